This design comes from an exercise in tuning for small area on the open sky130 flow, not from production work. At most, simulation tests tie the RTL to the original design; equivalence was not proved. The runs stand in the order in which they began. Some may have run side by side, so a run need not build on the results above it, and the first need not be the original design. Not every run is shown, and edits may drop behaviour that the tests do not exercise. Only the layout flow was run in runs 3 to 5; the RTL was not checked for function there. The clock port is modelled as an ideal driver; clocking choices that lean on that would not hold on a real chip.

$ cat flow/config.mk
export PLATFORM = sky130hd
export DESIGN_NAME = nipcb_top
export DESIGN_NICKNAME = nipcb_top
export VERILOG_FILES = /design/flow/design.v
export SDC_FILE = /design/flow/constraint.sdc
export NUM_CORES = 4
export LEC_CHECK = 0
export CAP_MARGIN = 20
export CORE_MARGIN = 2
export CORE_UTILIZATION = 40
export SLEW_MARGIN = 20
$ cat flow/constraint.sdc
create_clock -name core_clock -period 6.0 [get_ports {HCLK}]
set_input_delay 1.2000 -clock core_clock [delete_from_list [all_inputs] [get_ports {HCLK}]]
set_output_delay 1.2000 -clock core_clock [all_outputs]
set_load 0.01 [all_outputs]
$ cat flow/design.v
`timescale 1ns/1ns
package nipcb_pkg;
	localparam int DATA_WIDTH = 32;
	localparam int DATA_BYTES = DATA_WIDTH / 8;
	localparam int ADDR_W = 8;
	localparam int REG_COUNT = 11;
	localparam int REG_IDX_W = 4;
	localparam int MAG_W = 16;
	localparam int CH_COUNT = 4;
	localparam int CH_W = $clog2(CH_COUNT);
	localparam logic [REG_IDX_W-1:0] REG_TRIG = 4'd0;
	localparam logic [REG_IDX_W-1:0] REG_FLAGS = 4'd1;
	localparam logic [REG_IDX_W-1:0] REG_CONF = 4'd2;
	localparam logic [REG_IDX_W-1:0] REG_CH_SEL = 4'd3;
	localparam logic [REG_IDX_W-1:0] REG_CYC_HIGH = 4'd4;
	localparam logic [REG_IDX_W-1:0] REG_CYC_LOW = 4'd5;
	localparam logic [REG_IDX_W-1:0] REG_CYC_DELAY = 4'd6;
	localparam logic [REG_IDX_W-1:0] REG_CYC_STALL = 4'd7;
	localparam logic [REG_IDX_W-1:0] REG_CYC_COUNT = 4'd8;
	localparam logic [REG_IDX_W-1:0] REG_MAG_HIGH = 4'd9;
	localparam logic [REG_IDX_W-1:0] REG_MAG_LOW = 4'd10;
	typedef struct packed {
		logic [DATA_WIDTH-2:0] reserved;
		logic stim_start;
	} nipcb_trig_s;
	typedef union packed {
		logic [DATA_WIDTH-1:0] raw;
		nipcb_trig_s trig;
	} nipcb_wdata_u;
	typedef struct packed {
		logic valid;
		logic [REG_IDX_W-1:0] index;
		logic [DATA_BYTES-1:0] strb;
		nipcb_wdata_u data;
	} nipcb_reg_wr_s;
	typedef struct packed {
		logic [CH_W-1:0] channel;
		logic [DATA_WIDTH-1:0] cycles_high;
		logic [DATA_WIDTH-1:0] cycles_low;
		logic [DATA_WIDTH-1:0] cycles_delay;
		logic [DATA_WIDTH-1:0] cycles_stall;
		logic [DATA_WIDTH-1:0] pulse_count;
		logic [MAG_W-1:0] mag_high;
		logic [MAG_W-1:0] mag_low;
	} nipcb_stim_cfg_s;
	typedef struct packed {
		logic [CH_COUNT-1:0] en;
		logic [MAG_W-1:0] mag;
	} nipcb_stim_out_s;
endpackage
`timescale 1ns/1ns
import nipcb_pkg::*;
module nipcb_ahb_ctrl #(
	parameter int unsigned ADDR_BASE = 0
) (
	input logic HCLK,
	input logic HRESETn,
	input logic HSEL,
	input logic [nipcb_pkg::ADDR_W-1:0] HADDR,
	input logic [1:0] HTRANS,
	input logic [2:0] HSIZE,
	input logic HWRITE,
	input logic [nipcb_pkg::DATA_WIDTH-1:0] HWDATA,
	input logic HREADY,
	output logic [nipcb_pkg::DATA_WIDTH-1:0] HRDATA,
	output logic HREADYOUT,
	output logic HRESP,
	output nipcb_pkg::nipcb_reg_wr_s reg_wr,
	output logic [nipcb_pkg::REG_IDX_W-1:0] rd_index,
	input logic [nipcb_pkg::DATA_WIDTH-1:0] rd_data
);
	localparam logic [2:0] SIZE_BYTE = 3'b000;
	localparam logic [2:0] SIZE_HALF = 3'b001;
	localparam logic [2:0] SIZE_WORD = 3'b010;
	localparam logic RESP_OKAY = 1'b0;
	localparam logic RESP_ERROR = 1'b1;
	localparam int unsigned WIN_BYTES = REG_COUNT * DATA_BYTES;
	logic accept;
	logic [31:0] addr_ext;
	logic [31:0] offset;
	logic [REG_IDX_W-1:0] idx;
	logic in_range;
	logic bad;
	logic [DATA_BYTES-1:0] strb;
	logic dp_read;
	logic dp_write;
	logic err_first;
	logic err_second;
	logic [REG_IDX_W-1:0] dp_idx;
	logic [DATA_BYTES-1:0] dp_strb;
	assign accept = HSEL && HTRANS[1] && HREADY;
	assign addr_ext = 32'(HADDR);
	assign offset = addr_ext - ADDR_BASE;
	assign idx = offset[REG_IDX_W+1:2];
	assign in_range = (addr_ext >= ADDR_BASE) && (addr_ext < ADDR_BASE + WIN_BYTES);
	assign bad = !in_range || (HSIZE > SIZE_WORD) || (HWRITE && idx == REG_FLAGS);
	always_comb begin
		case (HSIZE)
			SIZE_BYTE: strb = 4'b0001 << HADDR[1:0];
			SIZE_HALF: strb = HADDR[1] ? 4'b1100 : 4'b0011;
			default: strb = 4'b1111;
		endcase
	end
	always_ff @(posedge HCLK) begin
		if (!HRESETn) begin
			dp_read <= 1'b0;
			dp_write <= 1'b0;
			err_first <= 1'b0;
			err_second <= 1'b0;
		end else begin
			dp_read <= accept && !bad && !HWRITE;
			dp_write <= accept && !bad && HWRITE;
			err_first <= accept && bad;
			err_second <= err_first;
		end
	end
	always_ff @(posedge HCLK) begin
		if (accept) begin
			dp_idx <= idx;
			dp_strb <= strb;
		end
	end
	assign HREADYOUT = !err_first;
	assign HRESP = (err_first || err_second) ? RESP_ERROR : RESP_OKAY;
	assign rd_index = dp_idx;
	assign HRDATA = dp_read ? rd_data : '0;
	always_comb begin
		reg_wr.valid = dp_write;
		reg_wr.index = dp_idx;
		reg_wr.strb = dp_strb;
		reg_wr.data.raw = HWDATA;
	end
endmodule
`timescale 1ns/1ns
import nipcb_pkg::*;
module nipcb_reg_bank (
	input logic HCLK,
	input logic HRESETn,
	input nipcb_pkg::nipcb_reg_wr_s reg_wr,
	input logic [nipcb_pkg::REG_IDX_W-1:0] rd_index,
	output logic [nipcb_pkg::DATA_WIDTH-1:0] rd_data,
	input logic running,
	output logic stim_start,
	output nipcb_pkg::nipcb_stim_cfg_s stim_cfg
);
	logic [REG_MAG_LOW:REG_CONF][DATA_WIDTH-1:0] regs;
	logic wr_param;
	logic trig_wr;
	logic enable;
	logic [DATA_WIDTH-1:0] wr_mask;
	function automatic logic [DATA_WIDTH-1:0] impl_mask(input logic [REG_IDX_W-1:0] idx);
		case (idx)
			REG_CONF: impl_mask = {{(DATA_WIDTH-1){1'b0}}, 1'b1};
			REG_CH_SEL: impl_mask = {{(DATA_WIDTH-CH_W){1'b0}}, {CH_W{1'b1}}};
			REG_MAG_HIGH,
			REG_MAG_LOW: impl_mask = {{(DATA_WIDTH-MAG_W){1'b0}}, {MAG_W{1'b1}}};
			default: impl_mask = '1;
		endcase
	endfunction
	assign wr_param = reg_wr.valid && (reg_wr.index >= REG_CONF) &&
		(reg_wr.index <= REG_MAG_LOW);
	assign wr_mask = impl_mask(reg_wr.index);
	always_ff @(posedge HCLK) begin
		if (!HRESETn) begin
			for (int i = REG_CONF; i <= REG_MAG_LOW; i++) begin
				regs[i] <= '0;
			end
		end else if (wr_param) begin
			for (int b = 0; b < DATA_BYTES; b++) begin
				if (reg_wr.strb[b]) begin
					regs[reg_wr.index][b*8 +: 8] <= reg_wr.data.raw[b*8 +: 8] & wr_mask[b*8 +: 8];
				end
			end
		end
	end
	assign trig_wr = reg_wr.valid && (reg_wr.index == REG_TRIG) && reg_wr.strb[0] &&
		reg_wr.data.trig.stim_start;
	assign enable = regs[REG_CONF][0];
	always_ff @(posedge HCLK) begin
		if (!HRESETn) begin
			stim_start <= 1'b0;
		end else begin
			stim_start <= trig_wr && enable && !running;
		end
	end
	always_comb begin
		rd_data = '0;
		if (rd_index == REG_FLAGS) begin
			rd_data[0] = running;
		end else if (rd_index >= REG_CONF && rd_index <= REG_MAG_LOW) begin
			rd_data = regs[rd_index];
		end
	end
	always_comb begin
		stim_cfg.channel = regs[REG_CH_SEL][CH_W-1:0];
		stim_cfg.cycles_high = regs[REG_CYC_HIGH];
		stim_cfg.cycles_low = regs[REG_CYC_LOW];
		stim_cfg.cycles_delay = regs[REG_CYC_DELAY];
		stim_cfg.cycles_stall = regs[REG_CYC_STALL];
		stim_cfg.pulse_count = regs[REG_CYC_COUNT];
		stim_cfg.mag_high = regs[REG_MAG_HIGH][MAG_W-1:0];
		stim_cfg.mag_low = regs[REG_MAG_LOW][MAG_W-1:0];
	end
endmodule
`timescale 1ns/1ns
import nipcb_pkg::*;
module nipcb_stim_sequencer (
	input logic HCLK,
	input logic HRESETn,
	input logic stim_start,
	input nipcb_pkg::nipcb_stim_cfg_s stim_cfg,
	output logic running,
	output nipcb_pkg::nipcb_stim_out_s stim_out
);
	localparam logic [2:0] ST_IDLE = 3'd0;
	localparam logic [2:0] ST_DELAY = 3'd1;
	localparam logic [2:0] ST_HIGH = 3'd2;
	localparam logic [2:0] ST_LOW = 3'd3;
	localparam logic [2:0] ST_STALL = 3'd4;
	logic [2:0] state;
	logic [DATA_WIDTH-1:0] phase_cnt;
	logic [DATA_WIDTH-1:0] pulse_left;
	logic phase_done;
	nipcb_pkg::nipcb_stim_cfg_s cfg_q;
	function automatic logic [DATA_WIDTH-1:0] last_of(input logic [DATA_WIDTH-1:0] n);
		last_of = (n == '0) ? '0 : n - 1'b1;
	endfunction
	assign phase_done = (phase_cnt == '0);
	assign running = (state != ST_IDLE);
	always_ff @(posedge HCLK) begin
		if (state == ST_IDLE) begin
			cfg_q <= stim_cfg;
		end
	end
	always_ff @(posedge HCLK) begin
		if (!HRESETn) begin
			state <= ST_IDLE;
			phase_cnt <= '0;
			pulse_left <= '0;
		end else if (state != ST_IDLE && !phase_done) begin
			phase_cnt <= phase_cnt - 1'b1;
		end else begin
			case (state)
				ST_IDLE: begin
					if (stim_start) begin
						pulse_left <= last_of(stim_cfg.pulse_count);
						if (stim_cfg.cycles_delay != '0) begin
							state <= ST_DELAY;
							phase_cnt <= stim_cfg.cycles_delay - 1'b1;
						end else begin
							state <= ST_HIGH;
							phase_cnt <= last_of(stim_cfg.cycles_high);
						end
					end
				end
				ST_DELAY: begin
					state <= ST_HIGH;
					phase_cnt <= last_of(cfg_q.cycles_high);
				end
				ST_HIGH: begin
					state <= ST_LOW;
					phase_cnt <= last_of(cfg_q.cycles_low);
				end
				ST_LOW: begin
					if (cfg_q.cycles_stall != '0) begin
						state <= ST_STALL;
						phase_cnt <= cfg_q.cycles_stall - 1'b1;
					end else if (pulse_left == '0) begin
						state <= ST_IDLE;
					end else begin
						pulse_left <= pulse_left - 1'b1;
						state <= ST_HIGH;
						phase_cnt <= last_of(cfg_q.cycles_high);
					end
				end
				ST_STALL: begin
					if (pulse_left == '0) begin
						state <= ST_IDLE;
					end else begin
						pulse_left <= pulse_left - 1'b1;
						state <= ST_HIGH;
						phase_cnt <= last_of(cfg_q.cycles_high);
					end
				end
				default: state <= ST_IDLE;
			endcase
		end
	end
	always_comb begin
		stim_out = '0;
		if (state == ST_HIGH || state == ST_LOW) begin
			stim_out.en = {{(CH_COUNT-1){1'b0}}, 1'b1} << cfg_q.channel;
			stim_out.mag = (state == ST_HIGH) ? cfg_q.mag_high : cfg_q.mag_low;
		end
	end
endmodule
`timescale 1ns/1ns
import nipcb_pkg::*;
module nipcb_top #(
	parameter int unsigned ADDR_BASE = 0
) (
	input logic HCLK,
	input logic HRESETn,
	input logic HSEL,
	input logic [nipcb_pkg::ADDR_W-1:0] HADDR,
	input logic [1:0] HTRANS,
	input logic [2:0] HSIZE,
	input logic HWRITE,
	input logic [nipcb_pkg::DATA_WIDTH-1:0] HWDATA,
	input logic HREADY,
	output logic [nipcb_pkg::DATA_WIDTH-1:0] HRDATA,
	output logic HREADYOUT,
	output logic HRESP,
	output logic [nipcb_pkg::CH_COUNT+nipcb_pkg::MAG_W-1:0] stim_out
);
	nipcb_pkg::nipcb_reg_wr_s reg_wr;
	logic [REG_IDX_W-1:0] rd_index;
	logic [DATA_WIDTH-1:0] rd_data;
	nipcb_pkg::nipcb_stim_cfg_s stim_cfg;
	logic stim_start;
	logic running;
	nipcb_pkg::nipcb_stim_out_s stim_out_s;
	assign stim_out = stim_out_s;
	nipcb_ahb_ctrl #(
		.ADDR_BASE (ADDR_BASE)
	) i_ahb_ctrl (
		.HCLK (HCLK),
		.HRESETn (HRESETn),
		.HSEL (HSEL),
		.HADDR (HADDR),
		.HTRANS (HTRANS),
		.HSIZE (HSIZE),
		.HWRITE (HWRITE),
		.HWDATA (HWDATA),
		.HREADY (HREADY),
		.HRDATA (HRDATA),
		.HREADYOUT (HREADYOUT),
		.HRESP (HRESP),
		.reg_wr (reg_wr),
		.rd_index (rd_index),
		.rd_data (rd_data)
	);
	nipcb_reg_bank i_reg_bank (
		.HCLK (HCLK),
		.HRESETn (HRESETn),
		.reg_wr (reg_wr),
		.rd_index (rd_index),
		.rd_data (rd_data),
		.running (running),
		.stim_start (stim_start),
		.stim_cfg (stim_cfg)
	);
	nipcb_stim_sequencer i_stim_sequencer (
		.HCLK (HCLK),
		.HRESETn (HRESETn),
		.stim_start (stim_start),
		.stim_cfg (stim_cfg),
		.running (running),
		.stim_out (stim_out_s)
	);
endmodule
$ cat flow/run.sh
#!/bin/bash
# synth_recipe.tcl (not shown) runs the flow's synth.tcl, then flattens the netlist and writes it again
# the make line also repeats each setting of config.mk as NAME=value (left out here)
make -C /OpenROAD-flow-scripts/flow DESIGN_CONFIG=/design/flow/config.mk WORK_HOME=/design/flow/orfs CLKGATE_MAP_FILE= SYNTH_SCRIPT=/design/flow/synth_recipe.tcl finish
==> results of run 1 <==
-- cells by family after synthesis --
kind of cell | synth area share (%)
compound gates | 16.3
xor+xnor | 5.19
fa+ha+maj | 1.18
buf+inv | 3.60
flops | 41.0
mux | 7.67
simple gates | 25.0
-- metal layers --
| metal | track usage [%] | part of all wire [%] |
|---|---|---|
| met1 | 38.1 | 44 |
| met2 | 41.7 | 45 |
| met3 | 3.60 | 7.9 |
| met4 | 9.14 | 3.5 |
| met5 | 0 | 0 |
-- worst register-to-register path: stages (launching register included) --
cell and delay, ns:
edfxtp_1 0.36, buf_4 0.25, inv_2 0.10, buf_4 0.63
nand2_1 0.17, buf_4 0.25, nand2_1 0.16, nor2_1 0.10
ha_1 0.41, nor4bb_1 0.33, nand4_1 0.14, a21oi_1 0.29
nor3b_1 0.62, nand3_1 0.62, mux2i_1 0.34, nor2_1 0.06
-- per-stage QoR --
| stage | utilization (%) | area [sq um] | cells | hold slack, ns | setup slack [ns] |
|---|---|---|---|---|---|
| after floorplan | - | 27700 | 3279 | 0.406 | 0.530 |
| after global placement | 42.9 | 29400 | 4097 | 0.439 | 1.32 |
| after detailed placement | 43.0 | 29400 | 4098 | 0.437 | 1.24 |
| after CTS | 45.5 | 31200 | 4198 | 0.453 | 0.650 |
| after global routing | 45.6 | 31200 | 4198 | 0.465 | 0.472 |
| final | 45.6 | 31200 | 4198 | 0.448 | 0.641 |
-- flip-flops by register name, summed over array words and instances, names as in the netlist --
signal,cells
i_ahb_ctrl.dp_idx,4
i_ahb_ctrl.dp_read,1
i_ahb_ctrl.dp_strb,4
i_ahb_ctrl.dp_write,1
i_ahb_ctrl.err_first,1
i_ahb_ctrl.err_second,1
i_reg_bank.regs,288
i_reg_bank.stim_start,1
i_stim_sequencer.cfg_q,130
i_stim_sequencer.phase_cnt,32
i_stim_sequencer.pulse_left,32
i_stim_sequencer.state,3
-- area by class of cell --
type                    count  share of cell area [%]
multi-input cells        2531                    49.4
flip-flops and latches    498                    36.4
clock buffers              77                    4.90
repair buffers            151                    4.51
well taps                 882                    3.54
clock inverters            23                   0.794
inverters                  36                   0.473
-- cell usage in the layout, fill, tap and decap left out, types with 26 or more instances in the layout --
| cell | Yosys | routed |
|---|---|---|
| a21oi_1 | 371 | 370 |
| buf_4 | 4 | 46 |
| clkbuf_16 | 0 | 55 |
| clkdlybuf4s50_1 | 0 | 101 |
| dfxtp_1 | 360 | 360 |
| edfxtp_1 | 138 | 138 |
| ha_1 | 26 | 26 |
| inv_1 | 34 | 33 |
| mux2_2 | 63 | 63 |
| mux2i_1 | 141 | 141 |
| nand2_1 | 288 | 288 |
| nand3_1 | 98 | 98 |
| nand4_1 | 89 | 89 |
| nor2_1 | 444 | 441 |
| nor3_1 | 109 | 107 |
| nor4_1 | 95 | 94 |
| o21ai_0 | 162 | 162 |
| o22ai_1 | 32 | 32 |
| or2_2 | 36 | 36 |
| or4_1 | 31 | 31 |
| xnor2_1 | 82 | 82 |
| xor2_1 | 82 | 82 |
-- worst paths after layout --
check | to | slack, ns | depth (start not counted)
max | HRDATA[6] | 0.64 | 11
min | i_ahb_ctrl.err_second$_SDFF_PN0_ | 0.45 | 2
max reg2reg | i_reg_bank.regs[259]$_SDFFE_PN0P_ | 1.05 | 15
min reg2reg | i_ahb_ctrl.err_second$_SDFF_PN0_ | 0.45 | 2
==> flow_metrics.env, run 1 <==
export IMPL_drc_errors=0
export IMPL_dieArea_sq_um=71300
export IMPL_status="finished clean"
export IMPL_layout_drive_gt1_share_pct=8.56
export IMPL_cts_tree="built"
export IMPL_path_clk_slew_ns=0.06
export IMPL_holdCritPathClass="flop to flop"
export IMPL_cp_common_cell="buf_4"
export IMPL_drt_iter0_drc=2578
export IMPL_min_period_over_period_pct=89.3
export IMPL_ff_latch_area_sq_um=11400
export IMPL_postRouteAntennaNets=0
export IMPL_max_slew_worst_pin_slew_ns=1.19
export IMPL_synth_common_cells="nor2_1 (444), a21oi_1 (371), dfxtp_1 (360)"
export IMPL_synth_edf_count=138
export IMPL_required_ns=4.80
export IMPL_grt_overflow=0
export IMPL_fmax_mhz=187
export IMPL_cp_slowest_cell="nor2b_2"
export IMPL_dpl_hpwl_microns=71200
export IMPL_vias=25600
export IMPL_clockBufferDepth=3
export IMPL_rsz0062_at_grt="no"
export IMPL_slew_viol_final=0
export IMPL_crit_chain="buf_4, inv_2, ha_1, ha_1, buf_4, nor2b_2, buf_4, o21ai_0, a21oi_1, nor4_1, clkdlybuf4s50_1"
export IMPL_cts_sinks=498
export IMPL_dr_pass1_iters=7
export IMPL_initial_utilization_pct=40.4
export IMPL_maxSlewHeadroom_pct=20.5
export IMPL_grt_pass1_vias=23300
export IMPL_num_fill_cells=6815
export IMPL_viasPerCell=6.11
export IMPL_coreArea_sq_um=68500
export IMPL_synth_cell_types=90
export IMPL_diodes=0
export IMPL_place_gp_congestion=0.982
export IMPL_grtUsageTotal_pct=26.8
export IMPL_period_needed_ns=5.36
export IMPL_cap_violations=0
export IMPL_critPathCaptureType="primary output"
export IMPL_synth_top_flop_cell="dfxtp_1"
export IMPL_synth_area_leaders="dfxtp_1 (26%), edfxtp_1 (15%), a21oi_1 (6.7%), nor2_1 (6.0%), mux2i_1 (5.1%)"
export IMPL_grt_pass1_wl_microns=147000
export IMPL_yosysMostFrequentCell="nor2_1"
export IMPL_grt_start_max_net_pins=134
export IMPL_synth_top_area_share_pct=26.1
export IMPL_setup_tns_ns=0
export IMPL_totalWireLength_microns=97800
export IMPL_yosysWarnings=3
export IMPL_htreeDepth=2
export IMPL_syn_to_final_growth_pct=12.8
export IMPL_critical_path_arrival_ns=4.16
export IMPL_cp_top_family="buffers and inverters"
export IMPL_worstPathMaxFanout=23
export IMPL_root_buffer="clkbuf_16"
export IMPL_r2r_start="i_ahb_ctrl.dp_idx[1]$_DFFE_PP_"
export IMPL_syn_mean_instance_area_sq_um=8.43
export IMPL_crit_path_start_kind="flop"
export IMPL_antenna_found_initial=1
export IMPL_clk_latency_ns=0.62
export IMPL_chipWidth_microns=267
export IMPL_cp_startpoint="i_ahb_ctrl.dp_idx[1]$_DFFE_PP_"
export IMPL_num_io_pins=104
export IMPL_cp_num_buf_inv=5
export IMPL_rows=96
export IMPL_numCtsBuffers=53
export IMPL_syn_area_sq_um=27700
export IMPL_slowest_delay_ns=0.72
export IMPL_die_h_microns=267
export IMPL_multi_input_area_sq_um=15400
export IMPL_ys_async_sr_fraction_pct=0
export IMPL_ys_seq_elements=498
export IMPL_clock_skew_ns=0.0219
export IMPL_hold_start="i_ahb_ctrl.err_first$_SDFF_PN0_"
export IMPL_ctsHoldBuffers=0
export IMPL_setup_viol=0
export IMPL_synth_top_area_cell="dfxtp_1"
export IMPL_fin_nets=3347
export IMPL_worstSetupPathType="flop to primary output"
export IMPL_post_cts_setup_buffers=0
export IMPL_wl_per_cell_microns=23.3
export IMPL_synthCells=3279
export IMPL_hold_viol=0
export IMPL_port_buffers=102
export IMPL_ys_seq_area_share_pct=41.0
export IMPL_cts_resized=0
export IMPL_synth_fp_nets=3355
Power of run 1 is not shown: the default activity estimate is doubtful for this run.
==> inputs of run 2 (changes only) <==
==> flow/design.v (replaced) <==
`timescale 1ns/1ns
package nipcb_pkg;
	localparam int DATA_WIDTH = 32;
	localparam int MAG_W = 16;
	localparam int CH_COUNT = 4;
endpackage
`timescale 1ns/1ns
`timescale 1ns/1ns
`timescale 1ns/1ns
`timescale 1ns/1ns
module nipcb_top #(
	parameter int unsigned ADDR_BASE = 0
) (
	input logic HCLK,
	input logic HRESETn,
	input logic HSEL,
	input logic [7:0] HADDR,
	input logic [1:0] HTRANS,
	input logic [2:0] HSIZE,
	input logic HWRITE,
	input logic [31:0] HWDATA,
	input logic HREADY,
	output logic [31:0] HRDATA,
	output logic HREADYOUT,
	output logic HRESP,
	output logic [19:0] stim_out
);
	logic accept;
	logic bad;
	logic [3:0] strb;
	logic dp_read;
	logic dp_write;
	logic err_first;
	logic err_second;
	logic [3:0] dp_idx;
	logic [3:0] dp_strb;
	assign accept = HSEL && HTRANS[1] && HREADY;
	assign bad = (HADDR >= 8'd44) || HSIZE[2] || (HSIZE[1] && HSIZE[0]) ||
		(HWRITE && HADDR[5:2] == 4'd1);
	always_comb begin
		case (HSIZE[1:0])
			2'b00: strb = 4'b0001 << HADDR[1:0];
			2'b01: strb = HADDR[1] ? 4'b1100 : 4'b0011;
			default: strb = 4'b1111;
		endcase
	end
	always_ff @(posedge HCLK) begin
		if (!HRESETn) begin
			dp_read <= 1'b0;
			dp_write <= 1'b0;
			err_first <= 1'b0;
			err_second <= 1'b0;
		end else begin
			dp_read <= accept && !bad && !HWRITE;
			dp_write <= accept && !bad && HWRITE;
			err_first <= accept && bad;
			err_second <= err_first;
		end
	end
	always_ff @(posedge HCLK) begin
		dp_idx <= HADDR[5:2];
		dp_strb <= strb;
	end
	assign HREADYOUT = !err_first;
	assign HRESP = err_first || err_second;
	logic conf;
	logic [1:0] ch_sel;
	logic [31:0] cyc_high, cyc_low, cyc_delay, cyc_stall, cyc_count;
	logic [15:0] mag_high, mag_low;
	logic [31:0] wdata;
	logic [3:0] lane;
	logic sel_conf, sel_ch, sel_high, sel_low, sel_delay, sel_stall, sel_count;
	logic sel_magh, sel_magl, sel_trig;
	assign wdata = HRESETn ? HWDATA : 32'd0;
	assign lane = HRESETn ? (dp_write ? dp_strb : 4'b0000) : 4'b1111;
	assign sel_trig = dp_idx == 4'd0;
	assign sel_conf = dp_idx == 4'd2;
	assign sel_ch = dp_idx == 4'd3;
	assign sel_high = dp_idx == 4'd4;
	assign sel_low = dp_idx == 4'd5;
	assign sel_delay = dp_idx == 4'd6;
	assign sel_stall = dp_idx == 4'd7;
	assign sel_count = dp_idx[3] && dp_idx[1:0] == 2'd0;
	assign sel_magh = dp_idx[3] && dp_idx[1:0] == 2'd1;
	assign sel_magl = dp_idx[3] && dp_idx[1];
	always_ff @(posedge HCLK) begin
		if (lane[0] && (sel_conf || !HRESETn)) conf <= wdata[0];
		if (lane[0] && (sel_ch || !HRESETn)) ch_sel <= wdata[1:0];
		for (int b = 0; b < 4; b++) begin
			if (lane[b] && (sel_high || !HRESETn)) cyc_high[b*8 +: 8] <= wdata[b*8 +: 8];
			if (lane[b] && (sel_low || !HRESETn)) cyc_low[b*8 +: 8] <= wdata[b*8 +: 8];
			if (lane[b] && (sel_delay || !HRESETn)) cyc_delay[b*8 +: 8] <= wdata[b*8 +: 8];
			if (lane[b] && (sel_stall || !HRESETn)) cyc_stall[b*8 +: 8] <= wdata[b*8 +: 8];
			if (lane[b] && (sel_count || !HRESETn)) cyc_count[b*8 +: 8] <= wdata[b*8 +: 8];
		end
		for (int b = 0; b < 2; b++) begin
			if (lane[b] && (sel_magh || !HRESETn)) mag_high[b*8 +: 8] <= wdata[b*8 +: 8];
			if (lane[b] && (sel_magl || !HRESETn)) mag_low[b*8 +: 8] <= wdata[b*8 +: 8];
		end
	end
	localparam logic [2:0] ST_IDLE = 3'b000;
	localparam logic [2:0] ST_DELAY = 3'b001;
	localparam logic [2:0] ST_STALL = 3'b011;
	localparam logic [2:0] ST_HIGH = 3'b110;
	localparam logic [2:0] ST_LOW = 3'b100;
	logic [2:0] state;
	logic running;
	logic stim_start;
	logic [31:0] cnt;
	logic [31:0] pulses;
	logic cnt_last;
	logic pulse_last;
	logic [1:0] q_ch;
	logic [31:0] q_high, q_low, q_stall;
	logic [15:0] q_magh, q_magl;
	assign running = state[2] || state[0];
	always_ff @(posedge HCLK) begin
		if (!HRESETn) begin
			stim_start <= 1'b0;
		end else begin
			stim_start <= dp_write && sel_trig && dp_strb[0] && HWDATA[0] && conf && !running;
		end
	end
	always_ff @(posedge HCLK) begin
		if (!running) begin
			q_ch <= ch_sel;
			q_high <= cyc_high;
			q_low <= cyc_low;
			q_stall <= cyc_stall;
			q_magh <= mag_high;
			q_magl <= mag_low;
		end
	end
	assign cnt_last = cnt[31:1] == 31'd0;
	assign pulse_last = pulses[31:1] == 31'd0;
	always_ff @(posedge HCLK) begin
		if (running && !cnt_last) begin
			cnt <= cnt - 1'b1;
		end else begin
			case (state)
				ST_IDLE: cnt <= (cyc_delay != 32'd0) ? cyc_delay : cyc_high;
				ST_HIGH: cnt <= q_low;
				ST_LOW: cnt <= (q_stall != 32'd0) ? q_stall : q_high;
				default: cnt <= q_high;
			endcase
		end
	end
	always_ff @(posedge HCLK) begin
		if (!running) begin
			pulses <= cyc_count;
		end else if (cnt_last && (state == ST_STALL || (state == ST_LOW && q_stall == 32'd0))) begin
			pulses <= pulses - 1'b1;
		end
	end
	always_ff @(posedge HCLK) begin
		if (!HRESETn) begin
			state <= ST_IDLE;
		end else if (!running) begin
			if (stim_start) state <= (cyc_delay != 32'd0) ? ST_DELAY : ST_HIGH;
		end else if (cnt_last) begin
			case (state)
				ST_DELAY: state <= ST_HIGH;
				ST_HIGH: state <= ST_LOW;
				default: begin
					if (state == ST_LOW && q_stall != 32'd0) state <= ST_STALL;
					else if (pulse_last) state <= ST_IDLE;
					else state <= ST_HIGH;
				end
			endcase
		end
	end
	always_comb begin
		stim_out = 20'd0;
		if (state[2]) begin
			stim_out[19:16] = 4'b0001 << q_ch;
			stim_out[15:0] = state[1] ? q_magh : q_magl;
		end
	end
	always_comb begin
		HRDATA = 32'd0;
		if (dp_read) begin
			case (dp_idx)
				4'd1: HRDATA[0] = running;
				4'd2: HRDATA[0] = conf;
				4'd3: HRDATA[1:0] = ch_sel;
				4'd4: HRDATA = cyc_high;
				4'd5: HRDATA = cyc_low;
				4'd6: HRDATA = cyc_delay;
				4'd7: HRDATA = cyc_stall;
				4'd8: HRDATA = cyc_count;
				4'd9: HRDATA[15:0] = mag_high;
				4'd10: HRDATA[15:0] = mag_low;
				default: HRDATA = 32'd0;
			endcase
		end
	end
endmodule
==> run 2 against run 1 <==
Non-clock buffer count is 20 lower. Cell count is 54% lower. Count of clock-buffer cells in the layout down 20. Via count decreased by 56%. Synthesized cell count fell by 61%. Routed wire length shrank 52%. Critical path depth shrank 5. Largest cell class is now sequential cells.
==> flow_metrics.env, run 2 <==
export IMPL_status="finished clean"
export IMPL_hold_start="cyc_low[26]$_DFFE_PP_"
export IMPL_grtUsageTotal_pct=21.1
export IMPL_crit_chain="nand2b_1, nor2_2, buf_4, a22oi_1, a31oi_1, clkdlybuf4s50_1"
export IMPL_clock_skew_ns=0.0332
export IMPL_synth_fp_nets=1319
export IMPL_synth_area_leaders="edfxtp_1 (63%), dfxtp_1 (5.7%), a22oi_1 (3.6%), nor2_1 (2.4%), nand2_1 (2.2%)"
export IMPL_path_clk_slew_ns=0.06
export IMPL_hold_viol=0
export IMPL_wl_met2_microns=22100
export IMPL_dr_pass1_iters=8
export IMPL_setup_viol=0
export IMPL_port_buffers=102
export IMPL_yosys_area_share_adder_pct=0.147
export IMPL_synth_top_flop_cell="edfxtp_1"
export IMPL_dr_wl_met3_microns=3470
export IMPL_required_ns=4.80
export IMPL_wl_per_cell_microns=24.1
export IMPL_grt_overflow=0
export IMPL_dieArea_sq_um=44200
export IMPL_clockBufferDepth=3
export IMPL_antenna_found_initial=0
export IMPL_rsz0062_at_grt="no"
export IMPL_layout_drive_gt1_share_pct=10.4
export IMPL_syn_area_sq_um=17000
export IMPL_die_h_microns=210
export IMPL_ys_async_sr_fraction_pct=0
export IMPL_htreeDepth=2
export IMPL_syn_mean_instance_area_sq_um=13.4
export IMPL_cp_startpoint="dp_idx[2]$_DFF_P_"
export IMPL_chipWidth_microns=210
export IMPL_viasPerCell=5.83
export IMPL_worstSetupPathType="flop to primary output"
export IMPL_numCtsBuffers=42
export IMPL_synth_top_area_share_pct=63.0
export IMPL_num_io_pins=104
export IMPL_min_period_over_period_pct=81.0
export IMPL_highest_layer="met4"
export IMPL_dpl_hpwl_microns=30400
export IMPL_vias=11300
export IMPL_slowest_delay_ns=0.83
export IMPL_grt_pass1_vias=11200
export IMPL_fin_nets=1422
export IMPL_worstPathMaxFanout=17
export IMPL_root_buffer="clkbuf_16"
export IMPL_synth_edf_count=357
export IMPL_postRouteAntennaNets=0
export IMPL_cts_tree="built"
export IMPL_grt_start_max_net_pins=80
export IMPL_synth_cell_types=63
export IMPL_rows=75
export IMPL_drc_errors=0
export IMPL_diodes=0
export IMPL_max_slew_worst_pin_slew_ns=1.23
export IMPL_r2r_start="cyc_delay[1]$_DFFE_PP_"
export IMPL_yosysMostFrequentCell="edfxtp_1"
export IMPL_synth_common_cells="edfxtp_1 (357), nor2_1 (107), nand2_1 (101)"
export IMPL_grt_pass1_wl_microns=70100
export IMPL_cts_sinks=405
export IMPL_coreArea_sq_um=41900
export IMPL_cts_resized=0
export IMPL_critical_path_arrival_ns=3.66
export IMPL_synth_xor_area_share_pct=2.68
export IMPL_slew_viol_final=0
export IMPL_cp_slowest_cell="nor2_2"
export IMPL_ys_seq_elements=405
export IMPL_maxSlewHeadroom_pct=17.8
export IMPL_drt_iter0_drc=1314
export IMPL_initial_utilization_pct=40.5
export IMPL_synthCells=1267
export IMPL_synth_comb_area_leader="compound AO/OA/AOI/OAI gates"
export IMPL_period_needed_ns=4.86
export IMPL_totalWireLength_microns=46800
export IMPL_cap_violations=0
export IMPL_synth_top_area_cell="edfxtp_1"
export IMPL_wl_met1_microns=20000
export IMPL_syn_to_final_growth_pct=18.1
export IMPL_layout_cells_most_common="edfxtp_1"
export IMPL_synth_simple_area_share_pct=11.4
export IMPL_post_cts_setup_buffers=0
export IMPL_synth_compound_area_share_pct=12.9
export IMPL_fmax_mhz=206
export IMPL_layout_common_cells="edfxtp_1 (357), nor2_1 (103), nand2_1 (101), clkdlybuf4s50_1 (101), a22oi_1 (81)"
export IMPL_clk_latency_ns=0.55
export IMPL_crit_path_start_kind="flop"
export IMPL_yosysWarnings=1
export IMPL_ctsHoldBuffers=0
export IMPL_muxShareOfSynthArea_pct=1.94
export IMPL_setup_tns_ns=0
export IMPL_place_gp_congestion=0.837
export IMPL_ys_seq_area_share_pct=68.7
export IMPL_critPathCaptureType="primary output"
export IMPL_holdCritPathClass="flop to flop"
run 2: changes by cell type in the layout (fill, tap and decap cells not counted), moves of 108 or more:
cell,delta
nor2_1,-338
a21oi_1,-318
dfxtp_1,-313
edfxtp_1,+219
nand2_1,-187
o21ai_0,-120
mux2i_1,-108
run 2: logic make-up after synthesis:
logic type,after synthesis
fa+ha+maj,2
simple gates,380
buf+inv,82
mux,33
compound gates,313
xor+xnor,52
flops,405
run 2: layer usage:
| layer | global-route usage (%) | vias up |
|---|---|---|
| li1 | - | 5128 |
| met4 | 6.19 | 0 |
| met3 | 3.67 | 77 |
| met2 | 34.7 | 458 |
| met1 | 28.9 | 5650 |
| met5 | 0 | - |
run 2: final cells by class:
class / instances / area (sq um)
Clock buffer: 57 / 1150
Timing Repair Buffer: 131 / 1250
Multi-Input combinational cell: 780 / 5020
Tap cell: 539 / 674
Clock inverter: 20 / 254
Inverter: 10 / 42.5
Sequential cell: 405 / 11700
Fill cell: 3638 / 21900
run 2: worst paths after layout:
path	cells after the start	end	slack, ns
worst max-delay path	6	HRDATA[16]	1.14
worst min-delay path	0	q_low[26]$_DFFE_PP_	0.45
worst max register to register	7	cnt[22]$_DFF_P_	2.55
worst min register to register	0	q_low[26]$_DFFE_PP_	0.45
run 2: worst max-delay path, delay by kind of cell, from the launching register on:
kind	cells	cell delay [ns]
buffers and inverters	2	1.03
and+or+nand+nor	2	1.08
AOI/OAI and AO/OA	2	0.48
DFF	1	0.51
run 2: through the flow:
step | setup slack, ns | std cells | utilization [%] | area (sq um) | hold WS (ns)
after floorplan | 0.567 | 1267 | - | 17000 | 0.426
after global placement | 1.78 | 1864 | 44.4 | 18600 | 0.431
after detailed placement | 1.74 | 1864 | 44.5 | 18600 | 0.433
after CTS | 1.13 | 1941 | 47.8 | 20100 | 0.447
after global routing | 1.07 | 1942 | 47.9 | 20100 | 0.456
final | 1.14 | 1942 | 47.9 | 20100 | 0.446
Power of run 2 is not shown: the default activity estimate is doubtful for this run.
==> inputs of run 3 (changes only) <==
--- a/flow/design.v
+++ b/flow/design.v
@@ -126,3 +126,2 @@
 			q_ch <= ch_sel;
-			q_high <= cyc_high;
 			q_low <= cyc_low;
@@ -135,2 +134,5 @@
 	assign pulse_last = pulses[31:1] == 31'd0;
+	logic [31:0] qh_d;
+	assign qh_d = running ? q_high : cyc_high;
+	always_ff @(posedge HCLK) q_high <= qh_d;
 	always_ff @(posedge HCLK) begin
@@ -140,6 +142,6 @@
 			case (state)
-				ST_IDLE: cnt <= (cyc_delay != 32'd0) ? cyc_delay : cyc_high;
+				ST_IDLE: cnt <= (cyc_delay != 32'd0) ? cyc_delay : qh_d;
 				ST_HIGH: cnt <= q_low;
-				ST_LOW: cnt <= (q_stall != 32'd0) ? q_stall : q_high;
-				default: cnt <= q_high;
+				ST_LOW: cnt <= (q_stall != 32'd0) ? q_stall : qh_d;
+				default: cnt <= qh_d;
 			endcase
--- a/flow/config.mk
+++ b/flow/config.mk
@@ -10,2 +10,4 @@
 export CORE_UTILIZATION = 40
+export CTS_BUF_LIST = sky130_fd_sc_hd__clkbuf_4
+export CTS_CLUSTER_SIZE = 12
 export SLEW_MARGIN = 20
==> run 3 against run 2 <==
First-iteration DRC count rose by 24%. Still clean. Sequential cell count unchanged. Clock skew rose by 0.0076 ns. Global-route usage increased by 0.65 points. Die area is 1.1% lower. Largest cell class unchanged.
==> flow_metrics.env, run 3 <==
export IMPL_synth_area_leaders="edfxtp_1 (58%), dfxtp_1 (9.5%), a22oi_1 (3.9%), nand2_1 (3.8%), o21ai_0 (2.3%)"
export IMPL_yosysWarnings=1
export IMPL_num_io_pins=104
export IMPL_synth_fp_nets=1375
export IMPL_cp_startpoint="dp_idx[1]$_DFF_P_"
export IMPL_cap_violations=0
export IMPL_grt_pass1_wl_microns=71900
export IMPL_synth_top_area_cell="edfxtp_1"
export IMPL_whs_ns=0.433
export IMPL_synth_top_area_share_pct=58.1
export IMPL_synth_cell_types=54
export IMPL_ctsHoldBuffers=0
export IMPL_status="finished clean"
export IMPL_postRouteAntennaNets=0
export IMPL_initial_utilization_pct=40.3
export IMPL_syn_area_sq_um=16800
export IMPL_place_gp_congestion=0.855
export IMPL_grtUsageTotal_pct=21.8
export IMPL_ys_seq_elements=405
export IMPL_cts_sinks=405
export IMPL_layout_common_cells="edfxtp_1 (325), nand2_1 (169), clkbuf_4 (155), clkdlybuf4s50_1 (101), a22oi_1 (87)"
export IMPL_critical_path_arrival_ns=3.95
export IMPL_ys_async_sr_fraction_pct=0
export IMPL_layout_drive_gt1_share_pct=15.3
export IMPL_dieArea_sq_um=43700
export IMPL_cts_tree="built"
export IMPL_ys_seq_area_share_pct=67.6
export IMPL_syn_mean_instance_area_sq_um=12.7
export IMPL_critPathCaptureType="primary output"
export IMPL_port_buffers=102
export IMPL_setup_viol=0
export IMPL_drc_errors=0
export IMPL_fin_nets=1540
export IMPL_slew_viol_final=0
export IMPL_rsz0062_at_grt="no"
export IMPL_path_clk_slew_ns=0.07
export IMPL_numCtsBuffers=100
export IMPL_viasPerCell=5.71
export IMPL_die_h_microns=209
export IMPL_r2r_start="state[0]$_SDFFE_PN0P_"
export IMPL_holdPathStages=0
export IMPL_yosysMostFrequentCell="edfxtp_1"
export IMPL_final_area_sq_um=19900
export IMPL_synth_top_flop_cell="edfxtp_1"
export IMPL_crit_path_start_kind="flop"
export IMPL_chipWidth_microns=209
export IMPL_grt_start_max_net_pins=100
export IMPL_rr_worst_depth=9
export IMPL_dpl_hpwl_microns=30900
export IMPL_drt_iter0_drc=1625
export IMPL_root_buffer="clkbuf_4"
export IMPL_r2r_slack_ns=2.17
export IMPL_syn_to_final_growth_pct=18.4
export IMPL_cp_endpoint="HRDATA[26]"
export IMPL_antenna_found_initial=1
export IMPL_placed_area_sq_um=18500
export IMPL_stdcell_count=2109
export IMPL_maxSlewHeadroom_pct=24.3
export IMPL_cts_resized=0
export IMPL_fmax_mhz=194
export IMPL_worstPathMaxFanout=17
export IMPL_grt_pass1_vias=12100
export IMPL_vias=12000
export IMPL_rows=75
export IMPL_totalWireLength_microns=47600
export IMPL_coreArea_sq_um=41700
export IMPL_rr_endpoint="cnt[21]$_DFF_P_"
export IMPL_synth_edf_count=325
export IMPL_wl_per_cell_microns=22.6
export IMPL_layout_cells_most_common="edfxtp_1"
export IMPL_required_ns=4.80
export IMPL_setup_tns_ns=0
export IMPL_grt_overflow=0
export IMPL_clock_skew_ns=0.0408
export IMPL_dpl_cell_count=1924
export IMPL_clk_latency_ns=0.75
export IMPL_min_period_over_period_pct=85.8
export IMPL_post_cts_setup_buffers=0
export IMPL_period_needed_ns=5.15
export IMPL_dr_pass1_iters=6
export IMPL_synthCells=1323
export IMPL_htreeDepth=3
export IMPL_max_slew_worst_pin_slew_ns=1.13
export IMPL_clockBufferDepth=3
export IMPL_hold_viol=0
export IMPL_holdCritPathClass="flop to flop"
export IMPL_synth_common_cells="edfxtp_1 (325), nand2_1 (169), a22oi_1 (87)"
export IMPL_worstSetupPathType="flop to primary output"
run 3: cell count changes after synthesis, moves of 13 or more:
| cell | change |
|---|---|
| nand2_1 | +68 |
| nor2_1 | -33 |
| dfxtp_1 | +32 |
| edfxtp_1 | -32 |
| a21oi_2 | -24 |
| o21ai_0 | +23 |
| a31oi_1 | +16 |
| a21oi_1 | -13 |
| inv_1 | +13 |
run 3: cell type report:
class | instances | area, sq um
fillers | 3818 | 21800
flip-flops and latches | 405 | 11400
multi-input cells | 821 | 5130
repair buffers | 137 | 1300
clock buffers | 155 | 1160
well taps | 539 | 674
clock inverters | 28 | 169
inverters | 23 | 91.3
diodes | 1 | 2.50
run 3: worst min-delay path by stage:
stage | from | slack, ns | end
after floorplan | q_high[0]$_DFF_P_ | 0.42 | q_high[0]$_DFF_P_
after global routing | cyc_low[26]$_DFFE_PP_ | 0.45 | q_low[26]$_DFFE_PP_
after global placement | cyc_stall[19]$_DFFE_PP_ | 0.43 | q_stall[19]$_DFFE_PP_
after detailed placement | cyc_low[23]$_DFFE_PP_ | 0.43 | q_low[23]$_DFFE_PP_
after CTS | cyc_low[9]$_DFFE_PP_ | 0.43 | q_low[9]$_DFFE_PP_
final | cyc_low[9]$_DFFE_PP_ | 0.43 | q_low[9]$_DFFE_PP_
run 3: critical path, cell delays in order (launching register included):
cell and delay (ns):
dfxtp_1 0.75, nand2_1 0.20, nor2_2 0.84, buf_4 0.40
a22oi_1 0.11, a31oi_1 0.29, clkdlybuf4s50_1 0.60
run 3: kinds of logic after synthesis:
family / synth area share, %
adders and majority gates: 0.149
xor gates and xnor gates: 2.92
and+or+nand+nor: 11.3
AOI/OAI and AO/OA: 12.9
DFF: 67.6
buffers and inverters: 2.38
muxes: 2.77
run 3: per-layer routing:
metal	track usage [%]	part of all wire (%)
met2	34.9	48
met3	4.73	8.2
met5	0	0
met4	7.59	2.1
met1	29.4	42
run 3: through the flow:
| stage | utilization [%] | setup slack [ns] |
|---|---|---|
| 3_5_place_dp | 44.5 | 1.64 |
| 4_1_cts | 47.7 | 0.798 |
| 2_1_floorplan | - | 1.26 |
| 3_3_place_gp | 44.5 | 1.65 |
| 6_report | 47.7 | 0.854 |
| 5_1_grt | 47.7 | 0.673 |
Power of run 3 is not shown: the default activity estimate is doubtful for this run.
==> inputs of run 4 (changes only) <==
--- a/flow/config.mk
+++ b/flow/config.mk
@@ -10,4 +10,4 @@
 export CORE_UTILIZATION = 40
-export CTS_BUF_LIST = sky130_fd_sc_hd__clkbuf_4
-export CTS_CLUSTER_SIZE = 12
+export CTS_BUF_LIST = sky130_fd_sc_hd__clkbuf_8
+export CTS_CLUSTER_SIZE = 20
 export SLEW_MARGIN = 20
==> run 4 against run 3 <==
First-iteration DRC count shrank 6.5%. Die area stayed put. Count of clock-buffer cells in the layout decreased by 81. Synthesized cell count unchanged. Non-clock buffer count unchanged. Cell area down 0.23%. Highest routed layer unchanged. Cell count shrank 3.0%. Register-to-register slack gained 0.02 ns. Sequential cell count did not move. Hold slack improved by 0.0069 ns. Routed wire length up 0.16%.
==> flow_metrics.env, run 4 <==
export IMPL_status="finished clean"
export IMPL_num_fill_cells=3786
export IMPL_synth_top_area_share_pct=58.1
export IMPL_fmax_mhz=199
export IMPL_busiest_layer="met2"
export IMPL_rsz0062_at_grt="no"
export IMPL_crit_chain="nand2_1, nor2_2, buf_4, a22oi_1, a31oi_1, clkdlybuf4s50_1"
export IMPL_grt_pass1_vias=11900
export IMPL_vias=11700
export IMPL_use_met3_pct=4.88
export IMPL_ys_async_sr_fraction_pct=0
export IMPL_hold_start="cyc_low[11]$_DFFE_PP_"
export IMPL_postRouteAntennaNets=0
export IMPL_port_buffers=102
export IMPL_rr_endpoint="cnt[21]$_DFF_P_"
export IMPL_setup_viol=0
export IMPL_antenna_found_initial=0
export IMPL_synth_area_leaders="edfxtp_1 (58%), dfxtp_1 (9.5%), a22oi_1 (3.9%), nand2_1 (3.8%), o21ai_0 (2.3%)"
export IMPL_grt_start_max_net_pins=100
export IMPL_syn_mean_instance_area_sq_um=12.7
export IMPL_ys_seq_area_share_pct=67.6
export IMPL_dr_pass1_iters=6
export IMPL_ys_seq_elements=405
export IMPL_layout_common_cells="edfxtp_1 (325), nand2_1 (169), clkdlybuf4s50_1 (101), a22oi_1 (87), dfxtp_1 (80)"
export IMPL_place_gp_congestion=0.855
export IMPL_grtUsageTotal_pct=21.7
export IMPL_rows=75
export IMPL_cap_violations=0
export IMPL_slowest_delay_ns=0.84
export IMPL_r2r_slack_ns=2.19
export IMPL_synth_top_flop_cell="edfxtp_1"
export IMPL_dieArea_sq_um=43700
export IMPL_chipWidth_microns=209
export IMPL_totalWireLength_microns=47700
export IMPL_final_area_sq_um=19800
export IMPL_holdCritPathClass="flop to flop"
export IMPL_grt_pass1_wl_microns=71500
export IMPL_hold_viol=0
export IMPL_viasPerCell=5.74
export IMPL_cp_startpoint="dp_idx[1]$_DFF_P_"
export IMPL_ff_latch_area_sq_um=11400
export IMPL_layout_drive_gt1_share_pct=10.6
export IMPL_crit_path_start_kind="flop"
export IMPL_post_cts_setup_buffers=0
export IMPL_clock_skew_ns=0.0291
export IMPL_synth_top_area_cell="edfxtp_1"
export IMPL_synth_common_cells="edfxtp_1 (325), nand2_1 (169), a22oi_1 (87)"
export IMPL_clockBufferDepth=3
export IMPL_yosysMostFrequentCell="edfxtp_1"
export IMPL_die_h_microns=209
export IMPL_coreArea_sq_um=41700
export IMPL_synthCells=1323
export IMPL_num_io_pins=104
export IMPL_dpl_hpwl_microns=30900
export IMPL_wl_per_cell_microns=23.3
export IMPL_synth_cell_types=54
export IMPL_drc_errors=0
export IMPL_yosysWarnings=1
export IMPL_htreeDepth=3
export IMPL_diodes=0
export IMPL_numCtsBuffers=67
export IMPL_cts_sinks=405
export IMPL_maxSlewHeadroom_pct=23.8
export IMPL_syn_to_final_growth_pct=18.1
export IMPL_multi_input_area_sq_um=5130
export IMPL_r2r_start="state[0]$_SDFFE_PN0P_"
export IMPL_path_clk_slew_ns=0.07
export IMPL_fin_nets=1507
export IMPL_synth_edf_count=325
export IMPL_min_period_over_period_pct=83.6
export IMPL_critPathCaptureType="primary output"
export IMPL_ctsHoldBuffers=0
export IMPL_rr_worst_depth=9
export IMPL_cts_tree="built"
export IMPL_use_met2_pct=35.0
export IMPL_clk_latency_ns=0.60
export IMPL_placed_area_sq_um=18500
export IMPL_grt_overflow=0
export IMPL_initial_utilization_pct=40.3
export IMPL_worstSetupPathType="flop to primary output"
export IMPL_drt_iter0_drc=1520
export IMPL_synth_fp_nets=1375
export IMPL_max_slew_worst_pin_slew_ns=1.14
export IMPL_cts_resized=0
export IMPL_required_ns=4.80
export IMPL_syn_area_sq_um=16800
export IMPL_critical_path_arrival_ns=3.82
export IMPL_root_buffer="clkbuf_8"
export IMPL_worstPathMaxFanout=17
export IMPL_cp_slowest_cell="nor2_2"
export IMPL_slew_viol_final=0
export IMPL_cp_endpoint="HRDATA[26]"
export IMPL_setup_tns_ns=0
export IMPL_layout_cells_most_common="edfxtp_1"
export IMPL_met1_usage_pct=29.1
export IMPL_period_needed_ns=5.02
run 4: metal layers:
| layer | up-vias | wire length [microns] | part of all wire [%] |
|---|---|---|---|
| met5 | - | 0 | 0 |
| li1 | 5344 | - | - |
| met2 | 530 | 22600 | 47 |
| met1 | 5785 | 20100 | 42 |
| met4 | 0 | 1080 | 2.3 |
| met3 | 75 | 3970 | 8.3 |
run 4: cell families (layout without fill, tap and decap cells):
kind of cell,after synthesis,in the layout,synth area share [%]
flip-flops,405,405,67.6
AND/OR/NAND/NOR,403,403,11.3
AO/OA/AOI/OAI,316,316,12.9
buffers and inverters,97,280,2.38
XOR/XNOR,56,56,2.92
multiplexers,44,44,2.77
adder cells (fa/ha/maj),2,2,0.149
run 4: worst min path at each step:
stage,endpoint,slack [ns],cells after the start
after floorplan,q_high[0]$_DFF_P_,0.42,2
after global placement,q_stall[19]$_DFFE_PP_,0.43,0
after detailed placement,q_low[23]$_DFFE_PP_,0.43,0
after CTS,q_stall[27]$_DFFE_PP_,0.44,0
after global routing,q_low[11]$_DFFE_PP_,0.45,0
final,q_low[11]$_DFFE_PP_,0.44,0
run 4: critical path: cells and delay by family (launching register included):
kind / cells / cell delay [ns]
AND/OR/NAND/NOR: 2 / 1.04
AO/OA/AOI/OAI: 2 / 0.42
flip-flops: 1 / 0.75
buffers and inverters: 2 / 1.01
run 4: area by class of cell:
class	instances	share of cell area [%]
Sequential cell	405	57.2
Clock inverter	46	1.36
Timing Repair Buffer	137	6.54
Inverter	23	0.460
Tap cell	539	3.40
Multi-Input combinational cell	821	25.9
Clock buffer	74	5.13
run 4: metrics by stage:
| stage | cells | hold slack [ns] | utilization (%) | setup WS [ns] |
|---|---|---|---|---|
| floorplan | 1323 | 0.418 | - | 1.26 |
| global placement | 1924 | 0.430 | 44.5 | 1.65 |
| detailed placement | 1924 | 0.433 | 44.5 | 1.64 |
| CTS | 2044 | 0.437 | 47.6 | 0.980 |
| global route | 2045 | 0.449 | 47.6 | 0.852 |
| finish | 2045 | 0.440 | 47.6 | 0.981 |
Power of run 4 is not shown: the default activity estimate is doubtful for this run.
==> inputs of run 5 (changes only) <==
==> flow/flow/run.sh (new file) <==
#!/bin/bash
# Standard ORFS layout with three changes to how the layout is made:
#  - synthesis maps the combinational logic with an area-oriented ABC script (flow/area.abc);
#    the registers, their names and cell types are those of the standard synthesis,
#  - ports are buffered with the smallest buffer,
#  - clock tree built with mid-size buffers and no dummy loads.
set -euo pipefail
work=$(pwd)
abc_script=$work/flow/area.abc

# The standard flow's synthesis script, with ABC pointed at the area script
{
	printf 'proc abc {args} {\n'
	printf '  set i [lsearch -exact $args -script]\n'
	printf '  if {$i >= 0} { lset args [expr {$i + 1}] %s }\n' "$abc_script"
	printf '  yosys abc {*}$args\n'
	printf '}\n'
	cat synth_recipe.tcl
} > area_synth.tcl

export BUFFER_PORTS_ARGS="-buffer_cell sky130_fd_sc_hd__buf_1"
export CTS_ARGS="-sink_clustering_enable -repair_clock_nets -dont_use_dummy_load -buf_list sky130_fd_sc_hd__clkbuf_8 -sink_clustering_size 24 -sink_clustering_max_diameter 60"

bash standard.sh SYNTH_SCRIPT="$work/area_synth.tcl" finish > "$work/flow.log" 2>&1
==> flow/flow/area.abc (new file) <==
strash
balance -l; resub -K 6 -l; rewrite -l; resub -K 6 -N 2 -l; refactor -l; resub -K 8 -l; balance -l; resub -K 8 -N 2 -l; rewrite -l; resub -K 10 -l; rewrite -z -l; resub -K 10 -N 2 -l; balance -l; resub -K 12 -l; refactor -z -l; resub -K 12 -N 2 -l; rewrite -z -l; balance -l
&get -n
&st
&dch
&nf -R 1000
&put
strash
balance -l; resub -K 6 -l; rewrite -l; resub -K 6 -N 2 -l; refactor -l; resub -K 8 -l; balance -l; resub -K 8 -N 2 -l; rewrite -l; resub -K 10 -l; rewrite -z -l; resub -K 10 -N 2 -l; balance -l; resub -K 12 -l; refactor -z -l; resub -K 12 -N 2 -l; rewrite -z -l; balance -l
&get -n
&st
&dch
&nf -R 1000
&put
topo
==> flow/standard.sh (new file) <==
#!/bin/bash
# synth_recipe.tcl (not shown) runs the flow's synth.tcl, then flattens the netlist and writes it again
# the make line also repeats each setting of config.mk as NAME=value (left out here)
make -C /OpenROAD-flow-scripts/flow DESIGN_CONFIG=/design/flow/config.mk WORK_HOME=/design/flow/orfs CLKGATE_MAP_FILE= SYNTH_SCRIPT=/design/flow/synth_recipe.tcl "${@:-finish}"
--- a/flow/config.mk
+++ b/flow/config.mk
@@ -10,4 +10,2 @@
 export CORE_UTILIZATION = 40
-export CTS_BUF_LIST = sky130_fd_sc_hd__clkbuf_8
-export CTS_CLUSTER_SIZE = 20
 export SLEW_MARGIN = 20
removed: flow/run.sh
==> run 5 against run 4 <==
Fmax increased by 4.8%. Non-clock buffer count decreased by 3. Hold slack got worse by 0.0069 ns. Core utilization decreased by 2.4 points. Die area decreased by 5.5%. Cell area decreased by 11%. Worst setup slack improved by 0.23 ns. Critical path depth increased by 2. Global-route usage about the same. First-iteration DRC count increased by 17%.
==> flow_metrics.env, run 5 <==
export IMPL_worstPathMaxFanout=17
export IMPL_setup_viol=0
export IMPL_dr_pass1_iters=7
export IMPL_ctsHoldBuffers=0
export IMPL_grt_overflow=0
export IMPL_viasPerCell=5.96
export IMPL_die_h_microns=203
export IMPL_synth_edf_count=325
export IMPL_totalWireLength_microns=45000
export IMPL_holdCritPathClass="flop to flop"
export IMPL_period_needed_ns=4.79
export IMPL_path_clk_slew_ns=0.11
export IMPL_layout_drive_gt1_share_pct=5.75
export IMPL_ys_async_sr_fraction_pct=0
export IMPL_rsz0062_at_grt="no"
export IMPL_dpl_hpwl_microns=29500
export IMPL_critPathCaptureType="primary output"
export IMPL_whs_ns=0.433
export IMPL_clk_latency_ns=0.65
export IMPL_post_cts_setup_buffers=0
export IMPL_grtUsageTotal_pct=21.7
export IMPL_syn_mean_instance_area_sq_um=13.1
export IMPL_htreeDepth=1
export IMPL_setup_ws_ns=1.21
export IMPL_worstSetupPathType="flop to primary output"
export IMPL_vias=11300
export IMPL_grt_start_max_net_pins=78
export IMPL_coreArea_sq_um=38900
export IMPL_synth_common_cells="edfxtp_1 (325), nand2_1 (158), nor2_1 (121)"
export IMPL_rows=72
export IMPL_numCtsBuffers=30
export IMPL_setup_tns_ns=0
export IMPL_layout_cells_most_common="edfxtp_1"
export IMPL_cts_resized=0
export IMPL_hold_viol=0
export IMPL_root_buffer="clkbuf_8"
export IMPL_yosysWarnings=1
export IMPL_ys_seq_elements=405
export IMPL_rr_endpoint="pulses[30]$_DFFE_PP_"
export IMPL_diodes=0
export IMPL_num_io_pins=104
export IMPL_layout_common_cells="edfxtp_1 (325), nand2_1 (158), nor2_1 (116), buf_1 (101), a21oi_1 (85)"
export IMPL_crit_path_start_kind="flop"
export IMPL_maxSlewHeadroom_pct=21.1
export IMPL_antenna_found_initial=0
export IMPL_grt_pass1_vias=10900
export IMPL_synth_top_area_cell="edfxtp_1"
export IMPL_synth_top_flop_cell="edfxtp_1"
export IMPL_fmax_mhz=209
export IMPL_initial_utilization_pct=40.8
export IMPL_r2r_slack_ns=1.46
export IMPL_clock_skew_ns=0.0793
export IMPL_slew_viol_final=0
export IMPL_synth_top_area_share_pct=61.5
export IMPL_cap_violations=0
export IMPL_required_ns=4.80
export IMPL_grt_pass1_wl_microns=67500
export IMPL_synth_fp_nets=1262
export IMPL_min_period_over_period_pct=79.8
export IMPL_num_fill_cells=3604
export IMPL_wl_per_cell_microns=23.8
export IMPL_synth_area_leaders="edfxtp_1 (62%), dfxtp_1 (10%), a222oi_1 (4.9%), nand2_1 (3.7%), nor2_1 (2.9%)"
export IMPL_yosysMostFrequentCell="edfxtp_1"
export IMPL_max_slew_worst_pin_slew_ns=1.17
export IMPL_dieArea_sq_um=41300
export IMPL_clockBufferDepth=3
export IMPL_r2r_start="pulses[5]$_DFFE_PP_"
export IMPL_syn_to_final_growth_pct=11.0
export IMPL_cts_sinks=405
export IMPL_port_buffers=102
export IMPL_cp_startpoint="dp_idx[2]$_DFF_P_"
export IMPL_ys_seq_area_share_pct=71.6
export IMPL_cts_tree="built"
export IMPL_syn_area_sq_um=15900
export IMPL_drt_iter0_drc=1773
export IMPL_pre_cts_slack_ns=1.54
export IMPL_cp_endpoint="HRDATA[0]"
export IMPL_place_gp_congestion=0.836
export IMPL_synthCells=1210
export IMPL_fin_nets=1428
export IMPL_rr_worst_depth=13
export IMPL_status="finished clean"
export IMPL_drc_errors=0
export IMPL_synth_cell_types=37
export IMPL_postRouteAntennaNets=0
export IMPL_critical_path_arrival_ns=3.59
export IMPL_chipWidth_microns=203
[run 5: per-layer routing]
metal  vias to the layer above  track usage (%)  share of wire (%)
met5                         -                0                  0
met2                       586             34.5                 46
met4                         0             6.41                2.2
li1                       5071                -                  -
met3                        69             3.37                9.1
met1                      5554             30.9                 43
[run 5: area by class of cell]
type / instances / area (sq um) / area share (%)
Tap cell: 518 / 648 / 3.68
Multi-Input combinational cell: 777 / 4450 / 25.3
Inverter: 28 / 110 / 0.625
Clock buffer: 30 / 413 / 2.35
Timing Repair Buffer: 134 / 624 / 3.55
Sequential cell: 405 / 11400 / 64.5
[run 5: worst max-delay path, cell delays in order (launching register included)]
cell and delay (ns):
dfxtp_1 0.49, nor2b_1 0.46, and2_1 0.90, buf_4 0.45, a222oi_1 0.13, nand2_1 0.12
nor2_1 0.05, a21oi_1 0.19, buf_1 0.19
[run 5: logic make-up after synthesis]
kind of cell / share of synthesized area (%)
AND/OR/NAND/NOR: 12.6
flip-flops: 71.6
AO/OA/AOI/OAI: 13.6
buffers and inverters: 0.663
XOR/XNOR: 1.33
adder cells (fa/ha/maj): 0.158
[run 5: stage by stage]
stage                     cell area, sq um  instances  util (%)
after floorplan                      15900       1210         -
after global placement               17200       1862      44.1
after detailed placement             17200       1862      44.2
after CTS                            17600       1892      45.2
after global routing                 17600       1892      45.2
final                                17600       1892      45.2
[run 5: how the worst min path moves through the flow]
stage,start,endpoint,cells after the start
after floorplan,q_high[30]$_DFF_P_,q_high[30]$_DFF_P_,2
after detailed placement,cyc_stall[21]$_DFFE_PP_,q_stall[21]$_DFFE_PP_,0
after global placement,q_high[14]$_DFF_P_,q_high[14]$_DFF_P_,2
final,cyc_low[16]$_DFFE_PP_,q_low[16]$_DFFE_PP_,0
after CTS,cyc_low[16]$_DFFE_PP_,q_low[16]$_DFFE_PP_,0
after global routing,cyc_low[16]$_DFFE_PP_,q_low[16]$_DFFE_PP_,0
Power of run 5 is not shown: the default activity estimate is doubtful for this run.
==> inputs of run 6 (changes only) <==
--- a/flow/design.v
+++ b/flow/design.v
@@ -137,5 +137,7 @@
 	always_ff @(posedge HCLK) q_high <= qh_d;
+	logic [31:0] dec_out;
+	assign dec_out = (cnt_last ? pulses : cnt) - 1'b1;
 	always_ff @(posedge HCLK) begin
 		if (running && !cnt_last) begin
-			cnt <= cnt - 1'b1;
+			cnt <= dec_out;
 		end else begin
@@ -153,3 +155,3 @@
 		end else if (cnt_last && (state == ST_STALL || (state == ST_LOW && q_stall == 32'd0))) begin
-			pulses <= pulses - 1'b1;
+			pulses <= dec_out;
 		end
--- a/flow/flow/run.sh
+++ b/flow/flow/run.sh
@@ -21,3 +21,3 @@
 export BUFFER_PORTS_ARGS="-buffer_cell sky130_fd_sc_hd__buf_1"
-export CTS_ARGS="-sink_clustering_enable -repair_clock_nets -dont_use_dummy_load -buf_list sky130_fd_sc_hd__clkbuf_8 -sink_clustering_size 24 -sink_clustering_max_diameter 60"
+export CTS_ARGS="-sink_clustering_enable -repair_clock_nets -dont_use_dummy_load -buf_list sky130_fd_sc_hd__clkbuf_8 -sink_clustering_size 16 -sink_clustering_max_diameter 50"
 
==> run 6 against run 5 <==
Still clean. Via count is 2.0% lower. Worst setup slack worse by 0.82 ns. Die area is 0.68% lower. Fmax is 15% lower. Non-clock buffer count is 3 higher. Global-route usage is 0.42 points lower. Synthesized area is 0.69% lower. Sequential cell count stayed put. Hold slack worse by 0.0063 ns. Cell count is 0.69% lower. Critical endpoint is now pulses[31]$_DFFE_PP_.
==> flow_metrics.env, run 6 <==
export IMPL_crit_path_start_kind="flop"
export IMPL_place_gp_congestion=0.902
export IMPL_synth_comb_area_leader="compound AO/OA/AOI/OAI gates"
export IMPL_coreArea_sq_um=38700
export IMPL_fmax_mhz=178
export IMPL_drc_errors=0
export IMPL_clock_skew_ns=0.0492
export IMPL_rows=72
export IMPL_syn_area_sq_um=15800
export IMPL_synthCells=1189
export IMPL_ys_seq_elements=405
export IMPL_critPathCaptureType="flop"
export IMPL_yosys_area_share_adder_pct=0.0794
export IMPL_holdCritPathClass="flop to flop"
export IMPL_synth_top_area_cell="edfxtp_1"
export IMPL_cp_slowest_cell="dfxtp_1"
export IMPL_dr_pass1_iters=6
export IMPL_grtUsageTotal_pct=21.3
export IMPL_totalWireLength_microns=44600
export IMPL_layout_drive_gt1_share_pct=7.94
export IMPL_fin_nets=1414
export IMPL_synth_top_area_share_pct=62.0
export IMPL_worstSetupPathType="flop to flop"
export IMPL_antenna_found_initial=0
export IMPL_synth_cell_types=43
export IMPL_postRouteAntennaNets=0
export IMPL_rr_worst_depth=28
export IMPL_period_needed_ns=5.61
export IMPL_cap_violations=0
export IMPL_grt_pass1_vias=10900
export IMPL_initial_utilization_pct=40.7
export IMPL_viasPerCell=5.88
export IMPL_worstPathMaxFanout=4
export IMPL_muxShareOfSynthArea_pct=0.191
export IMPL_diodes=0
export IMPL_layout_common_cells="edfxtp_1 (325), nand2_1 (194), a21oi_1 (120), buf_1 (101), dfxtp_1 (80)"
export IMPL_root_buffer="clkbuf_8"
export IMPL_yosysMostFrequentCell="edfxtp_1"
export IMPL_min_period_over_period_pct=93.5
export IMPL_cp_common_cell="nand2_1"
export IMPL_final_area_sq_um=17700
export IMPL_num_io_pins=104
export IMPL_yosysWarnings=1
export IMPL_rsz0062_at_grt="yes"
export IMPL_ys_async_sr_fraction_pct=0
export IMPL_synth_xor_area_share_pct=0.612
export IMPL_ctsHoldBuffers=0
export IMPL_cts_tree="built"
export IMPL_htreeDepth=2
export IMPL_slowest_delay_ns=0.33
export IMPL_required_ns=6.31
export IMPL_synth_top_flop_cell="edfxtp_1"
export IMPL_synth_simple_area_share_pct=11.9
export IMPL_hold_viol=0
export IMPL_synth_common_cells="edfxtp_1 (325), nand2_1 (194), a21oi_1 (127)"
export IMPL_max_slew_worst_pin_slew_ns=1.17
export IMPL_clk_latency_ns=0.56
export IMPL_holdPathStages=0
export IMPL_wl_per_cell_microns=23.7
export IMPL_synth_fp_nets=1240
export IMPL_syn_to_final_growth_pct=12.6
export IMPL_vias=11100
export IMPL_status="finished clean"
export IMPL_grt_pass1_wl_microns=66000
export IMPL_cts_sinks=405
export IMPL_grt_start_max_net_pins=61
export IMPL_chipWidth_microns=202
export IMPL_whs_ns=0.427
export IMPL_slew_viol_final=0
export IMPL_drt_iter0_drc=1223
export IMPL_dieArea_sq_um=41000
export IMPL_numCtsBuffers=35
export IMPL_synth_compound_area_share_pct=14.6
export IMPL_die_h_microns=202
export IMPL_synth_edf_count=325
export IMPL_setup_tns_ns=0
export IMPL_syn_mean_instance_area_sq_um=13.2
export IMPL_port_buffers=102
export IMPL_layout_cells_most_common="edfxtp_1"
export IMPL_maxSlewHeadroom_pct=22.2
export IMPL_critical_path_arrival_ns=5.92
export IMPL_grt_overflow=0
export IMPL_dpl_hpwl_microns=28500
export IMPL_r2r_slack_ns=0.39
export IMPL_path_clk_slew_ns=0.09
export IMPL_clockBufferDepth=3
export IMPL_placed_area_sq_um=17100
export IMPL_setup_viol=0
export IMPL_ys_seq_area_share_pct=72.1
export IMPL_synth_area_leaders="edfxtp_1 (62%), dfxtp_1 (10%), nand2_1 (4.6%), a21oi_1 (4.0%), a222oi_1 (3.2%)"
-- run 6: cell types whose count changed after synthesis, moves of 8 or more --
cell      change
a31oi_1      -47
o21ai_0      -19
nand2_1      +36
xnor2_1       -8
a221oi_1     +25
a222oi_1     -27
a21oi_1      +37
a22oi_1      +14
a221o_1      +12
nor2_1       -46
or3_1        -13
a21o_1       +10
or4_1        -12
-- run 6: repair_timing --
action,4_1_cts,5_1_grt
gates resized for setup,0,17
endpoints found under the setup margin,0,6
setup buffers,0,1
-- run 6: path summary, 6_finish.rpt --
path                                              to             startpoint
worst max register to register  pulses[31]$_DFFE_PP_        cnt[21]$_DFF_P_
worst max-delay path            pulses[31]$_DFFE_PP_        cnt[21]$_DFF_P_
worst min register to register   q_low[23]$_DFFE_PP_  cyc_low[23]$_DFFE_PP_
worst min-delay path             q_low[23]$_DFFE_PP_  cyc_low[23]$_DFFE_PP_
-- run 6: final cells by class --
class,instances,area [sq um]
Clock buffer,35,482
Multi-Input combinational cell,761,4500
Sequential cell,405,11400
Inverter,23,91.3
Tap cell,518,648
Timing Repair Buffer,137,647
Fill cell,3542,21000
-- run 6: cells by family (layout without fill, tap and decap cells) --
| family | after synthesis | after routing |
|---|---|---|
| mux | 3 | 3 |
| xor+xnor | 11 | 11 |
| flops | 405 | 405 |
| fa+ha+maj | 1 | 1 |
| buf+inv | 23 | 195 |
| compound gates | 336 | 336 |
| simple gates | 410 | 410 |
-- run 6: worst max-delay path, delay by kind of cell, from the launching register on --
| kind | cells | cell delay [ns] |
|---|---|---|
| flip-flops | 1 | 0.33 |
| AO/OA/AOI/OAI | 3 | 0.53 |
| multiplexers | 1 | 0.27 |
| AND/OR/NAND/NOR | 24 | 4.23 |
-- run 6: stage by stage --
stage               utilization (%)  cells  setup slack, ns
finish                         45.8   1879            0.392
global route                   45.8   1879          -0.0445
detailed placement             44.1   1841            0.206
CTS                            45.4   1876            0.180
floorplan                         -   1189           0.0957
global placement               44.1   1840            0.243
-- run 6: per-layer routing --
| layer | vias to the layer above | global-route usage [%] | share of wire [%] |
|---|---|---|---|
| met5 | - | 0 | 0 |
| met2 | 526 | 33.4 | 46 |
| met1 | 5450 | 29.5 | 43 |
| li1 | 5001 | - | - |
| met4 | 0 | 6.54 | 2.5 |
| met3 | 75 | 4.92 | 8.9 |
Power of run 6 is not shown: the default activity estimate is doubtful for this run.
==> inputs of run 7 (changes only) <==
--- a/flow/config.mk
+++ b/flow/config.mk
@@ -9,3 +9,3 @@
 export CORE_MARGIN = 2
-export CORE_UTILIZATION = 40
+export CORE_UTILIZATION = 65
 export SLEW_MARGIN = 20
==> run 7 against run 6 <==
Critical path depth fell by 6. First-iteration DRC count grew 53%. Via count up 1.6%. Fmax is 0.78% lower. Critical endpoint is now pulses[30]$_DFFE_PP_.
==> flow_metrics.env, run 7 <==
export IMPL_status="finished clean"
export IMPL_num_io_pins=104
export IMPL_place_gp_congestion=0.902
export IMPL_num_fill_cells=1606
export IMPL_r2r_start="cnt[17]$_DFF_P_"
export IMPL_muxShareOfSynthArea_pct=0.191
export IMPL_diodes=0
export IMPL_layout_common_cells="edfxtp_1 (325), nand2_1 (194), a21oi_1 (123), buf_1 (101), dfxtp_1 (80)"
export IMPL_cts_sinks=405
export IMPL_min_period_over_period_pct=94.2
export IMPL_max_slew_worst_pin_slew_ns=1.15
export IMPL_yosysMostFrequentCell="edfxtp_1"
export IMPL_maxSlewHeadroom_pct=22.9
export IMPL_clockBufferDepth=3
export IMPL_syn_mean_instance_area_sq_um=13.2
export IMPL_synth_top_flop_cell="edfxtp_1"
export IMPL_grt_start_max_net_pins=56
export IMPL_synth_edf_count=325
export IMPL_critical_path_arrival_ns=5.92
export IMPL_dr_pass1_iters=7
export IMPL_synth_cell_types=43
export IMPL_synth_common_cells="edfxtp_1 (325), nand2_1 (194), a21oi_1 (127)"
export IMPL_rows=56
export IMPL_syn_to_final_growth_pct=10.7
export IMPL_clk_latency_ns=0.57
export IMPL_pre_cts_slack_ns=0.180
export IMPL_multi_input_area_sq_um=4460
export IMPL_viasPerCell=6.70
export IMPL_ys_seq_area_share_pct=72.1
export IMPL_fmax_mhz=177
export IMPL_antenna_found_initial=0
export IMPL_period_needed_ns=5.65
export IMPL_hold_start="mag_low[8]$_DFFE_PP_"
export IMPL_synth_xor_area_share_pct=0.612
export IMPL_cap_violations=0
export IMPL_ctsHoldBuffers=0
export IMPL_totalWireLength_microns=41400
export IMPL_htreeDepth=2
export IMPL_synth_top_area_share_pct=62.0
export IMPL_postRouteAntennaNets=0
export IMPL_hold_viol=0
export IMPL_setup_viol=0
export IMPL_rr_worst_depth=22
export IMPL_initial_utilization_pct=66.7
export IMPL_crit_path_start_kind="flop"
export IMPL_wl_per_cell_microns=24.7
export IMPL_required_ns=6.27
export IMPL_synth_compound_area_share_pct=14.6
export IMPL_post_cts_setup_buffers=0
export IMPL_root_buffer="clkbuf_8"
export IMPL_ys_seq_elements=405
export IMPL_coreArea_sq_um=23600
export IMPL_cts_resized=0
export IMPL_grt_overflow=0
export IMPL_worstSetupPathType="flop to flop"
export IMPL_chipWidth_microns=160
export IMPL_layout_cells_most_common="edfxtp_1"
export IMPL_die_h_microns=160
export IMPL_ff_latch_area_sq_um=11400
export IMPL_drc_errors=0
export IMPL_synth_area_leaders="edfxtp_1 (62%), dfxtp_1 (10%), nand2_1 (4.6%), a21oi_1 (4.0%), a222oi_1 (3.2%)"
export IMPL_grt_pass1_wl_microns=62700
export IMPL_numCtsBuffers=37
export IMPL_grt_pass1_vias=10800
export IMPL_cts_tree="built"
export IMPL_synth_top_area_cell="edfxtp_1"
export IMPL_dieArea_sq_um=25500
export IMPL_worstPathMaxFanout=4
export IMPL_synth_comb_area_leader="compound AO/OA/AOI/OAI gates"
export IMPL_cp_startpoint="cnt[17]$_DFF_P_"
export IMPL_yosys_area_share_adder_pct=0.0794
export IMPL_syn_area_sq_um=15800
export IMPL_holdCritPathClass="flop to flop"
export IMPL_placed_area_sq_um=16800
export IMPL_r2r_slack_ns=0.35
export IMPL_critPathCaptureType="flop"
export IMPL_min_to="q_magl[8]$_DFFE_PP_"
export IMPL_vias=11200
export IMPL_rsz0062_at_grt="yes"
export IMPL_synth_fp_nets=1240
export IMPL_clock_skew_ns=0.0574
export IMPL_dpl_hpwl_microns=26000
export IMPL_grtUsageTotal_pct=32.4
export IMPL_holdPathStages=0
export IMPL_slew_viol_final=0
export IMPL_rr_endpoint="pulses[30]$_DFFE_PP_"
export IMPL_yosysWarnings=1
export IMPL_port_buffers=102
export IMPL_path_clk_slew_ns=0.09
export IMPL_final_area_sq_um=17400
export IMPL_synthCells=1189
export IMPL_drt_iter0_drc=1876
export IMPL_fin_nets=1410
export IMPL_synth_simple_area_share_pct=11.9
export IMPL_layout_drive_gt1_share_pct=7.59
export IMPL_setup_ws_ns=0.348
export IMPL_ys_async_sr_fraction_pct=0
-- run 7: cell families after synthesis --
kind of cell / count (synthesis)
muxes: 3
adders and majority gates: 1
DFF: 405
buffers and inverters: 23
and+or+nand+nor: 410
AOI/OAI and AO/OA: 336
xor gates and xnor gates: 11
-- run 7: area by class of cell --
type                            count  area share (%)
Sequential cell                   405            65.2
Multi-Input combinational cell    761            25.6
Timing Repair Buffer              131            3.52
Clock buffer                       37            2.92
Tap cell                          319            2.29
Inverter                           23           0.524
-- run 7: how the worst max path moves through the flow --
stage                                      end  slack [ns]  depth (start not counted)
after floorplan           pulses[31]$_DFFE_PP_         0.1                         28
after global placement    pulses[31]$_DFFE_PP_        0.31                         28
after detailed placement  pulses[31]$_DFFE_PP_        0.18                         28
after CTS                 pulses[31]$_DFFE_PP_        0.05                         28
after global routing      pulses[31]$_DFFE_PP_       -0.03                         28
final                     pulses[30]$_DFFE_PP_        0.35                         22
-- run 7: stage by stage --
| step | instances | hold slack, ns | setup TNS [ns] | util (%) |
|---|---|---|---|---|
| finish | 1676 | 0.429 | 0 | 73.8 |
| global placement | 1639 | 0.424 | 0 | 71.3 |
| floorplan | 1189 | 0.406 | 0 | - |
| CTS | 1676 | 0.429 | 0 | 73.4 |
| global route | 1676 | 0.427 | -0.0324 | 73.8 |
| detailed placement | 1639 | 0.431 | 0 | 71.3 |
-- run 7: routing by layer --
metal	vias to the layer above	wire [microns]	global-route usage, %
li1	5012	-	-
met1	5403	16800	48.4
met2	729	19100	50.2
met3	87	4390	4.49
met4	0	1120	10.4
met5	-	0	0
-- run 7: critical path, cell delays in order, from the launching register on --
cell and delay, ns:
dfxtp_1 0.34, nor4_4 0.33, nand4_1 0.25, nor2_4 0.21, mux2i_1 0.25, buf_4 0.15
ha_1 0.19, nand4_1 0.11, or3_1 0.44, nor4_2 0.31, nand2_1 0.14, or3_1 0.44
nor3_2 0.22, nand2_1 0.07, nor2_1 0.20, and3_1 0.19, and2_0 0.21, nand4_1 0.15
or2_0 0.28, a211o_1 0.32, nor3_1 0.23, xor2_1 0.25, a21oi_1 0.10
Power of run 7 is not shown: the default activity estimate is doubtful for this run.
==> inputs of run 8 (changes only) <==
--- a/flow/config.mk
+++ b/flow/config.mk
@@ -7,5 +7,5 @@
 export LEC_CHECK = 0
-export CAP_MARGIN = 20
+export CAP_MARGIN = 5
 export CORE_MARGIN = 2
 export CORE_UTILIZATION = 65
-export SLEW_MARGIN = 20
+export SLEW_MARGIN = 5
==> run 8 against run 7 <==
Critical path depth unchanged. Hold slack got worse by 0.013 ns. Synthesized area unchanged. Sequential cell count unchanged. Global-route usage decreased by 0.24 points. Non-clock buffer count unchanged. Clock skew decreased by 0.0046 ns. Cell count about the same. Highest routed layer unchanged. Critical endpoint unchanged. Core utilization decreased by 0.11 points. Still clean. Die area unchanged. Via count increased by 0.15%.
==> flow_metrics.env, run 8 <==
export IMPL_clock_skew_ns=0.0528
export IMPL_num_fill_cells=1607
export IMPL_postRouteAntennaNets=0
export IMPL_drt_iter0_drc=1977
export IMPL_synth_top_area_share_pct=62.0
export IMPL_critPathCaptureType="flop"
export IMPL_hold_viol=0
export IMPL_synth_top_flop_cell="edfxtp_1"
export IMPL_synth_fp_nets=1240
export IMPL_clockBufferDepth=3
export IMPL_antenna_found_initial=0
export IMPL_path_clk_slew_ns=0.10
export IMPL_ctsHoldBuffers=0
export IMPL_synthCells=1189
export IMPL_cp_startpoint="cnt[13]$_DFF_P_"
export IMPL_synth_common_cells="edfxtp_1 (325), nand2_1 (194), a21oi_1 (127)"
export IMPL_slew_viol_final=0
export IMPL_max_slew_worst_pin_slew_ns=1.30
export IMPL_syn_mean_instance_area_sq_um=13.2
export IMPL_dr_pass1_iters=8
export IMPL_cts_resized=0
export IMPL_dieArea_sq_um=25500
export IMPL_clk_latency_ns=0.57
export IMPL_synth_edf_count=325
export IMPL_ys_seq_elements=405
export IMPL_cts_tree="built"
export IMPL_cap_violations=0
export IMPL_synth_area_leaders="edfxtp_1 (62%), dfxtp_1 (10%), nand2_1 (4.6%), a21oi_1 (4.0%), a222oi_1 (3.2%)"
export IMPL_layout_drive_gt1_share_pct=7.23
export IMPL_place_gp_congestion=0.902
export IMPL_grt_pass1_wl_microns=62400
export IMPL_rr_worst_depth=22
export IMPL_htreeDepth=2
export IMPL_rr_endpoint="pulses[30]$_DFFE_PP_"
export IMPL_ys_seq_area_share_pct=72.1
export IMPL_viasPerCell=6.72
export IMPL_r2r_slack_ns=0.29
export IMPL_syn_to_final_growth_pct=10.5
export IMPL_grt_start_max_net_pins=56
export IMPL_drc_errors=0
export IMPL_yosysMostFrequentCell="edfxtp_1"
export IMPL_crit_path_start_kind="flop"
export IMPL_grt_pass1_vias=10700
export IMPL_die_h_microns=160
export IMPL_root_buffer="clkbuf_8"
export IMPL_port_buffers=102
export IMPL_status="finished clean"
export IMPL_cp_endpoint="pulses[30]$_DFFE_PP_"
export IMPL_rows=56
export IMPL_whs_ns=0.416
export IMPL_syn_area_sq_um=15800
export IMPL_post_cts_setup_buffers=0
export IMPL_wl_per_cell_microns=24.6
export IMPL_diodes=0
export IMPL_setup_viol=0
export IMPL_num_io_pins=104
export IMPL_worstSetupPathType="flop to flop"
export IMPL_totalWireLength_microns=41300
export IMPL_required_ns=6.28
export IMPL_synth_cell_types=43
export IMPL_holdCritPathClass="flop to flop"
export IMPL_layout_common_cells="edfxtp_1 (325), nand2_1 (194), a21oi_1 (126), buf_1 (101), dfxtp_1 (80)"
export IMPL_dpl_hpwl_microns=26000
export IMPL_critical_path_arrival_ns=6.00
export IMPL_initial_utilization_pct=66.7
export IMPL_numCtsBuffers=36
export IMPL_chipWidth_microns=160
export IMPL_worstPathMaxFanout=4
export IMPL_r2r_start="cnt[13]$_DFF_P_"
export IMPL_fin_nets=1409
export IMPL_maxSlewHeadroom_pct=13.6
export IMPL_synth_top_area_cell="edfxtp_1"
export IMPL_layout_cells_most_common="edfxtp_1"
export IMPL_min_period_over_period_pct=95.2
export IMPL_vias=11200
export IMPL_coreArea_sq_um=23600
export IMPL_yosysWarnings=1
export IMPL_fmax_mhz=175
export IMPL_grtUsageTotal_pct=32.1
export IMPL_ys_async_sr_fraction_pct=0
export IMPL_period_needed_ns=5.71
export IMPL_grt_overflow=0
export IMPL_cts_sinks=405
[run 8: how the worst min path moves through the flow]
stage / from / slack [ns] / cells after the start / to
after floorplan: cnt[0]$_DFF_P_ / 0.41 / 1 / cnt[0]$_DFF_P_
after global placement: q_high[30]$_DFF_P_ / 0.42 / 2 / q_high[30]$_DFF_P_
after detailed placement: cnt[0]$_DFF_P_ / 0.43 / 1 / cnt[0]$_DFF_P_
after CTS: mag_low[4]$_DFFE_PP_ / 0.41 / 0 / q_magl[4]$_DFFE_PP_
after global routing: mag_low[4]$_DFFE_PP_ / 0.42 / 0 / q_magl[4]$_DFFE_PP_
final: mag_low[4]$_DFFE_PP_ / 0.42 / 0 / q_magl[4]$_DFFE_PP_
[run 8: metal layers]
layer	track usage [%]	share of wire (%)
met1	48.7	41
met2	49.5	46
met3	4.91	11
met4	8.84	2.3
met5	0	0
[run 8: stage by stage]
stage / worst slack [ns] / cells / setup TNS, ns / instance area, sq um / util (%)
floorplan: 0.0957 / 1189 / 0 / 15800 / -
global placement: 0.307 / 1639 / 0 / 16800 / 71.3
detailed placement: 0.203 / 1639 / 0 / 16800 / 71.3
CTS: 0.167 / 1675 / 0 / 17300 / 73.4
global route: -0.0533 / 1675 / -0.0795 / 17400 / 73.7
finish: 0.286 / 1675 / 0 / 17400 / 73.7
[run 8: cells by family (layout without fill, tap and decap cells)]
kind of cell	after synthesis	in the layout	share of synthesized area, %
simple gates	410	410	11.9
flops	405	405	72.1
compound gates	336	336	14.6
buf+inv	23	190	0.548
xor+xnor	11	11	0.612
mux	3	3	0.191
fa+ha+maj	1	1	0.0794
[run 8: critical path: stages (launching register included)]
cell	delay, ns
dfxtp_1	0.34
nor4_2	0.40
nand4_1	0.22
nor2_4	0.23
mux2i_2	0.26
buf_4	0.15
ha_1	0.20
nand4_1	0.12
or3_1	0.44
nor4_2	0.33
nand2_1	0.13
or3_1	0.44
nor3_2	0.24
nand2_1	0.07
nor2_1	0.19
and3_1	0.19
and2_0	0.20
nand4_1	0.15
or2_0	0.28
a211o_1	0.32
nor3_1	0.22
xor2_1	0.23
a21oi_1	0.09
[run 8: area by class of cell]
cell class,count,area [sq um],share of cell area (%)
multi-input combinational,761,4450,25.6
timing repair buffer,131,614,3.53
tap,319,399,2.29
clock buffer,36,495,2.85
inverter,23,91.3,0.525
sequential,405,11400,65.3
Power of run 8 is not shown: the default activity estimate is doubtful for this run.
==> inputs of run 9 (changes only) <==
--- a/flow/flow/run.sh
+++ b/flow/flow/run.sh
@@ -2,3 +2,4 @@
 # Standard ORFS layout with three changes to how the layout is made:
-#  - synthesis maps the combinational logic with an area-oriented ABC script (flow/area.abc);
+#  - synthesis maps the combinational logic with an area-oriented ABC script (flow/area.abc,
+#    a timed deep resynthesis pass, then two rounds of rewriting and area mapping);
 #    the registers, their names and cell types are those of the standard synthesis,
--- a/flow/flow/area.abc
+++ b/flow/flow/area.abc
@@ -1,2 +1,5 @@
 strash
+&get -n
+&deepsyn -T 60
+&put
 balance -l; resub -K 6 -l; rewrite -l; resub -K 6 -N 2 -l; refactor -l; resub -K 8 -l; balance -l; resub -K 8 -N 2 -l; rewrite -l; resub -K 10 -l; rewrite -z -l; resub -K 10 -N 2 -l; balance -l; resub -K 12 -l; refactor -z -l; resub -K 12 -N 2 -l; rewrite -z -l; balance -l
==> run 9 against run 8 <==
Global-route usage up 0.19 points. Worst setup slack improved by 0.22 ns. Sequential share of layout area grew 1.2 points. Sequential cell count did not move. Core utilization decreased by 0.89 points. Still clean on timing, DRC and antenna. Cell area fell by 1.8%.
==> flow_metrics.env, run 9 <==
export IMPL_initial_utilization_pct=66.4
export IMPL_cp_common_cell="nand3_1"
export IMPL_use_met3_pct=5.51
export IMPL_root_buffer="clkbuf_8"
export IMPL_num_fill_cells=1601
export IMPL_met1_usage_pct=47.7
export IMPL_antenna_found_initial=0
export IMPL_drc_errors=0
export IMPL_r2r_start="cnt[25]$_DFF_P_"
export IMPL_ys_seq_elements=405
export IMPL_status="finished clean"
export IMPL_syn_mean_instance_area_sq_um=13.8
export IMPL_clk_latency_ns=0.56
export IMPL_holdPathStages=0
export IMPL_slowest_delay_ns=0.43
export IMPL_max_slew_worst_pin_slew_ns=1.34
export IMPL_setup_viol=0
export IMPL_r2r_slack_ns=0.51
export IMPL_worstSetupPathType="flop to flop"
export IMPL_hold_viol=0
export IMPL_coreArea_sq_um=23500
export IMPL_cp_slowest_cell="nor4bb_1"
export IMPL_yosysMostFrequentCell="edfxtp_1"
export IMPL_critPathCaptureType="flop"
export IMPL_min_to="q_stall[14]$_DFFE_PP_"
export IMPL_synthCells=1129
export IMPL_busiest_layer="met2"
export IMPL_rr_endpoint="pulses[31]$_DFFE_PP_"
export IMPL_cp_num_buf_inv=4
export IMPL_synth_fp_nets=1180
export IMPL_postRouteAntennaNets=0
export IMPL_layout_cells_most_common="edfxtp_1"
export IMPL_chipWidth_microns=159
export IMPL_synth_edf_count=325
export IMPL_crit_path_start_kind="flop"
export IMPL_ys_seq_area_share_pct=72.9
export IMPL_clock_skew_ns=0.0457
export IMPL_worstPathMaxFanout=3
export IMPL_synth_top_area_cell="edfxtp_1"
export IMPL_cap_violations=0
export IMPL_slew_viol_final=0
export IMPL_use_met2_pct=50.3
export IMPL_grt_pass1_vias=10600
export IMPL_viasPerCell=6.77
export IMPL_required_ns=6.27
export IMPL_synth_common_cells="edfxtp_1 (325), nand2_1 (184), a21oi_1 (104)"
export IMPL_totalWireLength_microns=41000
export IMPL_grt_start_max_net_pins=80
export IMPL_layout_common_cells="edfxtp_1 (325), nand2_1 (184), a21oi_1 (104), buf_1 (101), dfxtp_1 (80)"
export IMPL_diodes=0
export IMPL_numCtsBuffers=36
export IMPL_clockBufferDepth=3
export IMPL_dieArea_sq_um=25200
export IMPL_cts_sinks=405
export IMPL_cts_tree="built"
export IMPL_synth_top_flop_cell="edfxtp_1"
export IMPL_hold_start="cyc_stall[14]$_DFFE_PP_"
export IMPL_syn_area_sq_um=15600
export IMPL_num_io_pins=104
export IMPL_holdCritPathClass="flop to flop"
export IMPL_place_gp_congestion=0.930
export IMPL_layout_drive_gt1_share_pct=5.68
export IMPL_path_clk_slew_ns=0.10
export IMPL_dpl_hpwl_microns=26100
export IMPL_grtUsageTotal_pct=32.3
export IMPL_critical_path_arrival_ns=5.76
export IMPL_synth_cell_types=40
export IMPL_post_cts_setup_buffers=0
export IMPL_min_period_over_period_pct=91.5
export IMPL_synth_area_leaders="edfxtp_1 (63%), dfxtp_1 (10%), nand2_1 (4.4%), a222oi_1 (4.0%), a21oi_1 (3.3%)"
export IMPL_rsz0062_at_grt="no"
export IMPL_rows=56
export IMPL_ys_async_sr_fraction_pct=0
export IMPL_maxSlewHeadroom_pct=10.8
export IMPL_wl_per_cell_microns=25.5
export IMPL_die_h_microns=159
export IMPL_htreeDepth=2
export IMPL_cp_top_family="simple AND/OR/NAND/NOR gates"
export IMPL_synth_top_area_share_pct=62.7
export IMPL_drt_iter0_drc=1720
export IMPL_yosysWarnings=1
export IMPL_rr_worst_depth=25
export IMPL_syn_to_final_growth_pct=9.77
export IMPL_port_buffers=102
export IMPL_grt_overflow=0
export IMPL_setup_tns_ns=0
export IMPL_dr_pass1_iters=8
export IMPL_fin_nets=1339
export IMPL_grt_pass1_wl_microns=62000
export IMPL_period_needed_ns=5.49
export IMPL_fmax_mhz=182
export IMPL_vias=10900
## run 9: cell count changes after synthesis, moves of 13 or more
cell      delta
a221oi_1    -16
a21oi_1     -23
nor2_1      -23
and3_1      +13
a22o_1      +19
## run 9: repair_timing
action,4_1_cts,5_1_grt
resized for setup,0,1
hold buffers,0,0
setup endpoints to repair,0,1
## run 9: through the flow
stage	cell area, sq um	cells	hold slack (ns)	util [%]	setup WS (ns)
floorplan	15600	1129	0.418	-	0.206
global placement	16600	1569	0.427	70.7	0.639
detailed placement	16600	1569	0.434	70.7	0.566
CTS	17100	1605	0.436	72.8	0.516
global route	17100	1605	0.433	72.8	0.0217
finish	17100	1605	0.437	72.8	0.507
## run 9: per-layer routing
metal	vias to the layer above	wire [microns]
met5	-	0
met2	730	18900
met4	0	1000
met1	5256	16300
li1	4805	-
met3	77	4800
## run 9: cell type report
class | instances | area, sq um | share of cell area (%)
repair buffers | 121 | 539 | 3.15
multi-input cells | 712 | 4250 | 24.9
flip-flops and latches | 405 | 11400 | 66.4
clock buffers | 36 | 495 | 2.90
well taps | 319 | 399 | 2.33
inverters | 12 | 50.0 | 0.293
## run 9: worst max-delay path by stage
stage | startpoint | endpoint | slack [ns] | cells after the start
floorplan | state[0]$_SDFFE_PN0P_ | pulses[0]$_DFFE_PP_ | 0.21 | 4
global placement | cnt[25]$_DFF_P_ | pulses[31]$_DFFE_PP_ | 0.64 | 25
detailed placement | cnt[25]$_DFF_P_ | pulses[31]$_DFFE_PP_ | 0.57 | 25
CTS | cnt[25]$_DFF_P_ | pulses[31]$_DFFE_PP_ | 0.52 | 25
global route | cnt[25]$_DFF_P_ | pulses[31]$_DFFE_PP_ | 0.02 | 25
finish | cnt[25]$_DFF_P_ | pulses[31]$_DFFE_PP_ | 0.51 | 25
## run 9: cell families (layout without fill, tap and decap cells)
| kind of cell | after synthesis | in the layout | synth area share, % |
|---|---|---|---|
| DFF | 405 | 405 | 72.9 |
| and+or+nand+nor | 377 | 377 | 11.3 |
| AOI/OAI and AO/OA | 305 | 305 | 13.8 |
| xor gates and xnor gates | 28 | 28 | 1.57 |
| buffers and inverters | 12 | 169 | 0.289 |
| adders and majority gates | 1 | 1 | 0.0803 |
| muxes | 1 | 1 | 0.0643 |
Power of run 9 is not shown: the default activity estimate is doubtful for this run.
==> inputs of run 10 (changes only) <==
--- a/flow/design.v
+++ b/flow/design.v
@@ -133,3 +133,3 @@
 	assign cnt_last = cnt[31:1] == 31'd0;
-	assign pulse_last = pulses[31:1] == 31'd0;
+	assign pulse_last = pulse_last_q;
 	logic [31:0] qh_d;
@@ -151,8 +151,16 @@
 	end
-	always_ff @(posedge HCLK) begin
+	logic [31:0] pulses_d;
+	logic pulse_last_q;
+	always_comb begin
 		if (!running) begin
-			pulses <= cyc_count;
+			pulses_d = cyc_count;
 		end else if (cnt_last && (state == ST_STALL || (state == ST_LOW && q_stall == 32'd0))) begin
-			pulses <= dec_out;
-		end
+			pulses_d = dec_out;
+		end else begin
+			pulses_d = pulses;
+		end
+	end
+	always_ff @(posedge HCLK) begin
+		pulses <= pulses_d;
+		pulse_last_q <= pulses_d[31:1] == 31'd0;
 	end
@@ -183,18 +191,19 @@
 	always_comb begin
-		HRDATA = 32'd0;
-		if (dp_read) begin
-			case (dp_idx)
-				4'd1: HRDATA[0] = running;
-				4'd2: HRDATA[0] = conf;
-				4'd3: HRDATA[1:0] = ch_sel;
-				4'd4: HRDATA = cyc_high;
-				4'd5: HRDATA = cyc_low;
-				4'd6: HRDATA = cyc_delay;
-				4'd7: HRDATA = cyc_stall;
-				4'd8: HRDATA = cyc_count;
-				4'd9: HRDATA[15:0] = mag_high;
-				4'd10: HRDATA[15:0] = mag_low;
-				default: HRDATA = 32'd0;
-			endcase
-		end
+		logic rd_flags, rd_conf, rd_ch, rd_high, rd_low, rd_delay, rd_stall, rd_count, rd_magh, rd_magl;
+		rd_flags = dp_read && dp_idx == 4'd1;
+		rd_conf = dp_read && sel_conf;
+		rd_ch = dp_read && sel_ch;
+		rd_high = dp_read && sel_high;
+		rd_low = dp_read && sel_low;
+		rd_delay = dp_read && sel_delay;
+		rd_stall = dp_read && sel_stall;
+		rd_count = dp_read && sel_count;
+		rd_magh = dp_read && sel_magh;
+		rd_magl = dp_read && sel_magl;
+		HRDATA = ({32{rd_high}} & cyc_high) | ({32{rd_low}} & cyc_low) |
+			({32{rd_delay}} & cyc_delay) | ({32{rd_stall}} & cyc_stall) |
+			({32{rd_count}} & cyc_count) |
+			({32{rd_magh}} & {16'd0, mag_high}) | ({32{rd_magl}} & {16'd0, mag_low}) |
+			({32{rd_ch}} & {30'd0, ch_sel}) | ({32{rd_conf}} & {31'd0, conf}) |
+			({32{rd_flags}} & {31'd0, running});
 	end
--- a/flow/flow/run.sh
+++ b/flow/flow/run.sh
@@ -22,3 +22,3 @@
 export BUFFER_PORTS_ARGS="-buffer_cell sky130_fd_sc_hd__buf_1"
-export CTS_ARGS="-sink_clustering_enable -repair_clock_nets -dont_use_dummy_load -buf_list sky130_fd_sc_hd__clkbuf_8 -sink_clustering_size 16 -sink_clustering_max_diameter 50"
+export CTS_ARGS="-sink_clustering_enable -repair_clock_nets -dont_use_dummy_load -buf_list sky130_fd_sc_hd__clkbuf_16 -sink_clustering_size 32 -sink_clustering_max_diameter 80"
 
--- a/flow/flow/area.abc
+++ b/flow/flow/area.abc
@@ -1,5 +1,2 @@
 strash
-&get -n
-&deepsyn -T 60
-&put
 balance -l; resub -K 6 -l; rewrite -l; resub -K 6 -N 2 -l; refactor -l; resub -K 8 -l; balance -l; resub -K 8 -N 2 -l; rewrite -l; resub -K 10 -l; rewrite -z -l; resub -K 10 -N 2 -l; balance -l; resub -K 12 -l; refactor -z -l; resub -K 12 -N 2 -l; rewrite -z -l; balance -l
==> run 10 against run 9 <==
Still clean. Synthesized cell count grew 2.8%. Register-to-register slack lost 0.19 ns. Critical path depth shrank 2. Global-route usage grew 0.64 points. Via count grew 0.36%. Critical path type unchanged.
==> flow_metrics.env, run 10 <==
export IMPL_grt_start_max_net_pins=81
export IMPL_clock_skew_ns=0.0375
export IMPL_dr_pass1_iters=7
export IMPL_wl_per_cell_microns=25.2
export IMPL_grtUsageTotal_pct=33.0
export IMPL_cts_tree="built"
export IMPL_cap_violations=0
export IMPL_syn_to_final_growth_pct=10.2
export IMPL_synth_top_flop_cell="edfxtp_1"
export IMPL_die_h_microns=158
export IMPL_layout_common_cells="edfxtp_1 (294), nand2_1 (160), dfxtp_1 (112), buf_1 (101), a21oi_1 (83)"
export IMPL_worstPathMaxFanout=3
export IMPL_synth_edf_count=294
export IMPL_cp_num_buf_inv=1
export IMPL_coreArea_sq_um=23400
export IMPL_totalWireLength_microns=41200
export IMPL_required_ns=6.42
export IMPL_period_needed_ns=5.68
export IMPL_synth_common_cells="edfxtp_1 (294), nand2_1 (160), dfxtp_1 (112)"
export IMPL_syn_mean_instance_area_sq_um=13.3
export IMPL_ys_seq_area_share_pct=71.6
export IMPL_clockBufferDepth=3
export IMPL_rsz0062_at_grt="no"
export IMPL_setup_viol=0
export IMPL_grt_overflow=0
export IMPL_layout_drive_gt1_share_pct=6.00
export IMPL_synth_cell_types=41
export IMPL_ctsHoldBuffers=0
export IMPL_initial_utilization_pct=66.1
export IMPL_yosysMostFrequentCell="edfxtp_1"
export IMPL_yosysWarnings=1
export IMPL_worstSetupPathType="flop to flop"
export IMPL_crit_path_start_kind="flop"
export IMPL_layout_cells_most_common="edfxtp_1"
export IMPL_crit_chain="nor4_2, nand4_1, buf_4, nor2_4, mux2i_1, ha_1, and3_1, and2_0, and3_1, nand2_1, xor2_1, nand2_1, nand2_1, or4_1, nor4_1, or4b_1, nor3_1, nand4b_1, or4_1, nor4_1, nor3b_1, nor4b_2, nor4b_2"
export IMPL_cp_top_family="simple AND/OR/NAND/NOR gates"
export IMPL_diodes=0
export IMPL_status="finished clean"
export IMPL_dieArea_sq_um=25000
export IMPL_rr_worst_depth=23
export IMPL_place_gp_congestion=0.916
export IMPL_holdPathStages=2
export IMPL_clk_latency_ns=0.53
export IMPL_root_buffer="clkbuf_16"
export IMPL_hold_start="err_first$_SDFF_PN0_"
export IMPL_critical_path_arrival_ns=6.10
export IMPL_synth_top_area_share_pct=57.1
export IMPL_holdCritPathClass="flop to flop"
export IMPL_slew_viol_final=0
export IMPL_critPathCaptureType="flop"
export IMPL_chipWidth_microns=158
export IMPL_grt_pass1_wl_microns=60300
export IMPL_syn_area_sq_um=15500
export IMPL_vias=10900
export IMPL_ys_async_sr_fraction_pct=0
export IMPL_grt_pass1_vias=10200
export IMPL_rr_endpoint="pulse_last_q$_DFF_P_"
export IMPL_num_io_pins=104
export IMPL_r2r_slack_ns=0.32
export IMPL_min_period_over_period_pct=94.6
export IMPL_path_clk_slew_ns=0.11
export IMPL_cp_slowest_cell="or4_1"
export IMPL_antenna_found_initial=0
export IMPL_rows=56
export IMPL_ys_seq_elements=406
export IMPL_cp_common_cell="nand2_1"
export IMPL_fmax_mhz=176
export IMPL_numCtsBuffers=16
export IMPL_synth_top_area_cell="edfxtp_1"
export IMPL_fin_nets=1369
export IMPL_postRouteAntennaNets=0
export IMPL_min_to="err_second$_SDFF_PN0_"
export IMPL_port_buffers=102
export IMPL_viasPerCell=6.67
export IMPL_setup_tns_ns=0
export IMPL_dpl_hpwl_microns=26000
export IMPL_synthCells=1161
export IMPL_r2r_start="cnt[18]$_DFF_P_"
export IMPL_cts_sinks=406
export IMPL_slowest_delay_ns=0.55
export IMPL_max_slew_worst_pin_slew_ns=1.22
export IMPL_drt_iter0_drc=1663
export IMPL_synth_fp_nets=1212
export IMPL_maxSlewHeadroom_pct=18.8
export IMPL_drc_errors=0
export IMPL_htreeDepth=1
export IMPL_synth_area_leaders="edfxtp_1 (57%), dfxtp_1 (14%), nand2_1 (3.9%), a222oi_1 (3.5%), a21oi_1 (2.7%)"
export IMPL_num_fill_cells=1657
export IMPL_cp_depth=23
export IMPL_hold_viol=0
-- run 10: changes by cell type in the layout (fill, tap and decap cells not counted), moves of 21 or more --
cell	change
clkbuf_8	-36
edfxtp_1	-31
dfxtp_1	+32
nand2_1	-24
nor2_1	+29
a22oi_1	+36
a21oi_1	-21
-- run 10: layout make-up --
type | instances | area, sq um | area share (%)
Clock buffer | 16 | 400 | 2.35
Inverter | 32 | 133 | 0.778
Multi-Input combinational cell | 723 | 4370 | 25.7
Sequential cell | 406 | 11100 | 65.0
Tap cell | 319 | 399 | 2.34
Timing Repair Buffer | 139 | 662 | 3.88
-- run 10: worst reg2reg max path: stages, from the launching register on --
cell and delay [ns]:
dfxtp_1 0.34, nor4_2 0.33, nand4_1 0.13, buf_4 0.17, nor2_4 0.15, mux2i_1 0.27, ha_1 0.21, and3_1 0.19
and2_0 0.16, and3_1 0.23, nand2_1 0.09, xor2_1 0.19, nand2_1 0.08, nand2_1 0.06, or4_1 0.55, nor4_1 0.22
or4b_1 0.51, nor3_1 0.16, nand4b_1 0.15, or4_1 0.46, nor4_1 0.20, nor3b_1 0.26, nor4b_2 0.22, nor4b_2 0.25
-- run 10: how the worst max path moves through the flow --
stage                                startpoint              endpoint  slack (ns)
after CTS                       cnt[18]$_DFF_P_  pulse_last_q$_DFF_P_        0.04
after floorplan           state[2]$_SDFFE_PN0P_  pulse_last_q$_DFF_P_        0.04
final                           cnt[18]$_DFF_P_  pulse_last_q$_DFF_P_        0.32
after global routing            cnt[18]$_DFF_P_  pulse_last_q$_DFF_P_        0.03
after detailed placement        cnt[17]$_DFF_P_  pulse_last_q$_DFF_P_        0.13
after global placement          cnt[17]$_DFF_P_  pulse_last_q$_DFF_P_        0.20
-- run 10: cell families (layout without fill, tap and decap cells) --
logic type,Yosys count,count (layout),share of synthesized area [%]
flip-flops,406,406,71.6
buffers and inverters,32,187,0.777
AND/OR/NAND/NOR,386,386,11.7
AO/OA/AOI/OAI,299,299,13.7
multiplexers,8,8,0.518
adder cells (fa/ha/maj),1,1,0.0809
XOR/XNOR,29,29,1.64
-- run 10: through the flow --
stage | utilization (%) | area, sq um | hold WS, ns | std cells | setup WS (ns)
floorplan | - | 15500 | 0.403 | 1161 | 0.0361
finish | 72.8 | 17000 | 0.441 | 1635 | 0.322
global placement | 70.7 | 16600 | 0.413 | 1617 | 0.205
CTS | 72.5 | 17000 | 0.439 | 1633 | 0.0390
detailed placement | 70.7 | 16600 | 0.430 | 1617 | 0.131
global route | 72.8 | 17000 | 0.445 | 1635 | 0.0318
-- run 10: metal layers --
metal | routed length (microns) | track usage, % | part of all wire, %
met3 | 4260 | 5.91 | 10
met5 | 0 | 0 | 0
met4 | 727 | 7.89 | 1.8
met1 | 16800 | 47.7 | 41
met2 | 19400 | 52.9 | 47
-- run 10: repair_timing --
item | 4_1_cts | 5_1_grt
resized for setup | 0 | 12
endpoints found under the hold margin | 0 | 0
setup buffers | 0 | 2
endpoints found under the setup margin | 0 | 2
Power of run 10 is not shown: the default activity estimate is doubtful for this run.
==> inputs of run 11 (changes only) <==
--- a/flow/flow/run.sh
+++ b/flow/flow/run.sh
@@ -22,3 +22,3 @@
 export BUFFER_PORTS_ARGS="-buffer_cell sky130_fd_sc_hd__buf_1"
-export CTS_ARGS="-sink_clustering_enable -repair_clock_nets -dont_use_dummy_load -buf_list sky130_fd_sc_hd__clkbuf_16 -sink_clustering_size 32 -sink_clustering_max_diameter 80"
+export CTS_ARGS="-sink_clustering_enable -repair_clock_nets -dont_use_dummy_load -buf_list sky130_fd_sc_hd__clkbuf_4 -sink_clustering_size 8 -sink_clustering_max_diameter 30"
 
==> run 11 against run 10 <==
Still clean. Critical path depth shrank 1. Cell area grew 0.87%. Routed wire length grew 1.8%. Sequential share of layout area shrank 0.56 points. Count of clock-buffer cells in the layout grew 56. Global-route usage grew 0.81 points. Critical path type unchanged. Critical endpoint unchanged. Largest cell class unchanged.
==> flow_metrics.env, run 11 <==
export IMPL_status="finished clean"
export IMPL_wl_per_cell_microns=24.8
export IMPL_worstPathMaxFanout=3
export IMPL_dpl_hpwl_microns=26000
export IMPL_rsz0062_at_grt="no"
export IMPL_maxSlewHeadroom_pct=22.6
export IMPL_synth_cell_types=41
export IMPL_crit_chain="nor4_1, nand4_1, nor2_4, mux2i_1, ha_1, and3_1, and2_0, and3_1, nand2_1, xor2_1, nand2_1, nand2_1, or4_1, nor4_1, or4b_1, nor3_1, nand4b_1, or4_1, nor4_1, nor3b_1, nor4b_2, nor4b_2"
export IMPL_clock_skew_ns=0.0706
export IMPL_ys_async_sr_fraction_pct=0
export IMPL_fmax_mhz=177
export IMPL_path_clk_slew_ns=0.09
export IMPL_synth_common_cells="edfxtp_1 (294), nand2_1 (160), dfxtp_1 (112)"
export IMPL_holdCritPathClass="flop to flop"
export IMPL_cap_violations=0
export IMPL_grt_pass1_wl_microns=61300
export IMPL_postRouteAntennaNets=0
export IMPL_layout_cells_most_common="edfxtp_1"
export IMPL_antenna_found_initial=1
export IMPL_htreeDepth=3
export IMPL_min_period_over_period_pct=94.1
export IMPL_totalWireLength_microns=41900
export IMPL_max_slew_worst_pin_slew_ns=1.16
export IMPL_crit_path_start_kind="flop"
export IMPL_synth_top_area_cell="edfxtp_1"
export IMPL_dr_pass1_iters=10
export IMPL_die_h_microns=158
export IMPL_setup_tns_ns=0
export IMPL_clockBufferDepth=3
export IMPL_viasPerCell=6.61
export IMPL_synth_area_leaders="edfxtp_1 (57%), dfxtp_1 (14%), nand2_1 (3.9%), a222oi_1 (3.5%), a21oi_1 (2.7%)"
export IMPL_period_needed_ns=5.65
export IMPL_grt_overflow=0
export IMPL_synthCells=1161
export IMPL_ys_seq_elements=406
export IMPL_synth_top_area_share_pct=57.1
export IMPL_cp_slowest_cell="or4_1"
export IMPL_ctsHoldBuffers=0
export IMPL_synth_fp_nets=1212
export IMPL_place_gp_congestion=0.916
export IMPL_grt_start_max_net_pins=81
export IMPL_worstSetupPathType="flop to flop"
export IMPL_drc_errors=0
export IMPL_drt_iter0_drc=1708
export IMPL_setup_viol=0
export IMPL_yosysMostFrequentCell="edfxtp_1"
export IMPL_syn_mean_instance_area_sq_um=13.3
export IMPL_port_buffers=102
export IMPL_grtUsageTotal_pct=33.8
export IMPL_syn_area_sq_um=15500
export IMPL_ys_seq_area_share_pct=71.6
export IMPL_slowest_delay_ns=0.54
export IMPL_clk_latency_ns=0.71
export IMPL_critical_path_arrival_ns=6.22
export IMPL_required_ns=6.58
export IMPL_synth_top_flop_cell="edfxtp_1"
export IMPL_yosysWarnings=1
export IMPL_coreArea_sq_um=23400
export IMPL_dieArea_sq_um=25000
export IMPL_grt_pass1_vias=10600
export IMPL_vias=11200
export IMPL_critPathCaptureType="flop"
export IMPL_chipWidth_microns=158
export IMPL_slew_viol_final=0
export IMPL_numCtsBuffers=72
export IMPL_syn_to_final_growth_pct=11.1
export IMPL_rows=56
export IMPL_initial_utilization_pct=66.1
export IMPL_fin_nets=1425
export IMPL_synth_edf_count=294
export IMPL_layout_common_cells="edfxtp_1 (294), nand2_1 (160), dfxtp_1 (112), buf_1 (101), a21oi_1 (83)"
export IMPL_hold_viol=0
export IMPL_cts_tree="built"
export IMPL_layout_drive_gt1_share_pct=9.91
export IMPL_num_io_pins=104
export IMPL_cts_sinks=406
export IMPL_root_buffer="clkbuf_4"
## run 11: cell counts after synthesis
Identical to the previous run, type by type.
## run 11: final cells by class
cell class	count	area (sq um)
Sequential cell	406	11100
Fill cell	1681	6220
Multi-Input combinational cell	723	4380
Timing Repair Buffer	139	662
Clock buffer	72	541
Tap cell	319	399
Inverter	32	133
Antenna cell	1	2.50
## run 11: critical path, delay by kind of cell (launching register included)
kind | cells | cell delay [ns]
and+or+nand+nor | 19 | 4.56
DFF | 1 | 0.33
muxes | 1 | 0.25
adders and majority gates | 1 | 0.19
xor gates and xnor gates | 1 | 0.19
## run 11: repair_timing
action / 4_1_cts / 5_1_grt
setup buffers: 0 / 2
endpoints found under the setup margin: 0 / 1
gates resized for setup: 0 / 13
## run 11: layer usage
layer	vias up	routed length [microns]	track usage (%)
met2	723	19600	53.2
met3	86	4880	7.86
met5	-	0	0
met1	5359	16500	47.2
met4	0	933	11.0
li1	5013	-	-
## run 11: path summary, 6_finish.rpt
| path | from | endpoint | slack, ns | depth (start not counted) |
|---|---|---|---|---|
| max | cnt[13]$_DFF_P_ | pulse_last_q$_DFF_P_ | 0.35 | 22 |
| min | cyc_stall[6]$_DFFE_PP_ | q_stall[6]$_DFFE_PP_ | 0.41 | 0 |
| max reg2reg | cnt[13]$_DFF_P_ | pulse_last_q$_DFF_P_ | 0.35 | 22 |
| min reg2reg | cyc_stall[6]$_DFFE_PP_ | q_stall[6]$_DFFE_PP_ | 0.41 | 0 |
## run 11: logic make-up (layout without fill, tap and decap cells)
logic type,after synthesis,after routing,share of synthesized area (%)
flip-flops,406,406,71.6
AND/OR/NAND/NOR,386,386,11.7
AO/OA/AOI/OAI,299,299,13.7
buffers and inverters,32,243,0.777
XOR/XNOR,29,29,1.64
multiplexers,8,8,0.518
adder cells (fa/ha/maj),1,1,0.0809
other,0,1,0
## run 11: metrics by stage
stage	area (sq um)	std cells	setup WS (ns)	hold WS, ns	utilization, %
2_1_floorplan	15500	1161	0.0361	0.403	-
3_3_place_gp	16600	1617	0.205	0.413	70.7
3_5_place_dp	16600	1617	0.131	0.430	70.7
4_1_cts	17100	1689	0.0592	0.406	73.1
5_1_grt	17200	1692	0.0763	0.426	73.4
6_report	17200	1692	0.352	0.412	73.4
Power of run 11 is not shown: the default activity estimate is doubtful for this run.
==> inputs of run 12 (changes only) <==
--- a/flow/flow/run.sh
+++ b/flow/flow/run.sh
@@ -22,3 +22,3 @@
 export BUFFER_PORTS_ARGS="-buffer_cell sky130_fd_sc_hd__buf_1"
-export CTS_ARGS="-sink_clustering_enable -repair_clock_nets -dont_use_dummy_load -buf_list sky130_fd_sc_hd__clkbuf_4 -sink_clustering_size 8 -sink_clustering_max_diameter 30"
+export CTS_ARGS="-sink_clustering_enable -repair_clock_nets -dont_use_dummy_load -buf_list sky130_fd_sc_hd__clkbuf_16 -sink_clustering_size 32 -sink_clustering_max_diameter 80"
 
--- a/flow/config.mk
+++ b/flow/config.mk
@@ -7,5 +7,6 @@
 export LEC_CHECK = 0
-export CAP_MARGIN = 5
+export CAP_MARGIN = 0
 export CORE_MARGIN = 2
 export CORE_UTILIZATION = 65
-export SLEW_MARGIN = 5
+export GPL_TIMING_DRIVEN = 0
+export SLEW_MARGIN = 0
==> run 12 against run 11 <==
Synthesized cell count unchanged. Non-clock buffer count fell by 20. Via count shrank 0.30%. Count of clock-buffer cells in the layout is 56 lower. Sequential share of layout area rose by 0.17 points. Worst setup slack lost 0.21 ns. Still clean. Clock skew fell by 0.039 ns. Register-to-register slack got worse by 0.21 ns. Critical endpoint unchanged. Fmax is 3.5% lower. Cell count down 4.3%. Sequential cell count is the same.
==> flow_metrics.env, run 12 <==
export IMPL_status="finished clean"
export IMPL_crit_path_start_kind="flop"
export IMPL_wl_met1_microns=16300
export IMPL_slowest_delay_ns=0.57
export IMPL_placed_area_sq_um=16500
export IMPL_ctsHoldBuffers=0
export IMPL_synth_top_area_share_pct=57.1
export IMPL_synth_top_flop_cell="edfxtp_1"
export IMPL_dr_wl_met3_microns=5200
export IMPL_path_clk_slew_ns=0.12
export IMPL_synth_top_area_cell="edfxtp_1"
export IMPL_worstSetupPathType="flop to flop"
export IMPL_maxSlewHeadroom_pct=6.88
export IMPL_die_h_microns=158
export IMPL_whs_ns=0.430
export IMPL_antenna_found_initial=0
export IMPL_synth_fp_nets=1212
export IMPL_cts_tree="built"
export IMPL_numCtsBuffers=16
export IMPL_grt_overflow=0
export IMPL_drc_errors=0
export IMPL_vias=11100
export IMPL_syn_to_final_growth_pct=10.9
export IMPL_setup_viol=0
export IMPL_dpl_hpwl_microns=25500
export IMPL_yosysWarnings=1
export IMPL_grt_pass1_vias=10400
export IMPL_port_buffers=102
export IMPL_wl_met2_microns=19900
export IMPL_slew_viol_final=0
export IMPL_ys_seq_elements=406
export IMPL_synth_cell_types=41
export IMPL_layout_cells_most_common="edfxtp_1"
export IMPL_synth_area_leaders="edfxtp_1 (57%), dfxtp_1 (14%), nand2_1 (3.9%), a222oi_1 (3.5%), a21oi_1 (2.7%)"
export IMPL_syn_mean_instance_area_sq_um=13.3
export IMPL_wl_per_cell_microns=26.3
export IMPL_place_gp_congestion=0.907
export IMPL_fin_nets=1353
export IMPL_max_slew_worst_pin_slew_ns=1.39
export IMPL_synthCells=1161
export IMPL_syn_area_sq_um=15500
export IMPL_clk_latency_ns=0.54
export IMPL_ys_async_sr_fraction_pct=0
export IMPL_drt_iter0_drc=1791
export IMPL_cp_top_family="simple AND/OR/NAND/NOR gates"
export IMPL_dieArea_sq_um=25000
export IMPL_holdCritPathClass="flop to flop"
export IMPL_root_buffer="clkbuf_16"
export IMPL_r2r_slack_ns=0.15
export IMPL_num_io_pins=104
export IMPL_layout_drive_gt1_share_pct=6.15
export IMPL_cp_num_buf_inv=0
export IMPL_dr_pass1_iters=6
export IMPL_chipWidth_microns=158
export IMPL_period_needed_ns=5.85
export IMPL_ys_seq_area_share_pct=71.6
export IMPL_grt_start_max_net_pins=157
export IMPL_fmax_mhz=171
export IMPL_viasPerCell=6.89
export IMPL_layout_common_cells="edfxtp_1 (294), nand2_1 (160), dfxtp_1 (110), buf_1 (101), a21oi_1 (83)"
export IMPL_initial_utilization_pct=66.1
export IMPL_critPathCaptureType="flop"
export IMPL_coreArea_sq_um=23400
export IMPL_synth_common_cells="edfxtp_1 (294), nand2_1 (160), dfxtp_1 (112)"
export IMPL_clockBufferDepth=3
export IMPL_worstPathMaxFanout=14
export IMPL_rows=56
export IMPL_diodes=0
export IMPL_htreeDepth=1
export IMPL_highest_layer="met4"
export IMPL_cp_common_cell="or4_1"
export IMPL_critical_path_arrival_ns=6.30
export IMPL_hold_viol=0
export IMPL_totalWireLength_microns=42600
export IMPL_cts_sinks=406
export IMPL_grt_pass1_wl_microns=61300
export IMPL_cp_slowest_cell="or4_1"
export IMPL_grtUsageTotal_pct=33.4
export IMPL_yosysMostFrequentCell="edfxtp_1"
export IMPL_synth_edf_count=294
export IMPL_cap_violations=0
export IMPL_min_period_over_period_pct=97.6
export IMPL_crit_chain="nor4_2, nand4_1, nor4_4, o21a_4, nor2_4, a22oi_1, o21ai_0, or4_1, or4_1, nor4_2, or4b_1, nor3_1, nand4b_1, or4_1, nor4_1, nor3b_2, nor4b_2, nor4b_4"
export IMPL_postRouteAntennaNets=0
export IMPL_required_ns=6.44
export IMPL_final_area_sq_um=17100
export IMPL_clock_skew_ns=0.0315
-- run 12: cell types whose count changed in the layout (fill, tap and decap cells not counted), moves of 2 or more --
cell and change:
dfxtp_1 -2, clkbuf_16 +16, buf_6 +5, nor2_4 +2, nor4_1 -4, buf_16 +2, nor4_4 +2, nor4_2 +2
clkbuf_4 -72, mux2i_1 -2, buf_4 -29, mux2i_2 +2
-- run 12: cell families after synthesis --
kind of cell | Yosys count | share of synthesized area [%]
flip-flops | 406 | 71.6
AND/OR/NAND/NOR | 386 | 11.7
AO/OA/AOI/OAI | 299 | 13.7
buffers and inverters | 32 | 0.777
XOR/XNOR | 29 | 1.64
multiplexers | 8 | 0.518
adder cells (fa/ha/maj) | 1 | 0.0809
-- run 12: metal layers --
layer | vias up | track usage [%]
met5 | - | 0
met4 | 0 | 11.3
met3 | 106 | 6.27
met2 | 785 | 52.3
met1 | 5401 | 47.8
li1 | 4855 | -
-- run 12: timing repair --
action,CTS,global route
resized for setup,18,18
pin swaps,5,4
cloned,3,1
setup endpoints to repair,11,2
setup buffers,5,3
-- run 12: path summary, 6_finish.rpt --
check                   startpoint                    end  cells after the start
min reg2reg   err_first$_SDFF_PN0_  err_second$_SDFF_PN0_                      2
max          q_stall[25]$_DFFE_PP_   pulse_last_q$_DFF_P_                     18
max reg2reg  q_stall[25]$_DFFE_PP_   pulse_last_q$_DFF_P_                     18
min           err_first$_SDFF_PN0_  err_second$_SDFF_PN0_                      2
-- run 12: cell type report --
| type | instances | area [sq um] |
|---|---|---|
| flip-flops and latches | 406 | 11100 |
| repair inverters | 1 | 11.3 |
| fillers | 1617 | 6250 |
| multi-input cells | 726 | 4520 |
| clock buffers | 16 | 400 |
| repair buffers | 119 | 591 |
| well taps | 319 | 399 |
| inverters | 32 | 148 |
-- run 12: tightest hold or removal path, cell delays in order, from the launching register on --
cell	delay (ns)
dfxtp_1	0.33
clkinv_1	0.05
nor2_1	0.03
-- run 12: stage by stage --
stage / worst slack, ns / util, % / TNS [ns] / cells
2_1_floorplan: 0.0361 / - / 0 / 1161
3_3_place_gp: -3.26 / 69.5 / -63.51 / 1582
3_5_place_dp: -3.35 / 70.3 / -5.77 / 1591
4_1_cts: 0.0683 / 72.7 / 0 / 1615
5_1_grt: -0.0161 / 73.3 / -0.0161 / 1619
6_report: 0.146 / 73.3 / 0 / 1619
Power of run 12 is not shown: the default activity estimate is doubtful for this run.
==> inputs of run 13 (changes only) <==
--- a/flow/flow/run.sh
+++ b/flow/flow/run.sh
@@ -22,3 +22,3 @@
 export BUFFER_PORTS_ARGS="-buffer_cell sky130_fd_sc_hd__buf_1"
-export CTS_ARGS="-sink_clustering_enable -repair_clock_nets -dont_use_dummy_load -buf_list sky130_fd_sc_hd__clkbuf_16 -sink_clustering_size 32 -sink_clustering_max_diameter 80"
+export CTS_ARGS="-sink_clustering_enable -repair_clock_nets -dont_use_dummy_load -buf_list sky130_fd_sc_hd__clkbuf_16 -sink_clustering_size 24 -sink_clustering_max_diameter 60"
 
--- a/flow/flow/area.abc
+++ b/flow/flow/area.abc
@@ -1,2 +1,5 @@
 strash
+&get -n
+&deepsyn -T 60
+&put
 balance -l; resub -K 6 -l; rewrite -l; resub -K 6 -N 2 -l; refactor -l; resub -K 8 -l; balance -l; resub -K 8 -N 2 -l; rewrite -l; resub -K 10 -l; rewrite -z -l; resub -K 10 -N 2 -l; balance -l; resub -K 12 -l; refactor -z -l; resub -K 12 -N 2 -l; rewrite -z -l; balance -l
--- a/flow/config.mk
+++ b/flow/config.mk
@@ -7,6 +7,5 @@
 export LEC_CHECK = 0
-export CAP_MARGIN = 0
+export CAP_MARGIN = 5
 export CORE_MARGIN = 2
 export CORE_UTILIZATION = 65
-export GPL_TIMING_DRIVEN = 0
-export SLEW_MARGIN = 0
+export SLEW_MARGIN = 5
==> run 13 against run 12 <==
Now fails the layout checks on negative setup slack. Non-clock buffer count increased by 90. Core utilization is 3.5 points higher. Critical endpoint unchanged. Register-to-register slack got worse by 0.48 ns. Clock skew is 0.013 ns higher. Largest cell class unchanged. Sequential cell count did not move. First-iteration DRC count decreased by 4.5%. Hold slack better by 0.011 ns. Worst setup slack got worse by 0.48 ns. Cell area is 4.5% higher.
==> flow_metrics.env, run 13 <==
export IMPL_cp_slowest_cell="or4_4"
export IMPL_ctsHoldBuffers=0
export IMPL_ys_seq_elements=406
export IMPL_synth_area_leaders="edfxtp_1 (57%), dfxtp_1 (15%), nand2_1 (3.8%), a222oi_1 (3.3%), nor2_1 (2.1%)"
export IMPL_setup_viol=1
export IMPL_rows=56
export IMPL_root_buffer="clkbuf_16"
export IMPL_place_gp_congestion=0.943
export IMPL_numCtsBuffers=26
export IMPL_cap_violations=0
export IMPL_synth_top_area_share_pct=57.4
export IMPL_clockBufferDepth=3
export IMPL_synth_top_flop_cell="edfxtp_1"
export IMPL_syn_mean_instance_area_sq_um=13.4
export IMPL_violatedChecks="negative setup slack"
export IMPL_layout_cells_most_common="edfxtp_1"
export IMPL_postRouteAntennaNets=0
export IMPL_crit_chain="nor4_1, nand4_1, nor2_4, mux2i_2, ha_2, and3_4, nand3_1, a211oi_2, buf_4, nand4_1, clkinv_1, nand3_2, a211oi_2, nand4_1, xnor2_1, o21ai_1, or4_4, or4_1, or4_1, or4_4, or4_1, or3_1, nor3_2"
export IMPL_cp_depth=23
export IMPL_worstPathMaxFanout=2
export IMPL_critPathCaptureType="flop"
export IMPL_wl_per_cell_microns=26.0
export IMPL_yosysMostFrequentCell="edfxtp_1"
export IMPL_syn_area_sq_um=15400
export IMPL_whs_ns=0.441
export IMPL_final_core_util_pct=76.8
export IMPL_cp_startpoint="cnt[1]$_DFF_P_"
export IMPL_hold_viol=0
export IMPL_chipWidth_microns=158
export IMPL_setup_ws_ns=-0.336
export IMPL_vias=11600
export IMPL_rr_endpoint="pulse_last_q$_DFF_P_"
export IMPL_clk_latency_ns=0.55
export IMPL_required_ns=6.45
export IMPL_grtUsageTotal_pct=35.5
export IMPL_cts_sinks=406
export IMPL_crit_path_start_kind="flop"
export IMPL_cp_top_family="simple AND/OR/NAND/NOR gates"
export IMPL_grt_pass1_wl_microns=65200
export IMPL_grt_start_max_net_pins=58
export IMPL_maxSlewHeadroom_pct=13.9
export IMPL_holdPathStages=0
export IMPL_dieArea_sq_um=24900
export IMPL_slew_viol_final=0
export IMPL_drc_errors=0
export IMPL_cts_tree="built"
export IMPL_synthCells=1145
export IMPL_grt_pass1_vias=11200
export IMPL_synth_fp_nets=1196
export IMPL_rsz0062_at_grt="yes"
export IMPL_pre_cts_slack_ns=-0.569
export IMPL_dr_pass1_iters=9
export IMPL_yosysWarnings=1
export IMPL_slowest_delay_ns=0.55
export IMPL_syn_to_final_growth_pct=16.4
export IMPL_r2r_start="cnt[1]$_DFF_P_"
export IMPL_status="finished with violations"
export IMPL_num_io_pins=104
export IMPL_min_period_over_period_pct=106
export IMPL_port_buffers=102
export IMPL_holdCritPathClass="flop to flop"
export IMPL_fmax_mhz=158
export IMPL_diodes=0
export IMPL_path_clk_slew_ns=0.08
export IMPL_ys_async_sr_fraction_pct=0
export IMPL_r2r_slack_ns=-0.34
export IMPL_antenna_found_initial=0
export IMPL_viasPerCell=6.82
export IMPL_drt_iter0_drc=1711
export IMPL_totalWireLength_microns=44200
export IMPL_die_h_microns=158
export IMPL_coreArea_sq_um=23300
export IMPL_worstSetupPathType="flop to flop"
export IMPL_cp_endpoint="pulse_last_q$_DFF_P_"
export IMPL_rr_worst_depth=23
export IMPL_synth_common_cells="edfxtp_1 (294), nand2_1 (157), dfxtp_1 (112)"
export IMPL_clock_skew_ns=0.0449
export IMPL_dpl_hpwl_microns=27300
export IMPL_grt_overflow=0
export IMPL_period_needed_ns=6.34
export IMPL_max_slew_worst_pin_slew_ns=1.29
export IMPL_synth_cell_types=40
export IMPL_fin_nets=1433
export IMPL_synth_edf_count=294
export IMPL_layout_drive_gt1_share_pct=13.1
export IMPL_synth_top_area_cell="edfxtp_1"
export IMPL_critical_path_arrival_ns=6.79
export IMPL_layout_common_cells="edfxtp_1 (294), nand2_1 (157), dfxtp_1 (112), buf_4 (106), buf_1 (101)"
export IMPL_initial_utilization_pct=66.0
export IMPL_cp_num_buf_inv=2
export IMPL_htreeDepth=1
export IMPL_ys_seq_area_share_pct=71.9
==> run 13: per-stage QoR <==
stage | setup TNS (ns) | instance area (sq um) | instances
after floorplan | 0 | 15400 | 1145
after global placement | -0.360 | 17000 | 1668
after detailed placement | -0.569 | 17000 | 1668
after CTS | -0.185 | 17800 | 1696
after global routing | -0.590 | 17900 | 1699
final | -0.336 | 17900 | 1699
==> run 13: layout make-up <==
type	count	area (sq um)
sequential	406	11100
multi-input combinational	724	4520
timing repair buffer	209	1190
tap	319	399
inverter	15	83.8
fill	1536	5420
clock buffer	26	651
==> run 13: worst min path at each step <==
stage,to,slack [ns],from
after floorplan,cnt[0]$_DFF_P_,0.40,cnt[0]$_DFF_P_
after CTS,q_low[26]$_DFFE_PP_,0.44,cyc_low[26]$_DFFE_PP_
after global placement,err_second$_SDFF_PN0_,0.42,err_first$_SDFF_PN0_
after global routing,q_low[26]$_DFFE_PP_,0.45,cyc_low[26]$_DFFE_PP_
after detailed placement,cnt[0]$_DFF_P_,0.42,cnt[0]$_DFF_P_
final,q_low[26]$_DFFE_PP_,0.44,cyc_low[26]$_DFFE_PP_
==> run 13: cell families after synthesis <==
| logic type | Yosys count | share of synthesized area [%] |
|---|---|---|
| xor+xnor | 30 | 1.71 |
| simple gates | 391 | 11.9 |
| fa+ha+maj | 1 | 0.0813 |
| compound gates | 301 | 14.0 |
| mux | 1 | 0.0650 |
| flops | 406 | 71.9 |
| buf+inv | 15 | 0.366 |
==> run 13: metal layers <==
metal / track usage [%] / share of wire [%] / vias up
li1: - / - / 5017
met1: 50.8 / 38 / 5633
met2: 55.8 / 46 / 809
met3: 6.62 / 12 / 123
met4: 11.8 / 3.4 / 0
met5: 0 / 0 / -
==> run 13: timing repair <==
| action | 4_1_cts | 5_1_grt |
|---|---|---|
| pin swaps | 5 | 13 |
| hold endpoints to repair | 0 | 0 |
| endpoints found under the setup margin | 2 | 5 |
| setup buffers | 2 | 3 |
| gates resized for setup | 26 | 13 |
Power of run 13 is not shown: the default activity estimate is doubtful for this run.
==> inputs of run 14 (changes only) <==
--- a/flow/design.v
+++ b/flow/design.v
@@ -112,2 +112,6 @@
 	logic pulse_last;
+	logic pulse_last_q;
+	logic [31:0] dec_out;
+	logic [31:0] pulses_d;
+	logic [31:0] qh_d;
 	logic [1:0] q_ch;
@@ -134,6 +138,4 @@
 	assign pulse_last = pulse_last_q;
-	logic [31:0] qh_d;
 	assign qh_d = running ? q_high : cyc_high;
 	always_ff @(posedge HCLK) q_high <= qh_d;
-	logic [31:0] dec_out;
 	assign dec_out = (cnt_last ? pulses : cnt) - 1'b1;
@@ -151,4 +153,2 @@
 	end
-	logic [31:0] pulses_d;
-	logic pulse_last_q;
 	always_comb begin
--- a/flow/flow/run.sh
+++ b/flow/flow/run.sh
@@ -3,6 +3,7 @@
 #  - synthesis maps the combinational logic with an area-oriented ABC script (flow/area.abc,
-#    a timed deep resynthesis pass, then two rounds of rewriting and area mapping);
+#    two rounds of rewriting and area mapping within 30% of the best delay);
 #    the registers, their names and cell types are those of the standard synthesis,
 #  - ports are buffered with the smallest buffer,
-#  - clock tree built with mid-size buffers and no dummy loads.
+#  - clock tree built from clkbuf_16 buffers, each driving a cluster of up to 24 registers,
+#    and no dummy loads.
 set -euo pipefail
--- a/flow/flow/area.abc
+++ b/flow/flow/area.abc
@@ -1,5 +1,2 @@
 strash
-&get -n
-&deepsyn -T 60
-&put
 balance -l; resub -K 6 -l; rewrite -l; resub -K 6 -N 2 -l; refactor -l; resub -K 8 -l; balance -l; resub -K 8 -N 2 -l; rewrite -l; resub -K 10 -l; rewrite -z -l; resub -K 10 -N 2 -l; balance -l; resub -K 12 -l; refactor -z -l; resub -K 12 -N 2 -l; rewrite -z -l; balance -l
@@ -8,3 +5,3 @@
 &dch
-&nf -R 1000
+&nf -R 30
 &put
@@ -15,3 +12,3 @@
 &dch
-&nf -R 1000
+&nf -R 30
 &put
==> run 14 against run 13 <==
The run now finishes clean. Synthesized area rose by 0.55%. Fmax rose by 9.9%. Cell area fell by 3.2%. Routed wire length fell by 3.0%. Core utilization fell by 2.7 points. Non-clock buffer count fell by 62. Critical endpoint unchanged. Global-route usage fell by 1.5 points. Hold slack got worse by 0.013 ns.
==> flow_metrics.env, run 14 <==
export IMPL_drc_errors=0
export IMPL_initial_utilization_pct=66.1
export IMPL_ys_async_sr_fraction_pct=0
export IMPL_grt_pass1_wl_microns=62500
export IMPL_holdCritPathClass="flop to flop"
export IMPL_synth_area_leaders="edfxtp_1 (57%), dfxtp_1 (14%), nand2_1 (3.9%), a222oi_1 (3.3%), a22oi_1 (2.9%)"
export IMPL_synth_edf_count=294
export IMPL_fin_nets=1385
export IMPL_root_buffer="clkbuf_16"
export IMPL_grt_start_max_net_pins=69
export IMPL_grt_overflow=0
export IMPL_hold_viol=0
export IMPL_yosysWarnings=1
export IMPL_required_ns=6.45
export IMPL_worstSetupPathType="flop to flop"
export IMPL_ys_seq_elements=406
export IMPL_critPathCaptureType="flop"
export IMPL_synth_top_flop_cell="edfxtp_1"
export IMPL_critical_path_arrival_ns=6.22
export IMPL_clock_skew_ns=0.0380
export IMPL_totalWireLength_microns=42800
export IMPL_synthCells=1160
export IMPL_synth_fp_nets=1211
export IMPL_synth_top_area_cell="edfxtp_1"
export IMPL_numCtsBuffers=25
export IMPL_setup_viol=0
export IMPL_dieArea_sq_um=25100
export IMPL_antenna_found_initial=0
export IMPL_status="finished clean"
export IMPL_yosysMostFrequentCell="edfxtp_1"
export IMPL_syn_mean_instance_area_sq_um=13.3
export IMPL_min_period_over_period_pct=96.1
export IMPL_path_clk_slew_ns=0.09
export IMPL_coreArea_sq_um=23400
export IMPL_place_gp_congestion=0.916
export IMPL_layout_drive_gt1_share_pct=7.21
export IMPL_period_needed_ns=5.77
export IMPL_crit_path_start_kind="flop"
export IMPL_clk_latency_ns=0.56
export IMPL_clockBufferDepth=3
export IMPL_layout_common_cells="edfxtp_1 (294), nand2_1 (162), dfxtp_1 (112), buf_1 (101), a21oi_1 (82)"
export IMPL_synth_top_area_share_pct=57.1
export IMPL_dr_pass1_iters=8
export IMPL_wl_per_cell_microns=25.9
export IMPL_synth_cell_types=40
export IMPL_cts_sinks=406
export IMPL_syn_area_sq_um=15500
export IMPL_worstPathMaxFanout=4
export IMPL_dpl_hpwl_microns=26600
export IMPL_ctsHoldBuffers=0
export IMPL_rows=56
export IMPL_rsz0062_at_grt="no"
export IMPL_fmax_mhz=173
export IMPL_postRouteAntennaNets=0
export IMPL_viasPerCell=6.80
export IMPL_diodes=0
export IMPL_drt_iter0_drc=1840
export IMPL_port_buffers=102
export IMPL_maxSlewHeadroom_pct=7.14
export IMPL_setup_tns_ns=0
export IMPL_cap_violations=0
export IMPL_synth_common_cells="edfxtp_1 (294), nand2_1 (162), dfxtp_1 (112)"
export IMPL_layout_cells_most_common="edfxtp_1"
export IMPL_chipWidth_microns=158
export IMPL_die_h_microns=158
export IMPL_htreeDepth=1
export IMPL_ys_seq_area_share_pct=71.5
export IMPL_vias=11200
export IMPL_grtUsageTotal_pct=34.1
export IMPL_syn_to_final_growth_pct=12.1
export IMPL_grt_pass1_vias=10600
export IMPL_cts_tree="built"
export IMPL_max_slew_worst_pin_slew_ns=1.39
export IMPL_num_io_pins=104
export IMPL_slew_viol_final=0
-- run 14: changes by cell type in the layout (fill, tap and decap cells not counted), sizes merged, moves of 16 or more --
cell,delta
a32oi,-20
buf,-62
a221o,+16
a22o,-16
a22oi,+23
o22ai,-17
a21oi,+19
-- run 14: cell families (layout without fill, tap and decap cells) --
group           count (synthesis)  after routing  share of synthesized area, %
simple gates                  391            391                          11.9
flops                         406            406                          71.5
fa+ha+maj                       1              1                        0.0808
compound gates                302            302                          13.8
xor+xnor                       27             27                          1.53
buf+inv                        25            197                         0.606
mux                             8              8                         0.517
-- run 14: area by class of cell --
cell class | instances | area (sq um)
multi-input combinational | 729 | 4420
inverter | 25 | 106
clock buffer | 25 | 626
fill | 1626 | 6060
tap | 319 | 399
timing repair buffer | 147 | 722
sequential | 406 | 11100
-- run 14: critical path, stage by stage, from the launching register on --
cell,delay (ns)
dfxtp_1,0.35
nor4_1,0.39
nand4_1,0.18
buf_4,0.19
nor2_4,0.16
mux2i_2,0.26
ha_2,0.23
a31oi_1,0.06
or2_0,0.25
nand2_1,0.07
nand2_1,0.07
or4_4,0.55
or4_1,0.42
or3_1,0.32
or4_1,0.41
or3_1,0.33
or3_1,0.33
nor4_2,0.16
nand2_1,0.11
or4_1,0.43
nor4_2,0.16
nor4b_4,0.26
-- run 14: metal layers --
metal  vias up  track usage, %  share of wire (%)
met5         -               0                  0
met1      5445            49.3                 40
li1       4920               -                  -
met3       101            5.23                 11
met4         0            10.9                3.0
met2       764            54.0                 46
-- run 14: final timing paths --
kind              cells after the start                 start  slack (ns)              endpoint
setup / recovery                     21       cnt[26]$_DFF_P_        0.23  pulse_last_q$_DFF_P_
hold reg to reg                       0  mag_low[5]$_DFFE_PP_        0.43   q_magl[5]$_DFFE_PP_
hold / removal                        0  mag_low[5]$_DFFE_PP_        0.43   q_magl[5]$_DFFE_PP_
setup reg to reg                     21       cnt[26]$_DFF_P_        0.23  pulse_last_q$_DFF_P_
-- run 14: what timing repair did --
item | 4_1_cts | 5_1_grt
setup buffers | 0 | 0
setup endpoints to repair | 0 | 1
resized for setup | 0 | 12
-- run 14: through the flow --
step / utilization [%] / cells / setup slack, ns / area [sq um] / hold slack, ns
finish: 74.1 / 1651 / 0.234 / 17300 / 0.428
global route: 74.1 / 1651 / 0.00604 / 17300 / 0.438
CTS: 73.8 / 1651 / 0.00311 / 17300 / 0.432
detailed placement: 71.1 / 1626 / 0.0571 / 16600 / 0.434
global placement: 71.1 / 1626 / 0.116 / 16600 / 0.421
floorplan: - / 1160 / 0.0857 / 15500 / 0.403
Power of run 14 is not shown: the default activity estimate is doubtful for this run.
==> inputs of run 15 (changes only) <==
--- a/flow/flow/run.sh
+++ b/flow/flow/run.sh
@@ -3,3 +3,4 @@
 #  - synthesis maps the combinational logic with an area-oriented ABC script (flow/area.abc,
-#    two rounds of rewriting and area mapping within 30% of the best delay);
+#    a timed deep resynthesis pass, then two rounds of rewriting and area mapping within 30%
+#    of the best delay);
 #    the registers, their names and cell types are those of the standard synthesis,
--- a/flow/flow/area.abc
+++ b/flow/flow/area.abc
@@ -1,2 +1,5 @@
 strash
+&get -n
+&deepsyn -T 60
+&put
 balance -l; resub -K 6 -l; rewrite -l; resub -K 6 -N 2 -l; refactor -l; resub -K 8 -l; balance -l; resub -K 8 -N 2 -l; rewrite -l; resub -K 10 -l; rewrite -z -l; resub -K 10 -N 2 -l; balance -l; resub -K 12 -l; refactor -z -l; resub -K 12 -N 2 -l; rewrite -z -l; balance -l
==> run 15 against run 14 <==
The layout now fails its checks (negative setup slack). Sequential share of layout area shrank 2.9 points. Cell area is 4.9% higher. Critical path type unchanged. Non-clock buffer count grew 75. Sequential cell count unchanged. Via count increased by 4.4%. Critical path depth grew 2. Synthesized area hardly changed. Highest routed layer unchanged.
==> flow_metrics.env, run 15 <==
export IMPL_status="finished with violations"
export IMPL_violatedChecks="negative setup slack"
export IMPL_ctsHoldBuffers=0
export IMPL_synth_cell_types=45
export IMPL_ys_seq_area_share_pct=71.5
export IMPL_port_buffers=102
export IMPL_totalWireLength_microns=44900
export IMPL_layout_drive_gt1_share_pct=14.7
export IMPL_rsz0062_at_grt="yes"
export IMPL_worstSetupPathType="flop to flop"
export IMPL_setup_ws_ns=-0.348
export IMPL_dr_pass1_iters=6
export IMPL_setup_viol=1
export IMPL_clock_skew_ns=0.0507
export IMPL_hold_viol=0
export IMPL_dpl_hpwl_microns=27000
export IMPL_place_gp_congestion=0.951
export IMPL_synth_common_cells="edfxtp_1 (294), nand2_1 (151), dfxtp_1 (112)"
export IMPL_cts_tree="built"
export IMPL_placed_area_sq_um=17200
export IMPL_drc_errors=0
export IMPL_grtUsageTotal_pct=35.5
export IMPL_whs_ns=0.427
export IMPL_layout_cells_most_common="edfxtp_1"
export IMPL_holdPathStages=0
export IMPL_coreArea_sq_um=23400
export IMPL_synth_top_flop_cell="edfxtp_1"
export IMPL_synth_area_leaders="edfxtp_1 (57%), dfxtp_1 (14%), nand2_1 (3.7%), a222oi_1 (3.4%), nor2_1 (2.1%)"
export IMPL_holdCritPathClass="flop to flop"
export IMPL_syn_area_sq_um=15500
export IMPL_fin_nets=1457
export IMPL_min_period_over_period_pct=106
export IMPL_cts_sinks=406
export IMPL_path_clk_slew_ns=0.09
export IMPL_ys_async_sr_fraction_pct=0
export IMPL_htreeDepth=1
export IMPL_min_to="q_low[3]$_DFFE_PP_"
export IMPL_numCtsBuffers=27
export IMPL_final_area_sq_um=18200
export IMPL_num_fill_cells=1509
export IMPL_num_io_pins=104
export IMPL_synthCells=1155
export IMPL_synth_top_area_cell="edfxtp_1"
export IMPL_critPathCaptureType="flop"
export IMPL_root_buffer="clkbuf_16"
export IMPL_fmax_mhz=158
export IMPL_clockBufferDepth=3
export IMPL_antenna_found_initial=0
export IMPL_cap_violations=0
export IMPL_syn_mean_instance_area_sq_um=13.4
export IMPL_required_ns=6.49
export IMPL_maxSlewHeadroom_pct=6.40
export IMPL_initial_utilization_pct=66.1
export IMPL_postRouteAntennaNets=0
export IMPL_drt_iter0_drc=1852
export IMPL_grt_overflow=0
export IMPL_ys_seq_elements=406
export IMPL_period_needed_ns=6.35
export IMPL_critical_path_arrival_ns=6.83
export IMPL_synth_top_area_share_pct=57.0
export IMPL_viasPerCell=6.80
export IMPL_slew_viol_final=0
export IMPL_yosysWarnings=1
export IMPL_rr_worst_depth=23
export IMPL_syn_to_final_growth_pct=17.5
export IMPL_setup_tns_ns=-0.348
export IMPL_wl_per_cell_microns=26.0
export IMPL_max_slew_worst_pin_slew_ns=1.40
export IMPL_worstPathMaxFanout=4
export IMPL_r2r_slack_ns=-0.35
export IMPL_crit_path_start_kind="flop"
export IMPL_rr_endpoint="pulse_last_q$_DFF_P_"
export IMPL_chipWidth_microns=158
export IMPL_die_h_microns=158
export IMPL_synth_fp_nets=1206
export IMPL_grt_pass1_wl_microns=64700
export IMPL_diodes=0
export IMPL_hold_start="cyc_low[3]$_DFFE_PP_"
export IMPL_vias=11700
export IMPL_grt_start_max_net_pins=136
export IMPL_layout_common_cells="edfxtp_1 (294), nand2_1 (150), buf_4 (118), dfxtp_1 (109), buf_1 (101)"
export IMPL_grt_pass1_vias=11000
export IMPL_r2r_start="cnt[12]$_DFF_P_"
export IMPL_clk_latency_ns=0.57
export IMPL_rows=56
export IMPL_yosysMostFrequentCell="edfxtp_1"
export IMPL_synth_edf_count=294
export IMPL_dieArea_sq_um=25100
## run 15: repair_timing
item / in CTS / in global routing
setup buffers: 5 / 0
endpoints found under the hold margin: 0 / 0
pin swaps: 10 / 7
setup endpoints to repair: 5 / 8
gates resized for setup: 30 / 21
## run 15: cell families (layout without fill, tap and decap cells)
family	after synthesis	after routing	synth area share, %
buffers and inverters	19	268	0.461
AOI/OAI and AO/OA	310	310	14.5
DFF	406	406	71.5
adders and majority gates	1	1	0.0808
xor gates and xnor gates	25	25	1.41
and+or+nand+nor	394	394	12.0
## run 15: worst max path at each step
stage	start	end	slack (ns)
floorplan	cnt[8]$_DFF_P_	pulse_last_q$_DFF_P_	-0.18
global placement	cnt[9]$_DFF_P_	pulse_last_q$_DFF_P_	-0.44
detailed placement	q_stall[12]$_DFFE_PP_	pulse_last_q$_DFF_P_	-0.45
CTS	cnt[13]$_DFF_P_	pulse_last_q$_DFF_P_	-0.26
global route	cnt[12]$_DFF_P_	pulse_last_q$_DFF_P_	-0.55
finish	cnt[12]$_DFF_P_	pulse_last_q$_DFF_P_	-0.35
## run 15: area by class of cell
type	instances	area, sq um	share of cell area (%)
inverter	19	77.6	0.426
sequential	406	11100	60.9
timing repair buffer	222	1300	7.15
tap	319	399	2.19
clock buffer	27	676	3.71
multi-input combinational	730	4660	25.6
## run 15: critical path, cell delays in order (launching register included)
cell and delay [ns]:
dfxtp_2 0.34, nor4_4 0.30, buf_4 0.16, nand4_1 0.16, buf_4 0.18, buf_4 0.14, buf_4 0.16, o21ai_0 0.17
nor4b_4 0.24, and2_1 0.19, nand2b_1 0.08, xnor2_1 0.15, o22ai_1 0.17, nor2_1 0.08, or4_1 0.53, or4_4 0.43
nor3_2 0.12, or4b_4 0.49, or4_1 0.42, or4_1 0.43, or4_4 0.45, or4_4 0.44, or3_4 0.34, nor4_2 0.15
## run 15: routing by layer
metal	share of wire, %	vias to the layer above	wire, microns	GRT usage [%]
li1	-	5100	-	-
met1	38	5647	16900	50.2
met2	46	842	20700	55.3
met3	12	133	5500	6.34
met4	3.8	0	1700	14.3
met5	0	-	0	0
## run 15: stage by stage
| stage | std cells | util (%) | worst slack, ns |
|---|---|---|---|
| floorplan | 1155 | - | -0.183 |
| global placement | 1691 | 73.6 | -0.444 |
| detailed placement | 1691 | 73.6 | -0.455 |
| CTS | 1723 | 77.2 | -0.262 |
| global route | 1723 | 77.7 | -0.551 |
| finish | 1723 | 77.7 | -0.348 |
Power of run 15 is not shown: the default activity estimate is doubtful for this run.
==> inputs of run 16 (changes only) <==
--- a/flow/design.v
+++ b/flow/design.v
@@ -112,6 +112,2 @@
 	logic pulse_last;
-	logic pulse_last_q;
-	logic [31:0] dec_out;
-	logic [31:0] pulses_d;
-	logic [31:0] qh_d;
 	logic [1:0] q_ch;
@@ -137,5 +133,7 @@
 	assign cnt_last = cnt[31:1] == 31'd0;
-	assign pulse_last = pulse_last_q;
+	assign pulse_last = pulses[31:1] == 31'd0;
+	logic [31:0] qh_d;
 	assign qh_d = running ? q_high : cyc_high;
 	always_ff @(posedge HCLK) q_high <= qh_d;
+	logic [31:0] dec_out;
 	assign dec_out = (cnt_last ? pulses : cnt) - 1'b1;
@@ -153,14 +151,8 @@
 	end
-	always_comb begin
+	always_ff @(posedge HCLK) begin
 		if (!running) begin
-			pulses_d = cyc_count;
+			pulses <= cyc_count;
 		end else if (cnt_last && (state == ST_STALL || (state == ST_LOW && q_stall == 32'd0))) begin
-			pulses_d = dec_out;
-		end else begin
-			pulses_d = pulses;
-		end
-	end
-	always_ff @(posedge HCLK) begin
-		pulses <= pulses_d;
-		pulse_last_q <= pulses_d[31:1] == 31'd0;
+			pulses <= dec_out;
+		end
 	end
--- a/flow/flow/run.sh
+++ b/flow/flow/run.sh
@@ -3,7 +3,6 @@
 #  - synthesis maps the combinational logic with an area-oriented ABC script (flow/area.abc,
-#    a timed deep resynthesis pass, then two rounds of rewriting and area mapping within 30%
-#    of the best delay);
+#    a timed deep resynthesis pass, then two rounds of rewriting and area mapping);
 #    the registers, their names and cell types are those of the standard synthesis,
 #  - ports are buffered with the smallest buffer,
-#  - clock tree built from clkbuf_16 buffers, each driving a cluster of up to 24 registers,
+#  - clock tree built from clkbuf_8 buffers, each driving a cluster of up to 16 registers,
 #    and no dummy loads.
@@ -24,3 +23,3 @@
 export BUFFER_PORTS_ARGS="-buffer_cell sky130_fd_sc_hd__buf_1"
-export CTS_ARGS="-sink_clustering_enable -repair_clock_nets -dont_use_dummy_load -buf_list sky130_fd_sc_hd__clkbuf_16 -sink_clustering_size 24 -sink_clustering_max_diameter 60"
+export CTS_ARGS="-sink_clustering_enable -repair_clock_nets -dont_use_dummy_load -buf_list sky130_fd_sc_hd__clkbuf_8 -sink_clustering_size 16 -sink_clustering_max_diameter 50"
 
--- a/flow/flow/area.abc
+++ b/flow/flow/area.abc
@@ -8,3 +8,3 @@
 &dch
-&nf -R 30
+&nf -R 1000
 &put
@@ -15,3 +15,3 @@
 &dch
-&nf -R 30
+&nf -R 1000
 &put
==> run 16 against run 15 <==
Cell count down 8.2%. Sequential cell count down 1. First-iteration DRC count down 16%. Synthesized area down 0.16%. Now clean on timing, DRC and antenna. Cell area down 6.9%. Routed wire length down 8.8%. Hold slack better by 0.010 ns. Via count down 8.4%. Die area down 0.15%. Worst setup slack better by 0.84 ns. Global-route usage down 2.6 points. Sequential share of layout area up 6.2 points.
==> flow_metrics.env, run 16 <==
export IMPL_drc_errors=0
export IMPL_numCtsBuffers=35
export IMPL_max_slew_worst_pin_slew_ns=1.27
export IMPL_synth_edf_count=325
export IMPL_antenna_found_initial=0
export IMPL_holdCritPathClass="flop to flop"
export IMPL_placed_area_sq_um=16400
export IMPL_setup_viol=0
export IMPL_maxSlewHeadroom_pct=14.9
export IMPL_vias=10700
export IMPL_ctsHoldBuffers=0
export IMPL_rr_worst_depth=21
export IMPL_synthCells=1103
export IMPL_synth_top_area_share_pct=63.2
export IMPL_rr_endpoint="pulses[30]$_DFFE_PP_"
export IMPL_viasPerCell=6.79
export IMPL_clock_skew_ns=0.0366
export IMPL_fmax_mhz=182
export IMPL_required_ns=6.26
export IMPL_synth_common_cells="edfxtp_1 (325), nand2_1 (175), a21oi_1 (81)"
export IMPL_dr_pass1_iters=6
export IMPL_crit_path_start_kind="flop"
export IMPL_status="finished clean"
export IMPL_num_io_pins=104
export IMPL_cts_tree="built"
export IMPL_yosysWarnings=1
export IMPL_pre_cts_slack_ns=0.683
export IMPL_layout_drive_gt1_share_pct=5.39
export IMPL_min_period_over_period_pct=91.8
export IMPL_final_area_sq_um=16900
export IMPL_postRouteAntennaNets=0
export IMPL_wl_per_cell_microns=25.9
export IMPL_period_needed_ns=5.51
export IMPL_path_clk_slew_ns=0.10
export IMPL_grt_overflow=0
export IMPL_crit_chain="nor4_1, nand4_1, nor2_2, mux2i_1, ha_1, and3_1, and3_1, and3_1, and3_1, nand3_1, a211oi_1, nand3_1, nor2_1, nand4_1, a211o_1, nor2_1, and4_1, and3_1, nand3_1, xnor2_1, o21ai_0"
export IMPL_holdPathStages=0
export IMPL_yosysMostFrequentCell="edfxtp_1"
export IMPL_hold_viol=0
export IMPL_post_cts_setup_buffers=0
export IMPL_syn_area_sq_um=15500
export IMPL_synth_area_leaders="edfxtp_1 (63%), dfxtp_1 (10%), nand2_1 (4.3%), a222oi_1 (2.7%), a21oi_1 (2.6%)"
export IMPL_slew_viol_final=0
export IMPL_initial_utilization_pct=66.0
export IMPL_clockBufferDepth=3
export IMPL_syn_mean_instance_area_sq_um=14.0
export IMPL_root_buffer="clkbuf_8"
export IMPL_slowest_delay_ns=0.49
export IMPL_layout_common_cells="edfxtp_1 (325), nand2_1 (175), buf_1 (101), a21oi_1 (81), dfxtp_1 (80)"
export IMPL_port_buffers=102
export IMPL_syn_to_final_growth_pct=9.54
export IMPL_synth_fp_nets=1154
export IMPL_chipWidth_microns=158
export IMPL_grt_pass1_wl_microns=59600
export IMPL_coreArea_sq_um=23400
export IMPL_critPathCaptureType="flop"
export IMPL_grtUsageTotal_pct=32.9
export IMPL_totalWireLength_microns=40900
export IMPL_setup_ws_ns=0.492
export IMPL_htreeDepth=2
export IMPL_ys_seq_elements=405
export IMPL_grt_pass1_vias=10000
export IMPL_drt_iter0_drc=1558
export IMPL_r2r_start="cnt[17]$_DFF_P_"
export IMPL_grt_start_max_net_pins=162
export IMPL_min_to="q_stall[6]$_DFFE_PP_"
export IMPL_dpl_hpwl_microns=25200
export IMPL_rows=56
export IMPL_cts_resized=0
export IMPL_cp_common_cell="and3_1"
export IMPL_worstSetupPathType="flop to flop"
export IMPL_ff_latch_area_sq_um=11400
export IMPL_rsz0062_at_grt="no"
export IMPL_critical_path_arrival_ns=5.76
export IMPL_cp_slowest_cell="nor4_1"
export IMPL_multi_input_area_sq_um=4080
export IMPL_setup_tns_ns=0
export IMPL_clk_latency_ns=0.54
export IMPL_cts_sinks=405
export IMPL_layout_cells_most_common="edfxtp_1"
export IMPL_ys_seq_area_share_pct=73.5
export IMPL_synth_top_area_cell="edfxtp_1"
export IMPL_fin_nets=1315
export IMPL_cap_violations=0
export IMPL_num_fill_cells=1643
export IMPL_ys_async_sr_fraction_pct=0
export IMPL_r2r_slack_ns=0.49
export IMPL_hold_start="cyc_stall[6]$_DFFE_PP_"
export IMPL_dieArea_sq_um=25000
export IMPL_synth_cell_types=36
export IMPL_place_gp_congestion=0.955
export IMPL_worstPathMaxFanout=3
export IMPL_synth_top_flop_cell="edfxtp_1"
export IMPL_die_h_microns=158
## run 16: final cells by class
cell class	instances	share of cell area, %
Multi-Input combinational cell	687	24.1
Antenna cell	1	0.0148
Clock buffer	35	2.85
Tap cell	319	2.36
Inverter	11	0.318
Timing Repair Buffer	124	3.25
Sequential cell	405	67.1
## run 16: through the flow
step | hold WS [ns] | utilization [%] | instances
6_report | 0.438 | 72.3 | 1582
2_1_floorplan | 0.408 | - | 1103
5_1_grt | 0.457 | 72.3 | 1581
3_3_place_gp | 0.425 | 70.3 | 1546
4_1_cts | 0.433 | 72.3 | 1581
3_5_place_dp | 0.423 | 70.3 | 1546
## run 16: cells by family after synthesis
| logic type | count (synthesis) | synth area share, % |
|---|---|---|
| buf+inv | 11 | 0.267 |
| fa+ha+maj | 1 | 0.0810 |
| mux | 1 | 0.0648 |
| xor+xnor | 29 | 1.64 |
| flops | 405 | 73.5 |
| simple gates | 393 | 11.8 |
| compound gates | 263 | 12.7 |
## run 16: worst max-delay path by stage
stage / start / cells past startpoint / slack [ns] / to
after floorplan: state[2]$_SDFFE_PN0P_ / 4 / 0.04 / pulses[0]$_DFFE_PP_
after global placement: cnt[17]$_DFF_P_ / 21 / 0.83 / pulses[30]$_DFFE_PP_
after detailed placement: cnt[17]$_DFF_P_ / 21 / 0.68 / pulses[30]$_DFFE_PP_
after CTS: cnt[17]$_DFF_P_ / 21 / 0.63 / pulses[30]$_DFFE_PP_
after global routing: cnt[17]$_DFF_P_ / 21 / 0.13 / pulses[30]$_DFFE_PP_
final: cnt[17]$_DFF_P_ / 21 / 0.49 / pulses[30]$_DFFE_PP_
## run 16: critical path: cells and delay by family (launching register included)
family	cells	cell delay [ns]
compound gates	3	0.85
xor+xnor	1	0.23
fa+ha+maj	1	0.23
flops	1	0.32
mux	1	0.31
simple gates	15	3.28
## run 16: metal layers
layer | GRT usage, % | vias up | part of all wire (%)
met4 | 12.1 | 0 | 3.3
li1 | - | 4709 | -
met2 | 50.2 | 654 | 46
met3 | 4.87 | 91 | 10
met5 | 0 | - | 0
met1 | 48.8 | 5289 | 40
Power of run 16 is not shown: the default activity estimate is doubtful for this run.
==> inputs of run 17 (changes only) <==
--- a/flow/flow/run.sh
+++ b/flow/flow/run.sh
@@ -3,3 +3,3 @@
 #  - synthesis maps the combinational logic with an area-oriented ABC script (flow/area.abc,
-#    a timed deep resynthesis pass, then two rounds of rewriting and area mapping);
+#    two rounds of rewriting and area mapping);
 #    the registers, their names and cell types are those of the standard synthesis,
--- a/flow/flow/area.abc
+++ b/flow/flow/area.abc
@@ -1,5 +1,2 @@
 strash
-&get -n
-&deepsyn -T 60
-&put
 balance -l; resub -K 6 -l; rewrite -l; resub -K 6 -N 2 -l; refactor -l; resub -K 8 -l; balance -l; resub -K 8 -N 2 -l; rewrite -l; resub -K 10 -l; rewrite -z -l; resub -K 10 -N 2 -l; balance -l; resub -K 12 -l; refactor -z -l; resub -K 12 -N 2 -l; rewrite -z -l; balance -l
==> run 17 against run 16 <==
Sequential share of layout area shrank 1.5 points. Via count grew 2.5%. Sequential cell count is the same. Count of clock-buffer cells in the layout grew 1. Highest routed layer unchanged. Clock skew grew 0.017 ns. Die area grew 1.6%. Routed wire length grew 0.90%. Cell area grew 2.3%. Core utilization grew 1.0 points. Synthesized cell count grew 6.8%. Still clean on timing, DRC and antenna. Hold slack lost 0.0072 ns.
==> flow_metrics.env, run 17 <==
export IMPL_status="finished clean"
export IMPL_grtUsageTotal_pct=32.3
export IMPL_yosysMostFrequentCell="edfxtp_1"
export IMPL_drc_errors=0
export IMPL_crit_path_start_kind="flop"
export IMPL_dpl_hpwl_microns=25600
export IMPL_clk_latency_ns=0.57
export IMPL_synthCells=1178
export IMPL_holdCritPathClass="flop to flop"
export IMPL_synth_common_cells="edfxtp_1 (325), nand2_1 (174), nor2_1 (100)"
export IMPL_die_h_microns=159
export IMPL_synth_top_flop_cell="edfxtp_1"
export IMPL_min_period_over_period_pct=94.5
export IMPL_place_gp_congestion=0.907
export IMPL_num_fill_cells=1661
export IMPL_synth_area_leaders="edfxtp_1 (62%), dfxtp_1 (10%), nand2_1 (4.2%), a21oi_1 (3.0%), a222oi_1 (2.6%)"
export IMPL_htreeDepth=2
export IMPL_yosysWarnings=1
export IMPL_required_ns=6.26
export IMPL_ys_async_sr_fraction_pct=0
export IMPL_slew_viol_final=0
export IMPL_vias=11000
export IMPL_final_area_sq_um=17300
export IMPL_worstPathMaxFanout=6
export IMPL_multi_input_area_sq_um=4410
export IMPL_placed_area_sq_um=16700
export IMPL_setup_viol=0
export IMPL_clockBufferDepth=3
export IMPL_synth_top_area_cell="edfxtp_1"
export IMPL_grt_start_max_net_pins=63
export IMPL_postRouteAntennaNets=0
export IMPL_syn_mean_instance_area_sq_um=13.3
export IMPL_syn_area_sq_um=15700
export IMPL_root_buffer="clkbuf_8"
export IMPL_cts_tree="built"
export IMPL_worstSetupPathType="flop to flop"
export IMPL_num_io_pins=104
export IMPL_synth_cell_types=40
export IMPL_synth_edf_count=325
export IMPL_totalWireLength_microns=41300
export IMPL_cts_sinks=405
export IMPL_dieArea_sq_um=25400
export IMPL_rows=56
export IMPL_chipWidth_microns=159
export IMPL_grt_pass1_wl_microns=61600
export IMPL_ys_seq_elements=405
export IMPL_viasPerCell=6.65
export IMPL_clock_skew_ns=0.0534
export IMPL_grt_overflow=0
export IMPL_critPathCaptureType="flop"
export IMPL_period_needed_ns=5.67
export IMPL_wl_per_cell_microns=24.9
export IMPL_grt_pass1_vias=10700
export IMPL_coreArea_sq_um=23600
export IMPL_hold_viol=0
export IMPL_layout_cells_most_common="edfxtp_1"
export IMPL_setup_ws_ns=0.328
export IMPL_synth_top_area_share_pct=62.2
export IMPL_layout_common_cells="edfxtp_1 (325), nand2_1 (174), buf_1 (101), a21oi_1 (95), nor2_1 (92)"
export IMPL_port_buffers=102
export IMPL_maxSlewHeadroom_pct=8.46
export IMPL_max_slew_worst_pin_slew_ns=1.34
export IMPL_fmax_mhz=176
export IMPL_cap_violations=0
export IMPL_pre_cts_slack_ns=0.0744
export IMPL_antenna_found_initial=0
export IMPL_diodes=0
export IMPL_setup_tns_ns=0
export IMPL_syn_to_final_growth_pct=10.3
export IMPL_initial_utilization_pct=66.5
export IMPL_synth_fp_nets=1229
export IMPL_path_clk_slew_ns=0.09
export IMPL_ff_latch_area_sq_um=11400
export IMPL_numCtsBuffers=36
export IMPL_layout_drive_gt1_share_pct=6.43
export IMPL_dr_pass1_iters=8
export IMPL_drt_iter0_drc=1533
export IMPL_fin_nets=1391
export IMPL_ys_seq_area_share_pct=72.4
export IMPL_critical_path_arrival_ns=5.93
==> run 17: changes by cell type after synthesis, moves of 8 or more <==
cell | before | now
nor2_1 | 70 | 100
a22o_1 | 16 | 0
a21o_1 | 0 | 15
a32oi_1 | 17 | 2
o21a_1 | 0 | 15
a21oi_1 | 81 | 95
clkinv_1 | 11 | 25
o21ai_0 | 20 | 34
xnor2_1 | 18 | 5
and3_1 | 17 | 9
xor2_1 | 11 | 3
==> run 17: kinds of logic after synthesis <==
| kind of cell | after synthesis | synth area share, % |
|---|---|---|
| AND/OR/NAND/NOR | 430 | 12.6 |
| flip-flops | 405 | 72.4 |
| AO/OA/AOI/OAI | 304 | 13.6 |
| buffers and inverters | 25 | 0.598 |
| XOR/XNOR | 8 | 0.446 |
| multiplexers | 5 | 0.319 |
| adder cells (fa/ha/maj) | 1 | 0.0797 |
==> run 17: area by class of cell <==
cell class	instances	share of cell area, %
clock buffer	36	2.86
sequential	405	65.6
inverter	25	0.571
timing repair buffer	124	3.17
multi-input combinational	748	25.5
tap	319	2.30
==> run 17: path summary, 6_finish.rpt <==
kind,start,to,slack (ns),cells after the start
setup / recovery,cnt[13]$_DFF_P_,pulses[31]$_DFFE_PP_,0.33,26
hold / removal,cyc_stall[15]$_DFFE_PP_,q_stall[15]$_DFFE_PP_,0.43,0
setup reg to reg,cnt[13]$_DFF_P_,pulses[31]$_DFFE_PP_,0.33,26
hold reg to reg,cyc_stall[15]$_DFFE_PP_,q_stall[15]$_DFFE_PP_,0.43,0
==> run 17: metal layers <==
layer,up-vias,share of wire (%),global-route usage [%]
li1,4926,-,-
met1,5310,40,46.2
met2,683,46,49.9
met3,94,11,6.20
met4,0,3.5,12.3
met5,-,0,0
==> run 17: per-stage QoR <==
step                util (%)  std cells  hold WS [ns]
global route            73.3       1657         0.445
global placement        70.7       1618         0.419
CTS                     72.8       1654         0.427
finish                  73.3       1657         0.431
detailed placement      70.7       1618         0.424
floorplan                  -       1178         0.408
==> run 17: repair_timing <==
action                                  CTS  global route
endpoints found under the setup margin    0             5
gates resized for setup                   0            20
setup buffers                             0             3
endpoints found under the hold margin     0             0
hold buffers                              0             0
==> run 17: worst max-delay path, cell delays in order (launching register included) <==
cell     delay (ns)
dfxtp_1        0.33
nor4_2         0.41
nand4_1        0.22
nor2_4         0.28
mux2i_4        0.30
nand3_1        0.14
nor2_1         0.15
nand3_1        0.14
nor2_2         0.17
nand3_1        0.15
nor3_2         0.24
nand2_1        0.13
nor3_4         0.17
nand2_1        0.12
or3_1          0.38
nor2_2         0.14
nand2_1        0.09
or3_1          0.36
nor2_2         0.15
nand3_1        0.11
or2_1          0.28
nor2_2         0.15
nor4b_4        0.23
and2_0         0.19
nand2_1        0.10
xnor2_2        0.18
o21ai_0        0.09
Power of run 17 is not shown: the default activity estimate is doubtful for this run.
==> inputs of run 18 (changes only) <==
--- a/flow/flow/run.sh
+++ b/flow/flow/run.sh
@@ -3,3 +3,3 @@
 #  - synthesis maps the combinational logic with an area-oriented ABC script (flow/area.abc,
-#    two rounds of rewriting and area mapping);
+#    a timed deep resynthesis pass, then two rounds of rewriting and area mapping);
 #    the registers, their names and cell types are those of the standard synthesis,
@@ -23,3 +23,3 @@
 export BUFFER_PORTS_ARGS="-buffer_cell sky130_fd_sc_hd__buf_1"
-export CTS_ARGS="-sink_clustering_enable -repair_clock_nets -dont_use_dummy_load -buf_list sky130_fd_sc_hd__clkbuf_8 -sink_clustering_size 16 -sink_clustering_max_diameter 50"
+export CTS_ARGS="-sink_clustering_enable -repair_clock_nets -dont_use_dummy_load -buf_list sky130_fd_sc_hd__clkbuf_8 -sink_clustering_size 20 -sink_clustering_max_diameter 40"
 
--- a/flow/flow/area.abc
+++ b/flow/flow/area.abc
@@ -1,2 +1,5 @@
 strash
+&get -n
+&deepsyn -T 60
+&put
 balance -l; resub -K 6 -l; rewrite -l; resub -K 6 -N 2 -l; refactor -l; resub -K 8 -l; balance -l; resub -K 8 -N 2 -l; rewrite -l; resub -K 10 -l; rewrite -z -l; resub -K 10 -N 2 -l; balance -l; resub -K 12 -l; refactor -z -l; resub -K 12 -N 2 -l; rewrite -z -l; balance -l
==> run 18 against run 17 <==
Routed wire length decreased by 0.82%. Global-route usage rose by 0.68 points. Highest routed layer unchanged. First-iteration DRC count grew 0.65%. Hold slack lost 0.0074 ns. Non-clock buffer count stayed put. Sequential share of layout area up 1.1 points. Count of clock-buffer cells in the layout rose by 7.
==> flow_metrics.env, run 18 <==
export IMPL_antenna_found_initial=0
export IMPL_clockBufferDepth=3
export IMPL_yosysMostFrequentCell="edfxtp_1"
export IMPL_synth_comb_area_leader="compound AO/OA/AOI/OAI gates"
export IMPL_synth_top_area_share_pct=63.2
export IMPL_fmax_mhz=179
export IMPL_yosysWarnings=1
export IMPL_num_io_pins=104
export IMPL_num_fill_cells=1638
export IMPL_required_ns=6.28
export IMPL_min_period_over_period_pct=92.9
export IMPL_chipWidth_microns=158
export IMPL_drt_iter0_drc=1543
export IMPL_syn_to_final_growth_pct=10.2
export IMPL_drc_errors=0
export IMPL_grt_pass1_vias=9995
export IMPL_cp_endpoint="pulses[30]$_DFFE_PP_"
export IMPL_placed_area_sq_um=16400
export IMPL_synth_edf_count=325
export IMPL_grt_start_max_net_pins=162
export IMPL_ys_seq_elements=405
export IMPL_setup_tns_ns=0
export IMPL_cp_depth=21
export IMPL_crit_chain="nor4_1, nand4_1, nor2_2, mux2i_1, ha_1, and3_1, and3_1, and3_1, and3_1, nand3_1, a211oi_1, nand3_1, nor2_1, nand4_1, a211o_1, nor2_1, and4_1, and3_1, nand3_1, xnor2_1, o21ai_0"
export IMPL_slew_viol_final=0
export IMPL_initial_utilization_pct=66.0
export IMPL_layout_cells_most_common="edfxtp_1"
export IMPL_grtUsageTotal_pct=32.9
export IMPL_ctsHoldBuffers=0
export IMPL_dpl_hpwl_microns=25200
export IMPL_maxSlewHeadroom_pct=11.7
export IMPL_cp_startpoint="cnt[18]$_DFF_P_"
export IMPL_path_clk_slew_ns=0.10
export IMPL_cp_num_buf_inv=0
export IMPL_layout_drive_gt1_share_pct=5.98
export IMPL_dieArea_sq_um=25000
export IMPL_cap_violations=0
export IMPL_fin_nets=1323
export IMPL_synth_area_leaders="edfxtp_1 (63%), dfxtp_1 (10%), nand2_1 (4.3%), a222oi_1 (2.7%), a21oi_1 (2.6%)"
export IMPL_htreeDepth=2
export IMPL_rows=56
export IMPL_port_buffers=102
export IMPL_hold_viol=0
export IMPL_max_slew_worst_pin_slew_ns=1.32
export IMPL_post_cts_setup_buffers=0
export IMPL_syn_mean_instance_area_sq_um=14.0
export IMPL_cp_slowest_cell="nor4_1"
export IMPL_place_gp_congestion=0.955
export IMPL_cp_top_family="simple AND/OR/NAND/NOR gates"
export IMPL_rsz0062_at_grt="no"
export IMPL_viasPerCell=6.76
export IMPL_synth_top_area_cell="edfxtp_1"
export IMPL_r2r_slack_ns=0.42
export IMPL_grt_pass1_wl_microns=59700
export IMPL_dpl_cell_count=1546
export IMPL_period_needed_ns=5.58
export IMPL_yosys_area_share_adder_pct=0.0810
export IMPL_rr_worst_depth=21
export IMPL_worstSetupPathType="flop to flop"
export IMPL_postRouteAntennaNets=0
export IMPL_cts_resized=0
export IMPL_root_buffer="clkbuf_8"
export IMPL_coreArea_sq_um=23400
export IMPL_diodes=0
export IMPL_synth_top_flop_cell="edfxtp_1"
export IMPL_holdCritPathClass="flop to flop"
export IMPL_syn_area_sq_um=15500
export IMPL_critPathCaptureType="flop"
export IMPL_synth_xor_area_share_pct=1.64
export IMPL_muxShareOfSynthArea_pct=0.0648
export IMPL_r2r_start="cnt[18]$_DFF_P_"
export IMPL_status="finished clean"
export IMPL_crit_path_start_kind="flop"
export IMPL_synth_simple_area_share_pct=11.8
export IMPL_setup_viol=0
export IMPL_ys_seq_area_share_pct=73.5
export IMPL_ff_latch_area_sq_um=11400
export IMPL_critical_path_arrival_ns=5.85
export IMPL_totalWireLength_microns=41000
export IMPL_synth_cell_types=36
export IMPL_final_area_sq_um=17000
export IMPL_synth_fp_nets=1154
export IMPL_synthCells=1103
export IMPL_synth_common_cells="edfxtp_1 (325), nand2_1 (175), a21oi_1 (81)"
export IMPL_worstPathMaxFanout=3
export IMPL_multi_input_area_sq_um=4080
export IMPL_grt_overflow=0
export IMPL_wl_per_cell_microns=25.8
export IMPL_rr_endpoint="pulses[30]$_DFFE_PP_"
export IMPL_die_h_microns=158
export IMPL_cts_tree="built"
export IMPL_dr_pass1_iters=7
export IMPL_stdcell_count=1589
export IMPL_clk_latency_ns=0.57
export IMPL_cts_sinks=405
export IMPL_ys_async_sr_fraction_pct=0
export IMPL_slowest_delay_ns=0.49
export IMPL_vias=10700
export IMPL_clock_skew_ns=0.0434
export IMPL_numCtsBuffers=43
export IMPL_cp_common_cell="and3_1"
export IMPL_synth_compound_area_share_pct=12.7
export IMPL_layout_common_cells="edfxtp_1 (325), nand2_1 (175), buf_1 (101), a21oi_1 (81), dfxtp_1 (80)"
-- run 18: cell types whose count changed after synthesis, sizes merged, moves of 15 or more --
| cell | previous run | this run |
|---|---|---|
| nor2 | 100 | 70 |
| a22o | 0 | 16 |
| a32oi | 2 | 17 |
| a21o | 15 | 0 |
| o21a | 15 | 0 |
-- run 18: kinds of logic after synthesis --
group           after synthesis
compound gates              263
xor+xnor                     29
fa+ha+maj                     1
buf+inv                      11
flops                       405
mux                           1
simple gates                393
-- run 18: worst min-delay path by stage --
stage	slack, ns	to	start	depth (start not counted)
finish	0.42	q_magh[2]$_DFFE_PP_	mag_high[2]$_DFFE_PP_	0
global route	0.44	q_magh[2]$_DFFE_PP_	mag_high[2]$_DFFE_PP_	0
CTS	0.42	q_low[6]$_DFFE_PP_	cyc_low[6]$_DFFE_PP_	0
detailed placement	0.42	err_second$_SDFF_PN0_	err_first$_SDFF_PN0_	2
global placement	0.43	err_second$_SDFF_PN0_	err_first$_SDFF_PN0_	2
floorplan	0.41	cnt[0]$_DFF_P_	cnt[0]$_DFF_P_	1
-- run 18: worst reg2reg max path, cell delays in order (launching register included) --
cell,delay [ns]
dfxtp_1,0.33
nor4_1,0.49
nand4_1,0.31
nor2_2,0.22
mux2i_1,0.33
ha_1,0.24
and3_1,0.22
and3_1,0.26
and3_1,0.18
and3_1,0.20
nand3_1,0.14
a211oi_1,0.43
nand3_1,0.14
nor2_1,0.25
nand4_1,0.18
a211o_1,0.32
nor2_1,0.16
and4_1,0.27
and3_1,0.22
nand3_1,0.10
xnor2_1,0.23
o21ai_0,0.10
-- run 18: final cells by class --
class,instances,share of cell area (%)
Inverter,11,0.316
Timing Repair Buffer,124,3.22
Tap cell,319,2.34
Multi-Input combinational cell,687,23.9
Sequential cell,405,66.7
Clock buffer,43,3.47
-- run 18: per-stage QoR --
step                util [%]  worst slack [ns]  hold WS (ns)
floorplan                  -            0.0374         0.408
global placement        70.3             0.829         0.425
detailed placement      70.3             0.683         0.423
CTS                     72.8             0.617         0.421
global route            72.8             0.115         0.440
finish                  72.8             0.425         0.423
-- run 18: per-layer routing --
metal	share of wire [%]	global-route usage [%]	up-vias	wire length (microns)
li1	-	-	4727	-
met1	40	48.5	5274	16400
met2	46	50.7	653	18900
met3	11	5.34	85	4380
met4	3.0	11.3	0	1230
met5	0	0	-	0
Power of run 18 is not shown: the default activity estimate is doubtful for this run.
==> inputs of run 19 (changes only) <==
--- a/flow/flow/run.sh
+++ b/flow/flow/run.sh
@@ -23,3 +23,3 @@
 export BUFFER_PORTS_ARGS="-buffer_cell sky130_fd_sc_hd__buf_1"
-export CTS_ARGS="-sink_clustering_enable -repair_clock_nets -dont_use_dummy_load -buf_list sky130_fd_sc_hd__clkbuf_8 -sink_clustering_size 20 -sink_clustering_max_diameter 40"
+export CTS_ARGS="-sink_clustering_enable -repair_clock_nets -dont_use_dummy_load -buf_list sky130_fd_sc_hd__clkbuf_16 -sink_clustering_size 28 -sink_clustering_max_diameter 45"
 
==> run 19 against run 18 <==
Still clean on timing, DRC and antenna. Worst setup slack better by 0.091 ns. Synthesized area unchanged. Count of clock-buffer cells in the layout down 6. Die area unchanged. Cell count down 0.38%. Sequential share of layout area down 1.3 points. Hold slack better by 0.0024 ns. First-iteration DRC count up 4.1%. Routed wire length up 0.80%. Via count up 0.19%. Register-to-register slack better by 0.09 ns. Critical path type unchanged. Largest cell class unchanged.
==> flow_metrics.env, run 19 <==
export IMPL_fin_nets=1317
export IMPL_synth_xor_area_share_pct=1.64
export IMPL_ys_seq_area_share_pct=73.5
export IMPL_synth_common_cells="edfxtp_1 (325), nand2_1 (175), a21oi_1 (81)"
export IMPL_ff_latch_area_sq_um=11400
export IMPL_yosysWarnings=1
export IMPL_synth_compound_area_share_pct=12.7
export IMPL_synth_fp_nets=1154
export IMPL_multi_input_area_sq_um=4080
export IMPL_placed_area_sq_um=16400
export IMPL_clockBufferDepth=3
export IMPL_vias=10800
export IMPL_synthCells=1103
export IMPL_coreArea_sq_um=23400
export IMPL_cts_sinks=405
export IMPL_fmax_mhz=182
export IMPL_diodes=0
export IMPL_period_needed_ns=5.48
export IMPL_ctsHoldBuffers=0
export IMPL_dieArea_sq_um=25000
export IMPL_grt_pass1_wl_microns=60100
export IMPL_grt_pass1_vias=10100
export IMPL_numCtsBuffers=37
export IMPL_totalWireLength_microns=41300
export IMPL_syn_to_final_growth_pct=12.4
export IMPL_use_met2_pct=50.8
export IMPL_crit_path_start_kind="flop"
export IMPL_cp_num_buf_inv=0
export IMPL_synth_top_area_cell="edfxtp_1"
export IMPL_yosys_area_share_adder_pct=0.0810
export IMPL_setup_viol=0
export IMPL_grt_overflow=0
export IMPL_die_h_microns=158
export IMPL_antenna_found_initial=0
export IMPL_cp_top_family="simple AND/OR/NAND/NOR gates"
export IMPL_final_area_sq_um=17400
export IMPL_slew_viol_final=0
export IMPL_busiest_layer="met2"
export IMPL_worstPathMaxFanout=3
export IMPL_port_buffers=102
export IMPL_grt_start_max_net_pins=162
export IMPL_whs_ns=0.426
export IMPL_num_io_pins=104
export IMPL_required_ns=6.24
export IMPL_cap_violations=0
export IMPL_ys_seq_elements=405
export IMPL_path_clk_slew_ns=0.07
export IMPL_rows=56
export IMPL_cts_tree="built"
export IMPL_met1_usage_pct=48.7
export IMPL_yosysMostFrequentCell="edfxtp_1"
export IMPL_postRouteAntennaNets=0
export IMPL_dpl_hpwl_microns=25200
export IMPL_synth_cell_types=36
export IMPL_wl_per_cell_microns=26.1
export IMPL_slowest_delay_ns=0.45
export IMPL_ys_async_sr_fraction_pct=0
export IMPL_syn_mean_instance_area_sq_um=14.0
export IMPL_synth_top_area_share_pct=63.2
export IMPL_min_period_over_period_pct=91.4
export IMPL_synth_comb_area_leader="compound AO/OA/AOI/OAI gates"
export IMPL_syn_area_sq_um=15500
export IMPL_synth_top_flop_cell="edfxtp_1"
export IMPL_viasPerCell=6.80
export IMPL_cp_common_cell="and3_1"
export IMPL_pre_cts_slack_ns=0.683
export IMPL_layout_drive_gt1_share_pct=5.54
export IMPL_initial_utilization_pct=66.0
export IMPL_clk_latency_ns=0.52
export IMPL_num_fill_cells=1576
export IMPL_place_gp_congestion=0.955
export IMPL_rsz0062_at_grt="no"
export IMPL_maxSlewHeadroom_pct=16.8
export IMPL_setup_tns_ns=0
export IMPL_dr_pass1_iters=7
export IMPL_critical_path_arrival_ns=5.72
export IMPL_clock_skew_ns=0.0510
export IMPL_post_cts_setup_buffers=0
export IMPL_layout_cells_most_common="edfxtp_1"
export IMPL_setup_ws_ns=0.515
export IMPL_root_buffer="clkbuf_16"
export IMPL_hold_viol=0
export IMPL_critPathCaptureType="flop"
export IMPL_synth_simple_area_share_pct=11.8
export IMPL_chipWidth_microns=158
export IMPL_holdCritPathClass="flop to flop"
export IMPL_status="finished clean"
export IMPL_drt_iter0_drc=1606
export IMPL_use_met3_pct=5.31
export IMPL_muxShareOfSynthArea_pct=0.0648
export IMPL_crit_chain="nor4_1, nand4_1, nor2_2, mux2i_1, ha_1, and3_1, and3_1, and3_1, and3_1, nand3_1, a211oi_1, nand3_1, nor2_1, nand4_1, a211o_1, nor2_1, and4_1, and3_1, nand3_1, xnor2_1, o21ai_0"
export IMPL_worstSetupPathType="flop to flop"
export IMPL_synth_area_leaders="edfxtp_1 (63%), dfxtp_1 (10%), nand2_1 (4.3%), a222oi_1 (2.7%), a21oi_1 (2.6%)"
export IMPL_htreeDepth=2
export IMPL_grtUsageTotal_pct=33.2
export IMPL_cts_resized=0
export IMPL_drc_errors=0
export IMPL_cp_slowest_cell="nor4_1"
export IMPL_max_slew_worst_pin_slew_ns=1.24
export IMPL_synth_edf_count=325
export IMPL_layout_common_cells="edfxtp_1 (325), nand2_1 (175), buf_1 (101), a21oi_1 (81), dfxtp_1 (80)"
-- run 19: cell counts after synthesis --
No cell type changed its count.
-- run 19: path summary, 6_finish.rpt --
kind / start / to / slack [ns] / cells past startpoint
max: cnt[18]$_DFF_P_ / pulses[30]$_DFFE_PP_ / 0.52 / 21
min: ch_sel[1]$_DFFE_PP_ / q_ch[1]$_DFFE_PP_ / 0.43 / 0
max reg2reg: cnt[18]$_DFF_P_ / pulses[30]$_DFFE_PP_ / 0.52 / 21
min reg2reg: ch_sel[1]$_DFFE_PP_ / q_ch[1]$_DFFE_PP_ / 0.43 / 0
-- run 19: layout make-up --
cell class	count	share of cell area [%]
Sequential cell	405	65.4
Clock buffer	37	5.33
Tap cell	319	2.30
Multi-Input combinational cell	687	23.5
Timing Repair Buffer	124	3.16
Inverter	11	0.310
-- run 19: routing by layer --
metal / vias up / share of wire, %
met1: 5255 / 40
met5: - / 0
met3: 97 / 11
met4: 0 / 3.5
met2: 693 / 46
li1: 4714 / -
-- run 19: per-stage QoR --
step                      cells  util [%]
after CTS                  1583      74.2
after floorplan            1103         -
final                      1583      74.2
after detailed placement   1546      70.3
after global routing       1583      74.2
after global placement     1546      70.3
-- run 19: kinds of logic (layout without fill, tap and decap cells) --
group / Yosys count / in the layout
XOR/XNOR: 29 / 29
adder cells (fa/ha/maj): 1 / 1
AO/OA/AOI/OAI: 263 / 263
buffers and inverters: 11 / 172
AND/OR/NAND/NOR: 393 / 393
flip-flops: 405 / 405
multiplexers: 1 / 1
Power of run 19 is not shown: the default activity estimate is doubtful for this run.
==> inputs of run 20 (changes only) <==
--- a/flow/flow/run.sh
+++ b/flow/flow/run.sh
@@ -23,3 +23,3 @@
 export BUFFER_PORTS_ARGS="-buffer_cell sky130_fd_sc_hd__buf_1"
-export CTS_ARGS="-sink_clustering_enable -repair_clock_nets -dont_use_dummy_load -buf_list sky130_fd_sc_hd__clkbuf_16 -sink_clustering_size 28 -sink_clustering_max_diameter 45"
+export CTS_ARGS="-sink_clustering_enable -repair_clock_nets -dont_use_dummy_load -buf_list sky130_fd_sc_hd__clkbuf_8 -sink_clustering_size 18 -sink_clustering_max_diameter 100"
 
==> run 20 against run 19 <==
Still clean on timing, DRC and antenna. Routed wire length decreased by 1.2%. Worst setup slack lost 0.079 ns. Clock skew decreased by 0.018 ns. Synthesized cell count stayed put. Via count decreased by 0.38%. Cell count shrank 0.69%. Hold slack worse by 0.0060 ns. Largest cell class unchanged.
==> flow_metrics.env, run 20 <==
export IMPL_status="finished clean"
export IMPL_multi_input_area_sq_um=4080
export IMPL_synth_area_leaders="edfxtp_1 (63%), dfxtp_1 (10%), nand2_1 (4.3%), a222oi_1 (2.7%), a21oi_1 (2.6%)"
export IMPL_grt_overflow=0
export IMPL_fin_nets=1306
export IMPL_layout_common_cells="edfxtp_1 (325), nand2_1 (175), buf_1 (101), a21oi_1 (81), dfxtp_1 (80)"
export IMPL_setup_tns_ns=0
export IMPL_synth_top_area_share_pct=63.2
export IMPL_dieArea_sq_um=25000
export IMPL_critPathCaptureType="flop"
export IMPL_totalWireLength_microns=40800
export IMPL_cp_startpoint="cnt[17]$_DFF_P_"
export IMPL_num_fill_cells=1652
export IMPL_ctsHoldBuffers=0
export IMPL_synthCells=1103
export IMPL_rr_worst_depth=21
export IMPL_ys_async_sr_fraction_pct=0
export IMPL_grt_start_max_net_pins=162
export IMPL_fmax_mhz=180
export IMPL_synth_top_area_cell="edfxtp_1"
export IMPL_cp_slowest_cell="nor4_1"
export IMPL_num_io_pins=104
export IMPL_maxSlewHeadroom_pct=14.6
export IMPL_rsz0062_at_grt="no"
export IMPL_synth_cell_types=36
export IMPL_htreeDepth=1
export IMPL_final_core_util_pct=71.8
export IMPL_synth_common_cells="edfxtp_1 (325), nand2_1 (175), a21oi_1 (81)"
export IMPL_period_needed_ns=5.56
export IMPL_layout_drive_gt1_share_pct=4.71
export IMPL_cap_violations=0
export IMPL_cp_endpoint="pulses[30]$_DFFE_PP_"
export IMPL_required_ns=6.33
export IMPL_cp_common_cell="and3_1"
export IMPL_rows=56
export IMPL_worstPathMaxFanout=3
export IMPL_yosysWarnings=1
export IMPL_dpl_hpwl_microns=25200
export IMPL_grtUsageTotal_pct=32.8
export IMPL_ff_latch_area_sq_um=11400
export IMPL_crit_path_start_kind="flop"
export IMPL_critical_path_arrival_ns=5.90
export IMPL_syn_mean_instance_area_sq_um=14.0
export IMPL_syn_area_sq_um=15500
export IMPL_slew_viol_final=0
export IMPL_post_cts_setup_buffers=0
export IMPL_synth_edf_count=325
export IMPL_worstSetupPathType="flop to flop"
export IMPL_grt_pass1_vias=9905
export IMPL_holdCritPathClass="flop to flop"
export IMPL_layout_cells_most_common="edfxtp_1"
export IMPL_rr_endpoint="pulses[30]$_DFFE_PP_"
export IMPL_cts_tree="built"
export IMPL_drt_iter0_drc=1573
export IMPL_root_buffer="clkbuf_8"
export IMPL_max_slew_worst_pin_slew_ns=1.28
export IMPL_chipWidth_microns=158
export IMPL_cts_sinks=405
export IMPL_vias=10700
export IMPL_coreArea_sq_um=23400
export IMPL_synth_top_flop_cell="edfxtp_1"
export IMPL_hold_viol=0
export IMPL_numCtsBuffers=26
export IMPL_crit_chain="nor4_1, nand4_1, nor2_2, mux2i_1, ha_1, and3_1, and3_1, and3_1, and3_1, nand3_1, a211oi_1, nand3_1, nor2_1, nand4_1, a211o_1, nor2_1, and4_1, and3_1, nand3_1, xnor2_1, o21ai_0"
export IMPL_r2r_start="cnt[17]$_DFF_P_"
export IMPL_ys_seq_elements=405
export IMPL_grt_pass1_wl_microns=59500
export IMPL_ys_seq_area_share_pct=73.5
export IMPL_antenna_found_initial=0
export IMPL_dr_pass1_iters=8
export IMPL_die_h_microns=158
export IMPL_clock_skew_ns=0.0333
export IMPL_clockBufferDepth=3
export IMPL_wl_per_cell_microns=25.9
export IMPL_min_period_over_period_pct=92.7
export IMPL_r2r_slack_ns=0.44
export IMPL_place_gp_congestion=0.955
export IMPL_viasPerCell=6.82
export IMPL_slowest_delay_ns=0.52
export IMPL_drc_errors=0
export IMPL_path_clk_slew_ns=0.11
export IMPL_port_buffers=102
export IMPL_diodes=0
export IMPL_postRouteAntennaNets=0
export IMPL_yosysMostFrequentCell="edfxtp_1"
export IMPL_synth_fp_nets=1154
export IMPL_setup_viol=0
export IMPL_clk_latency_ns=0.61
export IMPL_initial_utilization_pct=66.0
export IMPL_syn_to_final_growth_pct=8.72
export IMPL_cts_resized=0
[run 20: cell counts after synthesis]
Identical to the previous run, type by type.
[run 20: metal layers]
layer	track usage (%)	wire length, microns
met1	49.0	16400
met2	50.1	18800
met3	4.65	4150
met4	11.5	1420
met5	0	0
[run 20: worst max-delay path: cells and delay by family (launching register included)]
family          cells  cell delay [ns]
fa+ha+maj           1             0.24
xor+xnor            1             0.24
mux                 1             0.32
flops               1             0.33
compound gates      3             0.85
simple gates       15             3.33
[run 20: worst min-delay path by stage]
stage,startpoint,end,slack [ns],cells after the start
6_report,mag_low[11]$_DFFE_PP_,q_magl[11]$_DFFE_PP_,0.42,0
5_1_grt,cyc_low[11]$_DFFE_PP_,q_low[11]$_DFFE_PP_,0.43,0
4_1_cts,mag_low[11]$_DFFE_PP_,q_magl[11]$_DFFE_PP_,0.42,0
3_5_place_dp,err_first$_SDFF_PN0_,err_second$_SDFF_PN0_,0.42,2
3_3_place_gp,err_first$_SDFF_PN0_,err_second$_SDFF_PN0_,0.43,2
2_1_floorplan,cnt[0]$_DFF_P_,cnt[0]$_DFF_P_,0.41,1
[run 20: per-stage QoR]
step / std cells / hold slack, ns / setup WS [ns] / area, sq um
2_1_floorplan: 1103 / 0.408 / 0.0374 / 15500
3_3_place_gp: 1546 / 0.425 / 0.829 / 16400
3_5_place_dp: 1546 / 0.423 / 0.683 / 16400
4_1_cts: 1572 / 0.420 / 0.622 / 16800
5_1_grt: 1572 / 0.427 / 0.113 / 16800
6_report: 1572 / 0.420 / 0.436 / 16800
[run 20: area by class of cell]
| cell class | instances | share of cell area [%] |
|---|---|---|
| Timing Repair Buffer | 124 | 3.27 |
| Multi-Input combinational cell | 687 | 24.3 |
| Clock buffer | 26 | 2.13 |
| Tap cell | 319 | 2.38 |
| Sequential cell | 405 | 67.6 |
| Inverter | 11 | 0.320 |
[run 20: cells by family after synthesis]
| kind of cell | count (synthesis) | share of synthesized area [%] |
|---|---|---|
| buffers and inverters | 11 | 0.267 |
| AND/OR/NAND/NOR | 393 | 11.8 |
| AO/OA/AOI/OAI | 263 | 12.7 |
| flip-flops | 405 | 73.5 |
| XOR/XNOR | 29 | 1.64 |
| multiplexers | 1 | 0.0648 |
| adder cells (fa/ha/maj) | 1 | 0.0810 |
Power of run 20 is not shown: the default activity estimate is doubtful for this run.
==> inputs of run 21 (changes only) <==
--- a/flow/design.v
+++ b/flow/design.v
@@ -36,5 +36,12 @@
 	logic [3:0] dp_strb;
+	logic [31:0] addr_ext;
+	logic [31:0] offset;
+	logic [3:0] idx;
+	logic in_range;
 	assign accept = HSEL && HTRANS[1] && HREADY;
-	assign bad = (HADDR >= 8'd44) || HSIZE[2] || (HSIZE[1] && HSIZE[0]) ||
-		(HWRITE && HADDR[5:2] == 4'd1);
+	assign addr_ext = 32'(HADDR);
+	assign offset = addr_ext - ADDR_BASE;
+	assign idx = offset[5:2];
+	assign in_range = (addr_ext >= ADDR_BASE) && (addr_ext < ADDR_BASE + 44);
+	assign bad = !in_range || HSIZE[2] || (HSIZE[1] && HSIZE[0]) || (HWRITE && idx == 4'd1);
 	always_comb begin
@@ -60,3 +67,3 @@
 	always_ff @(posedge HCLK) begin
-		dp_idx <= HADDR[5:2];
+		dp_idx <= idx;
 		dp_strb <= strb;
--- a/flow/flow/run.sh
+++ b/flow/flow/run.sh
@@ -23,3 +23,3 @@
 export BUFFER_PORTS_ARGS="-buffer_cell sky130_fd_sc_hd__buf_1"
-export CTS_ARGS="-sink_clustering_enable -repair_clock_nets -dont_use_dummy_load -buf_list sky130_fd_sc_hd__clkbuf_8 -sink_clustering_size 18 -sink_clustering_max_diameter 100"
+export CTS_ARGS="-sink_clustering_enable -repair_clock_nets -dont_use_dummy_load -buf_list sky130_fd_sc_hd__clkbuf_8 -sink_clustering_size 16 -sink_clustering_max_diameter 100"
 
==> run 21 against run 20 <==
Synthesized cell count unchanged. Die area about the same. Count of clock-buffer cells in the layout increased by 3. Fmax increased by 2.8%.
==> flow_metrics.env, run 21 <==
export IMPL_max_slew_worst_pin_slew_ns=1.18
export IMPL_busiest_layer="met2"
export IMPL_clk_latency_ns=0.60
export IMPL_grt_overflow=0
export IMPL_initial_utilization_pct=66.0
export IMPL_setup_tns_ns=0
export IMPL_crit_path_start_kind="flop"
export IMPL_num_io_pins=104
export IMPL_path_clk_slew_ns=0.10
export IMPL_fin_nets=1310
export IMPL_syn_mean_instance_area_sq_um=14.0
export IMPL_setup_viol=0
export IMPL_synth_fp_nets=1154
export IMPL_synth_top_area_share_pct=63.2
export IMPL_grt_pass1_wl_microns=59900
export IMPL_slew_viol_final=0
export IMPL_multi_input_area_sq_um=4080
export IMPL_use_met2_pct=51.3
export IMPL_viasPerCell=6.77
export IMPL_critical_path_arrival_ns=5.75
export IMPL_ff_latch_area_sq_um=11400
export IMPL_ys_seq_area_share_pct=73.5
export IMPL_synth_common_cells="edfxtp_1 (325), nand2_1 (173), a21oi_1 (81)"
export IMPL_yosysWarnings=1
export IMPL_period_needed_ns=5.41
export IMPL_syn_area_sq_um=15500
export IMPL_ys_async_sr_fraction_pct=0
export IMPL_whs_ns=0.404
export IMPL_layout_drive_gt1_share_pct=5.01
export IMPL_cts_resized=0
export IMPL_grt_pass1_vias=10000
export IMPL_die_h_microns=158
export IMPL_worstSetupPathType="flop to flop"
export IMPL_hold_viol=0
export IMPL_status="finished clean"
export IMPL_r2r_start="cnt[17]$_DFF_P_"
export IMPL_hold_start="cyc_low[10]$_DFFE_PP_"
export IMPL_htreeDepth=1
export IMPL_antenna_found_initial=0
export IMPL_rsz0062_at_grt="no"
export IMPL_synth_cell_types=36
export IMPL_totalWireLength_microns=41000
export IMPL_cp_startpoint="cnt[17]$_DFF_P_"
export IMPL_post_cts_setup_buffers=0
export IMPL_numCtsBuffers=29
export IMPL_maxSlewHeadroom_pct=20.7
export IMPL_ctsHoldBuffers=0
export IMPL_port_buffers=102
export IMPL_holdCritPathClass="flop to flop"
export IMPL_num_fill_cells=1634
export IMPL_grtUsageTotal_pct=32.9
export IMPL_grt_start_max_net_pins=95
export IMPL_clock_skew_ns=0.0439
export IMPL_synth_top_area_cell="edfxtp_1"
export IMPL_drt_iter0_drc=1507
export IMPL_dieArea_sq_um=25000
export IMPL_worstPathMaxFanout=3
export IMPL_synth_area_leaders="edfxtp_1 (63%), dfxtp_1 (10%), nand2_1 (4.2%), a21oi_1 (2.6%), a222oi_1 (2.5%)"
export IMPL_fmax_mhz=185
export IMPL_postRouteAntennaNets=0
export IMPL_ys_seq_elements=405
export IMPL_met1_usage_pct=47.2
export IMPL_layout_common_cells="edfxtp_1 (325), nand2_1 (173), buf_1 (101), a21oi_1 (81), dfxtp_1 (80)"
export IMPL_wl_per_cell_microns=26.0
export IMPL_cap_violations=0
export IMPL_synthCells=1103
export IMPL_dr_pass1_iters=7
export IMPL_synth_edf_count=325
export IMPL_synth_top_flop_cell="edfxtp_1"
export IMPL_vias=10700
export IMPL_use_met3_pct=7.20
export IMPL_coreArea_sq_um=23400
export IMPL_place_gp_congestion=0.883
export IMPL_cts_sinks=405
export IMPL_min_period_over_period_pct=90.2
export IMPL_yosysMostFrequentCell="edfxtp_1"
export IMPL_syn_to_final_growth_pct=9.05
export IMPL_clockBufferDepth=3
export IMPL_required_ns=6.33
export IMPL_layout_cells_most_common="edfxtp_1"
export IMPL_critPathCaptureType="flop"
export IMPL_drc_errors=0
export IMPL_cts_tree="built"
export IMPL_rows=56
export IMPL_chipWidth_microns=158
export IMPL_dpl_hpwl_microns=25700
export IMPL_root_buffer="clkbuf_8"
-- run 21: critical path, stage by stage (launching register included) --
cell	delay (ns)
dfxtp_1	0.32
nor4_1	0.48
nand4_1	0.28
nor2_2	0.20
mux2i_1	0.31
ha_1	0.23
and3_1	0.19
and3_1	0.26
and3_1	0.18
and3_1	0.19
nand3_1	0.13
a211oi_1	0.47
nand3_1	0.13
nor2_1	0.22
nand4_1	0.18
a211o_1	0.33
nor2_1	0.18
and4_1	0.26
and3_1	0.21
nand3_1	0.10
xnor2_1	0.19
o21ai_0	0.09
-- run 21: cell families after synthesis --
kind of cell,share of synthesized area [%]
DFF,73.5
muxes,0.0648
AOI/OAI and AO/OA,12.7
and+or+nand+nor,11.7
adders and majority gates,0.0810
xor gates and xnor gates,1.64
buffers and inverters,0.267
-- run 21: cell type report --
cell class                      count  share of cell area [%]
Sequential cell                   405                    67.4
Multi-Input combinational cell    687                    24.2
Timing Repair Buffer              125                    3.30
Clock buffer                       29                    2.37
Tap cell                          319                    2.37
Inverter                           11                   0.319
Antenna cell                        1                  0.0148
-- run 21: stage by stage --
stage	worst slack (ns)	cell area (sq um)	utilization (%)	cells
final	0.588	16900	72.0	1577
after global routing	0.231	16800	72.0	1576
after CTS	0.697	16800	72.0	1576
after detailed placement	0.748	16500	70.3	1547
after global placement	0.904	16500	70.3	1547
after floorplan	0.0376	15500	-	1103
-- run 21: final timing paths --
check	to	slack (ns)	depth (start not counted)
max	pulses[30]$_DFFE_PP_	0.59	21
min	q_low[10]$_DFFE_PP_	0.40	0
max reg2reg	pulses[30]$_DFFE_PP_	0.59	21
min reg2reg	q_low[10]$_DFFE_PP_	0.40	0
-- run 21: layer usage --
layer	part of all wire (%)	vias up	wire, microns
met4	3.2	0	1330
met1	39	5228	16100
met2	46	667	18900
met5	0	-	0
li1	-	4696	-
met3	11	88	4630
Power of run 21 is not shown: the default activity estimate is doubtful for this run.
==> inputs of run 22 (changes only) <==
--- a/flow/config.mk
+++ b/flow/config.mk
@@ -9,3 +9,3 @@
 export CORE_MARGIN = 2
-export CORE_UTILIZATION = 65
+export CORE_UTILIZATION = 50
 export SLEW_MARGIN = 5
==> run 22 against run 21 <==
Still clean. Cell area rose by 0.47%. Sequential cell count did not move. Cell count rose by 4.7%. Non-clock buffer count fell by 2. Register-to-register slack improved by 0.05 ns. Core utilization fell by 17 points. Critical path type unchanged. Highest routed layer unchanged.
==> flow_metrics.env, run 22 <==
export IMPL_status="finished clean"
export IMPL_hold_viol=0
export IMPL_grt_start_max_net_pins=110
export IMPL_synth_common_cells="edfxtp_1 (325), nand2_1 (173), a21oi_1 (81)"
export IMPL_layout_cells_most_common="edfxtp_1"
export IMPL_cp_slowest_cell="nor4_1"
export IMPL_synth_simple_area_share_pct=11.7
export IMPL_cap_violations=0
export IMPL_synth_top_flop_cell="edfxtp_1"
export IMPL_muxShareOfSynthArea_pct=0.0648
export IMPL_clock_skew_ns=0.0498
export IMPL_yosysWarnings=1
export IMPL_grt_pass1_vias=10300
export IMPL_grtUsageTotal_pct=25.3
export IMPL_cts_tree="built"
export IMPL_worstPathMaxFanout=3
export IMPL_drt_iter0_drc=1302
export IMPL_synth_area_leaders="edfxtp_1 (63%), dfxtp_1 (10%), nand2_1 (4.2%), a21oi_1 (2.6%), a222oi_1 (2.5%)"
export IMPL_chipWidth_microns=180
export IMPL_yosys_area_share_adder_pct=0.0810
export IMPL_dr_pass1_iters=9
export IMPL_final_core_util_pct=55.5
export IMPL_initial_utilization_pct=50.7
export IMPL_hold_start="cyc_low[11]$_DFFE_PP_"
export IMPL_slowest_delay_ns=0.51
export IMPL_rr_endpoint="pulses[30]$_DFFE_PP_"
export IMPL_r2r_start="cnt[18]$_DFF_P_"
export IMPL_vias=10600
export IMPL_synth_edf_count=325
export IMPL_cp_num_buf_inv=0
export IMPL_layout_common_cells="edfxtp_1 (325), nand2_1 (173), buf_1 (101), a21oi_1 (81), dfxtp_1 (80)"
export IMPL_place_gp_congestion=0.870
export IMPL_crit_chain="nor4_1, nand4_1, nor2_2, mux2i_1, ha_1, and3_1, and3_1, and3_1, and3_1, nand3_1, a211oi_1, nand3_1, nor2_1, nand4_1, a211o_1, nor2_1, and4_1, and3_1, nand3_1, xnor2_1, o21ai_0"
export IMPL_antenna_found_initial=2
export IMPL_path_clk_slew_ns=0.10
export IMPL_setup_viol=0
export IMPL_worstSetupPathType="flop to flop"
export IMPL_ys_async_sr_fraction_pct=0
export IMPL_viasPerCell=6.41
export IMPL_synth_compound_area_share_pct=12.7
export IMPL_syn_to_final_growth_pct=9.56
export IMPL_synth_comb_area_leader="compound AO/OA/AOI/OAI gates"
export IMPL_holdCritPathClass="flop to flop"
export IMPL_clk_latency_ns=0.62
export IMPL_root_buffer="clkbuf_8"
export IMPL_layout_drive_gt1_share_pct=4.86
export IMPL_totalWireLength_microns=42000
export IMPL_fmax_mhz=186
export IMPL_grt_pass1_wl_microns=62500
export IMPL_cts_sinks=405
export IMPL_slew_viol_final=0
export IMPL_r2r_slack_ns=0.64
export IMPL_rr_worst_depth=21
export IMPL_rows=64
export IMPL_min_to="q_low[11]$_DFFE_PP_"
export IMPL_crit_path_start_kind="flop"
export IMPL_die_h_microns=180
export IMPL_setup_tns_ns=0
export IMPL_min_period_over_period_pct=89.4
export IMPL_required_ns=6.32
export IMPL_cts_resized=0
export IMPL_cp_top_family="simple AND/OR/NAND/NOR gates"
export IMPL_coreArea_sq_um=30500
export IMPL_synthCells=1103
export IMPL_num_io_pins=104
export IMPL_drc_errors=0
export IMPL_critPathCaptureType="flop"
export IMPL_wl_per_cell_microns=25.4
export IMPL_holdPathStages=0
export IMPL_synth_xor_area_share_pct=1.64
export IMPL_dpl_hpwl_microns=26200
export IMPL_synth_top_area_cell="edfxtp_1"
export IMPL_ys_seq_area_share_pct=73.5
export IMPL_htreeDepth=1
export IMPL_cp_common_cell="and3_1"
export IMPL_maxSlewHeadroom_pct=20.7
export IMPL_syn_area_sq_um=15500
export IMPL_synth_top_area_share_pct=63.2
export IMPL_max_slew_worst_pin_slew_ns=1.18
export IMPL_period_needed_ns=5.36
export IMPL_ys_seq_elements=405
export IMPL_ctsHoldBuffers=0
export IMPL_post_cts_setup_buffers=0
export IMPL_num_fill_cells=2485
export IMPL_diodes=0
export IMPL_grt_overflow=0
export IMPL_rsz0062_at_grt="no"
export IMPL_syn_mean_instance_area_sq_um=14.0
export IMPL_yosysMostFrequentCell="edfxtp_1"
export IMPL_fin_nets=1308
export IMPL_dieArea_sq_um=32300
export IMPL_postRouteAntennaNets=0
export IMPL_numCtsBuffers=29
export IMPL_clockBufferDepth=3
export IMPL_synth_fp_nets=1154
export IMPL_port_buffers=102
export IMPL_synth_cell_types=36
export IMPL_critical_path_arrival_ns=5.69
-- run 22: how the worst max path moves through the flow --
stage                                startpoint                    to  slack (ns)  cells past startpoint
after floorplan           state[2]$_SDFFE_PN0P_   pulses[0]$_DFFE_PP_        0.04                      4
after global placement          cnt[17]$_DFF_P_  pulses[30]$_DFFE_PP_        0.85                     21
after detailed placement        cnt[17]$_DFF_P_  pulses[30]$_DFFE_PP_        0.79                     21
after CTS                       cnt[17]$_DFF_P_  pulses[30]$_DFFE_PP_        0.72                     21
after global routing            cnt[17]$_DFF_P_  pulses[30]$_DFFE_PP_        0.27                     21
final                           cnt[18]$_DFF_P_  pulses[30]$_DFFE_PP_        0.64                     21
-- run 22: logic make-up (layout without fill, tap and decap cells) --
group | after synthesis | in the layout
xor gates and xnor gates | 29 | 29
buffers and inverters | 11 | 163
AOI/OAI and AO/OA | 265 | 265
DFF | 405 | 405
and+or+nand+nor | 391 | 391
muxes | 1 | 1
adders and majority gates | 1 | 1
-- run 22: stage by stage --
step	setup slack (ns)	hold slack, ns	std cells	area, sq um
final	0.635	0.399	1651	16900
after global routing	0.266	0.412	1651	16900
after CTS	0.722	0.394	1651	16900
after detailed placement	0.786	0.424	1622	16500
after global placement	0.850	0.414	1622	16500
after floorplan	0.0376	0.408	1103	15500
-- run 22: cell type report --
cell class              instances  area (sq um)  share of cell area, %
flip-flops and latches        405         11400                   67.1
multi-input cells             687          4080                   24.1
inverters                      11          53.8                  0.318
well taps                     396           495                   2.93
clock buffers                  29           399                   2.36
repair buffers                123           542                   3.20
-- run 22: layer usage --
layer	global-route usage (%)	vias up	wire length [microns]
met2	40.2	530	19600
met3	3.79	72	3320
li1	-	4677	-
met1	36.2	5299	17900
met5	0	-	0
met4	8.03	0	1180
Power of run 22 is not shown: the default activity estimate is doubtful for this run.
==> inputs of run 23 (changes only) <==
--- a/flow/config.mk
+++ b/flow/config.mk
@@ -7,5 +7,5 @@
 export LEC_CHECK = 0
-export CAP_MARGIN = 5
+export CAP_MARGIN = 0
 export CORE_MARGIN = 2
 export CORE_UTILIZATION = 50
-export SLEW_MARGIN = 5
+export SLEW_MARGIN = 0
==> run 23 against run 22 <==
Still clean on timing, DRC and antenna. Die area stayed put. Count of clock-buffer cells in the layout stayed put. Via count stayed put. Highest routed layer unchanged.
==> flow_metrics.env, run 23 <==
export IMPL_ys_seq_elements=405
export IMPL_final_area_sq_um=16900
export IMPL_worstSetupPathType="flop to flop"
export IMPL_crit_path_start_kind="flop"
export IMPL_cp_endpoint="pulses[30]$_DFFE_PP_"
export IMPL_vias=10600
export IMPL_layout_common_cells="edfxtp_1 (325), nand2_1 (173), buf_1 (101), a21oi_1 (81), dfxtp_1 (80)"
export IMPL_numCtsBuffers=29
export IMPL_grt_overflow=0
export IMPL_slew_viol_final=0
export IMPL_port_buffers=102
export IMPL_syn_mean_instance_area_sq_um=14.0
export IMPL_synth_edf_count=325
export IMPL_critical_path_arrival_ns=5.69
export IMPL_layout_drive_gt1_share_pct=4.86
export IMPL_yosysMostFrequentCell="edfxtp_1"
export IMPL_dpl_cell_count=1622
export IMPL_synth_fp_nets=1154
export IMPL_rsz0062_at_grt="no"
export IMPL_worstPathMaxFanout=3
export IMPL_coreArea_sq_um=30500
export IMPL_stdcell_count=1651
export IMPL_cp_startpoint="cnt[18]$_DFF_P_"
export IMPL_rows=64
export IMPL_synth_top_area_cell="edfxtp_1"
export IMPL_syn_area_sq_um=15500
export IMPL_cts_sinks=405
export IMPL_clockBufferDepth=3
export IMPL_initial_utilization_pct=50.7
export IMPL_hold_viol=0
export IMPL_max_slew_worst_pin_slew_ns=1.18
export IMPL_r2r_start="cnt[18]$_DFF_P_"
export IMPL_die_h_microns=180
export IMPL_path_clk_slew_ns=0.10
export IMPL_place_gp_congestion=0.870
export IMPL_clock_skew_ns=0.0498
export IMPL_synthCells=1103
export IMPL_cts_resized=0
export IMPL_placed_area_sq_um=16500
export IMPL_drt_iter0_drc=1302
export IMPL_synth_common_cells="edfxtp_1 (325), nand2_1 (173), a21oi_1 (81)"
export IMPL_dr_pass1_iters=9
export IMPL_syn_to_final_growth_pct=9.56
export IMPL_synth_area_leaders="edfxtp_1 (63%), dfxtp_1 (10%), nand2_1 (4.2%), a21oi_1 (2.6%), a222oi_1 (2.5%)"
export IMPL_layout_cells_most_common="edfxtp_1"
export IMPL_synth_cell_types=36
export IMPL_r2r_slack_ns=0.64
export IMPL_chipWidth_microns=180
export IMPL_synth_top_area_share_pct=63.2
export IMPL_fin_nets=1308
export IMPL_min_period_over_period_pct=89.4
export IMPL_dieArea_sq_um=32300
export IMPL_status="finished clean"
export IMPL_synth_top_flop_cell="edfxtp_1"
export IMPL_antenna_found_initial=2
export IMPL_fmax_mhz=186
export IMPL_ys_async_sr_fraction_pct=0
export IMPL_ctsHoldBuffers=0
export IMPL_htreeDepth=1
export IMPL_rr_worst_depth=21
export IMPL_required_ns=6.32
export IMPL_num_io_pins=104
export IMPL_cts_tree="built"
export IMPL_drc_errors=0
export IMPL_grt_start_max_net_pins=110
export IMPL_clk_latency_ns=0.62
export IMPL_yosysWarnings=1
export IMPL_critPathCaptureType="flop"
export IMPL_period_needed_ns=5.36
export IMPL_ys_seq_area_share_pct=73.5
export IMPL_postRouteAntennaNets=0
export IMPL_viasPerCell=6.41
export IMPL_post_cts_setup_buffers=0
export IMPL_rr_endpoint="pulses[30]$_DFFE_PP_"
export IMPL_totalWireLength_microns=42000
export IMPL_dpl_hpwl_microns=26200
export IMPL_grt_pass1_wl_microns=62500
export IMPL_wl_per_cell_microns=25.4
export IMPL_setup_viol=0
export IMPL_root_buffer="clkbuf_8"
export IMPL_grt_pass1_vias=10300
export IMPL_diodes=0
export IMPL_setup_tns_ns=0
export IMPL_maxSlewHeadroom_pct=20.7
export IMPL_holdCritPathClass="flop to flop"
export IMPL_cap_violations=0
export IMPL_grtUsageTotal_pct=25.3
-- run 23: routing by layer --
metal / part of all wire (%) / vias up / routed length (microns) / GRT usage (%)
met5: 0 / - / 0 / 0
met4: 2.8 / 0 / 1180 / 8.03
met3: 7.9 / 72 / 3320 / 3.79
met2: 47 / 530 / 19600 / 40.2
met1: 43 / 5299 / 17900 / 36.2
li1: - / 4677 / - / -
-- run 23: how the worst min path moves through the flow --
stage	startpoint	endpoint	slack [ns]	cells after the start
after floorplan	cnt[0]$_DFF_P_	cnt[0]$_DFF_P_	0.41	1
final	cyc_low[11]$_DFFE_PP_	q_low[11]$_DFFE_PP_	0.40	0
after CTS	cyc_stall[11]$_DFFE_PP_	q_stall[11]$_DFFE_PP_	0.39	0
after detailed placement	err_first$_SDFF_PN0_	err_second$_SDFF_PN0_	0.42	2
after global routing	cyc_low[11]$_DFFE_PP_	q_low[11]$_DFFE_PP_	0.41	0
after global placement	err_first$_SDFF_PN0_	err_second$_SDFF_PN0_	0.41	2
-- run 23: cells by family (layout without fill, tap and decap cells) --
kind of cell / Yosys count / count (layout) / synth area share (%)
AOI/OAI and AO/OA: 265 / 265 / 12.7
xor gates and xnor gates: 29 / 29 / 1.64
adders and majority gates: 1 / 1 / 0.0810
buffers and inverters: 11 / 163 / 0.267
DFF: 405 / 405 / 73.5
muxes: 1 / 1 / 0.0648
and+or+nand+nor: 391 / 391 / 11.7
-- run 23: critical path: stages (launching register included) --
cell      delay (ns)
dfxtp_1         0.34
nor4_1          0.51
nand4_1         0.26
nor2_2          0.21
mux2i_1         0.31
ha_1            0.23
and3_1          0.19
and3_1          0.25
and3_1          0.19
and3_1          0.21
nand3_1         0.13
a211oi_1        0.41
nand3_1         0.13
nor2_1          0.20
nand4_1         0.17
a211o_1         0.32
nor2_1          0.17
and4_1          0.26
and3_1          0.22
nand3_1         0.10
xnor2_1         0.20
o21ai_0         0.11
-- run 23: per-stage QoR --
step                      setup slack (ns)  util, %  hold slack, ns
after detailed placement             0.786     54.2           0.424
after global placement               0.850     54.2           0.414
after CTS                            0.722     55.5           0.394
after floorplan                     0.0376        -           0.408
after global routing                 0.266     55.5           0.412
final                                0.635     55.5           0.399
-- run 23: area by class of cell --
| type | instances | area (sq um) |
|---|---|---|
| fillers | 2485 | 13600 |
| flip-flops and latches | 405 | 11400 |
| multi-input cells | 687 | 4080 |
| repair buffers | 123 | 542 |
| well taps | 396 | 495 |
| clock buffers | 29 | 399 |
| inverters | 11 | 53.8 |
Power of run 23 is not shown: the default activity estimate is doubtful for this run.

-- static timing again, ports no longer ideal --
In the flow no input, the clock included, has a driving cell. The finished layouts below were timed again as built, in two steps. Step 1 assumes that a clkbuf_16 drives the clock port and a buf_2 every other input. Step 2, shift: input delay + t, output delay - t, t = (earliest + latest rising clock arrival at the registers) / 2. This alone moves slack from input paths to output paths. Three values: ideal, step 1, step 2; two values: the first two.
run	t, ns	setup WS [ns]	worst setup path after step 2	latest minus earliest clock arrival (ns)	pins driven straight from the clock port
run 1	0.667	0.641 / 0.581 / 1.045	register to register	0.024 / 0.023	1
run 2	0.581	1.143 / 1.096 / 1.677	register to output	0.034 / 0.034	1
run 3	0.778	0.854 / 0.806 / 1.584	register to output	0.041 / 0.041	1
run 4	0.633	0.981 / 0.929 / 1.562	register to output	0.029 / 0.030	1
run 5	0.658	1.210 / 1.163 / 1.464	register to register	0.080 / 0.080	1
run 6	0.587	0.392 / 0.392 / 0.392	register to register	0.049 / 0.049	1
run 7	0.585	0.348 / 0.348 / 0.348	register to register	0.058 / 0.057	1
run 8	0.583	0.286 / 0.286 / 0.286	register to register	0.060 / 0.060	1
run 9	0.584	0.507 / 0.507 / 0.507	register to register	0.046 / 0.045	1
run 10	0.560	0.322 / 0.322 / 0.322	register to register	0.039 / 0.039	1
run 11	0.719	0.352 / 0.352 / 0.352	register to register	0.071 / 0.072	1
run 12	0.577	0.146 / 0.146 / 0.146	register to register	0.031 / 0.031	1
run 13	0.580	-0.336 / -0.336 / -0.336	register to register	0.044 / 0.045	1
run 14	0.587	0.234 / 0.234 / 0.234	register to register	0.040 / 0.041	1
run 15	0.601	-0.348 / -0.348 / -0.348	register to register	0.051 / 0.051	1
run 16	0.567	0.492 / 0.492 / 0.492	register to register	0.041 / 0.041	1
run 17	0.588	0.328 / 0.328 / 0.328	register to register	0.053 / 0.054	1
run 18	0.591	0.425 / 0.425 / 0.425	register to register	0.044 / 0.043	1
run 19	0.552	0.515 / 0.515 / 0.515	register to register	0.065 / 0.065	1
run 20	0.641	0.436 / 0.436 / 0.436	register to register	0.036 / 0.037	1
run 21	0.629	0.588 / 0.588 / 0.588	register to register	0.047 / 0.047	1
run 22	0.637	0.635 / 0.635 / 0.635	register to register	0.053 / 0.053	1
run 23	0.637	0.635 / 0.635 / 0.635	register to register	0.053 / 0.053	1
